This is an optimization exercise on Yosys and OpenROAD, whose aim is small area and a short achievable clock period, not a production implementation. Where RTL was checked, it was by simulation tests only, not by an equivalence proof against the original. Order is by start time. A run may have started before the one above it ended, and the first run may already hold edits. The series may have gaps, and a smaller design here may also do less where the tests do not look. No functional check of the RTL was part of runs 3, 4, 7 and 9. Power is estimated from default activity; no workload was simulated.

[config.mk]
export PLATFORM = sky130hd
export DESIGN_NAME = tx_frame_scheduler
export DESIGN_NICKNAME = tx_frame_scheduler
export VERILOG_FILES = /design/flow/design.v
export SDC_FILE = /design/flow/constraint.sdc
export NUM_CORES = 4
export LEC_CHECK = 0
export CAP_MARGIN = 20
export CORE_MARGIN = 2
export CORE_UTILIZATION = 40
export SLEW_MARGIN = 20
[run.sh]
#!/bin/bash
# synth_recipe.tcl (not shown) runs the flow's synth.tcl, then flattens the netlist and writes it again
# the make line also repeats each setting of config.mk as NAME=value (left out here)
make -C /OpenROAD-flow-scripts/flow DESIGN_CONFIG=/design/flow/config.mk WORK_HOME=/design/flow/orfs CLKGATE_MAP_FILE= SYNTH_SCRIPT=/design/flow/synth_recipe.tcl finish
[constraint.sdc]
create_clock -name core_clock -period 7.0 [get_ports {i_clk}]
set_input_delay 1.4000 -clock core_clock [delete_from_list [all_inputs] [get_ports {i_clk}]]
set_output_delay 1.4000 -clock core_clock [all_outputs]
set_load 0.01 [all_outputs]
[design.v]
module tx_frame_scheduler #(
    parameter int ADDR_W = 9
) (
    input  logic        i_clk,
    input  logic        i_rst,
    input  logic [7:0]  i_wr_data,
    input  logic        i_wr_en,
    input  logic        i_wr_abort,
    input  logic        i_clear_status,
    output logic        o_wr_ready,
    output logic [7:0]  o_tx_data,
    output logic        o_tx_valid,
    output logic        o_tx_last,
    input  logic        i_tx_ready,
    output logic [15:0] o_data_size,
    output logic [7:0]  o_frames_count,
    output logic [15:0] o_status
);
    localparam int          DEPTH   = 2**ADDR_W;
    localparam int          PW      = ADDR_W + 1;
    localparam logic [16:0] MAX_LEN = 17'(DEPTH - 2);
    typedef enum logic [1:0] {W_LEN0, W_LEN1, W_DATA, W_SKIP} wstate_t;
    typedef enum logic [1:0] {R_IDLE, R_HDR0, R_HDR1, R_DATA} rstate_t;
    logic [7:0]    r_mem [DEPTH];
    logic [7:0]    r_rd_data_p1;
    wstate_t       r_wstate, w_wstate_nxt;
    rstate_t       r_rstate, w_rstate_nxt;
    logic [PW-1:0] r_wr_ptr, r_commit_ptr, r_rd_ptr;
    logic [PW-1:0] w_wr_ptr_nxt, w_commit_ptr_nxt, w_rd_ptr_nxt;
    logic [PW-1:0] w_used, w_size;
    logic [7:0]    r_len_lo, w_len_lo_nxt;
    logic [15:0]   r_remain, w_remain_nxt;
    logic [15:0]   r_count, w_count_nxt;
    logic [15:0]   w_len;
    logic [7:0]    r_frames, r_drops, w_drops_base;
    logic [3:0]    r_sticky, w_evt;
    logic          w_full, w_empty, w_store, w_commit, w_drop_evt, w_xfer, w_last_xfer;
    assign w_used      = r_wr_ptr - r_rd_ptr;
    assign w_size      = r_commit_ptr - r_rd_ptr;
    assign w_full      = (w_used == PW'(DEPTH));
    assign w_empty     = (w_used == '0);
    assign w_len       = {i_wr_data, r_len_lo};
    always_comb begin
        w_wstate_nxt     = r_wstate;
        w_wr_ptr_nxt     = r_wr_ptr;
        w_commit_ptr_nxt = r_commit_ptr;
        w_len_lo_nxt     = r_len_lo;
        w_remain_nxt     = r_remain;
        w_store          = 1'b0;
        w_commit         = 1'b0;
        w_drop_evt       = 1'b0;
        w_evt            = 4'b0000;
        if (i_wr_abort && (r_wstate != W_LEN0)) begin
            w_wr_ptr_nxt = r_commit_ptr;
            w_evt[3]     = 1'b1;
            w_drop_evt   = 1'b1;
            w_wstate_nxt = W_LEN0;
        end else if (i_wr_en) begin
            if (r_wstate == W_SKIP) begin
                w_remain_nxt = r_remain - 16'd1;
                if (r_remain == 16'd1) w_wstate_nxt = W_LEN0;
            end else if (w_full) begin
                w_wr_ptr_nxt = r_commit_ptr;
                w_evt[0]     = 1'b1;
                w_drop_evt   = (r_wstate != W_LEN0);
                if ((r_wstate == W_DATA) && (r_remain != 16'd1)) begin
                    w_remain_nxt = r_remain - 16'd1;
                    w_wstate_nxt = W_SKIP;
                end else begin
                    w_wstate_nxt = W_LEN0;
                end
            end else begin
                w_store      = 1'b1;
                w_wr_ptr_nxt = r_wr_ptr + PW'(1);
                case (r_wstate)
                    W_LEN0: begin
                        w_len_lo_nxt = i_wr_data;
                        w_wstate_nxt = W_LEN1;
                    end
                    W_LEN1: begin
                        if (w_len == 16'd0) begin
                            w_evt[1]     = 1'b1;
                            w_drop_evt   = 1'b1;
                            w_wr_ptr_nxt = r_commit_ptr;
                            w_wstate_nxt = W_LEN0;
                        end else if ({1'b0, w_len} > MAX_LEN) begin
                            w_evt[2]     = 1'b1;
                            w_drop_evt   = 1'b1;
                            w_wr_ptr_nxt = r_commit_ptr;
                            w_remain_nxt = w_len;
                            w_wstate_nxt = W_SKIP;
                        end else begin
                            w_remain_nxt = w_len;
                            w_wstate_nxt = W_DATA;
                        end
                    end
                    W_DATA: begin
                        w_remain_nxt = r_remain - 16'd1;
                        if (r_remain == 16'd1) begin
                            w_commit         = 1'b1;
                            w_commit_ptr_nxt = r_wr_ptr + PW'(1);
                            w_wstate_nxt     = W_LEN0;
                        end
                    end
                    default: ;
                endcase
            end
        end
    end
    always_comb begin
        w_rstate_nxt = r_rstate;
        w_rd_ptr_nxt = r_rd_ptr;
        w_count_nxt  = r_count;
        w_last_xfer  = 1'b0;
        w_xfer       = (r_rstate == R_DATA) && i_tx_ready;
        case (r_rstate)
            R_IDLE: if (r_frames != 8'd0) w_rstate_nxt = R_HDR0;
            R_HDR0: begin
                w_count_nxt  = {8'h00, r_rd_data_p1};
                w_rd_ptr_nxt = r_rd_ptr + PW'(1);
                w_rstate_nxt = R_HDR1;
            end
            R_HDR1: begin
                w_count_nxt  = {r_rd_data_p1, r_count[7:0]};
                w_rd_ptr_nxt = r_rd_ptr + PW'(1);
                w_rstate_nxt = R_DATA;
            end
            R_DATA: if (w_xfer) begin
                w_rd_ptr_nxt = r_rd_ptr + PW'(1);
                w_count_nxt  = r_count - 16'd1;
                if (r_count == 16'd1) begin
                    w_last_xfer  = 1'b1;
                    w_rstate_nxt = R_IDLE;
                end
            end
            default: ;
        endcase
    end
    assign w_drops_base = i_clear_status ? 8'd0 : r_drops;
    always_ff @(posedge i_clk or posedge i_rst) begin
        if (i_rst) begin
            r_wstate     <= W_LEN0;
            r_rstate     <= R_IDLE;
            r_wr_ptr     <= '0;
            r_commit_ptr <= '0;
            r_rd_ptr     <= '0;
            r_len_lo     <= 8'd0;
            r_remain     <= 16'd0;
            r_count      <= 16'd0;
            r_frames     <= 8'd0;
            r_drops      <= 8'd0;
            r_sticky     <= 4'b0000;
        end else begin
            r_wstate     <= w_wstate_nxt;
            r_rstate     <= w_rstate_nxt;
            r_wr_ptr     <= w_wr_ptr_nxt;
            r_commit_ptr <= w_commit_ptr_nxt;
            r_rd_ptr     <= w_rd_ptr_nxt;
            r_len_lo     <= w_len_lo_nxt;
            r_remain     <= w_remain_nxt;
            r_count      <= w_count_nxt;
            case ({w_commit, w_last_xfer})
                2'b10:   r_frames <= r_frames + 8'd1;
                2'b01:   r_frames <= r_frames - 8'd1;
                default: r_frames <= r_frames;
            endcase
            r_sticky <= (i_clear_status ? 4'b0000 : r_sticky) | w_evt;
            if (w_drop_evt)
                r_drops <= (w_drops_base == 8'hFF) ? 8'hFF : w_drops_base + 8'd1;
            else
                r_drops <= w_drops_base;
        end
    end
    always_ff @(posedge i_clk) begin
        if (w_store) r_mem[r_wr_ptr[ADDR_W-1:0]] <= i_wr_data;
        r_rd_data_p1 <= r_mem[w_rd_ptr_nxt[ADDR_W-1:0]];
    end
    assign o_wr_ready     = !w_full;
    assign o_tx_valid     = (r_rstate == R_DATA);
    assign o_tx_last      = (r_rstate == R_DATA) && (r_count == 16'd1);
    assign o_tx_data      = o_tx_valid ? r_rd_data_p1 : 8'd0;
    assign o_data_size    = 16'(w_size);
    assign o_frames_count = r_frames;
    assign o_status       = {r_drops, r_sticky, w_empty, w_full,
                             (r_rstate != R_IDLE), (r_wstate != W_LEN0)};
endmodule
==> notes.md, run 1 <==
================================================================================
Most common cell after layout, fill and taps aside ................     edfxtp_1
Status ............................................................ complete, no violations
Data required time of the worst path ..............................      7.95 ns
Crit path cell chain .............................................. clkdlybuf4s50_1 > a21oi_2 > nor3_2 > nor2_4 > buf_12 > buf_12 > mux2i_1 > mux4_2 > a22o_1 > a2111oi_2 > nor4_1 > a311oi_1 > or4b_1
Worst-case clock buffer depth .....................................            4
Count of final setup violators ....................................            0
R2r worst-path depth ..............................................           14
Number of gates on the worst path with buffers counted ............           13
Total I/O pin count ...............................................           65
Synth async-reset ratio ...........................................       0.0224
Total Nets Final ..................................................        12496
Worst vdd ir ......................................................     0.515 mV
Biggest fanout along the worst timing path ........................           68
PortBufs ..........................................................           58
Sink Count ........................................................         4198
Vias per cell .....................................................         6.17
Number of standard cells after synthesis ..........................        12281
Via count of the first global-routing pass ........................       105187
Number of antenna violations at the first check in global routing .           47
CTS clk-pin slew, worst paths .....................................      0.06 ns
Arrival time worst endpoint .......................................      7.07 ns
Largest incremental delay on the critical path ....................      1.08 ns
Mapped Area .......................................................   170000 µm²
CTS tree ..........................................................        built
Global router's overall resource usage ............................        0.267
Final HPWL DP .....................................................       364 mm
Total congestion overflow .........................................            0
Endpoints failing hold ............................................            0
Syn. warnings .....................................................            1
Post-detailed-route wirelength per cell ...........................      32.2 µm
Total power density per cell area .................................   492 nW/µm²
Number of register bits inferred by synthesis .....................         4198
GPL Wtd Cong ......................................................        0.944
Final period util .................................................        0.875
Leakage power summed over all cells ...............................      65.0 nW
Total via count in the routed design ..............................       114115
Worst hold path cell count ........................................            1
Critical hold path startpoint .....................................  r_frames[7]
Core area .........................................................   424000 µm²
Unrepaired setup endpoints after global routing ...................           no
Share of total power consumed by net switching ....................        0.434
Most frequently used flop master after synthesis ..................     edfxtp_1
Total Neg Setup Slack .............................................         0 ns
Total placed cells including tap cells ............................        17667
Later-pin clock latency in the skew report ........................      1.00 ns
Max-capacitance violation count ...................................            0
Total clock buffers created by CTS ................................          431
Type of the setup path with the least slack .......................       in2reg
Die footprint .....................................................   431000 µm²
Share of synthesized area occupied by flip-flops and latches ......        0.737
Num rows ..........................................................          239
Combinational Power Share .........................................        0.459
Number of DRC markers after the initial detailed-route iteration ..        18687
Worst path bufs/invs ..............................................            3
Post-CTS repair timing setup buffer count .........................            0
Unique cell type count in the Yosys netlist .......................           95
Leading cell types in the layout, fill and taps excluded .......... edfxtp_1, nand2_1, nor2_1
Number of remaining DRC errors ....................................            0
Chip width ........................................................       656 µm
Layout area overhead ..............................................        13.8%
Library cell appearing most often on the critical path ............       buf_12
Clock root buffer .................................................    clkbuf_16
Relative max-transition margin ....................................        0.112
Effective utilization at floorplan ................................        0.402
Minimum setup slack among reg-to-reg paths ........................      0.89 ns
H-Tree Level Count ................................................            5
Clock power share .................................................        0.244
Worst hold path type ..............................................      reg2reg
Critical Path Sink Type ...........................................     register
Clock tree skew after final layout ................................    0.0807 ns
Resize count post-CTS .............................................            0
First-pass GRT wire length ........................................       829 mm
Minimum clock period after layout .................................      6.13 ns
Final Non-Filler Cells ............................................        18489
Start of the worst register-to-register path ......................  r_rstate[0]
Pin count of the biggest net entering global routing ..............          185
Max Clock Freq ....................................................      163 MHz
Top cell family by delay on the critical path ..................... compound AO/OA/AOI/OAI gates
Die height ........................................................       656 µm
Ratio of cells with drive above 1 in the final layout .............        0.105
Slowest cell on the critical path .................................     a311oi_1
Kind of start point of the critical path ..........................    input pin
Synthesized area per cell .........................................     13.9 µm²
Transition time at the pin with the least slew margin .............      1.33 ns
Start point of the critical path ..................................   i_tx_ready
Routed WL .........................................................       596 mm
Pins over their slew limit ........................................            0
Reported net switching power ......................................      41.3 mW
Internal power ....................................................      53.9 mW
Hold Buf Count CTS ................................................            0
Detailed Routing Iterations Pass 1 ................................            9
Number of nets with antenna violations after routing ..............            0
Count of flip-flops with a built-in enable after synthesis ........         4096
Flop pwr share ....................................................        0.297
================================================================================
==> worst paths after layout <==
kind / end
setup / recovery: r_rd_data_p1[2]
hold / removal: r_frames[7]
setup reg to reg: r_rd_data_p1[2]
hold reg to reg: r_frames[7]
max in group asynchronous: r_commit_ptr[1]
min in group asynchronous: r_remain[12]
==> power groups by stage <==
stage               clock network [mW]  logic [mW]  registers [mW]
floorplan                            0        24.5            28.6
global placement                     0        42.4            28.8
detailed placement                   0        42.5            28.8
CTS                               23.3        42.6            28.3
global route                      24.3        45.2            28.3
finish                            23.2        43.8            28.3
==> cell usage after synthesis, types with 12 or more instances <==
cell / number / area [µm²]
edfxtp_1: 4096 / 123000
nand2_1: 2655 / 9970
nor2_1: 639 / 2400
nand3_1: 568 / 2840
and3_1: 475 / 2970
buf_2: 464 / 2320
mux2i_1: 389 / 3890
a211oi_1: 343 / 2570
a31oi_1: 275 / 1720
a311oi_1: 274 / 2400
clkbuf_1: 266 / 998
a21oi_1: 255 / 1280
a32oi_1: 212 / 1860
o21ai_0: 166 / 831
nand4_1: 109 / 682
dfrtp_1: 94 / 2350
nor3_1: 90 / 450
buf_4: 89 / 668
buf_1: 66 / 248
o22ai_1: 59 / 369
inv_1: 55 / 206
a221oi_1: 53 / 464
nor4_1: 46 / 288
a2111oi_0: 44 / 385
ha_1: 42 / 526
mux4_2: 39 / 878
a22oi_1: 26 / 195
o211ai_1: 25 / 188
o31ai_1: 23 / 173
buf_6: 20 / 225
xnor2_1: 20 / 175
o2111ai_1: 19 / 166
and2_1: 15 / 93.8
a221o_1: 13 / 130
a311o_1: 13 / 130
nand2b_1: 13 / 81.3
mux2_2: 12 / 135
nor2b_1: 12 / 75.1
or3_1: 12 / 75.1
==> flip-flops by register name (all words and copies together), names as in the netlist, 4 cells and up <==
name,count
r_frames,8
r_commit_ptr,10
r_count,16
r_mem,4096
r_rd_data_p1,8
r_sticky,4
r_drops,8
r_remain,16
r_rd_ptr,10
r_wr_ptr,10
r_len_lo,8
==> layer usage <==
layer  routed length (µm)  part of all wire  global-route usage
met5                  348           0.00058             0.00244
met4                32600             0.055               0.130
met3                70300              0.12              0.0645
met2               262000              0.44               0.399
met1               230000              0.39               0.367
==> metrics by stage <==
step / setup slack [ns] / hold slack [ns] / power [mW] / util / cell area [µm²]
2_1_floorplan: 2.17 / 0.461 / 53.1 / - / 170000
3_3_place_gp: 0.0331 / 0.489 / 71.1 / 0.423 / 179000
3_5_place_dp: 0.282 / 0.503 / 71.3 / 0.424 / 180000
4_1_cts: 1.05 / 0.512 / 94.2 / 0.457 / 194000
5_1_grt: 0.780 / 0.535 / 97.8 / 0.457 / 194000
6_report: 0.872 / 0.503 / 95.3 / 0.457 / 194000
==> kinds of logic after synthesis <==
family,synth area share
and+or+nand+nor,0.119
DFF,0.737
AOI/OAI and AO/OA,0.0820
buffers and inverters,0.0275
muxes,0.0288
adders and majority gates,0.00332
xor gates and xnor gates,0.00149
other,0.0000220
==> cell type report <==
cell class	instances	area (µm²)
antenna	25	62.6
inverter	60	259
multi-input combinational	7123	40600
sequential	4198	126000
timing repair buffer	624	6150
clock inverter	259	2640
tap	5663	7090
fill	37102	230000
clock buffer	537	11400
==> run 2: changes to the inputs <==
==> design.v (replaced) <==
module tx_frame_scheduler #(
    parameter int ADDR_W = 9
) (
    input  logic        i_clk,
    input  logic        i_rst,
    input  logic [7:0]  i_wr_data,
    input  logic        i_wr_en,
    input  logic        i_wr_abort,
    input  logic        i_clear_status,
    output logic        o_wr_ready,
    output logic [7:0]  o_tx_data,
    output logic        o_tx_valid,
    output logic        o_tx_last,
    input  logic        i_tx_ready,
    output logic [15:0] o_data_size,
    output logic [7:0]  o_frames_count,
    output logic [15:0] o_status
);
    localparam int DEPTH = 2**ADDR_W;
    localparam int PW    = ADDR_W + 1;
    localparam logic [15:0] MAX_LEN = 16'(DEPTH - 2);
    logic          s_len0, s_len1, s_data, s_skip, s_wbusy;
    logic          r_idle, r_hdr0, r_hdr1, r_data, r_rbusy;
    logic [ADDR_W-1:0] r_wr_ptr, r_commit_ptr, r_ra;
    logic [PW-1:0] r_used, r_size;
    logic          r_full, r_ready, r_empty;
    logic [7:0]    r_len_lo;
    logic          r_lenlo_z, r_lenlo_1, r_lenlo_ff;
    logic [15:0]   r_remain;
    logic          r_rem1;
    logic [15:0]   r_count;
    logic          r_last;
    logic [7:0]    r_dout;
    logic [7:0]    r_frames;
    logic          r_frames_nz;
    logic [7:0]    r_drops;
    logic [3:0]    r_sticky;
    logic          r_wq_en;
    logic [ADDR_W-1:0] r_wq_addr;
    logic [7:0]    r_wq_data;
    logic [7:0]    r_mem [DEPTH];
    logic [7:0]    w_rdata;
    assign w_rdata = r_mem[r_ra];
    logic abort_act, en, skip_dec, full_hit, store, st_len1, st_data;
    logic len_z, len_big, zl, ov, ok_len, commit, rewind, drop;
    logic [15:0] w_len;
    assign w_len     = {i_wr_data, r_len_lo};
    assign abort_act = i_wr_abort & ~s_len0;
    assign en        = i_wr_en & ~abort_act;
    assign skip_dec  = en & s_skip;
    assign full_hit  = en & ~s_skip & r_full;
    assign store     = en & ~s_skip & ~r_full;
    assign st_len1   = store & s_len1;
    assign st_data   = store & s_data;
    assign len_z     = (i_wr_data == 8'd0) & r_lenlo_z;
    assign len_big   = (i_wr_data > 8'd1) | ((i_wr_data == 8'd1) & r_lenlo_ff);
    assign zl        = st_len1 & len_z;
    assign ov        = st_len1 & ~len_z & len_big;
    assign ok_len    = st_len1 & ~len_z & ~len_big;
    assign commit    = st_data & r_rem1;
    assign rewind    = abort_act | full_hit | zl | ov;
    assign drop      = abort_act | (full_hit & ~s_len0) | zl | ov;
    logic [15:0] rem_dec;
    logic        rem_dec_is1;
    assign rem_dec     = r_remain - 16'd1;
    assign rem_dec_is1 = (r_remain == 16'd2);
    logic n_len0, n_len1, n_data, n_skip;
    logic [15:0] n_remain;
    logic        n_rem1;
    always_comb begin
        n_len0   = s_len0;
        n_len1   = s_len1;
        n_data   = s_data;
        n_skip   = s_skip;
        n_remain = r_remain;
        n_rem1   = r_rem1;
        if (abort_act) begin
            {n_len0, n_len1, n_data, n_skip} = 4'b1000;
        end else if (en) begin
            if (s_skip) begin
                n_remain = rem_dec;
                n_rem1   = rem_dec_is1;
                if (r_rem1) {n_len0, n_len1, n_data, n_skip} = 4'b1000;
            end else if (r_full) begin
                if (s_data && !r_rem1) begin
                    n_remain = rem_dec;
                    n_rem1   = rem_dec_is1;
                    {n_len0, n_len1, n_data, n_skip} = 4'b0001;
                end else begin
                    {n_len0, n_len1, n_data, n_skip} = 4'b1000;
                end
            end else if (s_len0) begin
                {n_len0, n_len1, n_data, n_skip} = 4'b0100;
            end else if (s_len1) begin
                n_remain = w_len;
                n_rem1   = (i_wr_data == 8'd0) & r_lenlo_1;
                if (len_z)        {n_len0, n_len1, n_data, n_skip} = 4'b1000;
                else if (len_big) {n_len0, n_len1, n_data, n_skip} = 4'b0001;
                else              {n_len0, n_len1, n_data, n_skip} = 4'b0010;
            end else if (s_data) begin
                n_remain = rem_dec;
                n_rem1   = rem_dec_is1;
                if (r_rem1) {n_len0, n_len1, n_data, n_skip} = 4'b1000;
            end
        end
    end
    logic [ADDR_W-1:0] wr_inc;
    assign wr_inc = r_wr_ptr + ADDR_W'(1);
    logic xfer, last_xfer, rd_inc;
    assign xfer      = r_data & i_tx_ready;
    assign last_xfer = xfer & r_last;
    assign rd_inc    = r_hdr0 | r_hdr1 | xfer;
    logic [15:0] cnt_dec;
    logic        cnt_is1, cnt_is2;
    assign cnt_dec = r_count - 16'd1;
    assign cnt_is1 = (r_count == 16'd1);
    assign cnt_is2 = (r_count == 16'd2);
    logic [7:0] dout_adv;
    assign dout_adv = r_last ? 8'd0 : w_rdata;
    logic [PW-1:0] used_p1, used_m1, used_p1m, size_m1;
    logic          u_p1_full, u_p1m_full, u_m_full, u_p1m_empty, u_m_empty, s_full;
    logic          s_m_full, s_empty, s_m_empty;
    assign used_p1   = r_used + PW'(1);
    assign used_m1   = r_used - PW'(1);
    assign size_m1   = r_size - PW'(1);
    logic [PW-1:0] n_used, n_size;
    logic          n_full, n_empty;
    always_comb begin
        logic [PW-1:0] c_up, c_hold, c_rw;
        logic          f_up, f_hold, f_rw, e_up, e_hold, e_rw;
        if (rd_inc) begin
            c_up   = r_used;
            c_hold = used_m1;
            c_rw   = size_m1;
            f_up   = r_full;
            f_hold = 1'b0;
            f_rw   = 1'b0;
            e_up   = r_empty;
            e_hold = (r_used == PW'(1));
            e_rw   = (r_size == PW'(1));
        end else begin
            c_up   = used_p1;
            c_hold = r_used;
            c_rw   = r_size;
            f_up   = (r_used == PW'(DEPTH - 1));
            f_hold = r_full;
            f_rw   = (r_size == PW'(DEPTH));
            e_up   = 1'b0;
            e_hold = r_empty;
            e_rw   = (r_size == PW'(0));
        end
        if (rewind) begin
            n_used = c_rw;   n_full = f_rw;   n_empty = e_rw;
        end else if (store) begin
            n_used = c_up;   n_full = f_up;   n_empty = e_up;
        end else begin
            n_used = c_hold; n_full = f_hold; n_empty = e_hold;
        end
        if (commit) n_size = rd_inc ? r_used : used_p1;
        else        n_size = rd_inc ? size_m1 : r_size;
    end
    logic [7:0] drops_base, drops_inc;
    assign drops_base = i_clear_status ? 8'd0 : r_drops;
    assign drops_inc  = (drops_base == 8'hFF) ? 8'hFF : drops_base + 8'd1;
    always_ff @(posedge i_clk or posedge i_rst) begin
        if (i_rst) begin
            s_len0       <= 1'b1;
            s_len1       <= 1'b0;
            s_data       <= 1'b0;
            s_skip       <= 1'b0;
            s_wbusy      <= 1'b0;
            r_idle       <= 1'b1;
            r_hdr0       <= 1'b0;
            r_hdr1       <= 1'b0;
            r_data       <= 1'b0;
            r_rbusy      <= 1'b0;
            r_wr_ptr     <= '0;
            r_commit_ptr <= '0;
            r_ra         <= '0;
            r_used       <= '0;
            r_size       <= '0;
            r_full       <= 1'b0;
            r_ready      <= 1'b1;
            r_empty      <= 1'b1;
            r_len_lo     <= 8'd0;
            r_lenlo_z    <= 1'b1;
            r_lenlo_1    <= 1'b0;
            r_lenlo_ff   <= 1'b0;
            r_remain     <= 16'd0;
            r_rem1       <= 1'b0;
            r_count      <= 16'd0;
            r_last       <= 1'b0;
            r_dout       <= 8'd0;
            r_frames     <= 8'd0;
            r_frames_nz  <= 1'b0;
            r_drops      <= 8'd0;
            r_sticky     <= 4'b0000;
            r_wq_en      <= 1'b0;
        end else begin
            s_len0  <= n_len0;
            s_len1  <= n_len1;
            s_data  <= n_data;
            s_skip  <= n_skip;
            s_wbusy <= ~n_len0;
            r_remain <= n_remain;
            r_rem1   <= n_rem1;
            if (store && s_len0) begin
                r_len_lo   <= i_wr_data;
                r_lenlo_z  <= (i_wr_data == 8'h00);
                r_lenlo_1  <= (i_wr_data == 8'h01);
                r_lenlo_ff <= (i_wr_data == 8'hFF);
            end
            if (rewind)     r_wr_ptr <= r_commit_ptr;
            else if (store) r_wr_ptr <= wr_inc;
            if (commit) r_commit_ptr <= wr_inc;
            r_wq_en <= store;
            r_idle  <= (r_idle & ~r_frames_nz) | last_xfer;
            r_hdr0  <= r_idle & r_frames_nz;
            r_hdr1  <= r_hdr0;
            r_data  <= r_hdr1 | (r_data & ~last_xfer);
            r_rbusy <= ~((r_idle & ~r_frames_nz) | last_xfer);
            if ((r_idle & r_frames_nz) | r_hdr0 | r_hdr1 | (xfer & ~r_last))
                r_ra <= r_ra + ADDR_W'(1);
            if (r_idle)      r_count[7:0]  <= w_rdata;
            else if (r_hdr0) r_count[15:8] <= w_rdata;
            else if (xfer)   r_count       <= cnt_dec;
            if (r_hdr1)      r_last <= cnt_is1;
            else if (r_data) r_last <= i_tx_ready ? (~r_last & cnt_is2) : r_last;
            else             r_last <= 1'b0;
            if (r_hdr1)      r_dout <= w_rdata;
            else if (r_data) r_dout <= i_tx_ready ? dout_adv : r_dout;
            else             r_dout <= 8'd0;
            if (commit & ~last_xfer) begin
                r_frames    <= r_frames + 8'd1;
                r_frames_nz <= 1'b1;
            end else if (~commit & last_xfer) begin
                r_frames    <= r_frames - 8'd1;
                r_frames_nz <= (r_frames != 8'd1);
            end
            r_used  <= n_used;
            r_size  <= n_size;
            r_full  <= n_full;
            r_ready <= ~n_full;
            r_empty <= n_empty;
            r_sticky <= (i_clear_status ? 4'b0000 : r_sticky) |
                        {abort_act, ov, zl, full_hit};
            r_drops  <= drop ? drops_inc : drops_base;
        end
    end
    always_ff @(posedge i_clk) begin
        r_wq_addr <= r_wr_ptr;
        r_wq_data <= i_wr_data;
        if (r_wq_en) r_mem[r_wq_addr] <= r_wq_data;
    end
    assign o_wr_ready     = r_ready;
    assign o_tx_valid     = r_data;
    assign o_tx_last      = r_last;
    assign o_tx_data      = r_dout;
    assign o_data_size    = 16'(r_size);
    assign o_frames_count = r_frames;
    assign o_status       = {r_drops, r_sticky, r_empty, r_full, r_rbusy, s_wbusy};
endmodule
==> notes.md, run 2 <==
================================================================================
Status ............................................................ complete, no violations
Via count of the first global-routing pass ........................        86050   -18%
Post-detailed-route wirelength per cell ...........................      33.7 µm   +4.5%
Share of synthesized area occupied by flip-flops and latches ......        0.761   +0.0234
Post-CTS repair timing setup buffer count .........................            0   unchanged
Total congestion overflow .........................................            0   unchanged
Mapped Area .......................................................   167000 µm²   -2.1%
PortBufs ..........................................................           58   unchanged
Total power density per cell area .................................   399 nW/µm²   -19%
CTS tree ..........................................................        built
Biggest fanout along the worst timing path ........................           92   +35%
Global router's overall resource usage ............................        0.224   -0.0434
Worst vdd ir ......................................................     0.307 mV   -41%
Final HPWL DP .....................................................       290 mm   -20%
Unrepaired setup endpoints after global routing ...................           no
Number of DRC markers after the initial detailed-route iteration ..        12686   -32%
Relative max-transition margin ....................................        0.169   +0.0572
Critical hold path startpoint .....................................  r_wr_ptr[8]
Hold Buf Count CTS ................................................            0   unchanged
Unique cell type count in the Yosys netlist .......................           88   -7.4%
Clock root buffer .................................................    clkbuf_16
Filler cell count in the final layout .............................        34576   -6.8%
Number of standard cells after synthesis ..........................         8353   -32%
Leakage power summed over all cells ...............................      58.7 nW   -9.8%
Die footprint .....................................................   422000 µm²   -2.1%
Endpoints failing hold ............................................            0   unchanged
Final Non-Filler Cells ............................................        14402   -22%
Max Clock Freq ....................................................      187 MHz   +15%
Start point of the critical path ..................................      r_ra[0]
Clock tree skew after final layout ................................    0.0691 ns   -0.0115 ns
Transition time at the pin with the least slew margin .............      1.24 ns   -0.0885 ns
Core area .........................................................   414000 µm²   -2.3%
Dominant cells by area after synthesis ............................ edfxtp_1, mux4_2, mux2i_1, dfrtp_1, nor2_1
Area taken by multi-input logic gates .............................    37100 µm²   -8.7%
Count of flip-flops with a built-in enable after synthesis ........         4096   unchanged
Seq. cell area ....................................................   127000 µm²   +1.0%
Chip width ........................................................       649 µm   -1.1%
Routed WL .........................................................       485 mm   -19%
Critical Path Sink Type ...........................................     register
Dominant cell by count in the synthesized netlist .................     edfxtp_1
Worst-case clock buffer depth .....................................            4   unchanged
Final period util .................................................        0.763   -0.112
Final total power .................................................      75.0 mW   -21%
Total placed instance area ........................................   174000 µm²   -3.3%
First-pass GRT wire length ........................................       674 mm   -19%
Start of the worst register-to-register path ......................      r_ra[0]
Data required time of the worst path ..............................      7.86 ns   -0.09 ns
Kind of start point of the critical path ..........................     register
Vias per cell .....................................................         6.07   -1.6%
Pin count of the biggest net entering global routing ..............          222   +20%
Share of the synthesized area in the top cell type ................        0.738   +0.0158
Total I/O pin count ...............................................           65   unchanged
Total clock buffers created by CTS ................................          437   +1.4%
Most frequent cells after synthesis ............................... edfxtp_1, mux4_2, nor2_1
Syn. warnings .....................................................            1   unchanged
Number of remaining DRC errors ....................................            0   unchanged
Num rows ..........................................................          236   -1.3%
Leading cell types in the layout, fill and taps excluded .......... edfxtp_1, mux4_2, nor2_1
Most common cell after layout, fill and taps aside ................     edfxtp_1
Synthesized area per cell .........................................     19.9 µm²   +44%
Sink Count ........................................................         4248   +1.2%
Die height ........................................................       649 µm   -1.1%
Synth async-reset ratio ...........................................       0.0318   +0.00939
Type of the setup path with the least slack .......................      reg2reg
Total placed cells including tap cells ............................        13568   -23%
Number of antenna violations at the first check in global routing .           32   -32%
Final core utilization ............................................        0.454   -0.00274
Effective utilization at floorplan ................................        0.402   +0.000649
Total Nets Final ..................................................         8566   -31%
Pins over their slew limit ........................................            0   unchanged
Most frequently used flop master after synthesis ..................     edfxtp_1
H-Tree Level Count ................................................            5   unchanged
Final design area excluding fillers ...............................   188000 µm²   -2.9%
Layout area overhead ..............................................        12.9%
Count of final setup violators ....................................            0   unchanged
GPL Wtd Cong ......................................................        0.871   -7.8%
Worst hold path type ..............................................      reg2reg
Number of register bits inferred by synthesis .....................         4248   +1.2%
CTS clk-pin slew, worst paths .....................................      0.06 ns   about the same
Number of flip-flops in the largest register ......................         4096   unchanged
Max-capacitance violation count ...................................            0   unchanged
Total via count in the routed design ..............................        87472   -23%
Total Neg Setup Slack .............................................         0 ns   unchanged
Number of nets with antenna violations after routing ..............            0   unchanged
Resize count post-CTS .............................................            0   unchanged
Ratio of cells with drive above 1 in the final layout .............        0.209   +0.104
Arrival time worst endpoint .......................................      6.21 ns   -0.86 ns
Minimum clock period after layout .................................      5.34 ns   -0.785 ns
Post-synth top area cell ..........................................     edfxtp_1
Detailed Routing Iterations Pass 1 ................................            6   -3
Later-pin clock latency in the skew report ........................      1.00 ns   about the same
================================================================================
-- run 2: final cells by class --
class,instances,share of cell area
well taps,5474,0.0364
clock buffers,525,0.0610
repair buffers,265,0.0148
diodes,20,0.000266
clock inverters,287,0.0156
inverters,40,0.000878
multi-input cells,3543,0.197
flip-flops and latches,4248,0.674
-- run 2: through the flow --
stage	setup slack, ns	hold slack [ns]
floorplan	2.00	0.400
global placement	1.55	0.422
detailed placement	1.69	0.432
CTS	1.66	0.448
global route	1.67	0.473
finish	1.66	0.451
-- run 2: final timing paths --
check,end,slack (ns),cells after the start
max in group asynchronous,r_ra[5],4.58,3
min in group asynchronous,r_len_lo[0],0.95,2
min reg2reg,r_wq_addr[8],0.45,0
min,r_wq_addr[8],0.45,0
max,r_count[0],1.66,10
max reg2reg,r_count[0],1.66,10
-- run 2: logic make-up (layout without fill, tap and decap cells) --
family	after synthesis	after routing	share of synthesized area
fa+ha+maj	17	17	0.00128
compound gates	951	951	0.0394
simple gates	1211	1211	0.0311
buf+inv	567	1117	0.0190
other cells	1	26	0.0000225
flops	4248	4248	0.761
xor+xnor	55	55	0.00289
mux	1303	1303	0.146
-- run 2: critical path: stages (launching register included) --
cell and delay (ns):
dfrtp_4 0.99, buf_12 0.63, mux4_2 0.61, a22oi_1 0.25
a21oi_1 0.18, nor3_1 0.49, o21ai_0 0.58, buf_4 0.32
o311ai_1 0.24, a41oi_1 0.38, mux2_2 0.37
-- run 2: layer usage --
metal	vias to the layer above	track usage	routed length [µm]
li1	34792	-	-
met1	46607	0.308	189000
met2	5161	0.350	225000
met3	892	0.0532	51800
met4	20	0.0772	18700
met5	-	0.00181	217
-- run 2: where the power goes --
part	internal (mW)	leakage, nW	total (mW)	switching, mW
Combinational	8.11	13.1	22.4	14.3
Sequential	28.3	38.6	29.2	0.940
Clock	13.5	6.99	23.4	9.91
Total	49.9	58.7	75.0	25.1
==> run 3: changes to the inputs <==
--- a/design.v
+++ b/design.v
@@ -21,7 +21,7 @@
     localparam logic [15:0] MAX_LEN = 16'(DEPTH - 2);
     logic          s_len0, s_len1, s_data, s_skip, s_wbusy;
     logic          r_idle, r_hdr0, r_hdr1, r_data, r_rbusy;
-    logic [ADDR_W-1:0] r_wr_ptr, r_commit_ptr, r_ra;
+    logic [ADDR_W-1:0] r_wr_ptr, r_commit_ptr;
     logic [PW-1:0] r_used, r_size;
     logic          r_full, r_ready, r_empty;
     logic [7:0]    r_len_lo;
@@ -38,9 +38,24 @@
     logic          r_wq_en;
     logic [ADDR_W-1:0] r_wq_addr;
     logic [7:0]    r_wq_data;
-    logic [7:0]    r_mem [DEPTH];
+    localparam int HALF = DEPTH / 2;
+    logic [7:0]    r_mem_e [HALF];
+    logic [7:0]    r_mem_o [HALF];
     logic [7:0]    w_rdata;
-    assign w_rdata = r_mem[r_ra];
+    logic          r_par;
+    logic [7:0]    r_ea, r_eb, r_oa, r_ob;
+    logic [3:0]    r_ec, r_oc;
+    logic [7:0]    r_ev, r_od;
+    logic [7:0]    w_ev, w_od;
+    always_comb begin
+        w_ev = 8'd0;
+        w_od = 8'd0;
+        for (int k = 0; k < HALF; k++) begin
+            if (r_ec[k[7:6]] & r_eb[k[5:3]] & r_ea[k[2:0]]) w_ev = w_ev | r_mem_e[k];
+            if (r_oc[k[7:6]] & r_ob[k[5:3]] & r_oa[k[2:0]]) w_od = w_od | r_mem_o[k];
+        end
+    end
+    assign w_rdata = r_par ? r_od : r_ev;
     logic abort_act, en, skip_dec, full_hit, store, st_len1, st_data;
     logic len_z, len_big, zl, ov, ok_len, commit, rewind, drop;
     logic [15:0] w_len;
@@ -176,7 +191,13 @@
             r_rbusy      <= 1'b0;
             r_wr_ptr     <= '0;
             r_commit_ptr <= '0;
-            r_ra         <= '0;
+            r_par        <= 1'b0;
+            r_ea         <= 8'd1;
+            r_eb         <= 8'd1;
+            r_ec         <= 4'd1;
+            r_oa         <= 8'd1;
+            r_ob         <= 8'd1;
+            r_oc         <= 4'd1;
             r_used       <= '0;
             r_size       <= '0;
             r_full       <= 1'b0;
@@ -219,8 +240,18 @@
             r_hdr1  <= r_hdr0;
             r_data  <= r_hdr1 | (r_data & ~last_xfer);
             r_rbusy <= ~((r_idle & ~r_frames_nz) | last_xfer);
-            if ((r_idle & r_frames_nz) | r_hdr0 | r_hdr1 | (xfer & ~r_last))
-                r_ra <= r_ra + ADDR_W'(1);
+            if ((r_idle & r_frames_nz) | r_hdr0 | r_hdr1 | (xfer & ~r_last)) begin
+                r_par <= ~r_par;
+                if (!r_par) begin
+                    r_ea <= {r_ea[6:0], r_ea[7]};
+                    if (r_ea[7]) r_eb <= {r_eb[6:0], r_eb[7]};
+                    if (r_ea[7] & r_eb[7]) r_ec <= {r_ec[2:0], r_ec[3]};
+                end else begin
+                    r_oa <= {r_oa[6:0], r_oa[7]};
+                    if (r_oa[7]) r_ob <= {r_ob[6:0], r_ob[7]};
+                    if (r_oa[7] & r_ob[7]) r_oc <= {r_oc[2:0], r_oc[3]};
+                end
+            end
             if (r_idle)      r_count[7:0]  <= w_rdata;
             else if (r_hdr0) r_count[15:8] <= w_rdata;
             else if (xfer)   r_count       <= cnt_dec;
@@ -250,7 +281,10 @@
     always_ff @(posedge i_clk) begin
         r_wq_addr <= r_wr_ptr;
         r_wq_data <= i_wr_data;
-        if (r_wq_en) r_mem[r_wq_addr] <= r_wq_data;
+        if (r_wq_en && !r_wq_addr[0]) r_mem_e[r_wq_addr[ADDR_W-1:1]] <= r_wq_data;
+        if (r_wq_en &&  r_wq_addr[0]) r_mem_o[r_wq_addr[ADDR_W-1:1]] <= r_wq_data;
+        r_ev <= w_ev;
+        r_od <= w_od;
     end
     assign o_wr_ready     = r_ready;
     assign o_tx_valid     = r_data;
--- a/config.mk
+++ b/config.mk
@@ -5,7 +5,9 @@
 export SDC_FILE = /design/flow/constraint.sdc
 export NUM_CORES = 4
 export LEC_CHECK = 0
+export ABC_CLOCK_PERIOD_IN_PS = 3000
 export CAP_MARGIN = 20
 export CORE_MARGIN = 2
 export CORE_UTILIZATION = 40
+export SETUP_SLACK_MARGIN = 4.0
 export SLEW_MARGIN = 20
==> notes.md, run 3 <==
===========================================================================
Sink Count ...................................................         4296   +1.1%
Most frequently used flop master after synthesis .............     edfxtp_1
Post-synth top area cell .....................................     edfxtp_1
Clock root buffer ............................................    clkbuf_16
Total congestion overflow ....................................          115
Number of register bits inferred by synthesis ................         4296   +1.1%
Via count of the first global-routing pass ...................       133808
Syn. warnings ................................................            1   unchanged
Synthesized area per cell ....................................     16.6 µm²   -17%
Number of standard cells after synthesis .....................         9806   +17%
Total placed instance area ...................................   175000 µm²   +1.1%
Most frequent cells after synthesis .......................... edfxtp_1, clkbuf_1, a22oi_1
Final HPWL DP ................................................       756 mm   +160%
Unique cell type count in the Yosys netlist ..................           84   -4.5%
Pin count of the biggest net entering global routing .........          184
PortBufs .....................................................           58   unchanged
Worst-case clock buffer depth ................................            4   unchanged
H-Tree Level Count ...........................................            5   unchanged
Die height ...................................................       642 µm   -1.1%
Count of flip-flops with a built-in enable after synthesis ...         4096   unchanged
Share of the synthesized area in the top cell type ...........        0.755   +0.0168
Share of synthesized area occupied by flip-flops and latches .        0.785   +0.0242
Chip width ...................................................       642 µm   -1.1%
Mapped Area ..................................................   163000 µm²   -2.2%
Global router's overall resource usage .......................        0.587
Dominant cell by count in the synthesized netlist ............     edfxtp_1
Total I/O pin count ..........................................           65   unchanged
Num rows .....................................................          234   -0.85%
Failing step ................................................. global routing
Synth async-reset ratio ......................................       0.0389   +0.00709
First-pass GRT wire length ...................................      1560 mm
GPL Wtd Cong .................................................         1.26   +44%
Status ....................................................... stopped before the end
Dominant cells by area after synthesis ....................... edfxtp_1, a22oi_1, a221oi_1, a22o_1, dfrtp_1
Total clock buffers created by CTS ...........................          446   +2.1%
First reported error ......................................... [ERROR GRT-0116] Global routing finished with congestion. Check the congestion regions in the DRC Viewer.
Effective utilization at floorplan ...........................        0.401   -0.00101
===========================================================================
-- run 3: worst min-delay path by stage --
stage | to | cells after the start | slack, ns | from
floorplan | r_hdr1 | 0 | 0.35 | r_hdr0
CTS | r_wq_addr[8] | 0 | 0.45 | r_wr_ptr[8]
detailed placement | r_wq_addr[8] | 0 | 0.43 | r_wr_ptr[8]
global placement | r_wq_addr[8] | 0 | 0.43 | r_wr_ptr[8]
-- run 3: per-layer routing --
| layer | track usage | GRT overflow |
|---|---|---|
| met1 | 0.577 | 2 |
| met5 | 0.264 | 0 |
| met2 | 0.715 | 68 |
| met3 | 0.483 | 0 |
| met4 | 0.573 | 45 |
-- run 3: logic make-up after synthesis --
group,count (synthesis),synth area share
adder cells (fa/ha/maj),16,0.00123
XOR/XNOR,58,0.00312
buffers and inverters,916,0.0217
other,1,0.0000230
AO/OA/AOI/OAI,2365,0.119
multiplexers,47,0.00327
AND/OR/NAND/NOR,2107,0.0667
flip-flops,4296,0.785
-- run 3: repair_timing --
action / CTS
setup buffers: 375
pin swaps: 277
gates cloned: 22
resized for setup: 1438
hold buffers: 0
endpoints found under the setup margin: 2734
-- run 3: power groups by stage --
stage	clock (mW)	combinational (mW)	sequential, mW
3_5_place_dp	0	3.09	29.4
3_3_place_gp	0	3.04	29.4
2_1_floorplan	0	1.31	29.4
4_1_cts	24.7	3.39	28.9
-- run 3: through the flow --
| stage | std cells | setup slack, ns |
|---|---|---|
| after detailed placement | 15276 | 1.78 |
| after floorplan | 9811 | 3.48 |
| after global placement | 15215 | 1.36 |
| after CTS | 16506 | 3.55 |
==> run 4: changes to the inputs <==
--- a/config.mk
+++ b/config.mk
@@ -9,5 +9,5 @@
 export CAP_MARGIN = 20
 export CORE_MARGIN = 2
 export CORE_UTILIZATION = 40
-export SETUP_SLACK_MARGIN = 4.0
+export SETUP_SLACK_MARGIN = 3.7
 export SLEW_MARGIN = 20
==> notes.md, run 4 <==
====================================================================================
Status ................................................................ stopped before the end
Failing step .......................................................... global routing
First reported error .................................................. [ERROR GRT-0116] Global routing finished with congestion. Check the congestion regions in the DRC Viewer.
Die height ............................................................       642 µm   unchanged
Parity-gate share of the synthesized area counting xor and xnor cells .      0.00312   unchanged
Count of flip-flops with a built-in enable after synthesis ............         4096   unchanged
Num rows ..............................................................          234   unchanged
Share of the synthesized area in the top cell type ....................        0.755   unchanged
Dominant cells by area after synthesis ................................ edfxtp_1, a22oi_1, a221oi_1, a22o_1, dfrtp_1
Total clock buffers created by CTS ....................................          446   unchanged
Global router's overall resource usage ................................        0.581
GPL Wtd Cong ..........................................................         1.26   unchanged
Number of register bits inferred by synthesis .........................         4296   unchanged
Total placed cells including tap cells ................................        15276   unchanged
First-pass GRT wire length ............................................      1540 mm
PortBufs ..............................................................           58   unchanged
Simple-gate area share of the yosys netlist ...........................       0.0667   unchanged
Most frequent cells after synthesis ................................... edfxtp_1, clkbuf_1, a22oi_1
Chip width ............................................................       642 µm   unchanged
Number of standard cells after synthesis ..............................         9806   unchanged
Total I/O pin count ...................................................           65   unchanged
Via count of the first global-routing pass ............................       131300
Synthesized-area fraction occupied by adder cells .....................      0.00123   unchanged
Worst-case clock buffer depth .........................................            4   unchanged
Final HPWL DP .........................................................       756 mm   unchanged
Sink Count ............................................................         4296   unchanged
Multiplexer share of the synthesized area .............................      0.00327   unchanged
Share of synthesized area occupied by flip-flops and latches ..........        0.785   unchanged
Total placed instance area ............................................   175000 µm²   unchanged
Most frequently used flop master after synthesis ......................     edfxtp_1
H-Tree Level Count ....................................................            5   unchanged
Unique cell type count in the Yosys netlist ...........................           84   unchanged
Hold Buf Count CTS ....................................................            0   unchanged
Synthesized area per cell .............................................     16.6 µm²   unchanged
Effective utilization at floorplan ....................................        0.401   unchanged
Main combinational cell family by area after synthesis ................ compound AO/OA/AOI/OAI gates
Post-synth top area cell ..............................................     edfxtp_1
Pin count of the biggest net entering global routing ..................          184
Synth async-reset ratio ...............................................       0.0389   unchanged
Clock root buffer .....................................................    clkbuf_16
Syn. warnings .........................................................            1   unchanged
Dominant cell by count in the synthesized netlist .....................     edfxtp_1
Area fraction in compound gates after synthesis .......................        0.119   unchanged
Total congestion overflow .............................................           18
Mapped Area ...........................................................   163000 µm²   unchanged
====================================================================================
-- run 4: worst max-delay path by stage --
stage,slack (ns),end,from,cells after the start
2_1_floorplan,3.48,r_commit_ptr[0],i_rst,1
3_3_place_gp,1.36,r_frames[7],i_wr_en,16
3_5_place_dp,1.78,r_frames[7],i_wr_en,16
4_1_cts,3.39,r_od[2],r_oa[3],9
-- run 4: repair_timing --
item | CTS
cloned | 10
gates resized for setup | 882
setup buffers | 210
setup endpoints to repair | 1475
pin swaps | 183
-- run 4: power by group through the flow --
stage / clock network, mW / registers (mW) / logic [mW]
after CTS: 24.7 / 28.9 / 3.19
after detailed placement: 0 / 29.4 / 3.09
after global placement: 0 / 29.4 / 3.04
after floorplan: 0 / 29.4 / 1.31
-- run 4: stage by stage --
stage | utilization | power [mW] | worst slack [ns]
global placement | 0.430 | 32.5 | 1.36
detailed placement | 0.432 | 32.5 | 1.78
floorplan | - | 30.7 | 3.48
CTS | 0.485 | 56.8 | 3.39
-- run 4: cells by family after synthesis --
family          count (synthesis)
xor+xnor                       58
fa+ha+maj                      16
buf+inv                       916
other cells                     1
compound gates               2365
flops                        4296
simple gates                 2107
mux                            47
-- run 4: layer usage --
layer / GRT usage / GRT overflow
met4: 0.568 / 8
met1: 0.573 / 0
met3: 0.472 / 0
met2: 0.709 / 10
met5: 0.278 / 0
==> run 5: changes to the inputs <==
--- a/design.v
+++ b/design.v
@@ -43,18 +43,8 @@
     logic [7:0]    r_mem_o [HALF];
     logic [7:0]    w_rdata;
     logic          r_par;
-    logic [7:0]    r_ea, r_eb, r_oa, r_ob;
-    logic [3:0]    r_ec, r_oc;
+    logic [ADDR_W-2:0] r_eidx, r_oidx;
     logic [7:0]    r_ev, r_od;
-    logic [7:0]    w_ev, w_od;
-    always_comb begin
-        w_ev = 8'd0;
-        w_od = 8'd0;
-        for (int k = 0; k < HALF; k++) begin
-            if (r_ec[k[7:6]] & r_eb[k[5:3]] & r_ea[k[2:0]]) w_ev = w_ev | r_mem_e[k];
-            if (r_oc[k[7:6]] & r_ob[k[5:3]] & r_oa[k[2:0]]) w_od = w_od | r_mem_o[k];
-        end
-    end
     assign w_rdata = r_par ? r_od : r_ev;
     logic abort_act, en, skip_dec, full_hit, store, st_len1, st_data;
     logic len_z, len_big, zl, ov, ok_len, commit, rewind, drop;
@@ -192,12 +182,8 @@
             r_wr_ptr     <= '0;
             r_commit_ptr <= '0;
             r_par        <= 1'b0;
-            r_ea         <= 8'd1;
-            r_eb         <= 8'd1;
-            r_ec         <= 4'd1;
-            r_oa         <= 8'd1;
-            r_ob         <= 8'd1;
-            r_oc         <= 4'd1;
+            r_eidx       <= '0;
+            r_oidx       <= '0;
             r_used       <= '0;
             r_size       <= '0;
             r_full       <= 1'b0;
@@ -242,15 +228,8 @@
             r_rbusy <= ~((r_idle & ~r_frames_nz) | last_xfer);
             if ((r_idle & r_frames_nz) | r_hdr0 | r_hdr1 | (xfer & ~r_last)) begin
                 r_par <= ~r_par;
-                if (!r_par) begin
-                    r_ea <= {r_ea[6:0], r_ea[7]};
-                    if (r_ea[7]) r_eb <= {r_eb[6:0], r_eb[7]};
-                    if (r_ea[7] & r_eb[7]) r_ec <= {r_ec[2:0], r_ec[3]};
-                end else begin
-                    r_oa <= {r_oa[6:0], r_oa[7]};
-                    if (r_oa[7]) r_ob <= {r_ob[6:0], r_ob[7]};
-                    if (r_oa[7] & r_ob[7]) r_oc <= {r_oc[2:0], r_oc[3]};
-                end
+                if (!r_par) r_eidx <= r_eidx + 1'b1;
+                else        r_oidx <= r_oidx + 1'b1;
             end
             if (r_idle)      r_count[7:0]  <= w_rdata;
             else if (r_hdr0) r_count[15:8] <= w_rdata;
@@ -283,8 +262,8 @@
         r_wq_data <= i_wr_data;
         if (r_wq_en && !r_wq_addr[0]) r_mem_e[r_wq_addr[ADDR_W-1:1]] <= r_wq_data;
         if (r_wq_en &&  r_wq_addr[0]) r_mem_o[r_wq_addr[ADDR_W-1:1]] <= r_wq_data;
-        r_ev <= w_ev;
-        r_od <= w_od;
+        r_ev <= r_mem_e[r_eidx];
+        r_od <= r_mem_o[r_oidx];
     end
     assign o_wr_ready     = r_ready;
     assign o_tx_valid     = r_data;
--- a/config.mk
+++ b/config.mk
@@ -9,5 +9,7 @@
 export CAP_MARGIN = 20
 export CORE_MARGIN = 2
 export CORE_UTILIZATION = 40
+export CTS_CLUSTER_DIAMETER = 120
+export CTS_CLUSTER_SIZE = 25
 export SETUP_SLACK_MARGIN = 3.7
 export SLEW_MARGIN = 20
==> notes.md, run 5 <==
================================================================================
GPL Wtd Cong ......................................................        0.821   -35%
Total Neg Setup Slack .............................................         0 ns
Most frequently used flop master after synthesis ..................     edfxtp_1
Leading cell types in the layout, fill and taps excluded .......... edfxtp_1, mux4_2, nor2_1
Clock root buffer .................................................    clkbuf_16
Vias per cell .....................................................         6.03
Via count of the first global-routing pass ........................        82453
Unique cell type count in the Yosys netlist .......................           88   +4.8%
Clock tree skew after final layout ................................     0.129 ns
Dominant cell by count in the synthesized netlist .................     edfxtp_1
Mapped Area .......................................................   167000 µm²   +2.7%
Most common cell after layout, fill and taps aside ................     edfxtp_1
Clock power share .................................................        0.204
Pins over their slew limit ........................................            0
Total Nets Final ..................................................         8430
Final period util .................................................        0.494
Ratio of cells with drive above 1 in the final layout .............        0.199
First-pass GRT wire length ........................................       634 mm
Unrepaired setup endpoints after global routing ...................          yes
Syn. warnings .....................................................            1   unchanged
Global router's overall resource usage ............................        0.208
Number of DRC markers after the initial detailed-route iteration ..        12012
Total placed instance area ........................................   174000 µm²   -0.87%
Status ............................................................ complete, no violations
Total I/O pin count ...............................................           65   unchanged
Combinational Power Share .........................................        0.341
Transition time at the pin with the least slew margin .............      1.19 ns
Data required time of the worst path ..............................      7.86 ns
Total clock buffers created by CTS ................................          195   -56%
Number of register bits inferred by synthesis .....................         4272   -0.56%
Most frequent cells after synthesis ............................... edfxtp_1, mux4_2, nor2_1
Leakage power summed over all cells ...............................      55.8 nW
Worst hold path type ..............................................      reg2reg
Share of the synthesized area in the top cell type ................        0.735   -0.0199
Synth async-reset ratio ...........................................       0.0335   -0.00540
Max-capacitance violation count ...................................            0
Dominant cells by area after synthesis ............................ edfxtp_1, mux4_2, mux2i_1, dfrtp_1, nor2_1
Number of antenna violations at the first check in global routing .           16
Total placed cells including tap cells ............................        13581   -11%
Final design area excluding fillers ...............................   182000 µm²
Die footprint .....................................................   423000 µm²
Minimum clock period after layout .................................      3.46 ns
Max Clock Freq ....................................................      289 MHz
Share of synthesized area occupied by flip-flops and latches ......        0.761   -0.0243
Flop pwr share ....................................................        0.455
Number of nets with antenna violations after routing ..............            0
Critical Path Sink Type ...........................................     register
Post-synth top area cell ..........................................     edfxtp_1
Total power density per cell area .................................   353 nW/µm²
Total via count in the routed design ..............................        84355
Routed WL .........................................................       454 mm
Post-detailed-route wirelength per cell ...........................      32.5 µm
Share of total power consumed by net switching ....................        0.336
Count of flip-flops with a built-in enable after synthesis ........         4096   unchanged
Hold Buf Count CTS ................................................            0   unchanged
Type of the setup path with the least slack .......................      reg2reg
Count of final setup violators ....................................            0
Core area .........................................................   417000 µm²
CTS tree ..........................................................        built
Total congestion overflow .........................................            0
H-Tree Level Count ................................................            4   -1
Pin count of the biggest net entering global routing ..............          214
Final Non-Filler Cells ............................................        13979
Reported net switching power ......................................      21.5 mW
Relative max-transition margin ....................................        0.208
Number of remaining DRC errors ....................................            0
Arrival time worst endpoint .......................................      4.32 ns
Effective utilization at floorplan ................................        0.401   about the same
Kind of start point of the critical path ..........................     register
Endpoints failing hold ............................................            0
Biggest fanout along the worst timing path ........................           17
PortBufs ..........................................................           58   unchanged
Sink Count ........................................................         4272   -0.56%
Internal power ....................................................      42.6 mW
Die height ........................................................       651 µm   +1.3%
Synthesized area per cell .........................................     20.0 µm²   +21%
Later-pin clock latency in the skew report ........................      0.98 ns
Worst-case clock buffer depth .....................................            4   unchanged
Detailed Routing Iterations Pass 1 ................................            6
Number of standard cells after synthesis ..........................         8355   -15%
Chip width ........................................................       651 µm   +1.3%
CTS clk-pin slew, worst paths .....................................      0.10 ns
Layout area overhead ..............................................        8.73%
Final HPWL DP .....................................................       260 mm   -66%
Worst vdd ir ......................................................     0.298 mV
Num rows ..........................................................          237   +1.3%
================================================================================
[run 5: cell families (layout without fill, tap and decap cells)]
| logic type | count (synthesis) | in the layout | synth area share |
|---|---|---|---|
| buffers and inverters | 579 | 691 | 0.0181 |
| flip-flops | 4272 | 4272 | 0.761 |
| multiplexers | 1327 | 1327 | 0.150 |
| XOR/XNOR | 74 | 74 | 0.00387 |
| adder cells (fa/ha/maj) | 19 | 19 | 0.00141 |
| other | 1 | 11 | 0.0000224 |
| AND/OR/NAND/NOR | 1259 | 1264 | 0.0321 |
| AO/OA/AOI/OAI | 824 | 824 | 0.0340 |
[run 5: final cells by class]
class	instances	area (µm²)
fill	35187	235000
clock inverter	16	239
multi-input combinational	3514	37600
timing repair inverter	1	5.00
inverter	52	238
tap	5497	6880
timing repair buffer	362	4400
antenna	5	12.5
clock buffer	260	5170
sequential	4272	127000
[run 5: final timing paths]
| kind | slack, ns | startpoint | cells after the start | endpoint |
|---|---|---|---|---|
| hold reg to reg | 0.48 | r_wr_ptr[8] | 0 | r_wq_addr[8] |
| max in group asynchronous | 5.13 | i_rst | 3 | r_frames[3] |
| hold / removal | 0.48 | r_wr_ptr[8] | 0 | r_wq_addr[8] |
| min in group asynchronous | 1.00 | i_rst | 3 | s_wbusy |
| setup reg to reg | 3.54 | r_oidx[5] | 7 | r_od[3] |
| setup / recovery | 3.54 | r_oidx[5] | 7 | r_od[3] |
[run 5: routing by layer]
metal / track usage / vias up / wire length (µm)
met3: 0.0323 / 603 / 39100
met4: 0.0608 / 4 / 14900
met1: 0.298 / 45624 / 186000
met2: 0.330 / 4010 / 214000
met5: 0 / - / 23
li1: - / 34114 / -
[run 5: worst max-delay path, cell delays in order, from the launching register on]
cell and delay, ns:
dfrtp_1 0.53, buf_4 0.29, nor2_1 0.84, nand2_1 0.12
buf_4 0.26, o32ai_1 0.78, nor3_1 0.23, a32o_1 0.27
[run 5: power groups by stage]
stage               sequential, mW  clock (mW)  combinational, mW
finish                        29.2        13.1               21.8
global route                  29.2        14.0               22.7
CTS                           29.2        13.3               21.3
detailed placement            30.1           0               19.6
global placement              30.0           0               19.5
floorplan                     29.4           0               13.2
[run 5: timing repair]
action,in CTS,in global routing
resized for setup,233,80
setup buffers,66,26
pin swaps,9,7
cloned,12,8
endpoints found under the setup margin,371,259
[run 5: metrics by stage]
step	power [mW]	hold slack (ns)	utilization	worst slack, ns
global placement	49.5	0.435	0.417	2.01
global route	66.0	0.488	0.437	3.53
detailed placement	49.7	0.449	0.418	1.99
floorplan	42.6	0.392	-	3.37
CTS	63.8	0.479	0.434	3.43
finish	64.1	0.481	0.437	3.54
==> run 6: changes to the inputs <==
--- a/config.mk
+++ b/config.mk
@@ -8,8 +8,9 @@
 export ABC_CLOCK_PERIOD_IN_PS = 3000
 export CAP_MARGIN = 20
 export CORE_MARGIN = 2
-export CORE_UTILIZATION = 40
+export CORE_UTILIZATION = 55
 export CTS_CLUSTER_DIAMETER = 120
 export CTS_CLUSTER_SIZE = 25
+export PLACE_DENSITY = 0.65
 export SETUP_SLACK_MARGIN = 3.7
 export SLEW_MARGIN = 20
==> notes.md, run 6 <==
====================================================================================
Final design area excluding fillers ...................................   180000 µm²   -1.3%
Worst path bufs/invs ..................................................            2   unchanged
Final total power .....................................................      63.3 mW   -1.3%
Worst-case clock buffer depth .........................................            4   unchanged
Max Clock Freq ........................................................      283 MHz   -2.0%
Total clock buffers created by CTS ....................................          196   +0.51%
Total Neg Setup Slack .................................................         0 ns   unchanged
Routed WL .............................................................       439 mm   -3.3%
Total via count in the routed design ..................................        84788   +0.51%
Type of the setup path with the least slack ...........................      reg2reg
Unique cell type count in the Yosys netlist ...........................           88   unchanged
Mapped Area ...........................................................   167000 µm²   unchanged
Post-synth top area cell ..............................................     edfxtp_1
Ratio of cells with drive above 1 in the final layout .................        0.197   -0.00196
Relative max-transition margin ........................................        0.226   +0.0182
Top cell family by delay on the critical path ......................... compound AO/OA/AOI/OAI gates
Max-capacitance violation count .......................................            0   unchanged
GPL Wtd Cong ..........................................................        0.863   +5.2%
Met3 track demand over resource .......................................       0.0564   +0.0241
Number of antenna violations at the first check in global routing .....           15   -1
CTS clk-pin slew, worst paths .........................................      0.10 ns   about the same
Number of remaining DRC errors ........................................            0   unchanged
Most common cell after layout, fill and taps aside ....................     edfxtp_1
Share of synthesized area occupied by flip-flops and latches ..........        0.761   unchanged
Total placed instance area ............................................   172000 µm²   -1.1%
Transition time at the pin with the least slew margin .................      1.16 ns   -0.0273 ns
DP Worst Slack ........................................................      2.11 ns   +0.116 ns
Die height ............................................................       555 µm   -15%
Dominant cells by area after synthesis ................................ edfxtp_1, mux4_2, mux2i_1, dfrtp_1, nor2_1
Count of final setup violators ........................................            0   unchanged
Worst vdd ir ..........................................................     0.276 mV   -7.6%
Effective utilization at floorplan ....................................        0.552   +0.151
Die footprint .........................................................   309000 µm²   -27%
Multiplexer share of the synthesized area .............................        0.150   unchanged
Global router's overall resource usage ................................        0.281   +0.0738
Via count of the first global-routing pass ............................        81728   -0.88%
Synth async-reset ratio ...............................................       0.0335   unchanged
Dominant cell by count in the synthesized netlist .....................     edfxtp_1
CTS tree ..............................................................        built
Number of standard cells after synthesis ..............................         8355   unchanged
Core area .............................................................   303000 µm²   -27%
Global routing met1 resource utilization ..............................        0.426   +0.128
H-Tree Level Count ....................................................            4   unchanged
Most frequently used flop master after synthesis ......................     edfxtp_1
Unrepaired setup endpoints after global routing .......................          yes
Layout area overhead ..................................................        7.35%
Vias per cell .........................................................         6.82   +13%
Crit path cell chain .................................................. buf_12 > buf_6 > mux4_2 > mux2i_1 > nor2_1 > a2111oi_2 > o221ai_1 > a32o_1
Number of nets with antenna violations after routing ..................            0   unchanged
Worst hold path type ..................................................      reg2reg
Clock root buffer .....................................................    clkbuf_16
Slowest cell on the critical path .....................................       mux4_2
Later-pin clock latency in the skew report ............................      0.92 ns   -0.06 ns
Synthesized-area fraction occupied by adder cells .....................      0.00141   unchanged
Routing layer with the top usage in global route ......................         met2
Count of flip-flops with a built-in enable after synthesis ............         4096   unchanged
Pins over their slew limit ............................................            0   unchanged
Final period util .....................................................        0.504   +0.0100
Clock tree skew after final layout ....................................    0.0365 ns   -0.0928 ns
Pin count of the biggest net entering global routing ..................          213   -0.47%
First-pass GRT wire length ............................................       617 mm   -2.7%
Routing usage on met2 .................................................        0.427   +0.0968
Kind of start point of the critical path ..............................     register
Main combinational cell family by area after synthesis ................ multiplexers
Final critical-path setup slack .......................................      3.47 ns   -0.0703 ns
Endpoints failing hold ................................................            0   unchanged
Share of the synthesized area in the top cell type ....................        0.735   unchanged
Largest incremental delay on the critical path ........................      0.56 ns   -0.28 ns
Data required time of the worst path ..................................      7.81 ns   -0.05 ns
Total congestion overflow .............................................            0   unchanged
Minimum clock period after layout .....................................      3.53 ns   +0.0703 ns
Total I/O pin count ...................................................           65   unchanged
Post-detailed-route wirelength per cell ...............................      35.3 µm   +8.6%
Area fraction in compound gates after synthesis .......................       0.0340   unchanged
Simple-gate area share of the yosys netlist ...........................       0.0321   unchanged
Arrival time worst endpoint ...........................................      4.33 ns   about the same
Num rows ..............................................................          202   -15%
Synthesized area per cell .............................................     20.0 µm²   unchanged
Sink Count ............................................................         4272   unchanged
Number of register bits inferred by synthesis .........................         4272   unchanged
Critical Path Sink Type ...............................................     register
Most frequent cells after synthesis ................................... edfxtp_1, mux4_2, nor2_1
Biggest fanout along the worst timing path ............................           28   +11
Number of DRC markers after the initial detailed-route iteration ......        12483   +3.9%
Parity-gate share of the synthesized area counting xor and xnor cells .      0.00387   unchanged
Leading cell types in the layout, fill and taps excluded .............. edfxtp_1, mux4_2, nor2_1
PortBufs ..............................................................           58   unchanged
Status ................................................................ complete, no violations
Final HPWL DP .........................................................       250 mm   -3.8%
Total Nets Final ......................................................         8421   -0.11%
Detailed Routing Iterations Pass 1 ....................................            7   +1
Total power density per cell area .....................................   352 nW/µm²   about the same
Leakage power summed over all cells ...................................      55.5 nW   -0.48%
Syn. warnings .........................................................            1   unchanged
Filler cell count in the final layout .................................        21548   -39%
Chip width ............................................................       555 µm   -15%
====================================================================================
[run 6: cell types whose count changed in the layout (fill, tap and decap cells not counted), moves of 5 or more]
| cell | change |
|---|---|
| clkdlybuf4s15_2 | -5 |
| nor2_2 | +18 |
| buf_12 | -18 |
| bufbuf_16 | +5 |
| buf_4 | +14 |
| dlygate4sd2_1 | -24 |
| clkdlybuf4s50_1 | +32 |
| nor2_1 | -18 |
[run 6: per-layer routing]
layer | up-vias | wire length, µm
li1 | 34046 | -
met1 | 45550 | 177000
met2 | 4637 | 203000
met3 | 549 | 47200
met4 | 6 | 11700
met5 | - | 35
[run 6: path summary, 6_finish.rpt]
path | from | end | slack, ns | depth (start not counted)
setup / recovery | r_oidx[0] | r_od[2] | 3.47 | 8
hold / removal | r_wr_ptr[8] | r_wq_addr[8] | 0.45 | 0
setup reg to reg | r_oidx[0] | r_od[2] | 3.47 | 8
hold reg to reg | r_wr_ptr[8] | r_wq_addr[8] | 0.45 | 0
max in group asynchronous | i_rst | r_eidx[1] | 4.76 | 3
min in group asynchronous | i_rst | r_oidx[3] | 0.88 | 2
[run 6: through the flow]
| stage | cells | util | hold WS [ns] |
|---|---|---|---|
| 2_1_floorplan | 8360 | - | 0.392 |
| 3_3_place_gp | 12065 | 0.568 | 0.418 |
| 3_5_place_dp | 12065 | 0.568 | 0.427 |
| 4_1_cts | 12411 | 0.591 | 0.451 |
| 5_1_grt | 12434 | 0.593 | 0.483 |
| 6_report | 12439 | 0.593 | 0.452 |
[run 6: power breakdown]
group / total (mW) / leakage (nW) / switching [mW] / internal (mW)
combinational: 21.4 / 14.2 / 12.6 / 8.79
sequential: 29.2 / 38.8 / 0.738 / 28.4
clock: 12.7 / 2.51 / 7.54 / 5.17
total: 63.3 / 55.5 / 20.9 / 42.4
[run 6: area by class of cell]
| type | instances | area [µm²] | area share |
|---|---|---|---|
| Inverter | 52 | 223 | 0.00124 |
| Sequential cell | 4272 | 127000 | 0.709 |
| Timing Repair inverter | 1 | 5.00 | 0.0000279 |
| Clock buffer | 261 | 5150 | 0.0287 |
| Multi-Input combinational cell | 3511 | 37700 | 0.210 |
| Clock inverter | 3 | 30.0 | 0.000167 |
| Timing Repair Buffer | 355 | 4140 | 0.0230 |
| Tap cell | 3978 | 4980 | 0.0277 |
| Antenna cell | 6 | 15.0 | 0.0000836 |
[run 6: cells by family after synthesis]
group,Yosys count
flip-flops,4272
adder cells (fa/ha/maj),19
AO/OA/AOI/OAI,824
other,1
multiplexers,1327
buffers and inverters,579
AND/OR/NAND/NOR,1259
XOR/XNOR,74
[run 6: timing repair]
action,CTS,global route
hold buffers,0,0
pin swaps,4,5
setup buffers,68,14
setup endpoints to repair,975,619
cloned,14,6
endpoints found under the hold margin,0,0
gates resized for setup,162,80
==> run 7: changes to the inputs <==
--- a/design.v
+++ b/design.v
@@ -35,17 +35,17 @@
     logic          r_frames_nz;
     logic [7:0]    r_drops;
     logic [3:0]    r_sticky;
-    logic          r_wq_en;
-    logic [ADDR_W-1:0] r_wq_addr;
+    logic [15:0]   r_wa_n [4];
+    logic [7:0]    r_wb_n;
     logic [7:0]    r_wq_data;
-    localparam int HALF = DEPTH / 2;
-    logic [7:0]    r_mem_e [HALF];
-    logic [7:0]    r_mem_o [HALF];
+    localparam int NB  = 4;
+    localparam int BW  = ADDR_W - 2;
+    localparam int QTR = DEPTH / NB;
     logic [7:0]    w_rdata;
-    logic          r_par;
-    logic [ADDR_W-2:0] r_eidx, r_oidx;
-    logic [7:0]    r_ev, r_od;
-    assign w_rdata = r_par ? r_od : r_ev;
+    logic [1:0]    r_ra_lo;
+    logic [BW-1:0] r_bidx [NB];
+    logic [7:0]    r_bdat [NB];
+    assign w_rdata = r_bdat[r_ra_lo];
     logic abort_act, en, skip_dec, full_hit, store, st_len1, st_data;
     logic len_z, len_big, zl, ov, ok_len, commit, rewind, drop;
     logic [15:0] w_len;
@@ -181,9 +181,8 @@
             r_rbusy      <= 1'b0;
             r_wr_ptr     <= '0;
             r_commit_ptr <= '0;
-            r_par        <= 1'b0;
-            r_eidx       <= '0;
-            r_oidx       <= '0;
+            r_ra_lo      <= '0;
+            for (int j = 0; j < NB; j++) r_bidx[j] <= '0;
             r_used       <= '0;
             r_size       <= '0;
             r_full       <= 1'b0;
@@ -202,7 +201,6 @@
             r_frames_nz  <= 1'b0;
             r_drops      <= 8'd0;
             r_sticky     <= 4'b0000;
-            r_wq_en      <= 1'b0;
         end else begin
             s_len0  <= n_len0;
             s_len1  <= n_len1;
@@ -220,16 +218,15 @@
             if (rewind)     r_wr_ptr <= r_commit_ptr;
             else if (store) r_wr_ptr <= wr_inc;
             if (commit) r_commit_ptr <= wr_inc;
-            r_wq_en <= store;
             r_idle  <= (r_idle & ~r_frames_nz) | last_xfer;
             r_hdr0  <= r_idle & r_frames_nz;
             r_hdr1  <= r_hdr0;
             r_data  <= r_hdr1 | (r_data & ~last_xfer);
             r_rbusy <= ~((r_idle & ~r_frames_nz) | last_xfer);
             if ((r_idle & r_frames_nz) | r_hdr0 | r_hdr1 | (xfer & ~r_last)) begin
-                r_par <= ~r_par;
-                if (!r_par) r_eidx <= r_eidx + 1'b1;
-                else        r_oidx <= r_oidx + 1'b1;
+                r_ra_lo <= r_ra_lo + 2'd1;
+                for (int j = 0; j < NB; j++)
+                    if (r_ra_lo == 2'(j)) r_bidx[j] <= r_bidx[j] + 1'b1;
             end
             if (r_idle)      r_count[7:0]  <= w_rdata;
             else if (r_hdr0) r_count[15:8] <= w_rdata;
@@ -258,12 +255,19 @@
         end
     end
     always_ff @(posedge i_clk) begin
-        r_wq_addr <= r_wr_ptr;
+        for (int j = 0; j < 4; j++)
+            for (int k = 0; k < 16; k++)
+                r_wa_n[j][k] <= ~(store && r_wr_ptr[1:0] == 2'(j) && r_wr_ptr[5:2] == 4'(k));
+        for (int k = 0; k < 8; k++) r_wb_n[k] <= ~(r_wr_ptr[8:6] == 3'(k));
         r_wq_data <= i_wr_data;
-        if (r_wq_en && !r_wq_addr[0]) r_mem_e[r_wq_addr[ADDR_W-1:1]] <= r_wq_data;
-        if (r_wq_en &&  r_wq_addr[0]) r_mem_o[r_wq_addr[ADDR_W-1:1]] <= r_wq_data;
-        r_ev <= r_mem_e[r_eidx];
-        r_od <= r_mem_o[r_oidx];
+    end
+    logic [DEPTH*8-1:0] r_mem;
+    always_ff @(posedge i_clk) begin
+        for (int j = 0; j < NB; j++) begin
+            for (int i = 0; i < QTR; i++)
+                if (!(r_wa_n[j][i[3:0]] | r_wb_n[i[6:4]])) r_mem[(j*QTR+i)*8 +: 8] <= r_wq_data;
+            r_bdat[j] <= r_mem[(j*QTR + int'(r_bidx[j]))*8 +: 8];
+        end
     end
     assign o_wr_ready     = r_ready;
     assign o_tx_valid     = r_data;
--- a/config.mk
+++ b/config.mk
@@ -8,9 +8,8 @@
 export ABC_CLOCK_PERIOD_IN_PS = 3000
 export CAP_MARGIN = 20
 export CORE_MARGIN = 2
-export CORE_UTILIZATION = 55
+export CORE_UTILIZATION = 40
 export CTS_CLUSTER_DIAMETER = 120
 export CTS_CLUSTER_SIZE = 25
-export PLACE_DENSITY = 0.65
 export SETUP_SLACK_MARGIN = 3.7
 export SLEW_MARGIN = 20
==> notes.md, run 7 <==
====================================================================================
Status ................................................................ complete, no violations
Total I/O pin count ...................................................           65   unchanged
Max Clock Freq ........................................................      304 MHz   +7.4%
First-pass GRT wire length ............................................       622 mm   +0.66%
Post-synth top area cell ..............................................     edfxtp_1
Die footprint .........................................................   431000 µm²   +40%
Crit path cell chain .................................................. and2_1 > nand2_1 > o221ai_1 > a21oi_1 > a211oi_1 > o32a_1
Number of standard cells after synthesis ..............................         8833   +5.7%
Share of the synthesized area in the top cell type ....................        0.723   -0.0124
Mapped Area ...........................................................   170000 µm²   +1.7%
Number of nets with antenna violations after routing ..................            0   unchanged
GPL Wtd Cong ..........................................................        0.832   -3.6%
Global router's overall resource usage ................................        0.196   -0.0855
Later-pin clock latency in the skew report ............................      0.97 ns   +0.05 ns
Endpoints failing hold ................................................            0   unchanged
Total placed cells including tap cells ................................        14127   +17%
Total clock buffers created by CTS ....................................          197   +0.51%
Critical Path Sink Type ...............................................     register
Parity-gate share of the synthesized area counting xor and xnor cells .      0.00422   +0.000346
Slowest cell on the critical path .....................................       and2_1
Most frequent cells after synthesis ................................... edfxtp_1, mux4_2, nor2_1
Count of final setup violators ........................................            0   unchanged
Final design area excluding fillers ...................................   183000 µm²   +2.1%
Main combinational cell family by area after synthesis ................ multiplexers
CTS tree ..............................................................        built
Relative max-transition margin ........................................        0.169   -0.0568
Largest incremental delay on the critical path ........................      0.80 ns   +0.24 ns
Kind of start point of the critical path ..............................     register
Data required time of the worst path ..................................      7.91 ns   +0.10 ns
Leading cell types in the layout, fill and taps excluded .............. edfxtp_1, mux4_2, nor2_1
Sink Count ............................................................         4363   +2.1%
Total Neg Setup Slack .................................................         0 ns   unchanged
Minimum clock period after layout .....................................      3.29 ns   -0.242 ns
Reported net switching power ..........................................      20.5 mW   -2.1%
Die height ............................................................       656 µm   +18%
Combinational Power Share .............................................        0.301   -0.037
Unrepaired setup endpoints after global routing .......................          yes
Flop pwr share ........................................................        0.486   +0.025
Worst hold path type ..................................................      reg2reg
Chip width ............................................................       656 µm   +18%
Worst-case clock buffer depth .........................................            4   unchanged
Area fraction in compound gates after synthesis .......................       0.0401   +0.00606
Clock power share .....................................................        0.213   +0.012
Core area .............................................................   424000 µm²   +40%
Share of total power consumed by net switching ........................        0.325   -0.00533
Vias per cell .........................................................         5.87   -14%
Clock root buffer .....................................................    clkbuf_16
Number of register bits inferred by synthesis .........................         4363   +2.1%
Number of flip-flops in the largest register ..........................         4096
Count of flip-flops with a built-in enable after synthesis ............         4096   unchanged
Arrival time worst endpoint ...........................................      4.20 ns   -0.13 ns
Ratio of cells with drive above 1 in the final layout .................        0.153   -0.0441
Total power density per cell area .....................................   343 nW/µm²   -2.6%
Synthesized area per cell .............................................     19.3 µm²   -3.8%
Total congestion overflow .............................................            0   unchanged
Layout area overhead ..................................................        7.76%
Simple-gate area share of the yosys netlist ...........................       0.0333   +0.00120
Filler cell count in the final layout .................................        36137   +68%
Clock tree skew after final layout ....................................     0.105 ns   +0.0681 ns
Most common cell after layout, fill and taps aside ....................     edfxtp_1
Biggest fanout along the worst timing path ............................           21   -25%
Transition time at the pin with the least slew margin .................      1.24 ns   +0.0820 ns
Final core utilization ................................................        0.433   -0.160
Synth async-reset ratio ...............................................       0.0355   +0.00205
Number of DRC markers after the initial detailed-route iteration ......         9877   -21%
Num rows ..............................................................          239   +18%
Final period util .....................................................        0.469   -0.0345
Detailed Routing Iterations Pass 1 ....................................            8   +1
Most frequently used flop master after synthesis ......................     edfxtp_1
Top cell family by delay on the critical path ......................... compound AO/OA/AOI/OAI gates
Synthesized-area fraction occupied by adder cells .....................      0.00206   +0.000653
H-Tree Level Count ....................................................            4   unchanged
Post-detailed-route wirelength per cell ...............................      30.0 µm   -15%
Number of remaining DRC errors ........................................            0   unchanged
Internal power ........................................................      42.5 mW   +0.28%
Pins over their slew limit ............................................            0   unchanged
Pin count of the biggest net entering global routing ..................          205   -3.8%
Routed WL .............................................................       435 mm   -0.87%
Worst path bufs/invs ..................................................            0   -2
Effective utilization at floorplan ....................................        0.402   -0.151
CTS clk-pin slew, worst paths .........................................      0.10 ns   about the same
Number of antenna violations at the first check in global routing .....           11   -4
Total placed instance area ............................................   176000 µm²   +2.5%
Worst vdd ir ..........................................................     0.286 mV   +3.7%
Total via count in the routed design ..................................        85205   +0.49%
Syn. warnings .........................................................            4   +3
Total Nets Final ......................................................         8773   +4.2%
Via count of the first global-routing pass ............................        84495   +3.4%
Dominant cell by count in the synthesized netlist .....................     edfxtp_1
Max-capacitance violation count .......................................            0   unchanged
PortBufs ..............................................................           58   unchanged
Share of synthesized area occupied by flip-flops and latches ..........        0.759   -0.00179
Type of the setup path with the least slack ...........................      reg2reg
Final HPWL DP .........................................................       256 mm   +2.5%
Final Non-Filler Cells ................................................        14520   +17%
Multiplexer share of the synthesized area .............................        0.142   -0.00747
Unique cell type count in the Yosys netlist ...........................           91   +3.4%
Dominant cells by area after synthesis ................................ edfxtp_1, mux4_2, mux2i_1, dfrtp_1, nor2_1
Leakage power summed over all cells ...................................      56.9 nW   +2.5%
====================================================================================
[run 7: cell types whose count changed after synthesis, sizes merged, moves of 19 or more]
cell / previous run / this run
buf: 286 / 378
o21ai: 129 / 106
mux2i: 358 / 664
clkbuf: 241 / 211
a22oi: 83 / 141
a211oi: 50 / 110
mux4: 936 / 773
a22o: 31 / 55
a31oi: 36 / 62
o32a: 1 / 20
a221oi: 41 / 17
mux2: 33 / 13
dfxtp: 33 / 112
[run 7: final timing paths]
check / from / to / slack [ns] / cells past startpoint
max: r_bidx[0][2] / r_bdat[0][2] / 3.71 / 6
min: r_len_lo[7] / r_len_lo[7] / 0.49 / 2
max reg2reg: r_bidx[0][2] / r_bdat[0][2] / 3.71 / 6
min reg2reg: r_len_lo[7] / r_len_lo[7] / 0.49 / 2
max in group asynchronous: i_rst / r_bidx[1][2] / 4.59 / 3
min in group asynchronous: i_rst / r_sticky[2] / 0.87 / 2
[run 7: cell families after synthesis]
logic type | count (synthesis)
AOI/OAI and AO/OA | 971
buffers and inverters | 631
DFF | 4363
and+or+nand+nor | 1307
xor gates and xnor gates | 82
adders and majority gates | 28
other | 1
muxes | 1450
[run 7: layout make-up]
class	count	area (µm²)	area share
flip-flops and latches	4363	129000	0.705
inverters	42	166	0.000908
clock buffers	315	5520	0.0301
clock inverters	6	88.8	0.000484
well taps	5663	7090	0.0386
diodes	4	10.0	0.0000546
repair buffers	282	3180	0.0173
multi-input cells	3845	38000	0.207
[run 7: power by group through the flow]
stage | registers [mW] | clock network [mW] | logic [mW]
detailed placement | 31.6 | 0 | 17.7
global route | 30.6 | 14.4 | 20.0
floorplan | 30.1 | 0 | 13.0
CTS | 30.7 | 13.6 | 18.8
global placement | 31.5 | 0 | 17.5
finish | 30.6 | 13.4 | 19.0
[run 7: per-layer routing]
layer	track usage	wire (µm)	vias to the layer above	share of wire
met5	0	34	-	0.000078
met1	0.279	181000	45937	0.42
met2	0.322	211000	3378	0.49
li1	-	-	35369	-
met3	0.0245	30900	515	0.071
met4	0.0484	11700	6	0.027
[run 7: what timing repair did]
item	CTS	global route
pin swaps	3	0
setup buffers	47	10
gates resized for setup	144	26
setup endpoints to repair	89	20
hold buffers	0	0
cloned	6	2
[run 7: stage by stage]
stage | hold WS [ns] | setup WS [ns] | total power [mW]
6_report | 0.488 | 3.71 | 63.0
5_1_grt | 0.510 | 3.66 | 65.0
4_1_cts | 0.492 | 3.59 | 63.1
3_5_place_dp | 0.469 | 2.37 | 49.2
3_3_place_gp | 0.465 | 2.37 | 49.0
2_1_floorplan | 0.387 | 3.53 | 43.1
[run 7: worst register-to-register path, cell delays in order (launching register included)]
cell	delay, ns
dfrtp_4	0.74
and2_1	0.80
nand2_1	0.36
o221ai_1	0.37
a21oi_1	0.10
a211oi_1	0.60
o32a_1	0.27
==> run 8: changes to the inputs <==
==> design.v: back to that of run 5 <==
--- a/config.mk
+++ b/config.mk
@@ -11,5 +11,5 @@
 export CORE_UTILIZATION = 40
 export CTS_CLUSTER_DIAMETER = 120
 export CTS_CLUSTER_SIZE = 25
-export SETUP_SLACK_MARGIN = 3.7
+export SETUP_SLACK_MARGIN = 3.95
 export SLEW_MARGIN = 20
==> notes.md, run 8 <==
================================================================================
Die footprint .....................................................   423000 µm²   -1.7%
Syn. warnings .....................................................            1   -3
Final period util .................................................        0.464   -0.00555
Number of antenna violations at the first check in global routing .           10   -1
Number of standard cells after synthesis ..........................         8355   -5.4%
Die height ........................................................       651 µm   -0.84%
Share of synthesized area occupied by flip-flops and latches ......        0.761   +0.00179
Final Non-Filler Cells ............................................        14112   -2.8%
Final design area excluding fillers ...............................   185000 µm²   +0.88%
Worst-case clock buffer depth .....................................            4   unchanged
R2r worst-path depth ..............................................           11   +5
Synth async-reset ratio ...........................................       0.0335   -0.00205
Minimum clock period after layout .................................      3.25 ns   -0.0388 ns
CTS tree ..........................................................        built
Critical Path Sink Type ...........................................     register
Ratio of cells with drive above 1 in the final layout .............        0.238   +0.0843
Core area .........................................................   417000 µm²   -1.7%
Share of total power consumed by net switching ....................        0.339   +0.0141
CTS clk-pin slew, worst paths .....................................      0.11 ns   about the same
Worst r2r dst .....................................................      r_ev[2]
Clock root buffer .................................................    clkbuf_16
Biggest fanout along the worst timing path ........................            5   -76%
Effective utilization at floorplan ................................        0.401   about the same
Area taken by multi-input logic gates .............................    38700 µm²   +1.6%
Post-synth top area cell ..........................................     edfxtp_1
Layout area overhead ..............................................        10.6%
Total placed cells including tap cells ............................        13581   -3.9%
Arrival time worst endpoint .......................................      4.09 ns   -0.11 ns
Endpoints failing hold ............................................            0   unchanged
Flop pwr share ....................................................        0.439   -0.047
Filler cell count in the final layout .............................        34876   -3.5%
Leading cell types in the layout, fill and taps excluded .......... edfxtp_1, mux4_2, nor2_1
Share of the synthesized area in the top cell type ................        0.735   +0.0124
Combinational Power Share .........................................        0.364   +0.063
Mapped Area .......................................................   167000 µm²   -1.7%
Worst hold path cell count ........................................            0   -2
Type of the setup path with the least slack .......................      reg2reg
Num rows ..........................................................          237   -0.84%
H-Tree Level Count ................................................            4   unchanged
Seq. cell area ....................................................   127000 µm²   -1.5%
Worst vdd ir ......................................................     0.249 mV   -13%
Most frequently used flop master after synthesis ..................     edfxtp_1
Total via count in the routed design ..............................        85365   +0.19%
Vias per cell .....................................................         6.05   +3.1%
Total clock buffers created by CTS ................................          195   -1.0%
Endpoint of the worst hold path ................................... r_wq_addr[7]
Transition time at the pin with the least slew margin .............      1.20 ns   -0.0412 ns
Clock power share .................................................        0.197   -0.016
Kind of start point of the critical path ..........................     register
Minimum setup slack among reg-to-reg paths ........................      3.75 ns   +0.04 ns
Hold Buf Count CTS ................................................            0   unchanged
Unrepaired setup endpoints after global routing ...................          yes
Reported net switching power ......................................      22.6 mW   +10%
Global router's overall resource usage ............................        0.213   +0.0166
Final total power .................................................      66.5 mW   +5.7%
Pins over their slew limit ........................................            0   unchanged
Dominant cell by count in the synthesized netlist .................     edfxtp_1
Start of the worst register-to-register path ......................    r_eidx[0]
Chip width ........................................................       651 µm   -0.84%
Critical hold path startpoint .....................................  r_wr_ptr[7]
Count of flip-flops with a built-in enable after synthesis ........         4096   unchanged
First-pass GRT wire length ........................................       646 mm   +3.9%
Unique cell type count in the Yosys netlist .......................           88   -3.3%
Leakage power summed over all cells ...............................      57.0 nW   +0.21%
Detailed Routing Iterations Pass 1 ................................            6   -2
Status ............................................................ complete, no violations
Synthesized area per cell .........................................     20.0 µm²   +3.9%
Final critical-path setup slack ...................................      3.75 ns   +0.0388 ns
Pin count of the biggest net entering global routing ..............          214   +4.4%
Number of register bits inferred by synthesis .....................         4272   -2.1%
Number of nets with antenna violations after routing ..............            0   unchanged
Total power density per cell area .................................   360 nW/µm²   +4.7%
Total I/O pin count ...............................................           65   unchanged
Final HPWL DP .....................................................       260 mm   +1.4%
Data required time of the worst path ..............................      7.85 ns   -0.06 ns
Number of remaining DRC errors ....................................            0   unchanged
PortBufs ..........................................................           58   unchanged
Clock tree skew after final layout ................................     0.138 ns   +0.0332 ns
Total Neg Setup Slack .............................................         0 ns   unchanged
Total congestion overflow .........................................            0   unchanged
GPL Wtd Cong ......................................................        0.821   -1.4%
Count of final setup violators ....................................            0   unchanged
Sink Count ........................................................         4272   -2.1%
Worst hold path type ..............................................      reg2reg
Most frequent cells after synthesis ............................... edfxtp_1, mux4_2, nor2_1
Post-detailed-route wirelength per cell ...........................      33.0 µm   +10%
Total placed instance area ........................................   174000 µm²   -1.4%
Number of DRC markers after the initial detailed-route iteration ..        11766   +19%
Worst hold slack ..................................................     0.475 ns   -0.0136 ns
Max-capacitance violation count ...................................            0   unchanged
Relative max-transition margin ....................................        0.199   +0.0295
Later-pin clock latency in the skew report ........................      0.99 ns   +0.02 ns
Routed WL .........................................................       466 mm   +7.0%
Via count of the first global-routing pass ........................        83023   -1.7%
Dominant cells by area after synthesis ............................ edfxtp_1, mux4_2, mux2i_1, dfrtp_1, nor2_1
Max Clock Freq ....................................................      308 MHz   +1.2%
Most common cell after layout, fill and taps aside ................     edfxtp_1
Final core utilization ............................................        0.444   +0.0112
DP Worst Slack ....................................................      1.99 ns   -0.376 ns
Internal power ....................................................      44.0 mW   +3.4%
Total Nets Final ..................................................         8561   -2.4%
================================================================================
[run 8: worst max-delay path by stage]
| stage | from | slack [ns] | cells after the start | end |
|---|---|---|---|---|
| global placement | i_wr_abort | 2.01 | 13 | r_frames[7] |
| finish | r_eidx[0] | 3.75 | 11 | r_ev[2] |
| detailed placement | i_wr_abort | 1.99 | 13 | r_frames[7] |
| CTS | r_wq_addr[6] | 3.72 | 3 | r_mem_e[236][1] |
| global route | r_eidx[0] | 3.73 | 10 | r_ev[4] |
| floorplan | i_wr_abort | 3.37 | 13 | r_frames[7] |
[run 8: worst max-delay path, cell delays in order (launching register included)]
cell      delay, ns
dfrtp_4        0.52
buf_12         0.15
buf_12         0.15
buf_8          0.13
buf_8          0.13
buf_6          0.14
buf_16         0.14
mux4_2         0.50
mux4_2         0.57
o221ai_2       0.21
a2111o_1       0.35
o31ai_1        0.13
[run 8: layout make-up]
class,instances,area share
Sequential cell,4272,0.688
Multi-Input combinational cell,3514,0.209
Tap cell,5497,0.0372
Timing Repair Buffer,492,0.0347
Clock buffer,260,0.0279
Clock inverter,16,0.00129
Inverter,52,0.00125
Antenna cell,7,0.0000947
Timing Repair inverter,2,0.0000744
[run 8: power groups by stage]
stage / clock network (mW) / logic [mW] / registers (mW)
5_1_grt: 14.0 / 25.0 / 29.2
3_5_place_dp: 0 / 19.6 / 30.1
6_report: 13.1 / 24.2 / 29.2
2_1_floorplan: 0 / 13.2 / 29.4
4_1_cts: 13.3 / 23.1 / 29.2
3_3_place_gp: 0 / 19.5 / 30.0
[run 8: cell families (layout without fill, tap and decap cells)]
group,Yosys count,after routing,synth area share
mux,1327,1327,0.150
other cells,1,13,0.0000224
simple gates,1259,1264,0.0321
buf+inv,579,822,0.0181
flops,4272,4272,0.761
xor+xnor,74,74,0.00387
fa+ha+maj,19,19,0.00141
compound gates,824,824,0.0340
[run 8: routing by layer]
layer  wire length [µm]  up-vias  share of wire  global-route usage
met4              15600        0          0.033              0.0618
met3              41600      585          0.089              0.0344
met1             188000    46122           0.40               0.303
met5                  0        -              0                   0
met2             221000     4267           0.47               0.339
li1                   -    34391              -                   -
[run 8: timing repair]
action / in CTS / in global routing
cloned: 35 / 14
gates resized for setup: 646 / 159
endpoints found under the setup margin: 1175 / 468
setup buffers: 128 / 68
pin swaps: 28 / 35
==> run 9: changes to the inputs <==
--- a/design.v
+++ b/design.v
@@ -35,17 +35,17 @@
     logic          r_frames_nz;
     logic [7:0]    r_drops;
     logic [3:0]    r_sticky;
-    logic          r_wq_en;
-    logic [ADDR_W-1:0] r_wq_addr;
+    logic [15:0]   r_wa_n [4];
+    logic [7:0]    r_wb_n;
     logic [7:0]    r_wq_data;
-    localparam int HALF = DEPTH / 2;
-    logic [7:0]    r_mem_e [HALF];
-    logic [7:0]    r_mem_o [HALF];
+    localparam int NB  = 4;
+    localparam int BW  = ADDR_W - 2;
+    localparam int QTR = DEPTH / NB;
     logic [7:0]    w_rdata;
-    logic          r_par;
-    logic [ADDR_W-2:0] r_eidx, r_oidx;
-    logic [7:0]    r_ev, r_od;
-    assign w_rdata = r_par ? r_od : r_ev;
+    logic [1:0]    r_ra_lo;
+    logic [BW-1:0] r_bidx [NB];
+    logic [7:0]    r_bdat [NB];
+    assign w_rdata = r_bdat[r_ra_lo];
     logic abort_act, en, skip_dec, full_hit, store, st_len1, st_data;
     logic len_z, len_big, zl, ov, ok_len, commit, rewind, drop;
     logic [15:0] w_len;
@@ -122,51 +122,40 @@
     assign cnt_is2 = (r_count == 16'd2);
     logic [7:0] dout_adv;
     assign dout_adv = r_last ? 8'd0 : w_rdata;
-    logic [PW-1:0] used_p1, used_m1, used_p1m, size_m1;
-    logic          u_p1_full, u_p1m_full, u_m_full, u_p1m_empty, u_m_empty, s_full;
-    logic          s_m_full, s_empty, s_m_empty;
-    assign used_p1   = r_used + PW'(1);
-    assign used_m1   = r_used - PW'(1);
-    assign size_m1   = r_size - PW'(1);
+    logic [PW-1:0] used_p1, used_m1, size_m1;
+    assign used_p1 = r_used + PW'(1);
+    assign used_m1 = r_used - PW'(1);
+    assign size_m1 = r_size - PW'(1);
+    logic rw, st, hd;              
+    assign rw = rewind;
+    assign st = store & ~rewind;
+    assign hd = ~rewind & ~store;
     logic [PW-1:0] n_used, n_size;
     logic          n_full, n_empty;
-    always_comb begin
-        logic [PW-1:0] c_up, c_hold, c_rw;
-        logic          f_up, f_hold, f_rw, e_up, e_hold, e_rw;
-        if (rd_inc) begin
-            c_up   = r_used;
-            c_hold = used_m1;
-            c_rw   = size_m1;
-            f_up   = r_full;
-            f_hold = 1'b0;
-            f_rw   = 1'b0;
-            e_up   = r_empty;
-            e_hold = (r_used == PW'(1));
-            e_rw   = (r_size == PW'(1));
-        end else begin
-            c_up   = used_p1;
-            c_hold = r_used;
-            c_rw   = r_size;
-            f_up   = (r_used == PW'(DEPTH - 1));
-            f_hold = r_full;
-            f_rw   = (r_size == PW'(DEPTH));
-            e_up   = 1'b0;
-            e_hold = r_empty;
-            e_rw   = (r_size == PW'(0));
-        end
-        if (rewind) begin
-            n_used = c_rw;   n_full = f_rw;   n_empty = e_rw;
-        end else if (store) begin
-            n_used = c_up;   n_full = f_up;   n_empty = e_up;
-        end else begin
-            n_used = c_hold; n_full = f_hold; n_empty = e_hold;
-        end
-        if (commit) n_size = rd_inc ? r_used : used_p1;
-        else        n_size = rd_inc ? size_m1 : r_size;
-    end
-    logic [7:0] drops_base, drops_inc;
-    assign drops_base = i_clear_status ? 8'd0 : r_drops;
-    assign drops_inc  = (drops_base == 8'hFF) ? 8'hFF : drops_base + 8'd1;
+    assign n_used = ({PW{rw &  rd_inc}} & size_m1) | ({PW{rw & ~rd_inc}} & r_size) |
+                    ({PW{st &  rd_inc}} & r_used)  | ({PW{st & ~rd_inc}} & used_p1) |
+                    ({PW{hd &  rd_inc}} & used_m1) | ({PW{hd & ~rd_inc}} & r_used);
+    assign n_full = (rw & ~rd_inc & (r_size == PW'(DEPTH))) |
+                    (st &  rd_inc & r_full) | (st & ~rd_inc & (r_used == PW'(DEPTH - 1))) |
+                    (hd & ~rd_inc & r_full);
+    assign n_empty = (rw &  rd_inc & (r_size == PW'(1))) | (rw & ~rd_inc & (r_size == PW'(0))) |
+                     (st &  rd_inc & r_empty) |
+                     (hd &  rd_inc & (r_used == PW'(1))) | (hd & ~rd_inc & r_empty);
+    assign n_size = ({PW{ commit &  rd_inc}} & r_used)  | ({PW{ commit & ~rd_inc}} & used_p1) |
+                    ({PW{~commit &  rd_inc}} & size_m1) | ({PW{~commit & ~rd_inc}} & r_size);
+    logic       f_inc, f_dec, f_hold;
+    logic [7:0] frames_p1, frames_m1, n_frames;
+    assign f_inc     = commit & ~last_xfer;
+    assign f_dec     = last_xfer & ~commit;
+    assign f_hold    = ~f_inc & ~f_dec;
+    assign frames_p1 = r_frames + 8'd1;
+    assign frames_m1 = r_frames - 8'd1;
+    assign n_frames  = ({8{f_inc}} & frames_p1) | ({8{f_dec}} & frames_m1) | ({8{f_hold}} & r_frames);
+    logic [7:0] drops_sat, n_drops;
+    assign drops_sat = (r_drops == 8'hFF) ? 8'hFF : r_drops + 8'd1;
+    assign n_drops = ({8{ i_clear_status & drop}} & 8'd1) |
+                     ({8{~i_clear_status & drop}} & drops_sat) |
+                     ({8{~i_clear_status & ~drop}} & r_drops);
     always_ff @(posedge i_clk or posedge i_rst) begin
         if (i_rst) begin
             s_len0       <= 1'b1;
@@ -181,9 +170,8 @@
             r_rbusy      <= 1'b0;
             r_wr_ptr     <= '0;
             r_commit_ptr <= '0;
-            r_par        <= 1'b0;
-            r_eidx       <= '0;
-            r_oidx       <= '0;
+            r_ra_lo      <= '0;
+            for (int j = 0; j < NB; j++) r_bidx[j] <= '0;
             r_used       <= '0;
             r_size       <= '0;
             r_full       <= 1'b0;
@@ -202,7 +190,6 @@
             r_frames_nz  <= 1'b0;
             r_drops      <= 8'd0;
             r_sticky     <= 4'b0000;
-            r_wq_en      <= 1'b0;
         end else begin
             s_len0  <= n_len0;
             s_len1  <= n_len1;
@@ -220,16 +207,15 @@
             if (rewind)     r_wr_ptr <= r_commit_ptr;
             else if (store) r_wr_ptr <= wr_inc;
             if (commit) r_commit_ptr <= wr_inc;
-            r_wq_en <= store;
             r_idle  <= (r_idle & ~r_frames_nz) | last_xfer;
             r_hdr0  <= r_idle & r_frames_nz;
             r_hdr1  <= r_hdr0;
             r_data  <= r_hdr1 | (r_data & ~last_xfer);
             r_rbusy <= ~((r_idle & ~r_frames_nz) | last_xfer);
             if ((r_idle & r_frames_nz) | r_hdr0 | r_hdr1 | (xfer & ~r_last)) begin
-                r_par <= ~r_par;
-                if (!r_par) r_eidx <= r_eidx + 1'b1;
-                else        r_oidx <= r_oidx + 1'b1;
+                r_ra_lo <= r_ra_lo + 2'd1;
+                for (int j = 0; j < NB; j++)
+                    if (r_ra_lo == 2'(j)) r_bidx[j] <= r_bidx[j] + 1'b1;
             end
             if (r_idle)      r_count[7:0]  <= w_rdata;
             else if (r_hdr0) r_count[15:8] <= w_rdata;
@@ -240,13 +226,8 @@
             if (r_hdr1)      r_dout <= w_rdata;
             else if (r_data) r_dout <= i_tx_ready ? dout_adv : r_dout;
             else             r_dout <= 8'd0;
-            if (commit & ~last_xfer) begin
-                r_frames    <= r_frames + 8'd1;
-                r_frames_nz <= 1'b1;
-            end else if (~commit & last_xfer) begin
-                r_frames    <= r_frames - 8'd1;
-                r_frames_nz <= (r_frames != 8'd1);
-            end
+            r_frames    <= n_frames;
+            r_frames_nz <= f_inc | (f_dec & (r_frames != 8'd1)) | (f_hold & r_frames_nz);
             r_used  <= n_used;
             r_size  <= n_size;
             r_full  <= n_full;
@@ -254,16 +235,23 @@
             r_empty <= n_empty;
             r_sticky <= (i_clear_status ? 4'b0000 : r_sticky) |
                         {abort_act, ov, zl, full_hit};
-            r_drops  <= drop ? drops_inc : drops_base;
+            r_drops  <= n_drops;
         end
     end
     always_ff @(posedge i_clk) begin
-        r_wq_addr <= r_wr_ptr;
+        for (int j = 0; j < 4; j++)
+            for (int k = 0; k < 16; k++)
+                r_wa_n[j][k] <= ~(store && r_wr_ptr[1:0] == 2'(j) && r_wr_ptr[5:2] == 4'(k));
+        for (int k = 0; k < 8; k++) r_wb_n[k] <= ~(r_wr_ptr[8:6] == 3'(k));
         r_wq_data <= i_wr_data;
-        if (r_wq_en && !r_wq_addr[0]) r_mem_e[r_wq_addr[ADDR_W-1:1]] <= r_wq_data;
-        if (r_wq_en &&  r_wq_addr[0]) r_mem_o[r_wq_addr[ADDR_W-1:1]] <= r_wq_data;
-        r_ev <= r_mem_e[r_eidx];
-        r_od <= r_mem_o[r_oidx];
+    end
+    logic [DEPTH*8-1:0] r_mem;
+    always_ff @(posedge i_clk) begin
+        for (int j = 0; j < NB; j++) begin
+            for (int i = 0; i < QTR; i++)
+                if (!(r_wa_n[j][i[3:0]] | r_wb_n[i[6:4]])) r_mem[(j*QTR+i)*8 +: 8] <= r_wq_data;
+            r_bdat[j] <= r_mem[(j*QTR + int'(r_bidx[j]))*8 +: 8];
+        end
     end
     assign o_wr_ready     = r_ready;
     assign o_tx_valid     = r_data;
--- a/config.mk
+++ b/config.mk
@@ -11,5 +11,5 @@
 export CORE_UTILIZATION = 40
 export CTS_CLUSTER_DIAMETER = 120
 export CTS_CLUSTER_SIZE = 25
-export SETUP_SLACK_MARGIN = 3.95
+export SETUP_SLACK_MARGIN = 3.7
 export SLEW_MARGIN = 20
==> notes.md, run 9 <==
====================================================================================
Status ................................................................ complete, no violations
Number of register bits inferred by synthesis .........................         4363   +2.1%
Count of flip-flops with a built-in enable after synthesis ............         4096   unchanged
Filler cell count in the final layout .................................        36249   +3.9%
Synth async-reset ratio ...............................................       0.0355   +0.00205
Max Clock Freq ........................................................      302 MHz   -1.9%
Largest incremental delay on the critical path ........................      0.54 ns   -0.03 ns
R2r worst-path depth ..................................................            6   -5
Worst hold path cell count ............................................            2   +2
Pins over their slew limit ............................................            0   unchanged
Kind of start point of the critical path ..............................     register
Final design area excluding fillers ...................................   183000 µm²   -0.98%
Worst-case clock buffer depth .........................................            4   unchanged
Area taken by multi-input logic gates .................................    38100 µm²   -1.4%
Vias per cell .........................................................         5.87   -3.0%
Unique cell type count in the Yosys netlist ...........................           95   +8.0%
Dominant cell by count in the synthesized netlist .....................     edfxtp_1
Critical Path Sink Type ...............................................   output pin
Arrival time worst endpoint ...........................................      1.91 ns   -2.18 ns
Simple-gate area share of the yosys netlist ...........................       0.0341   +0.00200
Slowest cell on the critical path .....................................      dfrtp_2
Seq. cell area ........................................................   129000 µm²   +1.5%
Minimum setup slack among reg-to-reg paths ............................      3.76 ns   about the same
Core area .............................................................   424000 µm²   +1.7%
Multiplexer share of the synthesized area .............................        0.141   -0.00823
Total Nets Final ......................................................         8660   +1.2%
Endpoints failing hold ................................................            0   unchanged
Dominant cells by area after synthesis ................................ edfxtp_1, mux4_2, mux2i_1, dfrtp_1, nor2_1
Most frequent cells after synthesis ................................... edfxtp_1, mux4_2, nor2_1
H-Tree Level Count ....................................................            4   unchanged
Post-synth top area cell ..............................................     edfxtp_1
Total clock buffers created by CTS ....................................          198   +1.5%
Ratio of cells with drive above 1 in the final layout .................        0.162   -0.0751
Worst r2r dst ......................................................... r_bdat[3][7]
Area fraction in compound gates after synthesis .......................       0.0417   +0.00773
Num rows ..............................................................          239   +0.84%
Minimum clock period after layout .....................................      3.31 ns   +0.0630 ns
Die footprint .........................................................   431000 µm²   +1.8%
Main combinational cell family by area after synthesis ................ multiplexers
Via count of the first global-routing pass ............................        84332   +1.6%
Final total power .....................................................      61.5 mW   -7.5%
Share of the synthesized area in the top cell type ....................        0.722   -0.0132
Total I/O pin count ...................................................           65   unchanged
Later-pin clock latency in the skew report ............................      0.99 ns   about the same
Endpoint of the worst hold path ....................................... r_commit_ptr[1]
Worst vdd ir ..........................................................     0.283 mV   +14%
Synthesized-area fraction occupied by adder cells .....................      0.00220   +0.000797
Total placed instance area ............................................   177000 µm²   +1.5%
Critical hold path startpoint ......................................... r_commit_ptr[1]
GPL Wtd Cong ..........................................................        0.860   +4.8%
Unrepaired setup endpoints after global routing .......................          yes
Total power density per cell area .....................................   336 nW/µm²   -6.6%
Effective utilization at floorplan ....................................        0.402   +0.000500
Biggest fanout along the worst timing path ............................           14   +9
Die height ............................................................       657 µm   +0.91%
PortBufs ..............................................................           58   unchanged
Leakage power summed over all cells ...................................      56.0 nW   -1.7%
Clock tree skew after final layout ....................................    0.0597 ns   -0.0781 ns
Leading cell types in the layout, fill and taps excluded .............. edfxtp_1, mux4_2, nor2_1
Global router's overall resource usage ................................        0.197   -0.0152
Chip width ............................................................       657 µm   +0.91%
Mapped Area ...........................................................   170000 µm²   +1.8%
Number of remaining DRC errors ........................................            0   unchanged
Routed WL .............................................................       437 mm   -6.2%
Max-capacitance violation count .......................................            0   unchanged
Final period util .....................................................        0.473   +0.00900
Top cell family by delay on the critical path .........................   flip-flops
Worst path bufs/invs ..................................................            1   -5
Clock root buffer .....................................................    clkbuf_16
Number of antenna violations at the first check in global routing .....           18   +8
Share of synthesized area occupied by flip-flops and latches ..........        0.758   -0.00264
Transition time at the pin with the least slew margin .................      1.22 ns   +0.0220 ns
First-pass GRT wire length ............................................       625 mm   -3.2%
Final HPWL DP .........................................................       266 mm   +2.2%
Number of DRC markers after the initial detailed-route iteration ......        10396   -12%
Most frequently used flop master after synthesis ......................     edfxtp_1
Data required time of the worst path ..................................      5.60 ns   -2.25 ns
Number of nets with antenna violations after routing ..................            0   unchanged
Crit path cell chain .................................................. clkdlybuf4s15_2
Parity-gate share of the synthesized area counting xor and xnor cells .      0.00303   -0.000841
Count of final setup violators ........................................            0   unchanged
Worst hold path type ..................................................      reg2reg
Start of the worst register-to-register path .......................... r_bidx[3][1]
Most common cell after layout, fill and taps aside ....................     edfxtp_1
Number of standard cells after synthesis ..............................         8736   +4.6%
Total congestion overflow .............................................            0   unchanged
Synthesized area per cell .............................................     19.5 µm²   -2.6%
Post-detailed-route wirelength per cell ...............................      30.3 µm   -8.3%
CTS clk-pin slew, worst paths .........................................      0.10 ns   about the same
Relative max-transition margin ........................................        0.184   -0.0147
Number of flip-flops in the largest register ..........................         4096
Layout area overhead ..................................................        7.53%
Total Neg Setup Slack .................................................         0 ns   unchanged
Pin count of the biggest net entering global routing ..................          186   -13%
Final core utilization ................................................        0.432   -0.0117
Type of the setup path with the least slack ...........................      reg2out
Syn. warnings .........................................................            4   +3
Sink Count ............................................................         4363   +2.1%
CTS tree ..............................................................        built
Detailed Routing Iterations Pass 1 ....................................            6   unchanged
Total via count in the routed design ..................................        84715   -0.76%
====================================================================================
## run 9: cell types whose count changed after synthesis, sizes merged, moves of 23 or more
cell,change
a22oi,+72
buf,+90
nand2,-32
mux2i,+154
dfxtp,+79
clkbuf,-38
mux4,-106
o21ai,-25
nor2,-41
a211oi,+41
o32a,+23
## run 9: cells by family (layout without fill, tap and decap cells)
| logic type | Yosys count | count (layout) |
|---|---|---|
| DFF | 4363 | 4363 |
| AOI/OAI and AO/OA | 995 | 995 |
| other | 1 | 9 |
| adders and majority gates | 30 | 30 |
| and+or+nand+nor | 1289 | 1289 |
| muxes | 1367 | 1367 |
| buffers and inverters | 632 | 661 |
| xor gates and xnor gates | 59 | 59 |
## run 9: cell type report
| type | instances | share of cell area |
|---|---|---|
| Tap cell | 5663 | 0.0387 |
| Timing Repair Buffer | 254 | 0.0151 |
| Clock buffer | 338 | 0.0299 |
| Multi-Input combinational cell | 3746 | 0.208 |
| Antenna cell | 3 | 0.0000410 |
| Sequential cell | 4363 | 0.706 |
| Inverter | 53 | 0.00111 |
| Clock inverter | 16 | 0.00130 |
## run 9: worst max-delay path by stage
stage,start,to,slack [ns],cells past startpoint
global placement,i_wr_en,r_frames[7],2.57,9
detailed placement,i_wr_en,r_frames[7],2.56,9
finish,r_full,o_status[2],3.69,1
global route,r_full,o_status[2],3.60,1
CTS,r_full,o_status[2],3.47,1
floorplan,i_rst,r_bidx[0][0],3.65,1
## run 9: worst reg2reg max path, delay by kind of cell (launching register included)
family,cells,cell delay [ns]
AOI/OAI and AO/OA,4,1.51
buffers and inverters,1,0.48
DFF,1,0.72
and+or+nand+nor,1,0.49
## run 9: routing by layer
layer	part of all wire	track usage	vias up
met5	0.00014	0	-
met4	0.028	0.0484	10
met3	0.076	0.0298	584
met2	0.48	0.322	3384
met1	0.41	0.279	45534
li1	-	-	35203
## run 9: timing repair
item | CTS | global route
pin swaps | 1 | 0
cloned | 5 | 1
setup endpoints to repair | 82 | 37
gates resized for setup | 125 | 30
hold buffers | 0 | 0
setup buffers | 32 | 1
## run 9: through the flow
stage | setup slack (ns) | hold slack (ns) | cells
after global routing | 3.60 | 0.509 | 14434
after detailed placement | 2.56 | 0.473 | 14037
after global placement | 2.57 | 0.466 | 14036
after floorplan | 3.65 | 0.349 | 8741
after CTS | 3.47 | 0.498 | 14428
final | 3.69 | 0.494 | 14436
## run 9: report_power, final
group / internal [mW] / total, mW / switching, mW
clock: 5.45 / 13.5 / 8.02
sequential: 28.9 / 30.0 / 1.12
combinational: 7.61 / 18.0 / 10.4
total: 42.0 / 61.5 / 19.5
==> run 10: changes to the inputs <==
--- a/design.v
+++ b/design.v
@@ -35,14 +35,14 @@
     logic          r_frames_nz;
     logic [7:0]    r_drops;
     logic [3:0]    r_sticky;
-    logic [15:0]   r_wa_n [4];
+    logic [7:0]    r_wa_n [8];
     logic [7:0]    r_wb_n;
     logic [7:0]    r_wq_data;
-    localparam int NB  = 4;
-    localparam int BW  = ADDR_W - 2;
+    localparam int NB  = 8;
+    localparam int BW  = ADDR_W - 3;
     localparam int QTR = DEPTH / NB;
     logic [7:0]    w_rdata;
-    logic [1:0]    r_ra_lo;
+    logic [2:0]    r_ra_lo;
     logic [BW-1:0] r_bidx [NB];
     logic [7:0]    r_bdat [NB];
     assign w_rdata = r_bdat[r_ra_lo];
@@ -213,9 +213,9 @@
             r_data  <= r_hdr1 | (r_data & ~last_xfer);
             r_rbusy <= ~((r_idle & ~r_frames_nz) | last_xfer);
             if ((r_idle & r_frames_nz) | r_hdr0 | r_hdr1 | (xfer & ~r_last)) begin
-                r_ra_lo <= r_ra_lo + 2'd1;
+                r_ra_lo <= r_ra_lo + 3'd1;
                 for (int j = 0; j < NB; j++)
-                    if (r_ra_lo == 2'(j)) r_bidx[j] <= r_bidx[j] + 1'b1;
+                    if (r_ra_lo == 3'(j)) r_bidx[j] <= r_bidx[j] + 1'b1;
             end
             if (r_idle)      r_count[7:0]  <= w_rdata;
             else if (r_hdr0) r_count[15:8] <= w_rdata;
@@ -239,9 +239,9 @@
         end
     end
     always_ff @(posedge i_clk) begin
-        for (int j = 0; j < 4; j++)
-            for (int k = 0; k < 16; k++)
-                r_wa_n[j][k] <= ~(store && r_wr_ptr[1:0] == 2'(j) && r_wr_ptr[5:2] == 4'(k));
+        for (int j = 0; j < 8; j++)
+            for (int k = 0; k < 8; k++)
+                r_wa_n[j][k] <= ~(store && r_wr_ptr[2:0] == 3'(j) && r_wr_ptr[5:3] == 3'(k));
         for (int k = 0; k < 8; k++) r_wb_n[k] <= ~(r_wr_ptr[8:6] == 3'(k));
         r_wq_data <= i_wr_data;
     end
@@ -249,7 +249,7 @@
     always_ff @(posedge i_clk) begin
         for (int j = 0; j < NB; j++) begin
             for (int i = 0; i < QTR; i++)
-                if (!(r_wa_n[j][i[3:0]] | r_wb_n[i[6:4]])) r_mem[(j*QTR+i)*8 +: 8] <= r_wq_data;
+                if (!(r_wa_n[j][i[2:0]] | r_wb_n[i[5:3]])) r_mem[(j*QTR+i)*8 +: 8] <= r_wq_data;
             r_bdat[j] <= r_mem[(j*QTR + int'(r_bidx[j]))*8 +: 8];
         end
     end
==> notes.md, run 10 <==
================================================================================
Status ............................................................ complete, no violations
Leakage power summed over all cells ...............................      56.4 nW   +0.67%
Number of standard cells after synthesis ..........................         8855   +1.4%
Total congestion overflow .........................................            0   unchanged
Met1 WL ...........................................................       178 mm   -1.3%
Via count of the first global-routing pass ........................        84187   -0.17%
Final core utilization ............................................        0.433   about the same
Mapped Area .......................................................   172000 µm²   +0.78%
Top cell family by delay on the critical path .....................   flip-flops
Number of gates on the worst path with buffers counted ............            1   unchanged
Worst path bufs/invs ..............................................            1   unchanged
R2r worst-path depth ..............................................            5   -1
Count of flip-flops with a built-in enable after synthesis ........         4096   unchanged
Routed WL .........................................................       423 mm   -3.2%
Number of DRC markers after the initial detailed-route iteration ..         9688   -6.8%
Worst hold path type ..............................................      reg2reg
Crit path cell chain .............................................. dlygate4sd2_1
Total placed instance area ........................................   178000 µm²   +1.0%
Worst vdd ir ......................................................     0.289 mV   +2.4%
Total Neg Setup Slack .............................................         0 ns   unchanged
CTS clk-pin slew, worst paths .....................................      0.10 ns   about the same
Total clock buffers created by CTS ................................          199   +0.51%
Unique cell type count in the Yosys netlist .......................           80   -16%
Sum of met3 wire segment lengths after detailed routing ...........      30.2 mm   -8.5%
Dominant cells by area after synthesis ............................ edfxtp_1, mux4_2, mux2i_1, dfrtp_1, dfxtp_1
Clock tree skew after final layout ................................    0.0402 ns   -0.0194 ns
Pin count of the biggest net entering global routing ..............          189   +1.6%
Kind of start point of the critical path ..........................     register
Number of nets with antenna violations after routing ..............            0   unchanged
Max-capacitance violation count ...................................            0   unchanged
Worst hold slack ..................................................     0.490 ns   -0.00392 ns
Syn. warnings .....................................................            4   unchanged
Post-detailed-route wirelength per cell ...........................      29.0 µm   -4.1%
Timing endpoint of the critical path .............................. o_data_size[9]
Dominant cell by count in the synthesized netlist .................     edfxtp_1
Most frequent cells after synthesis ............................... edfxtp_1, mux4_2, nor2_1
Worst r2r dst ..................................................... r_bdat[4][4]
Clock power share .................................................        0.223   +0.004
Synth async-reset ratio ...........................................       0.0399   +0.00433
Share of synthesized area occupied by flip-flops and latches ......        0.759   +0.000903
Core area .........................................................   427000 µm²   +0.84%
Detailed Routing Iterations Pass 1 ................................            7   +1
DP Worst Slack ....................................................      2.11 ns   -0.451 ns
Met2 routed wirelength ............................................       204 mm   -3.4%
Die height ........................................................       659 µm   +0.39%
Sink Count ........................................................         4416   +1.2%
Unrepaired setup endpoints after global routing ...................           no
Number of register bits inferred by synthesis .....................         4416   +1.2%
CTS tree ..........................................................        built
Pins over their slew limit ........................................            0   unchanged
Most common cell after layout, fill and taps aside ................     edfxtp_1
Reported net switching power ......................................      19.1 mW   -2.0%
Final design area excluding fillers ...............................   185000 µm²   +0.92%
Number of remaining DRC errors ....................................            0   unchanged
Arrival time worst endpoint .......................................      1.84 ns   -0.07 ns
Global router's overall resource usage ............................        0.190   -0.00746
Transition time at the pin with the least slew margin .............      1.25 ns   +0.0226 ns
Final critical-path setup slack ...................................      3.76 ns   +0.0742 ns
Chip width ........................................................       659 µm   +0.39%
Clock root buffer .................................................    clkbuf_16
Endpoints failing hold ............................................            0   unchanged
Type of the setup path with the least slack .......................      reg2out
First-pass GRT wire length ........................................       608 mm   -2.7%
Layout area overhead ..............................................        7.67%
Num rows ..........................................................          240   +0.42%
Count of final setup violators ....................................            0   unchanged
Ratio of cells with drive above 1 in the final layout .............        0.166   +0.00304
Total power density per cell area .................................   332 nW/µm²   -1.1%
Highest metal layer with signal wires .............................         met5
PortBufs ..........................................................           58   unchanged
Leading cell types in the layout, fill and taps excluded .......... edfxtp_1, mux4_2, nor2_1
Share of the synthesized area in the top cell type ................        0.716   -0.00561
Later-pin clock latency in the skew report ........................      0.96 ns   -0.03 ns
Largest incremental delay on the critical path ....................      0.44 ns   -0.10 ns
Number of antenna violations at the first check in global routing .           10   -8
Final HPWL DP .....................................................       256 mm   -3.8%
Post-synth top area cell ..........................................     edfxtp_1
Worst-case clock buffer depth .....................................            4   unchanged
Biggest fanout along the worst timing path ........................            4   -10
Minimum setup slack among reg-to-reg paths ........................      3.81 ns   +0.05 ns
Start point of the critical path ..................................    r_size[9]
Relative max-transition margin ....................................        0.169   -0.0150
Vias per cell .....................................................         5.81   -1.0%
Critical Path Sink Type ...........................................   output pin
Minimum clock period after layout .................................      3.24 ns   -0.0742 ns
Start of the worst register-to-register path ...................... r_bidx[4][1]
Share of total power consumed by net switching ....................        0.312   -0.00577
Effective utilization at floorplan ................................        0.402   about the same
Slowest cell on the critical path .................................      dfrtp_1
Data required time of the worst path ..............................      5.60 ns   about the same
Max Clock Freq ....................................................      309 MHz   +2.3%
Internal power ....................................................      42.2 mW   +0.62%
Total Nets Final ..................................................         8763   +1.2%
Die footprint .....................................................   434000 µm²   +0.78%
H-Tree Level Count ................................................            4   unchanged
GPL Wtd Cong ......................................................        0.862   +0.21%
Total via count in the routed design ..............................        84644   -0.084%
Combinational Power Share .........................................        0.263   -0.029
Most frequently used flop master after synthesis ..................     edfxtp_1
Synthesized area per cell .........................................     19.4 µm²   -0.57%
Flop pwr share ....................................................        0.514   +0.025
Final period util .................................................        0.462   -0.0106
Total I/O pin count ...............................................           65   unchanged
Number of flip-flops in the largest register ......................         4096   unchanged
================================================================================
[run 10: cell types whose count changed in the layout (fill, tap and decap cells not counted), moves of 25 or more]
| cell | change |
|---|---|
| a211oi_1 | -41 |
| a21oi_1 | -45 |
| a22o_1 | -34 |
| a22oi_1 | -83 |
| a31oi_1 | -25 |
| dfxtp_1 | +32 |
| mux2_2 | +41 |
| mux2i_1 | -27 |
| mux4_2 | +51 |
| nand2_1 | +60 |
| nor2_1 | +59 |
| o21ai_0 | +50 |
| o221ai_1 | -37 |
| o22ai_1 | +33 |
[run 10: cell families (layout without fill, tap and decap cells)]
logic type / Yosys count / after routing / synth area share
flops: 4416 / 4416 / 0.759
mux: 1429 / 1429 / 0.148
simple gates: 1411 / 1411 / 0.0363
compound gates: 841 / 841 / 0.0341
buf+inv: 631 / 652 / 0.0154
xor+xnor: 89 / 89 / 0.00454
fa+ha+maj: 37 / 37 / 0.00270
other cells: 1 / 11 / 0.0000218
[run 10: worst min-delay path by stage]
stage,from,endpoint,slack [ns],cells past startpoint
2_1_floorplan,r_hdr0,r_hdr1,0.41,0
3_3_place_gp,r_commit_ptr[2],r_commit_ptr[2],0.46,2
3_5_place_dp,r_dout[5],r_dout[5],0.47,2
4_1_cts,r_dout[5],r_dout[5],0.49,2
5_1_grt,r_dout[3],r_dout[3],0.52,2
6_report,r_dout[5],r_dout[5],0.49,2
[run 10: area by class of cell]
| cell class | count | area (µm²) |
|---|---|---|
| inverters | 51 | 196 |
| repair buffers | 231 | 2350 |
| multi-input cells | 3813 | 38900 |
| clock inverters | 10 | 161 |
| diodes | 5 | 12.5 |
| clock buffers | 360 | 5670 |
| flip-flops and latches | 4416 | 130000 |
| fillers | 36399 | 242000 |
| well taps | 5687 | 7120 |
[run 10: metal layers]
metal  global-route usage  vias to the layer above
met4               0.0446                        2
li1                     -                    35375
met3               0.0269                      466
met1                0.272                    45535
met5                    0                        -
met2                0.309                     3266
[run 10: worst register-to-register path: cells and delay by family, from the launching register on]
kind / cells / cell delay [ns]
DFF: 1 / 0.85
buffers and inverters: 1 / 0.61
AOI/OAI and AO/OA: 3 / 1.26
muxes: 1 / 0.32
[run 10: what timing repair did]
item | in CTS | in global routing
endpoints found under the hold margin | 0 | 0
gates resized for setup | 139 | 37
setup endpoints to repair | 122 | 59
pin swaps | 1 | 0
setup buffers | 23 | 6
gates cloned | 1 | 0
hold buffers | 0 | 0
[run 10: power groups by stage]
stage	Sequential [mW]	Combinational (mW)	Clock, mW
global placement	32.3	15.6	0
CTS	31.6	16.2	14.0
finish	31.5	16.2	13.7
floorplan	30.6	11.6	0
detailed placement	32.3	15.7	0
global route	31.6	17.1	14.8
[run 10: metrics by stage]
stage | total power [mW] | std cells
after floorplan | 42.1 | 8860
after global placement | 47.9 | 14166
after detailed placement | 48.1 | 14166
after CTS | 61.7 | 14560
after global routing | 63.5 | 14570
final | 61.4 | 14573
==> run 11: changes to the inputs <==
--- a/config.mk
+++ b/config.mk
@@ -11,5 +11,5 @@
 export CORE_UTILIZATION = 40
 export CTS_CLUSTER_DIAMETER = 120
 export CTS_CLUSTER_SIZE = 25
-export SETUP_SLACK_MARGIN = 3.7
+export SETUP_SLACK_MARGIN = 4.0
 export SLEW_MARGIN = 20
==> notes.md, run 11 <==
====================================================================================
Total via count in the routed design ..................................        85176   +0.63%
Worst vdd ir ..........................................................     0.286 mV   -1.1%
Via count of the first global-routing pass ............................        84595   +0.48%
Kind of start point of the critical path ..............................     register
Syn. warnings .........................................................            4   unchanged
Count of final setup violators ........................................            0   unchanged
Most frequent cells after synthesis ................................... edfxtp_1, mux4_2, nor2_1
Synthesized area per cell .............................................     19.4 µm²   unchanged
Most common cell after layout, fill and taps aside ....................     edfxtp_1
Worst path bufs/invs ..................................................            1   unchanged
Final critical-path setup slack .......................................      3.91 ns   +0.143 ns
Arrival time worst endpoint ...........................................      1.69 ns   -0.15 ns
Number of remaining DRC errors ........................................            0   unchanged
DP Worst Slack ........................................................      2.11 ns   unchanged
Chip width ............................................................       659 µm   unchanged
Count of flip-flops with a built-in enable after synthesis ............         4096   unchanged
Number of standard cells after synthesis ..............................         8855   unchanged
Ratio of cells with drive above 1 in the final layout .................        0.178   +0.0120
Clock root buffer .....................................................    clkbuf_16
Pin count of the biggest net entering global routing ..................          189   unchanged
Biggest fanout along the worst timing path ............................            2   -2
Total congestion overflow .............................................            0   unchanged
Type of the setup path with the least slack ...........................      reg2out
Global router's overall resource usage ................................        0.192   +0.00185
Minimum setup slack among reg-to-reg paths ............................      4.03 ns   +0.22 ns
Unrepaired setup endpoints after global routing .......................          yes
Mapped Area ...........................................................   172000 µm²   unchanged
Max-capacitance violation count .......................................            0   unchanged
Share of the synthesized area in the top cell type ....................        0.716   unchanged
Leakage power summed over all cells ...................................      56.9 nW   +0.91%
Critical hold path startpoint ......................................... r_commit_ptr[1]
Post-detailed-route wirelength per cell ...............................      29.2 µm   +0.66%
Relative max-transition margin ........................................        0.150   -0.0193
Share of synthesized area occupied by flip-flops and latches ..........        0.759   unchanged
Worst hold path type ..................................................      reg2reg
Multiplexer share of the synthesized area .............................        0.148   unchanged
Endpoints failing hold ................................................            0   unchanged
Core area .............................................................   427000 µm²   unchanged
Layout area overhead ..................................................        8.29%
Total Neg Setup Slack .................................................         0 ns   unchanged
Number of DRC markers after the initial detailed-route iteration ......         9752   +0.66%
Die height ............................................................       659 µm   unchanged
R2r worst-path depth ..................................................            7   +2
PortBufs ..............................................................           58   unchanged
Synthesized-area fraction occupied by adder cells .....................      0.00270   unchanged
Vias per cell .........................................................         5.82   +0.15%
Hold Buf Count CTS ....................................................            0   unchanged
Total I/O pin count ...................................................           65   unchanged
Number of flip-flops in the largest register ..........................         4096   unchanged
Parity-gate share of the synthesized area counting xor and xnor cells .      0.00454   unchanged
Final HPWL DP .........................................................       256 mm   unchanged
Endpoint of the worst hold path ....................................... r_commit_ptr[1]
Transition time at the pin with the least slew margin .................      1.28 ns   +0.0289 ns
Max Clock Freq ........................................................      323 MHz   +4.6%
Largest incremental delay on the critical path ........................      0.55 ns   +0.11 ns
Pins over their slew limit ............................................            0   unchanged
Simple-gate area share of the yosys netlist ...........................       0.0363   unchanged
Total clock buffers created by CTS ....................................          199   unchanged
Number of antenna violations at the first check in global routing .....           10   unchanged
Dominant cell by count in the synthesized netlist .....................     edfxtp_1
Synth async-reset ratio ...............................................       0.0399   unchanged
Num rows ..............................................................          240   unchanged
Minimum clock period after layout .....................................      3.09 ns   -0.143 ns
CTS clk-pin slew, worst paths .........................................      0.10 ns   about the same
Data required time of the worst path ..................................      5.60 ns   about the same
Area fraction in compound gates after synthesis .......................       0.0341   unchanged
Critical Path Sink Type ...............................................   output pin
Post-synth top area cell ..............................................     edfxtp_1
Sink Count ............................................................         4416   unchanged
Start of the worst register-to-register path .......................... r_bidx[1][2]
Worst-case clock buffer depth .........................................            4   unchanged
Detailed Routing Iterations Pass 1 ....................................            7   unchanged
Later-pin clock latency in the skew report ............................      0.97 ns   about the same
Most frequently used flop master after synthesis ......................     edfxtp_1
Total power density per cell area .....................................   334 nW/µm²   +0.68%
Number of register bits inferred by synthesis .........................         4416   unchanged
Crit path cell chain ..................................................        buf_6
Final design area excluding fillers ...................................   186000 µm²   +0.58%
Status ................................................................ complete, no violations
First-pass GRT wire length ............................................       614 mm   +0.84%
CTS tree ..............................................................        built
Worst hold slack ......................................................     0.501 ns   +0.0111 ns
Top cell family by delay on the critical path .........................   flip-flops
Final Non-Filler Cells ................................................        14642   +0.47%
Final period util .....................................................        0.442   -0.0204
GPL Wtd Cong ..........................................................        0.862   unchanged
Worst hold path cell count ............................................            2   unchanged
Dominant cells by area after synthesis ................................ edfxtp_1, mux4_2, mux2i_1, dfrtp_1, dfxtp_1
Total placed cells including tap cells ................................        14166   unchanged
Leading cell types in the layout, fill and taps excluded .............. edfxtp_1, mux4_2, nor2_1
Worst r2r dst ......................................................... r_bdat[1][4]
Total placed instance area ............................................   178000 µm²   unchanged
Unique cell type count in the Yosys netlist ...........................           80   unchanged
Effective utilization at floorplan ....................................        0.402   unchanged
Clock tree skew after final layout ....................................    0.0420 ns   +0.00180 ns
H-Tree Level Count ....................................................            4   unchanged
Number of nets with antenna violations after routing ..................            0   unchanged
Routed WL .............................................................       428 mm   +1.1%
Total Nets Final ......................................................         8832   +0.79%
Slowest cell on the critical path .....................................      dfrtp_2
Die footprint .........................................................   434000 µm²   unchanged
Main combinational cell family by area after synthesis ................ multiplexers
====================================================================================
[run 11: cell count changes in the layout (fill, tap and decap cells not counted), moves of 7 or more]
cell           previous run  this run
a2111oi_0                34        25
a2111oi_1                 6        13
buf_4                   129       162
buf_6                     7        60
dfrtp_1                 131       119
dfrtp_2                  21        32
dlygate4sd2_1            19         2
[run 11: worst max path at each step]
stage,end,slack (ns),start,cells after the start
finish,o_tx_data[2],3.91,r_dout[2],1
global route,o_status[3],3.87,r_empty,1
CTS,o_tx_valid,3.80,r_data,2
detailed placement,r_wr_ptr[3],2.11,i_wr_data[3],6
global placement,r_wr_ptr[3],2.13,i_wr_data[3],6
floorplan,r_frames[4],3.21,i_wr_en,11
[run 11: cells by family after synthesis]
group / count (synthesis)
adder cells (fa/ha/maj): 37
buffers and inverters: 631
XOR/XNOR: 89
AO/OA/AOI/OAI: 841
other: 1
flip-flops: 4416
AND/OR/NAND/NOR: 1411
multiplexers: 1429
[run 11: where the power goes]
part           total (mW)  internal [mW]  switching [mW]
sequential           31.3           29.5            1.76
combinational        17.1           7.54            9.60
clock                13.7           5.64            8.07
total                62.1           42.7            19.4
[run 11: metrics by stage]
stage                     power, mW  utilization
after floorplan                42.1            -
after global placement         47.9        0.418
after detailed placement       48.1        0.418
after CTS                      62.3        0.434
after global routing           64.2        0.435
final                          62.1        0.435
[run 11: cell type report]
type                            instances  area [µm²]
Clock buffer                          360        5670
Tap cell                             5687        7120
Multi-Input combinational cell       3813       38900
Antenna cell                            5        12.5
Clock inverter                         10         161
Sequential cell                      4416      130000
Inverter                               51         203
Timing Repair Buffer                  300        3330
Fill cell                           36342      241000
[run 11: timing repair]
item                                   4_1_cts  5_1_grt
pin swaps                                    2        1
gates cloned                                 5        0
setup endpoints to repair                  170       82
gates resized for setup                    348       40
endpoints found under the hold margin        0        0
setup buffers                               74       20
[run 11: per-layer routing]
metal / track usage / share of wire / wire length (µm)
met1: 0.274 / 0.42 / 181000
met2: 0.312 / 0.48 / 206000
met5: 0 / 0.000026 / 11
met3: 0.0285 / 0.070 / 29900
met4: 0.0454 / 0.026 / 11100
==> run 12: changes to the inputs <==
--- a/config.mk
+++ b/config.mk
@@ -11,5 +11,5 @@
 export CORE_UTILIZATION = 40
 export CTS_CLUSTER_DIAMETER = 120
 export CTS_CLUSTER_SIZE = 25
-export SETUP_SLACK_MARGIN = 4.0
+export SETUP_SLACK_MARGIN = 4.3
 export SLEW_MARGIN = 20
==> notes.md, run 12 <==
================================================================================
Status ............................................................ complete, no violations
Reported net switching power ......................................      19.7 mW   +1.6%
Later-pin clock latency in the skew report ........................      0.98 ns   about the same
Die footprint .....................................................   434000 µm²   unchanged
Syn. warnings .....................................................            4   unchanged
Leading cell types in the layout, fill and taps excluded .......... edfxtp_1, mux4_2, nor2_1
Type of the setup path with the least slack .......................      reg2out
Count of flip-flops with a built-in enable after synthesis ........         4096   unchanged
Max Clock Freq ....................................................      324 MHz   +0.22%
Number of remaining DRC errors ....................................            0   unchanged
Largest incremental delay on the critical path ....................      0.60 ns   +0.05 ns
Detailed Routing Iterations Pass 1 ................................            6   -1
Number of register bits inferred by synthesis .....................         4416   unchanged
Relative max-transition margin ....................................        0.204   +0.0539
First-pass GRT wire length ........................................       621 mm   +1.2%
Layout area overhead ..............................................        8.95%
Total placed cells including tap cells ............................        14161   -0.035%
Sink Count ........................................................         4416   unchanged
Pin count of the biggest net entering global routing ..............          230   +22%
Number of standard cells after synthesis ..........................         8855   unchanged
CTS tree ..........................................................        built
Share of total power consumed by net switching ....................        0.314   +0.00112
Die height ........................................................       659 µm   unchanged
Biggest fanout along the worst timing path ........................            2   unchanged
Total via count in the routed design ..............................        85767   +0.69%
H-Tree Level Count ................................................            4   unchanged
Final total power .................................................      62.9 mW   +1.2%
Total power density per cell area .................................   336 nW/µm²   +0.62%
Hold Buf Count CTS ................................................            0   unchanged
Max-capacitance violation count ...................................            0   unchanged
Number of flip-flops in the largest register ......................         4096   unchanged
Slowest cell on the critical path .................................      dfstp_2
Critical Path Sink Type ...........................................   output pin
Final critical-path setup slack ...................................      3.91 ns   +0.00689 ns
Worst-case clock buffer depth .....................................            4   unchanged
Core area .........................................................   427000 µm²   unchanged
Post-detailed-route wirelength per cell ...........................      29.5 µm   +0.88%
Arrival time worst endpoint .......................................      1.69 ns   about the same
Final HPWL DP .....................................................       255 mm   -0.14%
Area taken by multi-input logic gates .............................    39300 µm²   +0.89%
Final period util .................................................        0.441   -0.000984
Crit path cell chain ..............................................        buf_6
Ratio of cells with drive above 1 in the final layout .............        0.189   +0.0111
Dominant cell by count in the synthesized netlist .................     edfxtp_1
Share of synthesized area occupied by flip-flops and latches ......        0.759   unchanged
Leakage power summed over all cells ...............................      57.4 nW   +0.83%
Via count of the first global-routing pass ........................        85428   +0.98%
Number of DRC markers after the initial detailed-route iteration ..        10017   +2.7%
PortBufs ..........................................................           58   unchanged
Mapped Area .......................................................   172000 µm²   unchanged
Total clock buffers created by CTS ................................          199   unchanged
Minimum clock period after layout .................................      3.09 ns   -0.00689 ns
Filler cell count in the final layout .............................        36318   -0.066%
Synthesized area per cell .........................................     19.4 µm²   unchanged
Count of final setup violators ....................................            0   unchanged
Synth async-reset ratio ...........................................       0.0399   unchanged
Worst hold slack ..................................................     0.488 ns   -0.0128 ns
Pins over their slew limit ........................................            0   unchanged
Dominant cells by area after synthesis ............................ edfxtp_1, mux4_2, mux2i_1, dfrtp_1, dfxtp_1
Clock tree skew after final layout ................................    0.0881 ns   +0.0461 ns
Share of the synthesized area in the top cell type ................        0.716   unchanged
Flop pwr share ....................................................        0.494   -0.009
Data required time of the worst path ..............................      5.60 ns   about the same
Worst vdd ir ......................................................     0.236 mV   -17%
Vias per cell .....................................................         5.84   +0.39%
Unique cell type count in the Yosys netlist .......................           80   unchanged
Top cell family by delay on the critical path .....................   flip-flops
Routed WL .........................................................       433 mm   +1.2%
Internal power ....................................................      43.2 mW   +1.1%
Total Nets Final ..................................................         8883   +0.58%
Total Neg Setup Slack .............................................         0 ns   unchanged
Endpoints failing hold ............................................            0   unchanged
Worst path bufs/invs ..............................................            1   unchanged
Combinational Power Share .........................................        0.289   +0.013
Post-synth top area cell ..........................................     edfxtp_1
Number of nets with antenna violations after routing ..............            0   unchanged
Most frequent cells after synthesis ............................... edfxtp_1, mux4_2, nor2_1
Total I/O pin count ...............................................           65   unchanged
GPL Wtd Cong ......................................................        0.855   -0.79%
Seq. cell area ....................................................   130000 µm²   about the same
Most frequently used flop master after synthesis ..................     edfxtp_1
Final Non-Filler Cells ............................................        14687   +0.31%
Total congestion overflow .........................................            0   unchanged
Number of antenna violations at the first check in global routing .           11   +1
Clock power share .................................................        0.216   -0.005
DP Worst Slack ....................................................      2.04 ns   -0.0743 ns
Effective utilization at floorplan ................................        0.402   unchanged
CTS clk-pin slew, worst paths .....................................      0.11 ns   about the same
Most common cell after layout, fill and taps aside ................     edfxtp_1
Chip width ........................................................       659 µm   unchanged
Clock root buffer .................................................    clkbuf_16
Transition time at the pin with the least slew margin .............      1.19 ns   -0.0808 ns
Kind of start point of the critical path ..........................     register
Unrepaired setup endpoints after global routing ...................          yes
Num rows ..........................................................          240   unchanged
Global router's overall resource usage ............................        0.194   +0.00225
Worst hold path type ..............................................      reg2reg
================================================================================
run 12: timing repair:
item                       4_1_cts  5_1_grt
setup endpoints to repair      354      152
resized for setup              468       85
setup buffers                  113       28
gates cloned                     9        5
pin swaps                       11        8
run 12: cell type report:
class                      count  area share
antenna                        1   0.0000134
clock buffer                 359      0.0304
clock inverter                 9    0.000462
inverter                      51     0.00110
multi-input combinational   3813       0.210
sequential                  4416       0.698
tap                         5687      0.0380
timing repair buffer         351      0.0224
run 12: per-stage QoR:
stage / utilization / cell area (µm²)
final: 0.438 / 187000
after global routing: 0.438 / 187000
after CTS: 0.436 / 186000
after detailed placement: 0.418 / 178000
after global placement: 0.418 / 178000
after floorplan: - / 172000
run 12: worst paths after layout:
kind,start,endpoint,slack [ns],cells after the start
worst max-delay path,r_empty,o_status[3],3.91,1
worst min-delay path,r_commit_ptr[3],r_commit_ptr[3],0.49,2
worst max register to register,r_full,r_frames[4],4.21,9
worst min register to register,r_commit_ptr[3],r_commit_ptr[3],0.49,2
max in group asynchronous,i_rst,r_bidx[2][0],5.01,3
min in group asynchronous,i_rst,s_skip,0.87,3
run 12: cells by family (layout without fill, tap and decap cells):
group	count (synthesis)	count (layout)	share of synthesized area
DFF	4416	4416	0.759
other	1	7	0.0000218
xor gates and xnor gates	89	89	0.00454
AOI/OAI and AO/OA	841	841	0.0341
muxes	1429	1429	0.148
and+or+nand+nor	1411	1411	0.0363
adders and majority gates	37	37	0.00270
buffers and inverters	631	770	0.0154
run 12: metal layers:
layer  up-vias  routed length (µm)  track usage  share of wire
met4         8               11100       0.0454          0.026
met1     46142              182000        0.279           0.42
li1      35652                   -            -              -
met3       504               32700       0.0287          0.076
met2      3461              207000        0.313           0.48
met5         -                  63            0        0.00015
run 12: power groups by stage:
| stage | logic, mW | registers (mW) | clock network (mW) |
|---|---|---|---|
| floorplan | 11.6 | 30.6 | 0 |
| global placement | 15.6 | 32.3 | 0 |
| detailed placement | 15.7 | 32.4 | 0 |
| CTS | 18.0 | 31.1 | 13.9 |
| global route | 19.2 | 31.1 | 14.7 |
| finish | 18.2 | 31.1 | 13.6 |
==> run 13: changes to the inputs <==
--- a/config.mk
+++ b/config.mk
@@ -11,5 +11,5 @@
 export CORE_UTILIZATION = 40
 export CTS_CLUSTER_DIAMETER = 120
 export CTS_CLUSTER_SIZE = 25
-export SETUP_SLACK_MARGIN = 4.3
+export SETUP_SLACK_MARGIN = 4.6
 export SLEW_MARGIN = 20
==> notes.md, run 13 <==
====================================================================================
Worst-case clock buffer depth .........................................            4   unchanged
Total Nets Final ......................................................         9113   +2.6%
Sink Count ............................................................         4416   unchanged
Count of flip-flops with a built-in enable after synthesis ............         4096   unchanged
Simple-gate area share of the yosys netlist ...........................       0.0363   unchanged
Crit path cell chain ..................................................        buf_6
Synth async-reset ratio ...............................................       0.0399   unchanged
Ratio of cells with drive above 1 in the final layout .................        0.236   +0.0471
Count of final setup violators ........................................            0   unchanged
Multiplexer share of the synthesized area .............................        0.148   unchanged
Synthesized-area fraction occupied by adder cells .....................      0.00270   unchanged
Via count of the first global-routing pass ............................        86828   +1.6%
PortBufs ..............................................................           58   unchanged
Parity-gate share of the synthesized area counting xor and xnor cells .      0.00454   unchanged
Most frequently used flop master after synthesis ......................     edfxtp_1
Clock tree skew after final layout ....................................    0.0888 ns   +0.000690 ns
Final design area excluding fillers ...................................   192000 µm²   +2.8%
Dominant cells by area after synthesis ................................ edfxtp_1, mux4_2, mux2i_1, dfrtp_1, dfxtp_1
Routed WL .............................................................       448 mm   +3.4%
Status ................................................................ complete, no violations
H-Tree Level Count ....................................................            4   unchanged
Unique cell type count in the Yosys netlist ...........................           80   unchanged
Hold Buf Count CTS ....................................................            0   unchanged
Max Clock Freq ........................................................      323 MHz   -0.32%
Final HPWL DP .........................................................       255 mm   unchanged
Main combinational cell family by area after synthesis ................ multiplexers
CTS tree ..............................................................        built
Biggest fanout along the worst timing path ............................            2   unchanged
Relative max-transition margin ........................................        0.221   +0.0168
Leakage power summed over all cells ...................................      59.4 nW   +3.6%
Later-pin clock latency in the skew report ............................      0.99 ns   about the same
Total power density per cell area .....................................   345 nW/µm²   +2.6%
Synthesized area per cell .............................................     19.4 µm²   unchanged
Die height ............................................................       659 µm   unchanged
Total congestion overflow .............................................            0   unchanged
Dominant cell by count in the synthesized netlist .....................     edfxtp_1
Total Neg Setup Slack .................................................         0 ns   unchanged
Layout area overhead ..................................................        12.0%
Minimum clock period after layout .....................................      3.10 ns   +0.00989 ns
Total I/O pin count ...................................................           65   unchanged
Pin count of the biggest net entering global routing ..................          230   unchanged
Most common cell after layout, fill and taps aside ....................     edfxtp_1
Data required time of the worst path ..................................      5.60 ns   about the same
Share of the synthesized area in the top cell type ....................        0.716   unchanged
Post-synth top area cell ..............................................     edfxtp_1
Leading cell types in the layout, fill and taps excluded .............. edfxtp_1, mux4_2, nor2_1
Number of DRC markers after the initial detailed-route iteration ......        10084   +0.67%
Pins over their slew limit ............................................            0   unchanged
Num rows ..............................................................          240   unchanged
Number of flip-flops in the largest register ..........................         4096   unchanged
GPL Wtd Cong ..........................................................        0.855   unchanged
Final total power .....................................................      66.3 mW   +5.4%
Number of remaining DRC errors ........................................            0   unchanged
Endpoints failing hold ................................................            0   unchanged
Slowest cell on the critical path .....................................      dfstp_2
Die footprint .........................................................   434000 µm²   unchanged
Transition time at the pin with the least slew margin .................      1.17 ns   -0.0252 ns
First-pass GRT wire length ............................................       637 mm   +2.6%
Worst hold slack ......................................................     0.492 ns   +0.00344 ns
CTS clk-pin slew, worst paths .........................................      0.11 ns   about the same
Number of nets with antenna violations after routing ..................            0   unchanged
Unrepaired setup endpoints after global routing .......................          yes
Area fraction in compound gates after synthesis .......................       0.0341   unchanged
Largest incremental delay on the critical path ........................      0.60 ns   about the same
Syn. warnings .........................................................            4   unchanged
Kind of start point of the critical path ..............................     register
Critical Path Sink Type ...............................................   output pin
Mapped Area ...........................................................   172000 µm²   unchanged
Number of antenna violations at the first check in global routing .....           11   unchanged
Clock root buffer .....................................................    clkbuf_16
Number of register bits inferred by synthesis .........................         4416   unchanged
Total via count in the routed design ..................................        87430   +1.9%
Effective utilization at floorplan ....................................        0.402   unchanged
Chip width ............................................................       659 µm   unchanged
Total placed instance area ............................................   178000 µm²   unchanged
Filler cell count in the final layout .................................        35845   -1.3%
Vias per cell .........................................................         5.86   +0.35%
Post-detailed-route wirelength per cell ...............................      30.0 µm   +1.8%
Detailed Routing Iterations Pass 1 ....................................            8   +2
Share of synthesized area occupied by flip-flops and latches ..........        0.759   unchanged
Global router's overall resource usage ................................        0.200   +0.00598
Top cell family by delay on the critical path .........................   flip-flops
Worst path bufs/invs ..................................................            1   unchanged
Arrival time worst endpoint ...........................................      1.70 ns   about the same
Type of the setup path with the least slack ...........................      reg2out
Final period util .....................................................        0.442   +0.00141
Worst hold path type ..................................................      reg2reg
Worst vdd ir ..........................................................     0.238 mV   +0.62%
Total clock buffers created by CTS ....................................          199   unchanged
Most frequent cells after synthesis ................................... edfxtp_1, mux4_2, nor2_1
Max-capacitance violation count .......................................            0   unchanged
Number of standard cells after synthesis ..............................         8855   unchanged
Core area .............................................................   427000 µm²   unchanged
====================================================================================
==> run 13: metrics by stage <==
step	instances	setup WS (ns)	utilization
6_report	14920	3.90	0.450
5_1_grt	14918	3.87	0.450
4_1_cts	14802	3.86	0.445
3_5_place_dp	14161	2.04	0.418
3_3_place_gp	14161	2.13	0.418
2_1_floorplan	8860	3.35	-
==> run 13: metal layers <==
metal / vias up / wire length [µm] / global-route usage
li1: 36154 / - / -
met1: 47224 / 188000 / 0.287
met2: 3491 / 214000 / 0.322
met3: 549 / 33900 / 0.0305
met4: 12 / 11800 / 0.0484
met5: - / 91 / 0
==> run 13: layout make-up <==
cell class	instances	area, µm²	share of cell area
diodes	4	10.0	0.0000521
clock buffers	359	5690	0.0296
clock inverters	9	86.3	0.000449
inverters	51	218	0.00113
multi-input cells	3813	41000	0.213
flip-flops and latches	4416	130000	0.679
well taps	5687	7120	0.0370
repair buffers	581	7680	0.0399
==> run 13: path summary, 6_finish.rpt <==
check	from	end	slack, ns	cells after the start
min in group asynchronous	i_rst	s_wbusy	0.87	3
worst min register to register	r_commit_ptr[3]	r_commit_ptr[3]	0.49	2
worst max-delay path	r_empty	o_status[3]	3.90	1
worst min-delay path	r_commit_ptr[3]	r_commit_ptr[3]	0.49	2
worst max register to register	r_full	r_frames[4]	4.33	11
max in group asynchronous	i_rst	r_bidx[2][1]	5.04	3
==> run 13: logic make-up after synthesis <==
group / count (synthesis)
flops: 4416
compound gates: 841
buf+inv: 631
other cells: 1
mux: 1429
simple gates: 1411
fa+ha+maj: 37
xor+xnor: 89
==> run 13: power breakdown <==
group | total, mW | internal [mW] | leakage, nW | switching [mW]
Sequential | 30.9 | 29.5 | 40.1 | 1.42
Combinational | 21.7 | 10.2 | 16.6 | 11.5
Clock | 13.6 | 5.58 | 2.74 | 8.05
Total | 66.3 | 45.3 | 59.4 | 21.0
==> run 13: timing repair <==
| action | 4_1_cts | 5_1_grt |
|---|---|---|
| cloned | 39 | 16 |
| setup endpoints to repair | 583 | 256 |
| pin swaps | 49 | 71 |
| setup buffers | 234 | 96 |
| resized for setup | 864 | 227 |
==> run 14: changes to the inputs <==
--- a/design.v
+++ b/design.v
@@ -151,6 +151,23 @@
     assign frames_p1 = r_frames + 8'd1;
     assign frames_m1 = r_frames - 8'd1;
     assign n_frames  = ({8{f_inc}} & frames_p1) | ({8{f_dec}} & frames_m1) | ({8{f_hold}} & r_frames);
+    logic [7:0]    r_frames_o;
+    logic [PW-1:0] r_size_o;
+    logic          r_empty_o, r_full_o, r_valid_o, r_last_o;
+    logic [7:0]    n_frames_o;
+    logic [PW-1:0] n_size_o, size_o_m1;
+    logic          n_full_o, n_empty_o;
+    assign n_frames_o = ({8{f_inc}} & (r_frames_o + 8'd1)) | ({8{f_dec}} & (r_frames_o - 8'd1)) |
+                        ({8{f_hold}} & r_frames_o);
+    assign size_o_m1  = r_size_o - PW'(1);
+    assign n_size_o   = ({PW{ commit &  rd_inc}} & r_used)    | ({PW{ commit & ~rd_inc}} & used_p1) |
+                        ({PW{~commit &  rd_inc}} & size_o_m1) | ({PW{~commit & ~rd_inc}} & r_size_o);
+    assign n_full_o   = (rw & ~rd_inc & (r_size == PW'(DEPTH))) |
+                        (st &  rd_inc & r_full_o) | (st & ~rd_inc & (r_used == PW'(DEPTH - 1))) |
+                        (hd & ~rd_inc & r_full_o);
+    assign n_empty_o  = (rw &  rd_inc & (r_size == PW'(1))) | (rw & ~rd_inc & (r_size == PW'(0))) |
+                        (st &  rd_inc & r_empty_o) |
+                        (hd &  rd_inc & (r_used == PW'(1))) | (hd & ~rd_inc & r_empty_o);
     logic [7:0] drops_sat, n_drops;
     assign drops_sat = (r_drops == 8'hFF) ? 8'hFF : r_drops + 8'd1;
     assign n_drops = ({8{ i_clear_status & drop}} & 8'd1) |
@@ -187,6 +204,12 @@
             r_last       <= 1'b0;
             r_dout       <= 8'd0;
             r_frames     <= 8'd0;
+            r_frames_o   <= 8'd0;
+            r_size_o     <= '0;
+            r_empty_o    <= 1'b1;
+            r_full_o     <= 1'b0;
+            r_valid_o    <= 1'b0;
+            r_last_o     <= 1'b0;
             r_frames_nz  <= 1'b0;
             r_drops      <= 8'd0;
             r_sticky     <= 4'b0000;
@@ -228,6 +251,14 @@
             else             r_dout <= 8'd0;
             r_frames    <= n_frames;
             r_frames_nz <= f_inc | (f_dec & (r_frames != 8'd1)) | (f_hold & r_frames_nz);
+            r_frames_o <= n_frames_o;
+            r_size_o   <= n_size_o;
+            r_full_o   <= n_full_o;
+            r_empty_o  <= n_empty_o;
+            r_valid_o  <= r_hdr1 | (r_valid_o & ~(i_tx_ready & r_last));
+            if (r_hdr1)         r_last_o <= cnt_is1;
+            else if (r_valid_o) r_last_o <= i_tx_ready ? (~r_last_o & cnt_is2) : r_last_o;
+            else                r_last_o <= 1'b0;
             r_used  <= n_used;
             r_size  <= n_size;
             r_full  <= n_full;
@@ -254,10 +285,10 @@
         end
     end
     assign o_wr_ready     = r_ready;
-    assign o_tx_valid     = r_data;
-    assign o_tx_last      = r_last;
+    assign o_tx_valid     = r_valid_o;
+    assign o_tx_last      = r_last_o;
     assign o_tx_data      = r_dout;
-    assign o_data_size    = 16'(r_size);
-    assign o_frames_count = r_frames;
-    assign o_status       = {r_drops, r_sticky, r_empty, r_full, r_rbusy, s_wbusy};
+    assign o_data_size    = 16'(r_size_o);
+    assign o_frames_count = r_frames_o;
+    assign o_status       = {r_drops, r_sticky, r_empty_o, r_full_o, r_rbusy, s_wbusy};
 endmodule
==> notes.md, run 14 <==
================================================================================
Minimum clock period after layout .................................      3.11 ns   +0.0165 ns
Mapped Area .......................................................   173000 µm²   +0.79%
Total clock buffers created by CTS ................................          202   +1.5%
Number of antenna violations at the first check in global routing .           14   +3
Relative max-transition margin ....................................        0.202   -0.0181
Worst vdd ir ......................................................     0.241 mV   +1.4%
Leakage power summed over all cells ...............................      60.0 nW   +0.96%
Total power density per cell area .................................   343 nW/µm²   -0.57%
Total placed cells including tap cells ............................        14230   +0.49%
Layout area overhead ..............................................        11.9%   about the same
Max-capacitance violation count ...................................            0   unchanged
First-pass GRT wire length ........................................       642 mm   +0.73%
Unique cell type count in the Yosys netlist .......................           97   +21%
Detailed Routing Iterations Pass 1 ................................            6   -2
Number of register bits inferred by synthesis .....................         4437   +0.48%
Number of standard cells after synthesis ..........................         8886   +0.35%
Core area .........................................................   431000 µm²   +0.84%
Post-synth top area cell ..........................................     edfxtp_1
Share of the synthesized area in the top cell type ................        0.711   -0.00560
Via count of the first global-routing pass ........................        86882   +0.062%
Start point of the critical path ..................................      s_wbusy
Crit path cell chain ..............................................        buf_6
Die footprint .....................................................   438000 µm²   +0.78%
Number of flip-flops in the largest register ......................         4096   unchanged
Endpoints failing hold ............................................            0   unchanged
Total I/O pin count ...............................................           65   unchanged
Clock tree skew after final layout ................................    0.0812 ns   -0.00758 ns
Dominant cell by count in the synthesized netlist .................     edfxtp_1
Worst r2r dst ..................................................... r_bdat[4][2]
Total Neg Setup Slack .............................................         0 ns   unchanged
Most frequent cells after synthesis ............................... edfxtp_1, mux4_2, nor2_1
Leading cell types in the layout, fill and taps excluded .......... edfxtp_1, mux4_2, nor2_1
Final period util .................................................        0.445   +0.00235
Total via count in the routed design ..............................        88231   +0.92%
PortBufs ..........................................................           58   unchanged
Final total power .................................................      66.4 mW   +0.12%
CTS tree ..........................................................        built
R2r worst-path depth ..............................................            8   -3
Routed WL .........................................................       455 mm   +1.5%
Unrepaired setup endpoints after global routing ...................          yes
Count of flip-flops with a built-in enable after synthesis ........         4096   unchanged
GPL Wtd Cong ......................................................        0.836   -2.2%
Ratio of cells with drive above 1 in the final layout .............        0.243   +0.00771
Synthesized area per cell .........................................     19.5 µm²   +0.44%
Pin count of the biggest net entering global routing ..............          193   -16%
Dominant cells by area after synthesis ............................ edfxtp_1, mux4_2, dfrtp_1, mux2i_1, dfxtp_1
Chip width ........................................................       662 µm   +0.39%
Worst-case clock buffer depth .....................................            4   unchanged
Number of DRC markers after the initial detailed-route iteration ..        10598   +5.1%
Count of final setup violators ....................................            0   unchanged
Synth async-reset ratio ...........................................       0.0444   +0.00454
Clock root buffer .................................................    clkbuf_16
Effective utilization at floorplan ................................        0.402   about the same
Vias per cell .....................................................         5.88   +0.34%
Minimum setup slack among reg-to-reg paths ........................      4.53 ns   +0.20 ns
CTS clk-pin slew, worst paths .....................................      0.11 ns   about the same
Critical Path Sink Type ...........................................   output pin
Global router's overall resource usage ............................        0.201   +0.000809
Kind of start point of the critical path ..........................     register
Biggest fanout along the worst timing path ........................            1   -1
Worst hold path type ..............................................      reg2reg
Number of gates on the worst path with buffers counted ............            1   unchanged
Syn. warnings .....................................................            4   unchanged
Largest incremental delay on the critical path ....................      0.54 ns   -0.06 ns
Final HPWL DP .....................................................       261 mm   +2.3%
Transition time at the pin with the least slew margin .............      1.20 ns   +0.0272 ns
Final Non-Filler Cells ............................................        15006   +0.58%
Slowest cell on the critical path .................................      dfrtp_2
Arrival time worst endpoint .......................................      1.71 ns   about the same
Sink Count ........................................................         4437   +0.48%
Number of remaining DRC errors ....................................            0   unchanged
Final design area excluding fillers ...............................   194000 µm²   +0.69%
Die height ........................................................       662 µm   +0.39%
Status ............................................................ complete, no violations
Number of nets with antenna violations after routing ..............            0   unchanged
Max Clock Freq ....................................................      321 MHz   -0.53%
Num rows ..........................................................          241   +0.42%
H-Tree Level Count ................................................            4   unchanged
Total congestion overflow .........................................            0   unchanged
Top cell family by delay on the critical path .....................   flip-flops
Start of the worst register-to-register path ...................... r_bidx[4][0]
Worst path bufs/invs ..............................................            1   unchanged
Share of synthesized area occupied by flip-flops and latches ......        0.756   -0.00289
Most frequently used flop master after synthesis ..................     edfxtp_1
Type of the setup path with the least slack .......................      reg2out
Timing endpoint of the critical path ..............................  o_status[0]
Data required time of the worst path ..............................      5.60 ns   about the same
Total Nets Final ..................................................         9186   +0.80%
Total placed instance area ........................................   179000 µm²   +0.53%
Most common cell after layout, fill and taps aside ................     edfxtp_1
Later-pin clock latency in the skew report ........................      0.98 ns   about the same
Pins over their slew limit ........................................            0   unchanged
Post-detailed-route wirelength per cell ...........................      30.3 µm   +0.96%
================================================================================
[run 14: power by group]
group | switching, mW | total [mW] | internal, mW | leakage [nW]
Combinational | 11.3 | 21.4 | 10.1 | 16.8
Clock | 8.17 | 13.9 | 5.77 | 2.85
Sequential | 1.41 | 31.1 | 29.7 | 40.4
Total | 20.9 | 66.4 | 45.5 | 60.0
[run 14: tightest hold or removal path, cell delays in order (launching register included)]
cell     delay [ns]
dfrtp_1        0.36
nand2_1        0.05
o21ai_0        0.06
[run 14: cell type report]
cell class,count,area (µm²)
Tap cell,5710,7140
Clock buffer,354,5770
Clock inverter,12,239
Timing Repair Buffer,617,7910
Fill cell,35985,237000
Sequential cell,4437,131000
Antenna cell,2,5.00
Multi-Input combinational cell,3823,41300
Inverter,51,204
[run 14: what timing repair did]
item                                    CTS  global route
gates cloned                             43            18
setup buffers                           211           136
hold buffers                              0             0
resized for setup                       760           268
endpoints found under the setup margin  965           513
pin swaps                                45            91
[run 14: cell families after synthesis]
logic type / synth area share
flip-flops: 0.756
XOR/XNOR: 0.00542
buffers and inverters: 0.0185
AND/OR/NAND/NOR: 0.0351
AO/OA/AOI/OAI: 0.0390
other: 0.0000217
multiplexers: 0.143
adder cells (fa/ha/maj): 0.00289
[run 14: per-layer routing]
metal  routed length, µm  global-route usage
met5                  55                   0
met4               15400              0.0566
met3               33600              0.0273
met2              218000               0.327
met1              187000               0.284
[run 14: through the flow]
step           setup WS [ns]  hold slack, ns  utilization
6_report                3.89           0.494        0.449
5_1_grt                 3.84           0.526        0.449
4_1_cts                 3.77           0.496        0.443
3_5_place_dp            2.04           0.471        0.416
3_3_place_gp            2.05           0.460        0.416
2_1_floorplan           3.06           0.352            -
[run 14: how the worst min path moves through the flow]
stage	startpoint	to	slack, ns	depth (start not counted)
2_1_floorplan	r_hdr0	r_hdr1	0.35	0
3_3_place_gp	r_commit_ptr[2]	r_commit_ptr[2]	0.46	2
3_5_place_dp	r_commit_ptr[3]	r_commit_ptr[3]	0.47	2
4_1_cts	r_commit_ptr[3]	r_commit_ptr[3]	0.50	2
5_1_grt	r_commit_ptr[0]	r_commit_ptr[0]	0.53	2
6_report	r_commit_ptr[3]	r_commit_ptr[3]	0.49	2
==> run 15: changes to the inputs <==
--- a/design.v
+++ b/design.v
@@ -23,12 +23,12 @@
     logic          r_idle, r_hdr0, r_hdr1, r_data, r_rbusy;
     logic [ADDR_W-1:0] r_wr_ptr, r_commit_ptr;
     logic [PW-1:0] r_used, r_size;
-    logic          r_full, r_ready, r_empty;
+    logic          r_full, r_nready, r_empty;
     logic [7:0]    r_len_lo;
     logic          r_lenlo_z, r_lenlo_1, r_lenlo_ff;
     logic [15:0]   r_remain;
     logic          r_rem1;
-    logic [15:0]   r_count;
+    logic [ADDR_W-1:0] r_count;
     logic          r_last;
     logic [7:0]    r_dout;
     logic [7:0]    r_frames;
@@ -115,11 +115,11 @@
     assign xfer      = r_data & i_tx_ready;
     assign last_xfer = xfer & r_last;
     assign rd_inc    = r_hdr0 | r_hdr1 | xfer;
-    logic [15:0] cnt_dec;
+    logic [ADDR_W-1:0] cnt_dec;
     logic        cnt_is1, cnt_is2;
-    assign cnt_dec = r_count - 16'd1;
-    assign cnt_is1 = (r_count == 16'd1);
-    assign cnt_is2 = (r_count == 16'd2);
+    assign cnt_dec = r_count - ADDR_W'(1);
+    assign cnt_is1 = (r_count == ADDR_W'(1));
+    assign cnt_is2 = (r_count == ADDR_W'(2));
     logic [7:0] dout_adv;
     assign dout_adv = r_last ? 8'd0 : w_rdata;
     logic [PW-1:0] used_p1, used_m1, size_m1;
@@ -153,7 +153,7 @@
     assign n_frames  = ({8{f_inc}} & frames_p1) | ({8{f_dec}} & frames_m1) | ({8{f_hold}} & r_frames);
     logic [7:0]    r_frames_o;
     logic [PW-1:0] r_size_o;
-    logic          r_empty_o, r_full_o, r_valid_o, r_last_o;
+    logic          r_nempty_o, r_full_o, r_valid_o, r_last_o;
     logic [7:0]    n_frames_o;
     logic [PW-1:0] n_size_o, size_o_m1;
     logic          n_full_o, n_empty_o;
@@ -166,8 +166,8 @@
                         (st &  rd_inc & r_full_o) | (st & ~rd_inc & (r_used == PW'(DEPTH - 1))) |
                         (hd & ~rd_inc & r_full_o);
     assign n_empty_o  = (rw &  rd_inc & (r_size == PW'(1))) | (rw & ~rd_inc & (r_size == PW'(0))) |
-                        (st &  rd_inc & r_empty_o) |
-                        (hd &  rd_inc & (r_used == PW'(1))) | (hd & ~rd_inc & r_empty_o);
+                        (st &  rd_inc & ~r_nempty_o) |
+                        (hd &  rd_inc & (r_used == PW'(1))) | (hd & ~rd_inc & ~r_nempty_o);
     logic [7:0] drops_sat, n_drops;
     assign drops_sat = (r_drops == 8'hFF) ? 8'hFF : r_drops + 8'd1;
     assign n_drops = ({8{ i_clear_status & drop}} & 8'd1) |
@@ -192,7 +192,7 @@
             r_used       <= '0;
             r_size       <= '0;
             r_full       <= 1'b0;
-            r_ready      <= 1'b1;
+            r_nready     <= 1'b0;
             r_empty      <= 1'b1;
             r_len_lo     <= 8'd0;
             r_lenlo_z    <= 1'b1;
@@ -200,13 +200,13 @@
             r_lenlo_ff   <= 1'b0;
             r_remain     <= 16'd0;
             r_rem1       <= 1'b0;
-            r_count      <= 16'd0;
+            r_count      <= '0;
             r_last       <= 1'b0;
             r_dout       <= 8'd0;
             r_frames     <= 8'd0;
             r_frames_o   <= 8'd0;
             r_size_o     <= '0;
-            r_empty_o    <= 1'b1;
+            r_nempty_o   <= 1'b0;
             r_full_o     <= 1'b0;
             r_valid_o    <= 1'b0;
             r_last_o     <= 1'b0;
@@ -240,8 +240,8 @@
                 for (int j = 0; j < NB; j++)
                     if (r_ra_lo == 3'(j)) r_bidx[j] <= r_bidx[j] + 1'b1;
             end
-            if (r_idle)      r_count[7:0]  <= w_rdata;
-            else if (r_hdr0) r_count[15:8] <= w_rdata;
+            if (r_idle)      r_count[7:0]        <= w_rdata;
+            else if (r_hdr0) r_count[ADDR_W-1:8] <= w_rdata[ADDR_W-9:0];
             else if (xfer)   r_count       <= cnt_dec;
             if (r_hdr1)      r_last <= cnt_is1;
             else if (r_data) r_last <= i_tx_ready ? (~r_last & cnt_is2) : r_last;
@@ -254,7 +254,7 @@
             r_frames_o <= n_frames_o;
             r_size_o   <= n_size_o;
             r_full_o   <= n_full_o;
-            r_empty_o  <= n_empty_o;
+            r_nempty_o <= ~n_empty_o;
             r_valid_o  <= r_hdr1 | (r_valid_o & ~(i_tx_ready & r_last));
             if (r_hdr1)         r_last_o <= cnt_is1;
             else if (r_valid_o) r_last_o <= i_tx_ready ? (~r_last_o & cnt_is2) : r_last_o;
@@ -262,7 +262,7 @@
             r_used  <= n_used;
             r_size  <= n_size;
             r_full  <= n_full;
-            r_ready <= ~n_full;
+            r_nready <= n_full;
             r_empty <= n_empty;
             r_sticky <= (i_clear_status ? 4'b0000 : r_sticky) |
                         {abort_act, ov, zl, full_hit};
@@ -284,11 +284,11 @@
             r_bdat[j] <= r_mem[(j*QTR + int'(r_bidx[j]))*8 +: 8];
         end
     end
-    assign o_wr_ready     = r_ready;
+    assign o_wr_ready     = ~r_nready;
     assign o_tx_valid     = r_valid_o;
     assign o_tx_last      = r_last_o;
     assign o_tx_data      = r_dout;
     assign o_data_size    = 16'(r_size_o);
     assign o_frames_count = r_frames_o;
-    assign o_status       = {r_drops, r_sticky, r_empty_o, r_full_o, r_rbusy, s_wbusy};
+    assign o_status       = {r_drops, r_sticky, ~r_nempty_o, r_full_o, r_rbusy, s_wbusy};
 endmodule
--- a/config.mk
+++ b/config.mk
@@ -11,5 +11,5 @@
 export CORE_UTILIZATION = 40
 export CTS_CLUSTER_DIAMETER = 120
 export CTS_CLUSTER_SIZE = 25
-export SETUP_SLACK_MARGIN = 4.6
+export SETUP_SLACK_MARGIN = 4.3
 export SLEW_MARGIN = 20
==> notes.md, run 15 <==
================================================================================
Status ............................................................ complete, no violations
Kind of start point of the critical path ..........................     register
Number of flip-flops in the largest register ......................         4096   unchanged
CTS tree ..........................................................        built
Pins over their slew limit ........................................            0   unchanged
Number of nets with antenna violations after routing ..............            0   unchanged
Share of synthesized area occupied by flip-flops and latches ......        0.756   about the same
Dominant cells by area after synthesis ............................ edfxtp_1, mux4_2, mux2i_1, dfrtp_1, dfxtp_1
Worst hold path type ..............................................      reg2reg
Later-pin clock latency in the skew report ........................      0.95 ns   -0.03 ns
Total Nets Final ..................................................         8860   -3.5%
Die footprint .....................................................   437000 µm²   -0.18%
Synthesized area per cell .........................................     19.7 µm²   +0.95%
Global router's overall resource usage ............................        0.195   -0.00550
Arrival time worst endpoint .......................................      1.72 ns   about the same
Dominant cell by count in the synthesized netlist .................     edfxtp_1
Top cell family by delay on the critical path .....................   flip-flops
Total Neg Setup Slack .............................................         0 ns   unchanged
Largest incremental delay on the critical path ....................      0.60 ns   +0.06 ns
Relative max-transition margin ....................................        0.165   -0.0378
Syn. warnings .....................................................            4   unchanged
Share of the synthesized area in the top cell type ................        0.712   +0.00130
Data required time of the worst path ..............................      5.60 ns   about the same
Routed WL .........................................................       437 mm   -3.9%
Via count of the first global-routing pass ........................        85059   -2.1%
Effective utilization at floorplan ................................        0.401   about the same
Total I/O pin count ...............................................           65   unchanged
Number of remaining DRC errors ....................................            0   unchanged
Most common cell after layout, fill and taps aside ................     edfxtp_1
Total clock buffers created by CTS ................................          201   -0.50%
Slowest cell on the critical path .................................      dfrtp_2
Vias per cell .....................................................         5.80   -1.3%
Clock tree skew after final layout ................................    0.0590 ns   -0.0222 ns
Unrepaired setup endpoints after global routing ...................          yes
Type of the setup path with the least slack .......................      reg2out
Chip width ........................................................       661 µm   about the same
Flop pwr share ....................................................        0.485   +0.017
Final critical-path setup slack ...................................      3.88 ns   -0.00612 ns
Layout area overhead ..............................................        9.24%
Most frequent cells after synthesis ............................... edfxtp_1, mux4_2, nor2_1
Final Non-Filler Cells ............................................        14662   -2.3%
Core area .........................................................   430000 µm²   -0.14%
Area taken by multi-input logic gates .............................    39700 µm²   -3.8%
Number of DRC markers after the initial detailed-route iteration ..        10126   -4.5%
Biggest fanout along the worst timing path ........................            2   +1
DP Worst Slack ....................................................      1.76 ns   -0.277 ns
Final total power .................................................      64.8 mW   -2.5%
PortBufs ..........................................................           58   unchanged
Minimum clock period after layout .................................      3.12 ns   +0.00612 ns
Die height ........................................................       661 µm   about the same
Worst vdd ir ......................................................     0.240 mV   -0.46%
Crit path cell chain ..............................................        buf_6
Total placed cells including tap cells ............................        14108   -0.86%
Pin count of the biggest net entering global routing ..............          201   +4.1%
Detailed Routing Iterations Pass 1 ................................            8   +2
Clock power share .................................................        0.209   about the same
Clock root buffer .................................................    clkbuf_16
Count of flip-flops with a built-in enable after synthesis ........         4096   unchanged
Combinational Power Share .........................................        0.306   -0.016
Filler cell count in the final layout .............................        36276   +0.81%
Synth async-reset ratio ...........................................       0.0427   -0.00173
Endpoints failing hold ............................................            0   unchanged
Max Clock Freq ....................................................      321 MHz   -0.20%
Max-capacitance violation count ...................................            0   unchanged
Critical Path Sink Type ...........................................   output pin
Internal power ....................................................      44.2 mW   -2.8%
Number of register bits inferred by synthesis .....................         4429   -0.18%
Count of final setup violators ....................................            0   unchanged
Final period util .................................................        0.445   +0.000874
Share of total power consumed by net switching ....................        0.317   +0.00254
Seq. cell area ....................................................   131000 µm²   -0.16%
Mapped Area .......................................................   173000 µm²   -0.18%
CTS clk-pin slew, worst paths .....................................      0.11 ns   about the same
Sink Count ........................................................         4429   -0.18%
Reported net switching power ......................................      20.5 mW   -1.7%
Post-synth top area cell ..........................................     edfxtp_1
Num rows ..........................................................          241   unchanged
First-pass GRT wire length ........................................       624 mm   -2.8%
Total power density per cell area .................................   343 nW/µm²   about the same
Most frequently used flop master after synthesis ..................     edfxtp_1
Ratio of cells with drive above 1 in the final layout .............        0.202   -0.0418
Transition time at the pin with the least slew margin .............      1.25 ns   +0.0567 ns
Worst hold slack ..................................................     0.499 ns   +0.00540 ns
Final HPWL DP .....................................................       257 mm   -1.4%
H-Tree Level Count ................................................            4   unchanged
Leakage power summed over all cells ...............................      58.5 nW   -2.5%
Worst path bufs/invs ..............................................            1   unchanged
Worst-case clock buffer depth .....................................            4   unchanged
Number of antenna violations at the first check in global routing .           16   +2
Post-detailed-route wirelength per cell ...........................      29.8 µm   -1.6%
Unique cell type count in the Yosys netlist .......................           87   -10%
Leading cell types in the layout, fill and taps excluded .......... edfxtp_1, mux4_2, nor2_1
Number of standard cells after synthesis ..........................         8786   -1.1%
Hold Buf Count CTS ................................................            0   unchanged
GPL Wtd Cong ......................................................        0.846   +1.2%
Total congestion overflow .........................................            0   unchanged
Total via count in the routed design ..............................        85111   -3.5%
================================================================================
-- run 15: cell types whose count changed in the layout (fill, tap and decap cells not counted), moves of 25 or more --
cell and delta:
mux2i_1 +98, a211oi_2 -43, mux2i_2 -29, o21ai_0 +25
buf_4 -115, a22oi_2 -30, buf_12 -40, buf_6 -34
mux4_2 +50
-- run 15: worst paths after layout --
check / startpoint / to / slack [ns] / cells past startpoint
max: r_dout[2] / o_tx_data[2] / 3.88 / 1
min: r_commit_ptr[7] / r_commit_ptr[7] / 0.50 / 2
max reg2reg: r_bidx[6][2] / r_bdat[6][6] / 4.24 / 7
min reg2reg: r_commit_ptr[7] / r_commit_ptr[7] / 0.50 / 2
max in group asynchronous: i_rst / r_lenlo_z / 4.65 / 3
min in group asynchronous: i_rst / r_bidx[7][1] / 1.40 / 2
-- run 15: logic make-up after synthesis --
| group | count (synthesis) | synth area share |
|---|---|---|
| adders and majority gates | 40 | 0.00290 |
| and+or+nand+nor | 1351 | 0.0347 |
| muxes | 1471 | 0.152 |
| buffers and inverters | 641 | 0.0174 |
| other | 1 | 0.0000217 |
| xor gates and xnor gates | 106 | 0.00538 |
| AOI/OAI and AO/OA | 747 | 0.0310 |
| DFF | 4429 | 0.756 |
-- run 15: power by group through the flow --
stage	logic [mW]	registers [mW]	clock network (mW)
CTS	19.5	31.4	13.8
floorplan	12.6	30.7	0
finish	19.8	31.4	13.6
global route	20.8	31.5	14.6
global placement	16.7	32.6	0
detailed placement	16.8	32.6	0
-- run 15: final cells by class --
cell class	count	share of cell area
Timing Repair inverter	1	0.0000265
Sequential cell	4429	0.693
Clock inverter	12	0.000822
Multi-Input combinational cell	3726	0.211
Timing Repair Buffer	386	0.0265
Inverter	61	0.00131
Tap cell	5710	0.0379
Clock buffer	330	0.0295
Antenna cell	7	0.0000928
-- run 15: timing repair --
action                                  CTS  global route
gates resized for setup                 476            75
endpoints found under the setup margin  541           293
setup buffers                           125            43
pin swaps                                 8             6
gates cloned                             24            10
-- run 15: routing by layer --
metal | global-route usage | wire length, µm | part of all wire | vias to the layer above
met3 | 0.0243 | 28700 | 0.066 | 510
met4 | 0.0535 | 13500 | 0.031 | 2
li1 | - | - | - | 35504
met1 | 0.276 | 182000 | 0.42 | 45976
met2 | 0.321 | 213000 | 0.49 | 3119
met5 | 0 | 13 | 0.000030 | -
-- run 15: per-stage QoR --
step	area, µm²	utilization
after detailed placement	179000	0.416
after global placement	179000	0.416
after global routing	189000	0.438
after CTS	188000	0.436
after floorplan	173000	-
final	189000	0.438
==> run 16: changes to the inputs <==
--- a/config.mk
+++ b/config.mk
@@ -13,3 +13,4 @@
 export CTS_CLUSTER_SIZE = 25
 export SETUP_SLACK_MARGIN = 4.3
 export SLEW_MARGIN = 20
+export TNS_END_PERCENT = 20
==> notes.md, run 16 <==
================================================================================
Detailed Routing Iterations Pass 1 ................................            6   -2
Worst vdd ir ......................................................     0.222 mV   -7.7%
Later-pin clock latency in the skew report ........................      0.95 ns   about the same
Die footprint .....................................................   437000 µm²   unchanged
Routed WL .........................................................       434 mm   -0.63%
Leading cell types in the layout, fill and taps excluded .......... edfxtp_1, mux4_2, nor2_1
Total via count in the routed design ..............................        84783   -0.39%
Dominant cell by count in the synthesized netlist .................     edfxtp_1
H-Tree Level Count ................................................            4   unchanged
Top cell family by delay on the critical path .....................   flip-flops
Synth async-reset ratio ...........................................       0.0427   unchanged
Num rows ..........................................................          241   unchanged
Area taken by multi-input logic gates .............................    39600 µm²   -0.40%
Effective utilization at floorplan ................................        0.401   unchanged
Type of the setup path with the least slack .......................      reg2out
Final total power .................................................      64.3 mW   -0.75%
Status ............................................................ complete, no violations
Most frequently used flop master after synthesis ..................     edfxtp_1
Total power density per cell area .................................   342 nW/µm²   -0.40%
Total I/O pin count ...............................................           65   unchanged
Mapped Area .......................................................   173000 µm²   unchanged
CTS clk-pin slew, worst paths .....................................      0.11 ns   about the same
Share of synthesized area occupied by flip-flops and latches ......        0.756   unchanged
Minimum setup slack among reg-to-reg paths ........................      4.13 ns   -0.11 ns
Critical Path Sink Type ...........................................   output pin
Number of DRC markers after the initial detailed-route iteration ..         9779   -3.4%
Data required time of the worst path ..............................      5.60 ns   about the same
Minimum clock period after layout .................................      3.11 ns   -0.00441 ns
Clock tree skew after final layout ................................    0.0583 ns   -0.000695 ns
Worst path bufs/invs ..............................................            1   unchanged
Biggest fanout along the worst timing path ........................            5   +3
Transition time at the pin with the least slew margin .............      1.21 ns   -0.0432 ns
Worst hold path type ..............................................      reg2reg
Largest incremental delay on the critical path ....................      0.58 ns   -0.02 ns
Total clock buffers created by CTS ................................          201   unchanged
Vias per cell .....................................................         5.79   -0.22%
Final Non-Filler Cells ............................................        14637   -0.17%
Number of remaining DRC errors ....................................            0   unchanged
Die height ........................................................       661 µm   unchanged
Clock root buffer .................................................    clkbuf_16
Most common cell after layout, fill and taps aside ................     edfxtp_1
Via count of the first global-routing pass ........................        84657   -0.47%
Number of antenna violations at the first check in global routing .           13   -3
Count of final setup violators ....................................            0   unchanged
Number of standard cells after synthesis ..........................         8786   unchanged
Syn. warnings .....................................................            4   unchanged
Total Neg Setup Slack .............................................         0 ns   unchanged
Unrepaired setup endpoints after global routing ...................          yes
CTS tree ..........................................................        built
Ratio of cells with drive above 1 in the final layout .............        0.197   -0.00468
First-pass GRT wire length ........................................       619 mm   -0.74%
Slowest cell on the critical path .................................      dfrtp_2
Total Nets Final ..................................................         8834   -0.29%
Leakage power summed over all cells ...............................      58.1 nW   -0.59%
Max-capacitance violation count ...................................            0   unchanged
Core area .........................................................   430000 µm²   unchanged
Chip width ........................................................       661 µm   unchanged
Arrival time worst endpoint .......................................      1.71 ns   about the same
Crit path cell chain ..............................................        buf_6
Most frequent cells after synthesis ............................... edfxtp_1, mux4_2, nor2_1
Post-synth top area cell ..........................................     edfxtp_1
Share of the synthesized area in the top cell type ................        0.712   unchanged
Hold Buf Count CTS ................................................            0   unchanged
Final period util .................................................        0.445   -0.000630
Relative max-transition margin ....................................        0.193   +0.0288
Worst-case clock buffer depth .....................................            4   unchanged
Layout area overhead ..............................................        8.85%
Number of flip-flops in the largest register ......................         4096   unchanged
Number of nets with antenna violations after routing ..............            0   unchanged
Total placed cells including tap cells ............................        14108   unchanged
GPL Wtd Cong ......................................................        0.846   unchanged
Count of flip-flops with a built-in enable after synthesis ........         4096   unchanged
Final HPWL DP .....................................................       257 mm   unchanged
Unique cell type count in the Yosys netlist .......................           87   unchanged
Pins over their slew limit ........................................            0   unchanged
Filler cell count in the final layout .............................        36339   +0.17%
Endpoints failing hold ............................................            0   unchanged
Seq. cell area ....................................................   131000 µm²   unchanged
Number of register bits inferred by synthesis .....................         4429   unchanged
Post-detailed-route wirelength per cell ...........................      29.7 µm   -0.46%
PortBufs ..........................................................           58   unchanged
Max Clock Freq ....................................................      321 MHz   +0.14%
Sink Count ........................................................         4429   unchanged
Kind of start point of the critical path ..........................     register
Dominant cells by area after synthesis ............................ edfxtp_1, mux4_2, mux2i_1, dfrtp_1, dfxtp_1
Pin count of the biggest net entering global routing ..............          208   +3.5%
Total congestion overflow .........................................            0   unchanged
Global router's overall resource usage ............................        0.194   -0.00179
Synthesized area per cell .........................................     19.7 µm²   unchanged
================================================================================
[run 16: cell counts after synthesis]
No cell type changed its count.
[run 16: kinds of logic after synthesis]
kind of cell,Yosys count,synth area share
AOI/OAI and AO/OA,747,0.0310
xor gates and xnor gates,106,0.00538
buffers and inverters,641,0.0174
muxes,1471,0.152
adders and majority gates,40,0.00290
other,1,0.0000217
and+or+nand+nor,1351,0.0347
DFF,4429,0.756
[run 16: cell type report]
class	instances	area share
Sequential cell	4429	0.696
Timing Repair Buffer	362	0.0239
Clock inverter	12	0.000825
Inverter	61	0.00131
Clock buffer	330	0.0296
Multi-Input combinational cell	3725	0.211
Tap cell	5710	0.0380
Antenna cell	8	0.000106
[run 16: final timing paths]
check | to | depth (start not counted) | startpoint
max | o_data_size[2] | 1 | r_size_o[2]
min | r_commit_ptr[7] | 2 | r_commit_ptr[7]
max reg2reg | r_bdat[3][4] | 6 | r_bidx[3][1]
min reg2reg | r_commit_ptr[7] | 2 | r_commit_ptr[7]
max in group asynchronous | r_bidx[6][1] | 3 | i_rst
min in group asynchronous | r_bidx[7][1] | 2 | i_rst
[run 16: metrics by stage]
step,util,worst slack [ns],hold WS (ns),instance area [µm²]
CTS,0.434,3.81,0.494,187000
floorplan,-,3.17,0.446,173000
finish,0.437,3.89,0.503,188000
detailed placement,0.416,1.76,0.472,179000
global placement,0.416,1.83,0.460,179000
global route,0.437,3.85,0.524,188000
[run 16: repair_timing]
item	4_1_cts	5_1_grt
resized for setup	397	91
pin swaps	3	7
setup buffers	95	57
gates cloned	15	9
setup endpoints to repair	541	606
[run 16: metal layers]
metal | track usage | vias up | wire (µm) | share of wire
li1 | - | 35424 | - | -
met1 | 0.274 | 45722 | 182000 | 0.42
met2 | 0.318 | 3141 | 212000 | 0.49
met3 | 0.0241 | 494 | 28100 | 0.065
met4 | 0.0510 | 2 | 12700 | 0.029
met5 | 0 | - | 13 | 0.000030
[run 16: power by group]
part,internal (mW),switching [mW],total (mW)
clock,5.52,8.03,13.5
sequential,29.6,1.80,31.4
combinational,8.75,10.5,19.3
total,43.9,20.4,64.3
==> run 17: changes to the inputs <==
--- a/design.v
+++ b/design.v
@@ -194,13 +194,6 @@
             r_full       <= 1'b0;
             r_nready     <= 1'b0;
             r_empty      <= 1'b1;
-            r_len_lo     <= 8'd0;
-            r_lenlo_z    <= 1'b1;
-            r_lenlo_1    <= 1'b0;
-            r_lenlo_ff   <= 1'b0;
-            r_remain     <= 16'd0;
-            r_rem1       <= 1'b0;
-            r_count      <= '0;
             r_last       <= 1'b0;
             r_dout       <= 8'd0;
             r_frames     <= 8'd0;
@@ -219,14 +212,6 @@
             s_data  <= n_data;
             s_skip  <= n_skip;
             s_wbusy <= ~n_len0;
-            r_remain <= n_remain;
-            r_rem1   <= n_rem1;
-            if (store && s_len0) begin
-                r_len_lo   <= i_wr_data;
-                r_lenlo_z  <= (i_wr_data == 8'h00);
-                r_lenlo_1  <= (i_wr_data == 8'h01);
-                r_lenlo_ff <= (i_wr_data == 8'hFF);
-            end
             if (rewind)     r_wr_ptr <= r_commit_ptr;
             else if (store) r_wr_ptr <= wr_inc;
             if (commit) r_commit_ptr <= wr_inc;
@@ -240,9 +225,6 @@
                 for (int j = 0; j < NB; j++)
                     if (r_ra_lo == 3'(j)) r_bidx[j] <= r_bidx[j] + 1'b1;
             end
-            if (r_idle)      r_count[7:0]        <= w_rdata;
-            else if (r_hdr0) r_count[ADDR_W-1:8] <= w_rdata[ADDR_W-9:0];
-            else if (xfer)   r_count       <= cnt_dec;
             if (r_hdr1)      r_last <= cnt_is1;
             else if (r_data) r_last <= i_tx_ready ? (~r_last & cnt_is2) : r_last;
             else             r_last <= 1'b0;
@@ -270,6 +252,19 @@
         end
     end
     always_ff @(posedge i_clk) begin
+        r_remain <= n_remain;
+        r_rem1   <= n_rem1;
+        if (store && s_len0) begin
+            r_len_lo   <= i_wr_data;
+            r_lenlo_z  <= (i_wr_data == 8'h00);
+            r_lenlo_1  <= (i_wr_data == 8'h01);
+            r_lenlo_ff <= (i_wr_data == 8'hFF);
+        end
+        if (r_idle)      r_count[7:0]        <= w_rdata;
+        else if (r_hdr0) r_count[ADDR_W-1:8] <= w_rdata[ADDR_W-9:0];
+        else if (xfer)   r_count             <= cnt_dec;
+    end
+    always_ff @(posedge i_clk) begin
         for (int j = 0; j < 8; j++)
             for (int k = 0; k < 8; k++)
                 r_wa_n[j][k] <= ~(store && r_wr_ptr[2:0] == 3'(j) && r_wr_ptr[5:3] == 3'(k));
--- a/config.mk
+++ b/config.mk
@@ -13,4 +13,3 @@
 export CTS_CLUSTER_SIZE = 25
 export SETUP_SLACK_MARGIN = 4.3
 export SLEW_MARGIN = 20
-export TNS_END_PERCENT = 20
==> notes.md, run 17 <==
====================================================================================
Simple-gate area share of the yosys netlist ...........................       0.0315   -0.00327
Final period util .....................................................        0.429   -0.0154
Share of the synthesized area in the top cell type ....................        0.720   +0.00762
Synthesized-area fraction occupied by adder cells .....................      0.00290   +0.00000479
Num rows ..............................................................          241   unchanged
Number of standard cells after synthesis ..............................         8699   -0.99%
Pins over their slew limit ............................................            0   unchanged
Mapped Area ...........................................................   172000 µm²   -0.17%
Sink Count ............................................................         4429   unchanged
Count of final setup violators ........................................            0   unchanged
Chip width ............................................................       661 µm   about the same
Layout area overhead ..................................................        8.91%   about the same
Routed WL .............................................................       418 mm   -3.7%
Worst hold path type ..................................................      reg2reg
Global routing met1 resource utilization ..............................        0.270   -0.00401
Biggest fanout along the worst timing path ............................            2   -3
Worst-case clock buffer depth .........................................            4   unchanged
Core area .............................................................   430000 µm²   about the same
Clock tree skew after final layout ....................................     0.102 ns   +0.0434 ns
Top cell family by delay on the critical path .........................   flip-flops
Total Nets Final ......................................................         8731   -1.2%
Worst path bufs/invs ..................................................            2   +1
Count of flip-flops with a built-in enable after synthesis ............         4133   +0.90%
CTS clk-pin slew, worst paths .........................................      0.10 ns   about the same
Minimum clock period after layout .....................................      3.01 ns   -0.108 ns
Global router's overall resource usage ................................        0.188   -0.00588
Synth async-reset ratio ...............................................       0.0343   -0.00835
Total Neg Setup Slack .................................................         0 ns   unchanged
Number of register bits inferred by synthesis .........................         4429   unchanged
Dominant cells by area after synthesis ................................ edfxtp_1, mux4_2, mux2i_1, dfrtp_1, dfxtp_1
Most frequently used flop master after synthesis ......................     edfxtp_1
Share of synthesized area occupied by flip-flops and latches ..........        0.759   +0.00232
Relative max-transition margin ........................................       0.0734   -0.120
Total via count in the routed design ..................................        83820   -1.1%
Number of antenna violations at the first check in global routing .....           12   -1
Later-pin clock latency in the skew report ............................      0.99 ns   +0.04 ns
Via count of the first global-routing pass ............................        83785   -1.0%
Total I/O pin count ...................................................           65   unchanged
Type of the setup path with the least slack ...........................      reg2out
Worst vdd ir ..........................................................     0.245 mV   +10%
Die height ............................................................       661 µm   about the same
Kind of start point of the critical path ..............................     register
Total power density per cell area .....................................   330 nW/µm²   -3.4%
Filler cell count in the final layout .................................        36629   +0.80%
Critical Path Sink Type ...............................................   output pin
Die footprint .........................................................   436000 µm²   -0.16%
Synthesized area per cell .............................................     19.8 µm²   +0.83%
Final HPWL DP .........................................................       241 mm   -6.6%
Pin count of the biggest net entering global routing ..................          217   +4.3%
Clock root buffer .....................................................    clkbuf_16
Leakage power summed over all cells ...................................      57.2 nW   -1.6%
Max-capacitance violation count .......................................            0   unchanged
Total placed instance area ............................................   179000 µm²   -0.20%
Slowest cell on the critical path .....................................      dfrtp_2
Number of DRC markers after the initial detailed-route iteration ......         9138   -6.6%
H-Tree Level Count ....................................................            4   unchanged
Syn. warnings .........................................................            4   unchanged
Post-synth top area cell ..............................................     edfxtp_1
Area fraction in compound gates after synthesis .......................       0.0296   -0.00138
Transition time at the pin with the least slew margin .................      1.39 ns   +0.180 ns
Data required time of the worst path ..................................      5.60 ns   about the same
Unique cell type count in the Yosys netlist ...........................           77   -11%
Total congestion overflow .............................................            0   unchanged
Dominant cell by count in the synthesized netlist .....................     edfxtp_1
DP Worst Slack ........................................................      2.18 ns   +0.413 ns
Max Clock Freq ........................................................      333 MHz   +3.6%
Ratio of cells with drive above 1 in the final layout .................        0.193   -0.00441
Crit path cell chain .................................................. inv_4 > buf_6
Main combinational cell family by area after synthesis ................ multiplexers
Final design area excluding fillers ...................................   188000 µm²   -0.11%
Detailed Routing Iterations Pass 1 ....................................            8   +2
Total clock buffers created by CTS ....................................          200   -0.50%
Number of nets with antenna violations after routing ..................            0   unchanged
Routing usage on met2 .................................................        0.307   -0.0115
Hold Buf Count CTS ....................................................            0   unchanged
Number of flip-flops in the largest register ..........................         4096   unchanged
Arrival time worst endpoint ...........................................      1.61 ns   -0.10 ns
Most common cell after layout, fill and taps aside ....................     edfxtp_1
Routing layer with the top usage in global route ......................         met2
CTS tree ..............................................................        built
GPL Wtd Cong ..........................................................        0.841   -0.63%
PortBufs ..............................................................           58   unchanged
First-pass GRT wire length ............................................       604 mm   -2.5%
Parity-gate share of the synthesized area counting xor and xnor cells .      0.00610   +0.000720
Effective utilization at floorplan ....................................        0.401   about the same
Largest incremental delay on the critical path ........................      0.45 ns   -0.13 ns
Unrepaired setup endpoints after global routing .......................          yes
Status ................................................................ complete, no violations
Most frequent cells after synthesis ................................... edfxtp_1, mux4_2, nor2_1
Endpoints failing hold ................................................            0   unchanged
Leading cell types in the layout, fill and taps excluded .............. edfxtp_1, mux4_2, nor2_1
Met3 track demand over resource .......................................       0.0209   -0.00321
Multiplexer share of the synthesized area .............................        0.154   +0.00204
Vias per cell .........................................................         5.76   -0.59%
Final critical-path setup slack .......................................      3.99 ns   +0.108 ns
Post-detailed-route wirelength per cell ...............................      28.7 µm   -3.2%
Number of remaining DRC errors ........................................            0   unchanged
====================================================================================
[run 17: cell count changes after synthesis, sizes merged, moves of 16 or more]
cell and change:
a22oi -34, dfrtp -36, nor3 -17, a31oi +16, mux4 +18, o21ai +25
a211oi +34, a21oi +26, edfxtp +37, o22ai +23, a22o -16, nand2 -48
[run 17: repair_timing]
action	in CTS	in global routing
setup buffers	107	29
cloned	20	5
pin swaps	3	5
endpoints found under the setup margin	265	155
resized for setup	425	60
[run 17: power breakdown]
part           switching, mW  internal, mW
logic                   9.37          8.04
clock network           8.09          5.59
registers               1.33          29.6
total                   18.8          43.3
[run 17: cells by family after synthesis]
logic type	count (synthesis)
other	1
xor gates and xnor gates	120
and+or+nand+nor	1245
adders and majority gates	40
muxes	1483
AOI/OAI and AO/OA	756
buffers and inverters	625
DFF	4429
[run 17: metrics by stage]
step	std cells	hold WS (ns)	utilization	power, mW
after floorplan	8704	0.446	-	42.0
after global placement	14021	0.460	0.416	47.1
after detailed placement	14021	0.471	0.416	47.2
after CTS	14516	0.495	0.435	62.2
after global routing	14556	0.521	0.437	64.2
final	14557	0.494	0.437	62.0
[run 17: layout make-up]
| class | instances | area, µm² | share of cell area |
|---|---|---|---|
| Antenna cell | 4 | 10.0 | 0.0000533 |
| Inverter | 59 | 246 | 0.00131 |
| Clock buffer | 354 | 5630 | 0.0300 |
| Sequential cell | 4429 | 131000 | 0.697 |
| Tap cell | 5710 | 7140 | 0.0380 |
| Multi-Input combinational cell | 3650 | 39200 | 0.209 |
| Timing Repair Buffer | 337 | 4390 | 0.0234 |
| Clock inverter | 14 | 216 | 0.00115 |
[run 17: tightest hold or removal path: stages (launching register included)]
cell and delay, ns:
dfrtp_1 0.36, nand2_1 0.05, o21ai_0 0.06
[run 17: final timing paths]
check	start	endpoint	slack (ns)	depth (start not counted)
setup reg to reg	r_bidx[7][0]	r_bdat[7][0]	4.28	7
setup / recovery	r_nready	o_wr_ready	3.99	2
hold / removal	r_commit_ptr[7]	r_commit_ptr[7]	0.49	2
min in group asynchronous	i_rst	r_drops[0]	0.97	3
hold reg to reg	r_commit_ptr[7]	r_commit_ptr[7]	0.49	2
max in group asynchronous	i_rst	r_bidx[7][0]	4.85	4
[run 17: layer usage]
| metal | routed length (µm) | share of wire |
|---|---|---|
| met4 | 11100 | 0.027 |
| met5 | 13 | 0.000031 |
| met2 | 202000 | 0.48 |
| met3 | 26100 | 0.062 |
| met1 | 178000 | 0.43 |
==> run 18: changes to the inputs <==
--- a/design.v
+++ b/design.v
@@ -35,14 +35,14 @@
     logic          r_frames_nz;
     logic [7:0]    r_drops;
     logic [3:0]    r_sticky;
-    logic [7:0]    r_wa_n [8];
+    logic [15:0]   r_wa_n [4];
     logic [7:0]    r_wb_n;
     logic [7:0]    r_wq_data;
-    localparam int NB  = 8;
-    localparam int BW  = ADDR_W - 3;
+    localparam int NB  = 4;
+    localparam int BW  = ADDR_W - 2;
     localparam int QTR = DEPTH / NB;
     logic [7:0]    w_rdata;
-    logic [2:0]    r_ra_lo;
+    logic [1:0]    r_ra_lo;
     logic [BW-1:0] r_bidx [NB];
     logic [7:0]    r_bdat [NB];
     assign w_rdata = r_bdat[r_ra_lo];
@@ -221,9 +221,9 @@
             r_data  <= r_hdr1 | (r_data & ~last_xfer);
             r_rbusy <= ~((r_idle & ~r_frames_nz) | last_xfer);
             if ((r_idle & r_frames_nz) | r_hdr0 | r_hdr1 | (xfer & ~r_last)) begin
-                r_ra_lo <= r_ra_lo + 3'd1;
+                r_ra_lo <= r_ra_lo + 2'd1;
                 for (int j = 0; j < NB; j++)
-                    if (r_ra_lo == 3'(j)) r_bidx[j] <= r_bidx[j] + 1'b1;
+                    if (r_ra_lo == 2'(j)) r_bidx[j] <= r_bidx[j] + 1'b1;
             end
             if (r_hdr1)      r_last <= cnt_is1;
             else if (r_data) r_last <= i_tx_ready ? (~r_last & cnt_is2) : r_last;
@@ -265,9 +265,9 @@
         else if (xfer)   r_count             <= cnt_dec;
     end
     always_ff @(posedge i_clk) begin
-        for (int j = 0; j < 8; j++)
-            for (int k = 0; k < 8; k++)
-                r_wa_n[j][k] <= ~(store && r_wr_ptr[2:0] == 3'(j) && r_wr_ptr[5:3] == 3'(k));
+        for (int j = 0; j < 4; j++)
+            for (int k = 0; k < 16; k++)
+                r_wa_n[j][k] <= ~(store && r_wr_ptr[1:0] == 2'(j) && r_wr_ptr[5:2] == 4'(k));
         for (int k = 0; k < 8; k++) r_wb_n[k] <= ~(r_wr_ptr[8:6] == 3'(k));
         r_wq_data <= i_wr_data;
     end
@@ -275,7 +275,7 @@
     always_ff @(posedge i_clk) begin
         for (int j = 0; j < NB; j++) begin
             for (int i = 0; i < QTR; i++)
-                if (!(r_wa_n[j][i[2:0]] | r_wb_n[i[5:3]])) r_mem[(j*QTR+i)*8 +: 8] <= r_wq_data;
+                if (!(r_wa_n[j][i[3:0]] | r_wb_n[i[6:4]])) r_mem[(j*QTR+i)*8 +: 8] <= r_wq_data;
             r_bdat[j] <= r_mem[(j*QTR + int'(r_bidx[j]))*8 +: 8];
         end
     end
==> notes.md, run 18 <==
================================================================================
Minimum clock period after layout .................................      3.10 ns   +0.0911 ns
Global routing met1 resource utilization ..........................        0.291   +0.0207
Unrepaired setup endpoints after global routing ...................          yes
Via count of the first global-routing pass ........................        85016   +1.5%
R2r worst-path depth ..............................................            7   unchanged
Total placed instance area ........................................   177000 µm²   -1.1%
Max-capacitance violation count ...................................            0   unchanged
Final HPWL DP .....................................................       268 mm   +11%
Final core utilization ............................................        0.440   +0.00359
Most common cell after layout, fill and taps aside ................     edfxtp_1
Routed WL .........................................................       456 mm   +8.9%
CTS tree ..........................................................        built
Share of synthesized area occupied by flip-flops and latches ......        0.759   about the same
Post-synth top area cell ..........................................     edfxtp_1
Pins over their slew limit ........................................            0   unchanged
Routing usage on met2 .............................................        0.331   +0.0240
Number of DRC markers after the initial detailed-route iteration ..        11548   +26%
Final critical-path setup slack ...................................      3.90 ns   -0.0911 ns
DP Worst Slack ....................................................      2.76 ns   +0.581 ns
Global router's overall resource usage ............................        0.204   +0.0167
Worst hold path type ..............................................      reg2reg
Status ............................................................ complete, no violations
Relative max-transition margin ....................................        0.174   +0.100
Most frequently used flop master after synthesis ..................     edfxtp_1
Detailed Routing Iterations Pass 1 ................................            8   unchanged
H-Tree Level Count ................................................            4   unchanged
Endpoints failing hold ............................................            0   unchanged
Total congestion overflow .........................................            0   unchanged
Clock root buffer .................................................    clkbuf_16
GPL Wtd Cong ......................................................        0.852   +1.3%
Synth async-reset ratio ...........................................       0.0299   -0.00438
Timing endpoint of the critical path .............................. o_tx_data[5]
Clock tree skew after final layout ................................    0.0544 ns   -0.0473 ns
First-pass GRT wire length ........................................       642 mm   +6.4%
Most frequent cells after synthesis ............................... edfxtp_1, mux4_2, nor2_1
Leakage power summed over all cells ...............................      57.8 nW   +1.0%
Total placed cells including tap cells ............................        14066   +0.32%
Post-detailed-route wirelength per cell ...........................      31.2 µm   +8.7%
Final Non-Filler Cells ............................................        14594   +0.25%
Worst-case clock buffer depth .....................................            4   unchanged
Filler cell count in the final layout .............................        35859   -2.1%
Mapped Area .......................................................   171000 µm²   -0.95%
Final design area excluding fillers ...............................   187000 µm²   -0.51%
Share of the synthesized area in the top cell type ................        0.727   +0.00694
Die footprint .....................................................   432000 µm²   -0.95%
Pin count of the biggest net entering global routing ..............          193   -11%
Vias per cell .....................................................         5.94   +3.1%
Hold Buf Count CTS ................................................            0   unchanged
Sink Count ........................................................         4376   -1.2%
PortBufs ..........................................................           58   unchanged
Count of final setup violators ....................................            0   unchanged
Met3 track demand over resource ...................................       0.0303   +0.00944
Crit path cell chain ..............................................        buf_6
Total power density per cell area .................................   343 nW/µm²   +3.9%
Dominant cell by count in the synthesized netlist .................     edfxtp_1
Number of flip-flops in the largest register ......................         4096   unchanged
Start point of the critical path ..................................    r_dout[5]
Effective utilization at floorplan ................................        0.402   +0.00147
CTS clk-pin slew, worst paths .....................................      0.10 ns   about the same
Biggest fanout along the worst timing path ........................            2   unchanged
Transition time at the pin with the least slew margin .............      1.24 ns   -0.152 ns
Worst vdd ir ......................................................     0.221 mV   -9.8%
Total via count in the routed design ..............................        86648   +3.4%
Dominant cells by area after synthesis ............................ edfxtp_1, mux4_2, mux2i_1, dfrtp_1, nor2_1
Type of the setup path with the least slack .......................      reg2out
Largest incremental delay on the critical path ....................      0.57 ns   +0.12 ns
Number of standard cells after synthesis ..........................         8776   +0.89%
Worst hold slack ..................................................     0.486 ns   -0.00745 ns
Minimum setup slack among reg-to-reg paths ........................      4.29 ns   about the same
Top cell family by delay on the critical path .....................   flip-flops
Max Clock Freq ....................................................      323 MHz   -2.9%
Num rows ..........................................................          239   -0.83%
Critical Path Sink Type ...........................................   output pin
Synthesized area per cell .........................................     19.5 µm²   -1.8%
Data required time of the worst path ..............................      5.60 ns   about the same
Number of antenna violations at the first check in global routing .           15   +3
Number of gates on the worst path with buffers counted ............            1   -1
Total I/O pin count ...............................................           65   unchanged
Later-pin clock latency in the skew report ........................      0.96 ns   -0.03 ns
Worst r2r dst ..................................................... r_bdat[1][1]
Total Neg Setup Slack .............................................         0 ns   unchanged
Slowest cell on the critical path .................................      dfrtp_2
Die height ........................................................       657 µm   -0.48%
Chip width ........................................................       657 µm   -0.48%
Number of nets with antenna violations after routing ..............            0   unchanged
Count of flip-flops with a built-in enable after synthesis ........         4133   unchanged
Worst path bufs/invs ..............................................            1   -1
Start of the worst register-to-register path ...................... r_bidx[1][0]
Final period util .................................................        0.442   +0.0130
Final total power .................................................      64.1 mW   +3.4%
Total clock buffers created by CTS ................................          198   -1.0%
Core area .........................................................   424000 µm²   -1.3%
Total Nets Final ..................................................         8843   +1.3%
Ratio of cells with drive above 1 in the final layout .............        0.187   -0.00540
Number of remaining DRC errors ....................................            0   unchanged
Kind of start point of the critical path ..........................     register
Arrival time worst endpoint .......................................      1.70 ns   +0.09 ns
Leading cell types in the layout, fill and taps excluded .......... edfxtp_1, mux4_2, nor2_1
Unique cell type count in the Yosys netlist .......................           89   +16%
Number of register bits inferred by synthesis .....................         4376   -1.2%
Syn. warnings .....................................................            4   unchanged
Routing layer with the top usage in global route ..................         met2
Layout area overhead ..............................................        9.40%
================================================================================
## run 18: cell count changes in the layout (fill, tap and decap cells not counted), moves of 37 or more
cell / previous run / this run
nor2_1: 680 / 623
mux2i_1: 475 / 581
dfxtp_1: 128 / 91
a22o_1: 12 / 58
a21oi_1: 120 / 165
o21ai_0: 132 / 61
mux2_2: 69 / 17
a22oi_1: 45 / 120
mux4_2: 933 / 785
## run 18: kinds of logic (layout without fill, tap and decap cells)
logic type | after synthesis | after routing | share of synthesized area
buffers and inverters | 632 | 777 | 0.0196
AND/OR/NAND/NOR | 1265 | 1265 | 0.0334
adder cells (fa/ha/maj) | 33 | 33 | 0.00242
AO/OA/AOI/OAI | 968 | 969 | 0.0406
multiplexers | 1403 | 1403 | 0.140
other | 1 | 10 | 0.0000220
flip-flops | 4376 | 4376 | 0.759
XOR/XNOR | 98 | 98 | 0.00503
## run 18: worst min path at each step
stage,startpoint,to,slack (ns),cells after the start
after floorplan,r_commit_ptr[0],r_wr_ptr[0],0.45,2
after global placement,r_commit_ptr[3],r_wr_ptr[3],0.46,2
after detailed placement,r_commit_ptr[3],r_wr_ptr[3],0.47,2
after CTS,r_commit_ptr[3],r_wr_ptr[3],0.49,2
after global routing,r_bidx[1][4],r_bidx[1][4],0.53,1
final,r_commit_ptr[3],r_wr_ptr[3],0.49,2
## run 18: timing repair
action / 4_1_cts / 5_1_grt
setup endpoints to repair: 153 / 510
pin swaps: 18 / 10
setup buffers: 125 / 29
gates resized for setup: 530 / 81
gates cloned: 28 / 8
endpoints found under the hold margin: 0 / 0
## run 18: worst min-delay path, cell delays in order (launching register included)
cell     delay, ns
dfrtp_1       0.36
nand2_1       0.05
o21ai_0       0.06
## run 18: power by group
group | total (mW) | internal [mW] | switching, mW
combinational | 20.7 | 9.02 | 11.6
clock | 13.5 | 5.48 | 7.98
sequential | 30.0 | 29.1 | 0.950
total | 64.1 | 43.6 | 20.6
## run 18: routing by layer
layer / vias to the layer above / wire length [µm]
met1: 46635 / 187000
met4: 12 / 13000
met5: - / 87
li1: 35565 / -
met2: 3835 / 218000
met3: 601 / 37000
## run 18: area by class of cell
class / instances / area (µm²) / area share
Timing Repair Buffer: 391 / 5140 / 0.0275
Multi-Input combinational cell: 3774 / 38900 / 0.208
Inverter: 55 / 215 / 0.00115
Antenna cell: 4 / 10.0 / 0.0000536
Clock inverter: 11 / 171 / 0.000917
Clock buffer: 320 / 5480 / 0.0293
Sequential cell: 4376 / 130000 / 0.695
Tap cell: 5663 / 7090 / 0.0379
==> run 19: changes to the inputs <==
--- a/design.v
+++ b/design.v
@@ -23,7 +23,7 @@
     logic          r_idle, r_hdr0, r_hdr1, r_data, r_rbusy;
     logic [ADDR_W-1:0] r_wr_ptr, r_commit_ptr;
     logic [PW-1:0] r_used, r_size;
-    logic          r_full, r_nready, r_empty;
+    logic          r_full, r_ready, r_empty;
     logic [7:0]    r_len_lo;
     logic          r_lenlo_z, r_lenlo_1, r_lenlo_ff;
     logic [15:0]   r_remain;
@@ -151,23 +151,6 @@
     assign frames_p1 = r_frames + 8'd1;
     assign frames_m1 = r_frames - 8'd1;
     assign n_frames  = ({8{f_inc}} & frames_p1) | ({8{f_dec}} & frames_m1) | ({8{f_hold}} & r_frames);
-    logic [7:0]    r_frames_o;
-    logic [PW-1:0] r_size_o;
-    logic          r_nempty_o, r_full_o, r_valid_o, r_last_o;
-    logic [7:0]    n_frames_o;
-    logic [PW-1:0] n_size_o, size_o_m1;
-    logic          n_full_o, n_empty_o;
-    assign n_frames_o = ({8{f_inc}} & (r_frames_o + 8'd1)) | ({8{f_dec}} & (r_frames_o - 8'd1)) |
-                        ({8{f_hold}} & r_frames_o);
-    assign size_o_m1  = r_size_o - PW'(1);
-    assign n_size_o   = ({PW{ commit &  rd_inc}} & r_used)    | ({PW{ commit & ~rd_inc}} & used_p1) |
-                        ({PW{~commit &  rd_inc}} & size_o_m1) | ({PW{~commit & ~rd_inc}} & r_size_o);
-    assign n_full_o   = (rw & ~rd_inc & (r_size == PW'(DEPTH))) |
-                        (st &  rd_inc & r_full_o) | (st & ~rd_inc & (r_used == PW'(DEPTH - 1))) |
-                        (hd & ~rd_inc & r_full_o);
-    assign n_empty_o  = (rw &  rd_inc & (r_size == PW'(1))) | (rw & ~rd_inc & (r_size == PW'(0))) |
-                        (st &  rd_inc & ~r_nempty_o) |
-                        (hd &  rd_inc & (r_used == PW'(1))) | (hd & ~rd_inc & ~r_nempty_o);
     logic [7:0] drops_sat, n_drops;
     assign drops_sat = (r_drops == 8'hFF) ? 8'hFF : r_drops + 8'd1;
     assign n_drops = ({8{ i_clear_status & drop}} & 8'd1) |
@@ -192,17 +175,11 @@
             r_used       <= '0;
             r_size       <= '0;
             r_full       <= 1'b0;
-            r_nready     <= 1'b0;
+            r_ready      <= 1'b1;
             r_empty      <= 1'b1;
             r_last       <= 1'b0;
             r_dout       <= 8'd0;
             r_frames     <= 8'd0;
-            r_frames_o   <= 8'd0;
-            r_size_o     <= '0;
-            r_nempty_o   <= 1'b0;
-            r_full_o     <= 1'b0;
-            r_valid_o    <= 1'b0;
-            r_last_o     <= 1'b0;
             r_frames_nz  <= 1'b0;
             r_drops      <= 8'd0;
             r_sticky     <= 4'b0000;
@@ -233,18 +210,10 @@
             else             r_dout <= 8'd0;
             r_frames    <= n_frames;
             r_frames_nz <= f_inc | (f_dec & (r_frames != 8'd1)) | (f_hold & r_frames_nz);
-            r_frames_o <= n_frames_o;
-            r_size_o   <= n_size_o;
-            r_full_o   <= n_full_o;
-            r_nempty_o <= ~n_empty_o;
-            r_valid_o  <= r_hdr1 | (r_valid_o & ~(i_tx_ready & r_last));
-            if (r_hdr1)         r_last_o <= cnt_is1;
-            else if (r_valid_o) r_last_o <= i_tx_ready ? (~r_last_o & cnt_is2) : r_last_o;
-            else                r_last_o <= 1'b0;
             r_used  <= n_used;
             r_size  <= n_size;
             r_full  <= n_full;
-            r_nready <= n_full;
+            r_ready <= ~n_full;
             r_empty <= n_empty;
             r_sticky <= (i_clear_status ? 4'b0000 : r_sticky) |
                         {abort_act, ov, zl, full_hit};
@@ -279,11 +248,11 @@
             r_bdat[j] <= r_mem[(j*QTR + int'(r_bidx[j]))*8 +: 8];
         end
     end
-    assign o_wr_ready     = ~r_nready;
-    assign o_tx_valid     = r_valid_o;
-    assign o_tx_last      = r_last_o;
+    assign o_wr_ready     = r_ready;
+    assign o_tx_valid     = r_data;
+    assign o_tx_last      = r_last;
     assign o_tx_data      = r_dout;
-    assign o_data_size    = 16'(r_size_o);
-    assign o_frames_count = r_frames_o;
-    assign o_status       = {r_drops, r_sticky, ~r_nempty_o, r_full_o, r_rbusy, s_wbusy};
+    assign o_data_size    = 16'(r_size);
+    assign o_frames_count = r_frames;
+    assign o_status       = {r_drops, r_sticky, r_empty, r_full, r_rbusy, s_wbusy};
 endmodule
==> notes.md, run 19 <==
================================================================================
Pins over their slew limit ........................................            0   unchanged
GPL Wtd Cong ......................................................        0.863   +1.3%
Worst-case clock buffer depth .....................................            4   unchanged
Number of flip-flops in the largest register ......................         4096   unchanged
Max Clock Freq ....................................................      317 MHz   -1.9%
Post-synth top area cell ..........................................     edfxtp_1
Data required time of the worst path ..............................      5.60 ns   about the same
Number of DRC markers after the initial detailed-route iteration ..        10534   -8.8%
Count of final setup violators ....................................            0   unchanged
Leakage power summed over all cells ...............................      57.4 nW   -0.78%
Detailed Routing Iterations Pass 1 ................................            7   -1
Kind of start point of the critical path ..........................     register
CTS tree ..........................................................        built
Number of nets with antenna violations after routing ..............            0   unchanged
Die footprint .....................................................   429000 µm²   -0.63%
Chip width ........................................................       655 µm   -0.31%
Share of synthesized area occupied by flip-flops and latches ......        0.761   +0.00190
Post-detailed-route wirelength per cell ...........................      31.2 µm   +0.10%
Core area .........................................................   423000 µm²   -0.28%
Leading cell types in the layout, fill and taps excluded .......... edfxtp_1, mux4_2, nor2_1
Mapped Area .......................................................   170000 µm²   -0.63%
Num rows ..........................................................          239   unchanged
Final period util .................................................        0.451   +0.00878
Ratio of cells with drive above 1 in the final layout .............        0.201   +0.0136
Endpoint of the worst hold path ...................................  r_wr_ptr[8]
Effective utilization at floorplan ................................        0.401   -0.00142
Worst r2r dst ..................................................... r_bdat[1][5]
Number of standard cells after synthesis ..........................         8701   -0.85%
Worst hold path type ..............................................      reg2reg
Minimum clock period after layout .................................      3.16 ns   +0.0615 ns
Worst hold path cell count ........................................            2   unchanged
Dominant cell by count in the synthesized netlist .................     edfxtp_1
Count of flip-flops with a built-in enable after synthesis ........         4133   unchanged
Number of remaining DRC errors ....................................            0   unchanged
Number of antenna violations at the first check in global routing .           17   +2
Pin count of the biggest net entering global routing ..............          206   +6.7%
Total clock buffers created by CTS ................................          198   unchanged
Start of the worst register-to-register path ...................... r_bidx[1][0]
First-pass GRT wire length ........................................       640 mm   -0.37%
Worst vdd ir ......................................................     0.238 mV   +7.9%
Most common cell after layout, fill and taps aside ................     edfxtp_1
Global router's overall resource usage ............................        0.206   +0.00176
Most frequent cells after synthesis ............................... edfxtp_1, mux4_2, nor2_1
Number of register bits inferred by synthesis .....................         4356   -0.46%
Sink Count ........................................................         4356   -0.46%
Total via count in the routed design ..............................        85773   -1.0%
Critical hold path startpoint ..................................... r_commit_ptr[8]
PortBufs ..........................................................           58   unchanged
Total Nets Final ..................................................         8796   -0.53%
Type of the setup path with the least slack .......................      reg2out
Total congestion overflow .........................................            0   unchanged
Later-pin clock latency in the skew report ........................      0.96 ns   about the same
Die height ........................................................       655 µm   -0.31%
Share of the synthesized area in the top cell type ................        0.731   +0.00463
Transition time at the pin with the least slew margin .............      1.27 ns   +0.0284 ns
Biggest fanout along the worst timing path ........................            2   unchanged
H-Tree Level Count ................................................            4   unchanged
Syn. warnings .....................................................            4   unchanged
Vias per cell .....................................................         5.89   -0.79%
Total power density per cell area .................................   339 nW/µm²   -1.1%
Critical Path Sink Type ...........................................   output pin
Minimum setup slack among reg-to-reg paths ........................      4.22 ns   -0.07 ns
Worst hold slack ..................................................     0.483 ns   -0.00269 ns
Clock tree skew after final layout ................................    0.0826 ns   +0.0282 ns
Total Neg Setup Slack .............................................         0 ns   unchanged
Dominant cells by area after synthesis ............................ edfxtp_1, mux4_2, mux2i_1, dfrtp_1, nor2_1
Most frequently used flop master after synthesis ..................     edfxtp_1
Clock root buffer .................................................    clkbuf_16
Final HPWL DP .....................................................       266 mm   -0.75%
Endpoints failing hold ............................................            0   unchanged
R2r worst-path depth ..............................................            8   +1
Via count of the first global-routing pass ........................        84842   -0.20%
Synthesized area per cell .........................................     19.5 µm²   +0.22%
Unique cell type count in the Yosys netlist .......................           91   +2.2%
Routed WL .........................................................       455 mm   -0.12%
CTS clk-pin slew, worst paths .....................................      0.10 ns   about the same
Relative max-transition margin ....................................        0.156   -0.0178
Status ............................................................ complete, no violations
Unrepaired setup endpoints after global routing ...................          yes
Total I/O pin count ...............................................           65   unchanged
Layout area overhead ..............................................        9.74%
Synth async-reset ratio ...........................................       0.0255   -0.00445
Max-capacitance violation count ...................................            0   unchanged
Arrival time worst endpoint .......................................      1.76 ns   +0.06 ns
================================================================================
[run 19: layout make-up]
type | instances | area (µm²)
Antenna cell | 10 | 25.0
Clock buffer | 324 | 5470
Clock inverter | 12 | 143
Fill cell | 35871 | 237000
Inverter | 38 | 156
Multi-Input combinational cell | 3732 | 38600
Sequential cell | 4356 | 129000
Tap cell | 5663 | 7090
Timing Repair Buffer | 426 | 5500
[run 19: worst max path at each step]
stage,startpoint,to,slack [ns],cells past startpoint
global route,r_empty,o_status[3],3.81,2
CTS,r_empty,o_status[3],3.78,2
detailed placement,i_wr_abort,r_frames[4],2.87,10
finish,r_empty,o_status[3],3.84,2
global placement,r_bidx[1][1],r_bdat[1][3],2.88,6
floorplan,i_wr_data[3],r_drops[7],3.97,6
[run 19: worst max-delay path, cell delays in order, from the launching register on]
cell and delay [ns]:
dfstp_2 0.56, buf_12 0.14, buf_6 0.11
[run 19: per-layer routing]
layer	part of all wire	global-route usage	up-vias	wire, µm
li1	-	-	35358	-
met1	0.41	0.286	46164	184000
met2	0.48	0.335	3657	219000
met3	0.078	0.0316	586	35600
met4	0.036	0.0665	8	16500
met5	0.00015	0	-	67
[run 19: cell families (layout without fill, tap and decap cells)]
logic type                 Yosys count  in the layout  synth area share
other                                1             16         0.0000221
muxes                             1362           1362             0.139
adders and majority gates           30             30           0.00221
xor gates and xnor gates            84             84           0.00434
AOI/OAI and AO/OA                  913            913            0.0389
buffers and inverters              620            800            0.0186
DFF                               4356           4356             0.761
and+or+nand+nor                   1335           1337            0.0356
[run 19: power breakdown]
group,internal (mW),switching (mW)
Clock,5.43,7.98
Sequential,28.9,0.733
Combinational,8.90,11.3
[run 19: per-stage QoR]
step,util,setup slack (ns),std cells,area [µm²],total power [mW]
floorplan,-,3.97,8706,170000,41.7
global placement,0.416,2.88,13984,176000,47.2
detailed placement,0.416,2.87,13988,176000,47.3
CTS,0.437,3.78,14484,185000,62.7
global route,0.440,3.81,14559,186000,65.0
finish,0.440,3.84,14561,186000,63.2
[run 19: repair_timing]
action                                  in CTS  in global routing
setup buffers                              135                 55
resized for setup                          590                108
endpoints found under the setup margin     400                253
cloned                                      25                  9
pin swaps                                   13                 17
hold buffers                                 0                  0
hold endpoints to repair                     0                  0
==> run 20: changes to the inputs <==
==> design.v: back to that of run 17 <==
--- a/config.mk
+++ b/config.mk
@@ -8,7 +8,7 @@
 export ABC_CLOCK_PERIOD_IN_PS = 3000
 export CAP_MARGIN = 20
 export CORE_MARGIN = 2
-export CORE_UTILIZATION = 40
+export CORE_UTILIZATION = 47
 export CTS_CLUSTER_DIAMETER = 120
 export CTS_CLUSTER_SIZE = 25
 export SETUP_SLACK_MARGIN = 4.3
==> notes.md, run 20 <==
================================================================================
Minimum clock period after layout .................................      3.05 ns   -0.111 ns
Slowest cell on the critical path .................................      dfrtp_2
Share of synthesized area occupied by flip-flops and latches ......        0.759   -0.00239
Total I/O pin count ...............................................           65   unchanged
Combinational Power Share .........................................        0.282   -0.038
Largest incremental delay on the critical path ....................      0.51 ns   -0.05 ns
Type of the setup path with the least slack .......................      reg2out
Unrepaired setup endpoints after global routing ...................          yes
Clock tree skew after final layout ................................    0.0936 ns   +0.0109 ns
Flop pwr share ....................................................        0.500   +0.032
CTS tree ..........................................................        built
Max Clock Freq ....................................................      328 MHz   +3.6%
Die height ........................................................       610 µm   -7.0%
Top cell family by delay on the critical path .....................   flip-flops
Status ............................................................ complete, no violations
Internal power ....................................................      43.4 mW   +0.38%
Total power density per cell area .................................   333 nW/µm²   -1.8%
Total clock buffers created by CTS ................................          200   +1.0%
Total Nets Final ..................................................         8764   -0.36%
Count of flip-flops with a built-in enable after synthesis ........         4133   unchanged
First-pass GRT wire length ........................................       602 mm   -5.9%
Most frequent cells after synthesis ............................... edfxtp_1, mux4_2, nor2_1
Unique cell type count in the Yosys netlist .......................           77   -15%
Die footprint .....................................................   372000 µm²   -13%
Number of DRC markers after the initial detailed-route iteration ..        10113   -4.0%
Syn. warnings .....................................................            4   unchanged
Worst hold path type ..............................................      reg2reg
Reported net switching power ......................................      19.0 mW   -4.9%
Routed WL .........................................................       421 mm   -7.4%
Pin count of the biggest net entering global routing ..............          231   +12%
Most frequently used flop master after synthesis ..................     edfxtp_1
Number of antenna violations at the first check in global routing .            6   -11
Count of final setup violators ....................................            0   unchanged
Sink Count ........................................................         4429   +1.7%
Number of standard cells after synthesis ..........................         8699   -0.023%
Effective utilization at floorplan ................................        0.472   +0.0707
Clock root buffer .................................................    clkbuf_16
Hold Buf Count CTS ................................................            0   unchanged
Synthesized area per cell .........................................     19.8 µm²   +1.6%
Vias per cell .....................................................         6.14   +4.2%
Post-synth top area cell ..........................................     edfxtp_1
Ratio of cells with drive above 1 in the final layout .............        0.198   -0.00313
Detailed Routing Iterations Pass 1 ................................            9   +2
Global router's overall resource usage ............................        0.221   +0.0151
GPL Wtd Cong ......................................................        0.823   -4.7%
Worst vdd ir ......................................................     0.269 mV   +13%
Final core utilization ............................................        0.512   +0.0720
Worst-case clock buffer depth .....................................            4   unchanged
Filler cell count in the final layout .............................        28732   -20%
Crit path cell chain ..............................................        buf_6
Leading cell types in the layout, fill and taps excluded .......... edfxtp_1, mux4_2, nor2_1
PortBufs ..........................................................           58   unchanged
Synth async-reset ratio ...........................................       0.0343   +0.00884
Worst hold slack ..................................................     0.492 ns   +0.00849 ns
Later-pin clock latency in the skew report ........................      0.97 ns   about the same
Num rows ..........................................................          222   -7.1%
Number of register bits inferred by synthesis .....................         4429   +1.7%
Critical Path Sink Type ...........................................   output pin
Dominant cells by area after synthesis ............................ edfxtp_1, mux4_2, mux2i_1, dfrtp_1, dfxtp_1
Core area .........................................................   366000 µm²   -14%
Total Neg Setup Slack .............................................         0 ns   unchanged
Final HPWL DP .....................................................       242 mm   -9.1%
Data required time of the worst path ..............................      5.60 ns   about the same
Layout area overhead ..............................................        8.56%
Most common cell after layout, fill and taps aside ................     edfxtp_1
Dominant cell by count in the synthesized netlist .................     edfxtp_1
H-Tree Level Count ................................................            4   unchanged
Transition time at the pin with the least slew margin .............      1.28 ns   +0.0107 ns
CTS clk-pin slew, worst paths .....................................      0.10 ns   about the same
Relative max-transition margin ....................................        0.149   -0.00716
Total congestion overflow .........................................            0   unchanged
Arrival time worst endpoint .......................................      1.65 ns   -0.11 ns
Post-detailed-route wirelength per cell ...........................      30.8 µm   -1.5%
Via count of the first global-routing pass ........................        83496   -1.6%
Worst path bufs/invs ..............................................            1   -1
Number of nets with antenna violations after routing ..............            0   unchanged
Endpoints failing hold ............................................            0   unchanged
Kind of start point of the critical path ..........................     register
Mapped Area .......................................................   172000 µm²   +1.6%
Total via count in the routed design ..............................        84010   -2.1%
Final period util .................................................        0.435   -0.0159
Share of total power consumed by net switching ....................        0.305   -0.0116
Chip width ........................................................       610 µm   -7.0%
Biggest fanout along the worst timing path ........................            3   +1
Clock power share .................................................        0.219   +0.007
Max-capacitance violation count ...................................            0   unchanged
Pins over their slew limit ........................................            0   unchanged
Number of remaining DRC errors ....................................            0   unchanged
Share of the synthesized area in the top cell type ................        0.720   -0.0116
Leakage power summed over all cells ...............................      57.5 nW   +0.16%
Number of flip-flops in the largest register ......................         4096   unchanged
================================================================================
[run 20: changes by cell type after synthesis, sizes merged, moves of 37 or more]
cell and change:
nor2 +37, a22o -42, a22oi -91, o21ai +59, mux4 +141, dfrtp +43
[run 20: final timing paths]
path,from,to,slack (ns),cells past startpoint
worst max-delay path,r_last_o,o_tx_last,3.95,1
worst min-delay path,r_commit_ptr[8],r_commit_ptr[8],0.49,2
worst max register to register,r_bidx[7][0],r_bdat[7][2],4.29,7
worst min register to register,r_commit_ptr[8],r_commit_ptr[8],0.49,2
max in group asynchronous,i_rst,r_frames_o[6],4.90,4
min in group asynchronous,i_rst,r_drops[2],0.87,3
[run 20: kinds of logic (layout without fill, tap and decap cells)]
kind of cell,Yosys count,count (layout),share of synthesized area
flip-flops,4429,4429,0.759
AND/OR/NAND/NOR,1245,1246,0.0315
buffers and inverters,625,787,0.0170
other,1,11,0.0000217
multiplexers,1483,1483,0.154
XOR/XNOR,120,120,0.00610
AO/OA/AOI/OAI,756,756,0.0296
adder cells (fa/ha/maj),40,40,0.00290
[run 20: metrics by stage]
stage	cells	setup slack [ns]	power (mW)	cell area (µm²)
3_5_place_dp	13139	2.20	47.2	178000
5_1_grt	13684	3.93	64.4	187000
4_1_cts	13631	3.89	62.3	186000
3_3_place_gp	13139	2.26	47.1	178000
6_report	13688	3.95	62.4	187000
2_1_floorplan	8704	3.68	42.0	172000
[run 20: cell type report]
type | instances | area, µm² | area share
diodes | 5 | 12.5 | 0.0000668
clock buffers | 348 | 5650 | 0.0302
clock inverters | 11 | 116 | 0.000622
inverters | 59 | 235 | 0.00126
multi-input cells | 3651 | 39400 | 0.210
flip-flops and latches | 4429 | 131000 | 0.700
well taps | 4816 | 6030 | 0.0322
repair buffers | 369 | 4830 | 0.0258
[run 20: repair_timing]
| action | in CTS | in global routing |
|---|---|---|
| setup buffers | 116 | 37 |
| resized for setup | 432 | 97 |
| cloned | 17 | 10 |
| setup endpoints to repair | 216 | 238 |
| pin swaps | 5 | 6 |
[run 20: layer usage]
metal  track usage  vias up  wire (µm)
met3        0.0276      457      29400
met5             0        -          0
met2         0.360     3119     205000
li1              -    35137          -
met4        0.0487        0       9330
met1         0.323    45297     178000
[run 20: power by group through the flow]
stage               sequential, mW  clock [mW]  combinational, mW
finish                        31.2        13.7               17.6
global route                  31.2        14.7               18.5
CTS                           31.2        13.9               17.2
detailed placement            32.3           0               14.9
global placement              32.3           0               14.8
floorplan                     30.7           0               11.3
==> run 21: changes to the inputs <==
--- a/config.mk
+++ b/config.mk
@@ -8,8 +8,8 @@
 export ABC_CLOCK_PERIOD_IN_PS = 3000
 export CAP_MARGIN = 20
 export CORE_MARGIN = 2
-export CORE_UTILIZATION = 47
+export CORE_UTILIZATION = 40
 export CTS_CLUSTER_DIAMETER = 120
 export CTS_CLUSTER_SIZE = 25
-export SETUP_SLACK_MARGIN = 4.3
+export SETUP_SLACK_MARGIN = 4.15
 export SLEW_MARGIN = 20
==> notes.md, run 21 <==
================================================================================
Status ............................................................ complete, no violations
Number of standard cells after synthesis ..........................         8699   unchanged
Met3 track demand over resource ...................................       0.0260   -0.00166
Total Neg Setup Slack .............................................         0 ns   unchanged
Critical Path Sink Type ...........................................   output pin
Global router's overall resource usage ............................        0.186   -0.0351
Sink Count ........................................................         4429   unchanged
Leakage power summed over all cells ...............................      56.9 nW   -1.1%
Post-detailed-route wirelength per cell ...........................      28.7 µm   -6.8%
Number of remaining DRC errors ....................................            0   unchanged
Largest incremental delay on the critical path ....................      0.52 ns   about the same
Total congestion overflow .........................................            0   unchanged
Number of register bits inferred by synthesis .....................         4429   unchanged
Final HPWL DP .....................................................       242 mm   +0.22%
Detailed Routing Iterations Pass 1 ................................            6   -3
Post-synth top area cell ..........................................     edfxtp_1
Die height ........................................................       661 µm   +8.3%
Data required time of the worst path ..............................      5.60 ns   about the same
Clock tree skew after final layout ................................    0.0609 ns   -0.0327 ns
Total power density per cell area .................................   328 nW/µm²   -1.6%
Unrepaired setup endpoints after global routing ...................          yes
Total Nets Final ..................................................         8705   -0.67%
Number of flip-flops in the largest register ......................         4096   unchanged
Slowest cell on the critical path .................................      dfrtp_2
Relative max-transition margin ....................................        0.162   +0.0135
Start point of the critical path ..................................    r_dout[4]
Clock root buffer .................................................    clkbuf_16
Total via count in the routed design ..............................        83357   -0.78%
Leading cell types in the layout, fill and taps excluded .......... edfxtp_1, mux4_2, nor2_1
Routing layer with the top usage in global route ..................         met2
Num rows ..........................................................          241   +8.6%
CTS clk-pin slew, worst paths .....................................      0.10 ns   about the same
Start of the worst register-to-register path ...................... r_bidx[0][0]
Worst vdd ir ......................................................     0.226 mV   -16%
Layout area overhead ..............................................        8.39%
Vias per cell .....................................................         5.74   -6.4%
Via count of the first global-routing pass ........................        82969   -0.63%
Kind of start point of the critical path ..........................     register
Global routing met1 resource utilization ..........................        0.266   -0.0569
Max Clock Freq ....................................................      329 MHz   +0.22%
Later-pin clock latency in the skew report ........................      0.97 ns   about the same
Count of final setup violators ....................................            0   unchanged
First-pass GRT wire length ........................................       597 mm   -0.82%
Arrival time worst endpoint .......................................      1.64 ns   about the same
Syn. warnings .....................................................            4   unchanged
Worst path bufs/invs ..............................................            1   unchanged
PortBufs ..........................................................           58   unchanged
Number of antenna violations at the first check in global routing .           12   +6
Count of flip-flops with a built-in enable after synthesis ........         4133   unchanged
Routing usage on met2 .............................................        0.304   -0.0560
Number of DRC markers after the initial detailed-route iteration ..         8388   -17%
Die footprint .....................................................   436000 µm²   +17%
Synth async-reset ratio ...........................................       0.0343   unchanged
Pin count of the biggest net entering global routing ..............          211   -8.7%
Unique cell type count in the Yosys netlist .......................           77   unchanged
Final total power .................................................      61.3 mW   -1.7%
Effective utilization at floorplan ................................        0.401   -0.0707
Worst hold path type ..............................................      reg2reg
Biggest fanout along the worst timing path ........................            2   -1
Total clock buffers created by CTS ................................          201   +0.50%
CTS tree ..........................................................        built
Crit path cell chain ..............................................        buf_6
Type of the setup path with the least slack .......................      reg2out
Final period util .................................................        0.434   -0.000957
Number of nets with antenna violations after routing ..............            0   unchanged
Most frequently used flop master after synthesis ..................     edfxtp_1
Synthesized area per cell .........................................     19.8 µm²   unchanged
Share of synthesized area occupied by flip-flops and latches ......        0.759   unchanged
H-Tree Level Count ................................................            4   unchanged
Most frequent cells after synthesis ............................... edfxtp_1, mux4_2, nor2_1
Max-capacitance violation count ...................................            0   unchanged
Top cell family by delay on the critical path .....................   flip-flops
Ratio of cells with drive above 1 in the final layout .............        0.186   -0.0112
Routed WL .........................................................       416 mm   -1.2%
Total I/O pin count ...............................................           65   unchanged
Most common cell after layout, fill and taps aside ................     edfxtp_1
Minimum clock period after layout .................................      3.04 ns   -0.00670 ns
Endpoints failing hold ............................................            0   unchanged
Hold Buf Count CTS ................................................            0   unchanged
GPL Wtd Cong ......................................................        0.833   +1.2%
Chip width ........................................................       661 µm   +8.3%
Critical hold path startpoint ..................................... r_commit_ptr[2]
Mapped Area .......................................................   172000 µm²   unchanged
Share of the synthesized area in the top cell type ................        0.720   unchanged
Worst-case clock buffer depth .....................................            4   unchanged
Pins over their slew limit ........................................            0   unchanged
Dominant cells by area after synthesis ............................ edfxtp_1, mux4_2, mux2i_1, dfrtp_1, dfxtp_1
Core area .........................................................   430000 µm²   +18%
Transition time at the pin with the least slew margin .............      1.26 ns   -0.0202 ns
Dominant cell by count in the synthesized netlist .................     edfxtp_1
================================================================================
[run 21: cells by family after synthesis]
logic type	Yosys count	share of synthesized area
other cells	1	0.0000217
fa+ha+maj	40	0.00290
xor+xnor	120	0.00610
compound gates	756	0.0296
simple gates	1245	0.0315
mux	1483	0.154
buf+inv	625	0.0170
flops	4429	0.759
[run 21: final cells by class]
class / count / area [µm²]
Inverter: 59 / 225
Tap cell: 5710 / 7140
Antenna cell: 2 / 5.00
Fill cell: 36660 / 243000
Timing Repair Buffer: 307 / 3700
Multi-Input combinational cell: 3653 / 39000
Sequential cell: 4429 / 131000
Clock inverter: 15 / 196
Clock buffer: 343 / 5610
[run 21: layer usage]
layer / wire [µm] / vias to the layer above
met2: 201000 / 2869
met5: 26 / -
li1: - / 35021
met4: 10600 / 4
met1: 176000 / 44979
met3: 28200 / 484
[run 21: worst paths after layout]
| kind | endpoint | slack, ns | cells after the start |
|---|---|---|---|
| max | o_tx_data[4] | 3.96 | 1 |
| max in group asynchronous | r_bidx[7][3] | 4.97 | 3 |
| min | r_commit_ptr[2] | 0.50 | 2 |
| min reg2reg | r_commit_ptr[2] | 0.50 | 2 |
| min in group asynchronous | r_frames_o[7] | 0.81 | 2 |
| max reg2reg | r_bdat[0][2] | 4.04 | 5 |
[run 21: power by group]
group | total, mW | switching, mW | internal, mW
combinational | 16.6 | 9.11 | 7.54
clock | 13.6 | 8.06 | 5.56
sequential | 31.1 | 1.43 | 29.6
total | 61.3 | 18.6 | 42.7
[run 21: what timing repair did]
item	4_1_cts	5_1_grt
pin swaps	3	6
endpoints found under the setup margin	217	117
setup buffers	83	25
cloned	9	6
resized for setup	358	42
[run 21: through the flow]
stage	instance area (µm²)	utilization	hold slack, ns	std cells	setup slack [ns]
3_5_place_dp	179000	0.416	0.476	14033	2.03
5_1_grt	187000	0.435	0.533	14517	3.91
4_1_cts	186000	0.433	0.499	14483	3.89
6_report	187000	0.435	0.496	14518	3.96
3_3_place_gp	179000	0.416	0.462	14033	2.21
2_1_floorplan	172000	-	0.446	8704	3.54
==> run 22: changes to the inputs <==
--- a/config.mk
+++ b/config.mk
@@ -11,5 +11,6 @@
 export CORE_UTILIZATION = 40
 export CTS_CLUSTER_DIAMETER = 120
 export CTS_CLUSTER_SIZE = 25
-export SETUP_SLACK_MARGIN = 4.15
+export PLACE_DENSITY = 0.5
+export SETUP_SLACK_MARGIN = 4.3
 export SLEW_MARGIN = 20
==> notes.md, run 22 <==
====================================================================================
Unique cell type count in the Yosys netlist ...........................           77   unchanged
Final Non-Filler Cells ................................................        14557   +0.27%
Synthesized-area fraction occupied by adder cells .....................      0.00290   unchanged
GPL Wtd Cong ..........................................................        0.806   -3.2%
Ratio of cells with drive above 1 in the final layout .................        0.193   +0.00637
Minimum setup slack among reg-to-reg paths ............................      4.30 ns   +0.26 ns
Via count of the first global-routing pass ............................        83694   +0.87%
Syn. warnings .........................................................            4   unchanged
Num rows ..............................................................          241   unchanged
Relative max-transition margin ........................................        0.190   +0.0279
Max Clock Freq ........................................................      325 MHz   -1.1%
Global router's overall resource usage ................................        0.201   +0.0149
Endpoints failing hold ................................................            0   unchanged
Biggest fanout along the worst timing path ............................            2   unchanged
Status ................................................................ complete, no violations
Most frequently used flop master after synthesis ......................     edfxtp_1
Final HPWL DP .........................................................       260 mm   +7.2%
Vias per cell .........................................................         5.72   -0.39%
Synth async-reset ratio ...............................................       0.0343   unchanged
Data required time of the worst path ..................................      5.60 ns   about the same
Detailed Routing Iterations Pass 1 ....................................            7   +1
Worst hold path type ..................................................      reg2reg
CTS tree ..............................................................        built
Die height ............................................................       661 µm   unchanged
Total power density per cell area .....................................   334 nW/µm²   +1.8%
Most common cell after layout, fill and taps aside ....................     edfxtp_1
Total Neg Setup Slack .................................................         0 ns   unchanged
Total clock buffers created by CTS ....................................          200   -0.50%
Worst-case clock buffer depth .........................................            4   unchanged
Total via count in the routed design ..................................        83259   -0.12%
Slowest cell on the critical path .....................................      dfrtp_2
Effective utilization at floorplan ....................................        0.401   unchanged
Number of antenna violations at the first check in global routing .....           15   +3
Type of the setup path with the least slack ...........................      reg2out
R2r worst-path depth ..................................................            5   unchanged
Share of the synthesized area in the top cell type ....................        0.720   unchanged
Hold Buf Count CTS ....................................................            0   unchanged
Area taken by multi-input logic gates .................................    39200 µm²   +0.54%
Sink Count ............................................................         4429   unchanged
Simple-gate area share of the yosys netlist ...........................       0.0315   unchanged
Dominant cell by count in the synthesized netlist .....................     edfxtp_1
Worst vdd ir ..........................................................     0.241 mV   +6.6%
Critical Path Sink Type ...............................................   output pin
Main combinational cell family by area after synthesis ................ multiplexers
Number of nets with antenna violations after routing ..................            0   unchanged
Total placed cells including tap cells ................................        14035   +0.014%
Post-detailed-route wirelength per cell ...............................      30.7 µm   +7.2%
Parity-gate share of the synthesized area counting xor and xnor cells .      0.00610   unchanged
Total Nets Final ......................................................         8733   +0.32%
Minimum clock period after layout .....................................      3.08 ns   +0.0342 ns
H-Tree Level Count ....................................................            4   unchanged
Count of flip-flops with a built-in enable after synthesis ............         4133   unchanged
Pins over their slew limit ............................................            0   unchanged
Top cell family by delay on the critical path .........................   flip-flops
Pin count of the biggest net entering global routing ..................          193   -8.5%
Area fraction in compound gates after synthesis .......................       0.0296   unchanged
Layout area overhead ..................................................        8.84%
Leakage power summed over all cells ...................................      57.2 nW   +0.53%
Number of flip-flops in the largest register ..........................         4096   unchanged
Count of final setup violators ........................................            0   unchanged
Filler cell count in the final layout .................................        37066   +1.1%
CTS clk-pin slew, worst paths .........................................      0.11 ns   about the same
Seq. cell area ........................................................   131000 µm²   about the same
Unrepaired setup endpoints after global routing .......................          yes
Transition time at the pin with the least slew margin .................      1.21 ns   -0.0418 ns
Crit path cell chain ..................................................        buf_6
Share of synthesized area occupied by flip-flops and latches ..........        0.759   unchanged
Dominant cells by area after synthesis ................................ edfxtp_1, mux4_2, mux2i_1, dfrtp_1, dfxtp_1
Number of DRC markers after the initial detailed-route iteration ......         8225   -1.9%
Start point of the critical path ......................................    r_dout[2]
Worst path bufs/invs ..................................................            1   unchanged
Start of the worst register-to-register path ..........................   r_ra_lo[2]
Multiplexer share of the synthesized area .............................        0.154   unchanged
Timing endpoint of the critical path .................................. o_tx_data[2]
Die footprint .........................................................   436000 µm²   unchanged
PortBufs ..............................................................           58   unchanged
Routed WL .............................................................       447 mm   +7.5%
Clock tree skew after final layout ....................................    0.0620 ns   +0.00114 ns
First-pass GRT wire length ............................................       635 mm   +6.4%
Core area .............................................................   430000 µm²   unchanged
Total congestion overflow .............................................            0   unchanged
Kind of start point of the critical path ..............................     register
Post-synth top area cell ..............................................     edfxtp_1
Chip width ............................................................       661 µm   unchanged
Largest incremental delay on the critical path ........................      0.53 ns   about the same
Later-pin clock latency in the skew report ............................      0.98 ns   about the same
Number of remaining DRC errors ........................................            0   unchanged
Total I/O pin count ...................................................           65   unchanged
Final period util .....................................................        0.439   +0.00489
Number of gates on the worst path with buffers counted ................            1   unchanged
Number of register bits inferred by synthesis .........................         4429   unchanged
Max-capacitance violation count .......................................            0   unchanged
Synthesized area per cell .............................................     19.8 µm²   unchanged
Number of standard cells after synthesis ..............................         8699   unchanged
Worst r2r dst .........................................................   r_count[3]
Mapped Area ...........................................................   172000 µm²   unchanged
Arrival time worst endpoint ...........................................      1.68 ns   +0.04 ns
Clock root buffer .....................................................    clkbuf_16
Most frequent cells after synthesis ................................... edfxtp_1, mux4_2, nor2_1
Leading cell types in the layout, fill and taps excluded .............. edfxtp_1, mux4_2, nor2_1
====================================================================================
## run 22: cell types whose count changed in the layout (fill, tap and decap cells not counted), sizes merged, moves of 2 or more
cell    before  now
clkbuf     349  363
diode        2    5
bufbuf       7    9
clkinv       8    4
buf        282  305
## run 22: power breakdown
part / internal, mW / switching [mW]
clock network: 5.57 / 8.22
logic: 7.96 / 9.83
registers: 29.6 / 1.46
total: 43.2 / 19.5
## run 22: through the flow
stage,hold WS [ns],setup WS [ns],util,power [mW],instance area (µm²)
after floorplan,0.446,3.68,-,42.0,172000
after global routing,0.527,3.89,0.436,65.0,188000
after CTS,0.501,3.84,0.435,63.0,187000
final,0.498,3.92,0.436,62.7,188000
after detailed placement,0.473,2.47,0.416,47.9,179000
after global placement,0.464,2.54,0.416,47.9,179000
## run 22: tightest hold or removal path: stages, from the launching register on
cell     delay [ns]
dfrtp_1        0.37
nand2_1        0.05
o21ai_0        0.06
## run 22: cells by family after synthesis
logic type / after synthesis
other: 1
buffers and inverters: 625
xor gates and xnor gates: 120
muxes: 1483
adders and majority gates: 40
DFF: 4429
and+or+nand+nor: 1245
AOI/OAI and AO/OA: 756
## run 22: worst min-delay path by stage
stage / from / endpoint / slack (ns) / depth (start not counted)
after floorplan: r_commit_ptr[2] / r_commit_ptr[2] / 0.45 / 2
final: r_commit_ptr[6] / r_commit_ptr[6] / 0.50 / 2
after detailed placement: r_commit_ptr[0] / r_commit_ptr[0] / 0.47 / 2
after global placement: r_commit_ptr[3] / r_commit_ptr[3] / 0.46 / 2
after CTS: r_commit_ptr[6] / r_commit_ptr[6] / 0.50 / 2
after global routing: r_commit_ptr[8] / r_commit_ptr[8] / 0.53 / 2
## run 22: routing by layer
layer / vias to the layer above / share of wire / wire [µm] / GRT usage
li1: 35077 / - / - / -
met1: 45655 / 0.45 / 202000 / 0.298
met5: - / 0.000051 / 23 / 0
met2: 2135 / 0.48 / 215000 / 0.325
met3: 388 / 0.047 / 20800 / 0.0187
met4: 4 / 0.021 / 9350 / 0.0409
## run 22: cell type report
cell class / count / share of cell area
sequential: 4429 / 0.698
multi-input combinational: 3653 / 0.209
tap: 5710 / 0.0381
clock buffer: 353 / 0.0301
timing repair buffer: 336 / 0.0228
inverter: 59 / 0.00122
clock inverter: 12 / 0.000753
antenna: 5 / 0.0000667
## run 22: timing repair
action / in CTS / in global routing
pin swaps: 8 / 4
endpoints found under the hold margin: 0 / 0
resized for setup: 419 / 56
setup buffers: 105 / 21
setup endpoints to repair: 344 / 257
cloned: 14 / 9
==> run 23: changes to the inputs <==
--- a/design.v
+++ b/design.v
@@ -23,7 +23,7 @@
     logic          r_idle, r_hdr0, r_hdr1, r_data, r_rbusy;
     logic [ADDR_W-1:0] r_wr_ptr, r_commit_ptr;
     logic [PW-1:0] r_used, r_size;
-    logic          r_full, r_nready, r_empty;
+    logic          r_full, r_ready, r_empty;
     logic [7:0]    r_len_lo;
     logic          r_lenlo_z, r_lenlo_1, r_lenlo_ff;
     logic [15:0]   r_remain;
@@ -151,23 +151,6 @@
     assign frames_p1 = r_frames + 8'd1;
     assign frames_m1 = r_frames - 8'd1;
     assign n_frames  = ({8{f_inc}} & frames_p1) | ({8{f_dec}} & frames_m1) | ({8{f_hold}} & r_frames);
-    logic [7:0]    r_frames_o;
-    logic [PW-1:0] r_size_o;
-    logic          r_nempty_o, r_full_o, r_valid_o, r_last_o;
-    logic [7:0]    n_frames_o;
-    logic [PW-1:0] n_size_o, size_o_m1;
-    logic          n_full_o, n_empty_o;
-    assign n_frames_o = ({8{f_inc}} & (r_frames_o + 8'd1)) | ({8{f_dec}} & (r_frames_o - 8'd1)) |
-                        ({8{f_hold}} & r_frames_o);
-    assign size_o_m1  = r_size_o - PW'(1);
-    assign n_size_o   = ({PW{ commit &  rd_inc}} & r_used)    | ({PW{ commit & ~rd_inc}} & used_p1) |
-                        ({PW{~commit &  rd_inc}} & size_o_m1) | ({PW{~commit & ~rd_inc}} & r_size_o);
-    assign n_full_o   = (rw & ~rd_inc & (r_size == PW'(DEPTH))) |
-                        (st &  rd_inc & r_full_o) | (st & ~rd_inc & (r_used == PW'(DEPTH - 1))) |
-                        (hd & ~rd_inc & r_full_o);
-    assign n_empty_o  = (rw &  rd_inc & (r_size == PW'(1))) | (rw & ~rd_inc & (r_size == PW'(0))) |
-                        (st &  rd_inc & ~r_nempty_o) |
-                        (hd &  rd_inc & (r_used == PW'(1))) | (hd & ~rd_inc & ~r_nempty_o);
     logic [7:0] drops_sat, n_drops;
     assign drops_sat = (r_drops == 8'hFF) ? 8'hFF : r_drops + 8'd1;
     assign n_drops = ({8{ i_clear_status & drop}} & 8'd1) |
@@ -192,17 +175,11 @@
             r_used       <= '0;
             r_size       <= '0;
             r_full       <= 1'b0;
-            r_nready     <= 1'b0;
+            r_ready      <= 1'b1;
             r_empty      <= 1'b1;
             r_last       <= 1'b0;
             r_dout       <= 8'd0;
             r_frames     <= 8'd0;
-            r_frames_o   <= 8'd0;
-            r_size_o     <= '0;
-            r_nempty_o   <= 1'b0;
-            r_full_o     <= 1'b0;
-            r_valid_o    <= 1'b0;
-            r_last_o     <= 1'b0;
             r_frames_nz  <= 1'b0;
             r_drops      <= 8'd0;
             r_sticky     <= 4'b0000;
@@ -233,18 +210,10 @@
             else             r_dout <= 8'd0;
             r_frames    <= n_frames;
             r_frames_nz <= f_inc | (f_dec & (r_frames != 8'd1)) | (f_hold & r_frames_nz);
-            r_frames_o <= n_frames_o;
-            r_size_o   <= n_size_o;
-            r_full_o   <= n_full_o;
-            r_nempty_o <= ~n_empty_o;
-            r_valid_o  <= r_hdr1 | (r_valid_o & ~(i_tx_ready & r_last));
-            if (r_hdr1)         r_last_o <= cnt_is1;
-            else if (r_valid_o) r_last_o <= i_tx_ready ? (~r_last_o & cnt_is2) : r_last_o;
-            else                r_last_o <= 1'b0;
             r_used  <= n_used;
             r_size  <= n_size;
             r_full  <= n_full;
-            r_nready <= n_full;
+            r_ready <= ~n_full;
             r_empty <= n_empty;
             r_sticky <= (i_clear_status ? 4'b0000 : r_sticky) |
                         {abort_act, ov, zl, full_hit};
@@ -279,11 +248,11 @@
             r_bdat[j] <= r_mem[(j*QTR + int'(r_bidx[j]))*8 +: 8];
         end
     end
-    assign o_wr_ready     = ~r_nready;
-    assign o_tx_valid     = r_valid_o;
-    assign o_tx_last      = r_last_o;
+    assign o_wr_ready     = r_ready;
+    assign o_tx_valid     = r_data;
+    assign o_tx_last      = r_last;
     assign o_tx_data      = r_dout;
-    assign o_data_size    = 16'(r_size_o);
-    assign o_frames_count = r_frames_o;
-    assign o_status       = {r_drops, r_sticky, ~r_nempty_o, r_full_o, r_rbusy, s_wbusy};
+    assign o_data_size    = 16'(r_size);
+    assign o_frames_count = r_frames;
+    assign o_status       = {r_drops, r_sticky, r_empty, r_full, r_rbusy, s_wbusy};
 endmodule
--- a/config.mk
+++ b/config.mk
@@ -8,9 +8,8 @@
 export ABC_CLOCK_PERIOD_IN_PS = 3000
 export CAP_MARGIN = 20
 export CORE_MARGIN = 2
-export CORE_UTILIZATION = 40
+export CORE_UTILIZATION = 42
 export CTS_CLUSTER_DIAMETER = 120
 export CTS_CLUSTER_SIZE = 25
-export PLACE_DENSITY = 0.5
 export SETUP_SLACK_MARGIN = 4.3
 export SLEW_MARGIN = 20
==> notes.md, run 23 <==
================================================================================
Unrepaired setup endpoints after global routing ...................          yes
Worst vdd ir ......................................................     0.223 mV   -7.3%
Total Nets Final ..................................................         8444   -3.3%
Number of antenna violations at the first check in global routing .           20   +5
Final HPWL DP .....................................................       240 mm   -7.6%
Minimum clock period after layout .................................      3.05 ns   -0.0228 ns
Status ............................................................ complete, no violations
Number of nets with antenna violations after routing ..............            0   unchanged
Max Clock Freq ....................................................      328 MHz   +0.75%
Die footprint .....................................................   413000 µm²   -5.3%
Total congestion overflow .........................................            0   unchanged
Num rows ..........................................................          234   -2.9%
Worst hold path cell count ........................................            2   unchanged
Number of register bits inferred by synthesis .....................         4409   -0.45%
Worst hold path type ..............................................      reg2reg
CTS tree ..........................................................        built
Syn. warnings .....................................................            4   unchanged
Clock root buffer .................................................    clkbuf_16
Final period util .................................................        0.436   -0.00326
Dominant cells by area after synthesis ............................ edfxtp_1, mux4_2, mux2i_1, dfrtp_1, dfxtp_1
Synthesized area per cell .........................................     20.4 µm²   +2.7%
Synth async-reset ratio ...........................................       0.0299   -0.00438
Ratio of cells with drive above 1 in the final layout .............        0.201   +0.00813
Arrival time worst endpoint .......................................      1.65 ns   -0.03 ns
Clock tree skew after final layout ................................    0.0548 ns   -0.00717 ns
PortBufs ..........................................................           58   unchanged
Most frequently used flop master after synthesis ..................     edfxtp_1
Final total power .................................................      63.3 mW   +1.1%
Number of DRC markers after the initial detailed-route iteration ..         9016   +9.6%
Dominant cell by count in the synthesized netlist .................     edfxtp_1
Crit path cell chain ..............................................        buf_6
Total clock buffers created by CTS ................................          200   unchanged
Critical Path Sink Type ...........................................   output pin
Share of synthesized area occupied by flip-flops and latches ......        0.760   +0.00135
Biggest fanout along the worst timing path ........................            2   unchanged
Total via count in the routed design ..............................        81738   -1.8%
Data required time of the worst path ..............................      5.60 ns   about the same
Post-synth top area cell ..........................................     edfxtp_1
Share of the synthesized area in the top cell type ................        0.724   +0.00404
DP Worst Slack ....................................................      2.35 ns   -0.121 ns
Type of the setup path with the least slack .......................      reg2out
Transition time at the pin with the least slew margin .............      1.34 ns   +0.121 ns
Number of gates on the worst path with buffers counted ............            1   unchanged
Endpoints failing hold ............................................            0   unchanged
Final critical-path setup slack ...................................      3.95 ns   +0.0228 ns
Global router's overall resource usage ............................        0.196   -0.00547
Pins over their slew limit ........................................            0   unchanged
Via count of the first global-routing pass ........................        82565   -1.3%
Total Neg Setup Slack .............................................         0 ns   unchanged
Most frequent cells after synthesis ............................... edfxtp_1, mux4_2, nor2_1
Max-capacitance violation count ...................................            0   unchanged
Post-detailed-route wirelength per cell ...........................      29.6 µm   -3.6%
First-pass GRT wire length ........................................       595 mm   -6.3%
Count of flip-flops with a built-in enable after synthesis ........         4133   unchanged
Relative max-transition margin ....................................        0.109   -0.0810
Effective utilization at floorplan ................................        0.422   +0.0209
Pin count of the biggest net entering global routing ..............          201   +4.1%
Later-pin clock latency in the skew report ........................      0.98 ns   about the same
Sink Count ........................................................         4409   -0.45%
Routed WL .........................................................       414 mm   -7.3%
CTS clk-pin slew, worst paths .....................................      0.11 ns   about the same
R2r worst-path depth ..............................................            7   +2
Leading cell types in the layout, fill and taps excluded .......... edfxtp_1, mux4_2, nor2_1
Kind of start point of the critical path ..........................     register
Core area .........................................................   406000 µm²   -5.5%
Layout area overhead ..............................................        8.40%
Detailed Routing Iterations Pass 1 ................................            6   -1
Number of standard cells after synthesis ..........................         8423   -3.2%
Vias per cell .....................................................         5.84   +2.2%
Slowest cell on the critical path .................................      dfstp_2
Most common cell after layout, fill and taps aside ................     edfxtp_1
Worst path bufs/invs ..............................................            1   unchanged
Number of flip-flops in the largest register ......................         4096   unchanged
Number of remaining DRC errors ....................................            0   unchanged
GPL Wtd Cong ......................................................        0.848   +5.2%
Die height ........................................................       643 µm   -2.7%
Chip width ........................................................       643 µm   -2.7%
Unique cell type count in the Yosys netlist .......................           88   +14%
Leakage power summed over all cells ...............................      56.6 nW   -0.89%
Mapped Area .......................................................   171000 µm²   -0.56%
H-Tree Level Count ................................................            4   unchanged
Count of final setup violators ....................................            0   unchanged
Total I/O pin count ...............................................           65   unchanged
Worst-case clock buffer depth .....................................            4   unchanged
Top cell family by delay on the critical path .....................   flip-flops
Largest incremental delay on the critical path ....................      0.58 ns   +0.05 ns
Total power density per cell area .................................   341 nW/µm²   +2.0%
================================================================================
## run 23: cell types whose count changed in the layout (fill, tap and decap cells not counted), moves of 13 or more
cell	previous run	this run
mux2i_1	479	368
o22ai_1	114	61
mux4_2	933	979
o21ai_0	131	94
a211oi_1	65	31
mux4_1	0	33
dfrtp_1	105	77
a21oi_1	121	97
a31oi_1	30	10
nor2b_1	39	20
a221oi_1	31	16
and3_1	38	24
a211o_1	16	29
inv_1	53	40
## run 23: kinds of logic after synthesis
group,Yosys count,share of synthesized area
compound gates,618,0.0252
xor+xnor,103,0.00526
fa+ha+maj,37,0.00270
buf+inv,597,0.0165
flops,4409,0.760
mux,1453,0.160
other cells,1,0.0000219
simple gates,1205,0.0305
## run 23: layout make-up
type | instances | area (µm²)
flip-flops and latches | 4409 | 130000
clock inverters | 12 | 190
inverters | 46 | 191
clock buffers | 351 | 5650
repair buffers | 313 | 3850
well taps | 5428 | 6790
multi-input cells | 3423 | 38700
fillers | 33880 | 221000
diodes | 5 | 12.5
## run 23: where the power goes
| group | internal (mW) | total [mW] | leakage [nW] | switching, mW |
|---|---|---|---|---|
| Clock | 5.61 | 13.6 | 2.77 | 8.03 |
| Combinational | 8.58 | 18.8 | 13.9 | 10.2 |
| Sequential | 29.5 | 30.9 | 39.9 | 1.42 |
## run 23: layer usage
layer,up-vias,GRT usage,wire [µm]
met3,434,0.0255,27500
li1,34168,-,-
met5,-,0,0
met1,44252,0.277,174000
met2,2884,0.324,203000
met4,0,0.0451,9840
## run 23: through the flow
| stage | hold slack (ns) | cells | cell area (µm²) | utilization |
|---|---|---|---|---|
| 6_report | 0.496 | 13987 | 186000 | 0.457 |
| 5_1_grt | 0.529 | 13983 | 186000 | 0.457 |
| 4_1_cts | 0.495 | 13956 | 185000 | 0.456 |
| 3_5_place_dp | 0.472 | 13486 | 178000 | 0.437 |
| 3_3_place_gp | 0.464 | 13483 | 178000 | 0.437 |
| 2_1_floorplan | 0.446 | 8428 | 172000 | - |
## run 23: worst min-delay path: stages, from the launching register on
cell     delay [ns]
dfrtp_1        0.36
nand2_1        0.05
o21ai_0        0.06
## run 23: worst paths after layout
kind / start / endpoint / slack (ns)
worst max register to register: r_bidx[7][0] / r_bdat[7][6] / 4.30
max in group asynchronous: i_rst / r_bidx[2][2] / 4.75
worst min-delay path: r_commit_ptr[0] / r_commit_ptr[0] / 0.50
worst min register to register: r_commit_ptr[0] / r_commit_ptr[0] / 0.50
min in group asynchronous: i_rst / s_skip / 0.85
worst max-delay path: r_empty / o_status[3] / 3.95
## run 23: timing repair
item,CTS,global route
resized for setup,379,62
setup buffers,95,20
endpoints found under the setup margin,220,226
cloned,12,5
hold buffers,0,0
pin swaps,9,7
==> run 24: changes to the inputs <==
--- a/config.mk
+++ b/config.mk
@@ -8,8 +8,8 @@
 export ABC_CLOCK_PERIOD_IN_PS = 3000
 export CAP_MARGIN = 20
 export CORE_MARGIN = 2
-export CORE_UTILIZATION = 42
+export CORE_UTILIZATION = 40
 export CTS_CLUSTER_DIAMETER = 120
 export CTS_CLUSTER_SIZE = 25
-export SETUP_SLACK_MARGIN = 4.3
+export SETUP_SLACK_MARGIN = 4.2
 export SLEW_MARGIN = 20
==> notes.md, run 24 <==
================================================================================
Layout area overhead ..............................................        8.57%
Total power density per cell area .................................   338 nW/µm²   -0.66%
CTS clk-pin slew, worst paths .....................................      0.10 ns   about the same
Critical Path Sink Type ...........................................   output pin
Max-capacitance violation count ...................................            0   unchanged
Vias per cell .....................................................         5.77   -1.3%
Via count of the first global-routing pass ........................        81705   -1.0%
Number of register bits inferred by synthesis .....................         4409   unchanged
Detailed Routing Iterations Pass 1 ................................            7   +1
Core area .........................................................   427000 µm²   +5.1%
First-pass GRT wire length ........................................       592 mm   -0.60%
Total I/O pin count ...............................................           65   unchanged
Most common cell after layout, fill and taps aside ................     edfxtp_1
Kind of start point of the critical path ..........................     register
Number of antenna violations at the first check in global routing .           11   -45%
Unique cell type count in the Yosys netlist .......................           88   unchanged
H-Tree Level Count ................................................            4   unchanged
Pins over their slew limit ........................................            0   unchanged
Global router's overall resource usage ............................        0.185   -0.0104
Synthesized area per cell .........................................     20.4 µm²   unchanged
Number of flip-flops in the largest register ......................         4096   unchanged
Total clock buffers created by CTS ................................          199   -0.50%
PortBufs ..........................................................           58   unchanged
Status ............................................................ complete, no violations
Post-detailed-route wirelength per cell ...........................      29.0 µm   -2.2%
Max Clock Freq ....................................................      332 MHz   +1.3%
Pin count of the biggest net entering global routing ..............          193   -4.0%
Final HPWL DP .....................................................       240 mm   +0.21%
Total Neg Setup Slack .............................................         0 ns   unchanged
Ratio of cells with drive above 1 in the final layout .............        0.202   +0.000634
Routed WL .........................................................       413 mm   -0.45%
Chip width ........................................................       659 µm   +2.5%
Area taken by multi-input logic gates .............................    38700 µm²   about the same
Worst-case clock buffer depth .....................................            4   unchanged
Most frequently used flop master after synthesis ..................     edfxtp_1
Routing usage on met2 .............................................        0.295   -0.0294
Number of nets with antenna violations after routing ..............            0   unchanged
Crit path cell chain ..............................................        buf_6
Dominant cell by count in the synthesized netlist .................     edfxtp_1
Total via count in the routed design ..............................        82103   +0.45%
Worst vdd ir ......................................................     0.229 mV   +2.7%
Die footprint .....................................................   434000 µm²   +5.0%
Filler cell count in the final layout .............................        36205   +6.9%
Worst hold path type ..............................................      reg2reg
Final period util .................................................        0.431   -0.00547
Met3 track demand over resource ...................................       0.0251   -0.000427
Later-pin clock latency in the skew report ........................      0.93 ns   -0.05 ns
Unrepaired setup endpoints after global routing ...................          yes
Type of the setup path with the least slack .......................      reg2out
Effective utilization at floorplan ................................        0.402   -0.0204
Share of synthesized area occupied by flip-flops and latches ......        0.760   unchanged
Transition time at the pin with the least slew margin .............      1.20 ns   -0.135 ns
Final total power .................................................      63.0 mW   -0.50%
Hold Buf Count CTS ................................................            0   unchanged
Clock tree skew after final layout ................................    0.0799 ns   +0.0251 ns
CTS tree ..........................................................        built
Number of DRC markers after the initial detailed-route iteration ..         9707   +7.7%
Worst hold slack ..................................................     0.498 ns   +0.00185 ns
Syn. warnings .....................................................            4   unchanged
Global routing met1 resource utilization ..........................        0.271   -0.00602
Arrival time worst endpoint .......................................      1.61 ns   -0.04 ns
Worst path bufs/invs ..............................................            1   unchanged
Total congestion overflow .........................................            0   unchanged
Num rows ..........................................................          240   +2.6%
Total Nets Final ..................................................         8445   +0.012%
Number of remaining DRC errors ....................................            0   unchanged
Data required time of the worst path ..............................      5.60 ns   about the same
Biggest fanout along the worst timing path ........................            2   unchanged
Endpoints failing hold ............................................            0   unchanged
Top cell family by delay on the critical path .....................   flip-flops
GPL Wtd Cong ......................................................        0.845   -0.34%
Seq. cell area ....................................................   130000 µm²   about the same
Clock root buffer .................................................    clkbuf_16
Largest incremental delay on the critical path ....................      0.58 ns   about the same
Count of flip-flops with a built-in enable after synthesis ........         4133   unchanged
Minimum clock period after layout .................................      3.01 ns   -0.0383 ns
Dominant cells by area after synthesis ............................ edfxtp_1, mux4_2, mux2i_1, dfrtp_1, dfxtp_1
Number of standard cells after synthesis ..........................         8423   unchanged
Leading cell types in the layout, fill and taps excluded .......... edfxtp_1, mux4_2, nor2_1
Count of final setup violators ....................................            0   unchanged
Routing layer with the top usage in global route ..................         met2
Most frequent cells after synthesis ............................... edfxtp_1, mux4_2, nor2_1
Sink Count ........................................................         4409   unchanged
Relative max-transition margin ....................................        0.199   +0.0902
Leakage power summed over all cells ...............................      56.6 nW   about the same
Synth async-reset ratio ...........................................       0.0299   unchanged
Share of the synthesized area in the top cell type ................        0.724   unchanged
Die height ........................................................       659 µm   +2.5%
Mapped Area .......................................................   171000 µm²   unchanged
Slowest cell on the critical path .................................      dfstp_2
Post-synth top area cell ..........................................     edfxtp_1
================================================================================
run 24: cell count changes in the layout (fill, tap and decap cells not counted), sizes merged, moves of 2 or more:
cell    before  now
inv         51   46
diode        5    3
clkinv       5    7
clkbuf     355  345
run 24: through the flow:
step | setup slack [ns] | util | instance area, µm² | instances
2_1_floorplan | 3.62 | - | 172000 | 8428
3_3_place_gp | 1.83 | 0.417 | 178000 | 13741
3_5_place_dp | 1.88 | 0.417 | 178000 | 13745
4_1_cts | 3.91 | 0.434 | 185000 | 14181
5_1_grt | 3.93 | 0.436 | 186000 | 14230
6_report | 3.99 | 0.436 | 186000 | 14232
run 24: routing by layer:
| metal | wire (µm) | up-vias |
|---|---|---|
| li1 | - | 34146 |
| met2 | 196000 | 3021 |
| met1 | 178000 | 44451 |
| met3 | 27700 | 481 |
| met5 | 23 | - |
| met4 | 10900 | 4 |
run 24: worst paths after layout:
check,slack [ns],startpoint,end,depth (start not counted)
setup / recovery,3.99,r_empty,o_status[3],1
hold / removal,0.50,r_commit_ptr[2],r_commit_ptr[2],2
setup reg to reg,4.24,r_bidx[5][0],r_bdat[5][1],5
hold reg to reg,0.50,r_commit_ptr[2],r_commit_ptr[2],2
max in group asynchronous,4.85,i_rst,r_drops[3],3
min in group asynchronous,0.92,i_rst,r_bidx[0][5],2
run 24: power breakdown:
group | total (mW) | internal (mW) | leakage (nW) | switching (mW)
Clock | 13.5 | 5.57 | 2.74 | 7.95
Combinational | 18.5 | 8.55 | 14.0 | 9.95
Sequential | 31.0 | 29.5 | 39.9 | 1.49
Total | 63.0 | 43.6 | 56.6 | 19.4
run 24: cells by family after synthesis:
| group | synth area share |
|---|---|
| buffers and inverters | 0.0165 |
| adders and majority gates | 0.00270 |
| other | 0.0000219 |
| and+or+nand+nor | 0.0305 |
| AOI/OAI and AO/OA | 0.0252 |
| muxes | 0.160 |
| xor gates and xnor gates | 0.00526 |
| DFF | 0.760 |
run 24: what timing repair did:
action,in CTS,in global routing
gates resized for setup,368,39
setup endpoints to repair,223,120
pin swaps,4,10
setup buffers,75,41
cloned,12,5
run 24: worst register-to-register path, cell delays in order, from the launching register on:
cell     delay, ns
dfrtp_4       0.55
buf_16        0.25
mux4_2        0.62
mux4_2        0.54
a22oi_1       0.44
nand2_1       0.21
run 24: layout make-up:
type / count / area share
Inverter: 46 / 0.00105
Sequential cell: 4409 / 0.701
Antenna cell: 3 / 0.0000403
Clock buffer: 339 / 0.0300
Timing Repair Buffer: 316 / 0.0211
Tap cell: 5687 / 0.0382
Multi-Input combinational cell: 3422 / 0.208
Clock inverter: 10 / 0.000887

## port drivers added, routing unchanged
The results above use ideal ports. As a check the final layouts listed here were re-extracted and re-timed, cells and wires unchanged. Step 1 sets driving cells, clkbuf_16 on the clock port and buf_2 on the other inputs (assumed; they add their load-dependent delay and slew). Step 2 adds t to the input delays and takes it off the output delays; t is the mean of the earliest and latest rising clock arrival at the registers after step 1. Input paths then give back, and output paths get back, about the clock's delay inside the block. a / b / c = ideal ports / drivers / drivers and shift; a / b = the first two.
run | shift t [ns] | setup WS [ns] | worst slew at a driven data input, ns | pins driven straight from the clock port
run 1 | 1.089 | 0.872 / 0.885 / -0.129 | 0.11 | 1
run 2 | 1.077 | 1.656 / 1.656 / 1.656 | 0.03 | 1
run 5 | 1.014 | 3.543 / 3.543 / 2.902 | 0.11 | 1
run 6 | 0.994 | 3.473 / 3.473 / 2.851 | 0.09 | 1
run 7 | 1.027 | 3.714 / 3.657 / 2.998 | 0.04 | 1
run 8 | 1.019 | 3.753 / 3.753 / 3.024 | 0.11 | 1
run 9 | 1.055 | 3.690 / 3.582 / 2.700 | 0.21 | 1
run 10 | 1.050 | 3.764 / 3.662 / 2.831 | 0.17 | 1
run 11 | 1.052 | 3.907 / 3.805 / 2.939 | 0.16 | 1
run 12 | 1.050 | 3.914 / 3.803 / 3.273 | 0.13 | 1
run 13 | 1.050 | 3.904 / 3.794 / 3.318 | 0.14 | 1
run 14 | 1.058 | 3.888 / 3.772 / 3.483 | 0.31 | 1
run 15 | 1.044 | 3.882 / 3.768 / 3.209 | 0.26 | 1
run 16 | 1.030 | 3.886 / 3.777 / 3.088 | 0.22 | 1
run 17 | 1.067 | 3.994 / 3.873 / 3.410 | 0.10 | 1
run 18 | 1.044 | 3.903 / 3.801 / 3.347 | 0.06 | 1
run 19 | 1.044 | 3.841 / 3.728 / 3.174 | 0.27 | 1
run 20 | 1.035 | 3.952 / 3.846 / 3.408 | 0.04 | 1
run 21 | 1.060 | 3.959 / 3.836 / 3.192 | 0.07 | 1
run 22 | 1.067 | 3.925 / 3.815 / 3.319 | 0.10 | 1
run 23 | 1.052 | 3.948 / 3.838 / 3.266 | 0.16 | 1
run 24 | 1.012 | 3.986 / 3.876 / 3.280 | 0.15 | 1
With both steps, setup timing fails in run 1, where it was met with ideal ports. For run 1, which loses most, drivers alone change the setup slack by +0.013 ns; drivers and shift together by -1.001 ns.
